This is an optimization exercise on Yosys and OpenROAD, whose aim is small area, a short achievable clock period and few clock cycles per item, not a production implementation. RTL that was checked went through simulation tests only; none was proved equivalent to the original. The runs stand in the order in which they began. Some may have run side by side, so a run need not build on the results above it, and the first need not be the original design. Not every run is shown, and edits may drop behaviour that the tests do not exercise. For runs 4 to 7, 9 and 19, only the layout was checked, not whether the RTL still works.

===== flow/config.mk =====
export PLATFORM = sky130hd
export DESIGN_NAME = mul_acc_nn
export DESIGN_NICKNAME = mul_acc_nn
export VERILOG_FILES = /design/flow/design.v
export SDC_FILE = /design/flow/constraint.sdc
export NUM_CORES = 4
export LEC_CHECK = 0
export CAP_MARGIN = 20
export CORE_MARGIN = 2
export CORE_UTILIZATION = 40
export PLACE_DENSITY = 0.6
export SLEW_MARGIN = 20

===== flow/constraint.sdc =====
create_clock -name core_clock -period 11.0 [get_ports {clk}]
set_input_delay 2.2000 -clock core_clock [delete_from_list [all_inputs] [get_ports {clk}]]
set_output_delay 2.2000 -clock core_clock [all_outputs]
set_load 0.01 [all_outputs]

===== flow/design.v =====
module mul_acc_nn
#(
  parameter int WIDTH = 64,
  parameter int DIGIT = 4
) (
  input  logic               clk,
  input  logic               rst,
  input  logic               start,
  input  logic [WIDTH-1:0]   ina,
  input  logic [WIDTH-1:0]   inb,
  input  logic               acc_en,
  input  logic [2*WIDTH-1:0] acc_in,
  output logic [2*WIDTH-1:0] result,
  output logic               carry,
  output logic               busy,
  output logic               done,
  output logic               ready_n
);
  localparam int K  = 8;
  localparam int NS = 8;
  localparam int SW = 65;
  localparam int XW = 73;
  localparam int CW = 4;
  logic          accept;
  logic          resolve;
  logic [CW-1:0] cnt;
  logic [63:0]   a_q;       
  logic [63:0]   l_q;       
  logic [63:0]   r_q;       
  logic [SW-1:0] s_q;       
  logic [SW-1:0] c_q;       
  logic [K-1:0]  ls_q;      
  logic [K-1:0]  lc_q;      
  logic          ci_q;      
  logic [K-1:0]  d;
  logic [XW-1:0] s_q_x, c_q_x;
  logic [XW-1:0] pp0, pp1, pp2, pp3, pp4, pp5, pp6, pp7;
  assign accept  = start & ~busy;
  assign resolve = busy & (cnt == CW'(NS));
  assign d     = l_q[K-1:0];
  assign s_q_x = XW'(s_q);
  assign c_q_x = XW'(c_q);
  assign pp0 = XW'({a_q & {64{d[0]}}}) << 0;
  assign pp1 = XW'({a_q & {64{d[1]}}}) << 1;
  assign pp2 = XW'({a_q & {64{d[2]}}}) << 2;
  assign pp3 = XW'({a_q & {64{d[3]}}}) << 3;
  assign pp4 = XW'({a_q & {64{d[4]}}}) << 4;
  assign pp5 = XW'({a_q & {64{d[5]}}}) << 5;
  assign pp6 = XW'({a_q & {64{d[6]}}}) << 6;
  assign pp7 = XW'({a_q & {64{d[7]}}}) << 7;
  logic [XW-1:0] cs0_s, cs0_c;
  assign cs0_s  = s_q_x ^ c_q_x ^ pp0;
  assign cs0_c = XW'({((s_q_x & c_q_x) | (s_q_x & pp0) | (c_q_x & pp0)), 1'b0});
  logic [XW-1:0] cs1_s, cs1_c;
  assign cs1_s  = pp1 ^ pp2 ^ pp3;
  assign cs1_c = XW'({((pp1 & pp2) | (pp1 & pp3) | (pp2 & pp3)), 1'b0});
  logic [XW-1:0] cs2_s, cs2_c;
  assign cs2_s  = pp4 ^ pp5 ^ pp6;
  assign cs2_c = XW'({((pp4 & pp5) | (pp4 & pp6) | (pp5 & pp6)), 1'b0});
  logic [XW-1:0] cs3_s, cs3_c;
  assign cs3_s  = pp7 ^ cs0_s ^ cs0_c;
  assign cs3_c = XW'({((pp7 & cs0_s) | (pp7 & cs0_c) | (cs0_s & cs0_c)), 1'b0});
  logic [XW-1:0] cs4_s, cs4_c;
  assign cs4_s  = cs1_s ^ cs1_c ^ cs2_s;
  assign cs4_c = XW'({((cs1_s & cs1_c) | (cs1_s & cs2_s) | (cs1_c & cs2_s)), 1'b0});
  logic [XW-1:0] cs5_s, cs5_c;
  assign cs5_s  = cs2_c ^ cs3_s ^ cs3_c;
  assign cs5_c = XW'({((cs2_c & cs3_s) | (cs2_c & cs3_c) | (cs3_s & cs3_c)), 1'b0});
  logic [XW-1:0] cs6_s, cs6_c;
  assign cs6_s  = cs4_s ^ cs4_c ^ cs5_s;
  assign cs6_c = XW'({((cs4_s & cs4_c) | (cs4_s & cs5_s) | (cs4_c & cs5_s)), 1'b0});
  logic [XW-1:0] cs7_s, cs7_c;
  assign cs7_s  = cs5_c ^ cs6_s ^ cs6_c;
  assign cs7_c = XW'({((cs5_c & cs6_s) | (cs5_c & cs6_c) | (cs6_s & cs6_c)), 1'b0});
  logic [K:0] fin;
  assign fin = {1'b0, ls_q} + {1'b0, lc_q} + (K+1)'(ci_q);
  logic [SW-1:0] rs, rc;
  logic [SW+K-1:0] z;
  assign rs = s_q ^ c_q ^ SW'(r_q);
  assign rc = SW'({((s_q & c_q) | (s_q & SW'(r_q)) | (c_q & SW'(r_q))), 1'b0});
  assign z  = {rs, ls_q} + {rc, lc_q} + (SW+K)'(ci_q);
  assign result = {r_q, l_q};
  always_ff @(posedge clk or posedge rst) begin
    if (rst) begin
      cnt     <= '0;
      busy    <= 1'b0;
      done    <= 1'b0;
      ready_n <= 1'b1;
    end else begin
      done <= resolve;
      if (accept) begin
        cnt     <= '0;
        busy    <= 1'b1;
        ready_n <= 1'b1;
      end else if (busy) begin
        cnt <= cnt + CW'(1);
        if (resolve) begin
          busy    <= 1'b0;
          ready_n <= 1'b0;
        end
      end
    end
  end
  always_ff @(posedge clk) begin
    if (!busy) begin
      a_q  <= ina;
      s_q  <= acc_en ? SW'(acc_in[63:0]) : '0;
      c_q  <= '0;
      ls_q <= '0;
      lc_q <= '0;
      ci_q <= 1'b0;
    end else begin
      s_q  <= cs7_c[XW-1:K];
      c_q  <= cs7_s[XW-1:K];
      ls_q <= cs7_c[K-1:0];
      lc_q <= cs7_s[K-1:0];
      ci_q <= fin[K];
    end
    if (accept) begin
      l_q <= inb;
      r_q <= acc_en ? acc_in[127:64] : '0;
    end else if (busy) begin
      l_q <= {fin[K-1:0], l_q[63:K]};
      if (resolve) begin
        r_q   <= z[K+63:K];
        carry <= z[SW+K-1];
      end
    end
  end
endmodule

===== flow/run.sh =====
#!/bin/bash
# synth_recipe.tcl (not shown) runs the flow's synth.tcl, then flattens the netlist and writes it again
# the make line also repeats each setting of config.mk as NAME=value (left out here)
make -C /OpenROAD-flow-scripts/flow DESIGN_CONFIG=/design/flow/config.mk WORK_HOME=/design/flow/orfs CLKGATE_MAP_FILE= SYNTH_SCRIPT=/design/flow/synth_recipe.tcl finish

==> results.tsv, run 1 <==
metric	value	unit
run_status	finished clean	
grt_usage	0.234	
global_route_wire_length_before_repair	153	mm
cts_buffer_depth	3	
yosys-mux-area-fraction	0.000302	
cts_tree	built	
drt_wl_total	97.1	mm
cp-start-kind	flip-flop	
placeableCoreArea	82000	µm²
n_fill_cell	7834	
cts.root.buffer_cell	clkbuf_16	
ys.warnings.count	1	
post_synth.cell_area_avg	9.61	µm²
post_synth_num_cell_types	66	
synth-async-reset-ratio	0.0205	
first_pass_iters	5	
synthesis.instances	3445	
synth-edff-count	193	
post_cts_hold_buffer_count	0	
design_area	39600	µm²
yosysMostFrequentCell	inv_1	
place_area	38000	µm²
maxSlewViolCount	0	
synth_largest_area_cell	fa_1	
synth-main-ff-cell	edfxtp_1	
rsz0062_at_grt	no	
synthTopCellsByCount	inv_1, fa_1, nand2_1, and2_1, edfxtp_1	
cts.htree.levels	2	
rows	105	
areaGrowthSynthToFinish	19.8	%
ctsResizeCount	0	
die_height	292	µm
clock_latency	610	ps
mappedNetlistArea	33100	µm²
cts.sink_count	341	
setup_total_negative_slack	0	ps
ant_nets	0	
timing.critical_path.arrival	2350	ps
worst_pin_slew	1060	ps
finalClockSkew	24.8	ps
achievable-frequency	220	MHz
layout_min_cycle_time	4550	ps
synth_compound_area_frac	0.0766	
dr_total_vias	24200	
pin_count_of_the_biggest_net_entering_global_routing	89	
die_w	292	µm
timing.slew.headroom	0.295	
diodes	0	
critPathCaptureType	output pin	
floorplan.initialDensity	0.404	
wl_per_cell	20.0	µm
finalCritPeriodShare	0.413	
cp.required	8800	ps
drt_iter0_drc	1465	
num_io_pins	392	
die-area	85100	µm²
yosys.area.top_type_share	0.340	
area.sequential	8800	µm²
post-cts-setup-buffers	0	
synthTopCellsByArea	fa_1, edfxtp_1, inv_1	
synth-simple-area-share	0.157	
placement.io_buffers	391	
first_global_vias	25600	
postSynthRegisterBits	341	
combinational_family_with_the_most_area_after_synthesis	adder cells	
globalRoute.totalOverflow	0	
maxCapViolations	0	
cts.clk_slew.worst_paths	60	ps
remaining_design_rule_violation_count	0	
vias_per_cell	4.97	
worstHoldPathType	reg2reg	
multi_input_area	20900	µm²
worst_path_largest_cell_delay	720	ps
share_of_layout_cells_above_drive_strength_1	0.0298	
post_synth_fa_ha_maj_area_fraction	0.378	
finish.net_count	4681	
timing.critical_path.cells	buf_4 -> clkdlybuf4s50_1	
antenna_found_initial	2	
critical_path.slowest_cell	clkdlybuf4s50_1	
synth_seq_area_share	0.266	
routabilityCongestion	0.896	
xor_and_xnor_fraction_of_the_mapped_netlist_area	0.0177	
numCtsBuffers	46	
timing.final.setup_violations	0	
cp_max_fo	65	
timing.setup.critical_path_class	reg2out	
hpwlAfterDp	75.4	mm
final_number_of_hold_violating_endpoints	0	
## per-stage QoR
step / hold WS (ps) / worst slack [ps] / cells / utilization
6_report: 459 / 6450 / 4866 / 0.484
5_1_grt: 478 / 6380 / 4866 / 0.484
4_1_cts: 459 / 6430 / 4866 / 0.484
3_5_place_dp: 449 / 6020 / 4781 / 0.463
3_3_place_gp: 447 / 6060 / 4780 / 0.463
2_1_floorplan: 465 / 6260 / 3445 / -
## cells by family (layout without fill, tap and decap cells)
kind of cell | Yosys count | after routing
DFF | 341 | 341
muxes | 1 | 1
and+or+nand+nor | 1071 | 1071
buffers and inverters | 919 | 1270
AOI/OAI and AO/OA | 384 | 384
xor gates and xnor gates | 67 | 67
adders and majority gates | 662 | 662
## cells in the final DEF (no fill, tap or decap), drive strengths merged, types with 24 or more instances in the layout
| cell type | n |
|---|---|
| xor2 | 28 |
| a21oi | 97 |
| nand4 | 24 |
| o21ai | 105 |
| a21o | 35 |
| a22o | 65 |
| ha | 100 |
| clkbuf | 64 |
| clkdlybuf4s50 | 390 |
| dfxtp | 141 |
| and2 | 353 |
| nand3 | 88 |
| fa | 562 |
| nor2 | 64 |
| nand2 | 489 |
| edfxtp | 193 |
| inv | 778 |
| xnor2 | 39 |
## registers in the layout, indices dropped and copies added (netlist names), 4 cells and up
register,flops
cnt,4
l_q,64
a_q,64
c_q,63
lc_q,8
ls_q,5
r_q,64
s_q,64
## critical path, delay by kind of cell (launching register included)
family	cells	cell delay (ps)
buffers and inverters	2	1420
flip-flops	1	320
## layout make-up
class / count / share of cell area
Clock inverter: 21 / 0.00764
Tap cell: 1070 / 0.0338
Multi-Input combinational cell: 2185 / 0.526
Inverter: 775 / 0.0734
Timing Repair Buffer: 410 / 0.102
Sequential cell: 341 / 0.222
Clock buffer: 64 / 0.0344
## per-layer routing
metal,vias up,share of wire,track usage
li1,11100,-,-
met1,12200,0.43,0.319
met2,712,0.49,0.397
met3,121,0.059,0.0323
met4,0,0.025,0.0553
met5,-,0,0
## final timing paths
check                      startpoint   endpoint  slack (ps)  depth (start not counted)
max reg2reg                    l_q[0]     c_q[5]        6720                         11
min reg2reg                   ready_n    ready_n         460                          2
max                            l_q[5]  result[5]        6450                          2
min in group asynchronous         rst     cnt[3]        1880                          2
max in group asynchronous         rst    ready_n        8820                          2
min                           ready_n    ready_n         460                          2
Testbench counts, summed over its fixed seeds: cycles 24,000, ops 2,400.
Power of run 1 is left out: the tool's default activity adds up to more than one toggle a clock period on the data nets, which glitch-free logic cannot reach.
## Run 2: large edit since run 1, in outline
flow/design.v: 130 -> 1939 lines; modules unchanged: 0
  mul_fa: new, 10 lines
  mul_bsel: new, 10 lines
  mul_ha: new, 9 lines
  mul_acc_nn: edited, 130 -> 1910 lines, shown in part
==> module mul_fa as of run 2 <==
module mul_fa (
  input  logic a,
  input  logic b,
  input  logic c,
  output logic s,
  output logic co
);
  assign s  = a ^ b ^ c;
  assign co = (a & b) | (a & c) | (b & c);
endmodule
==> module mul_bsel as of run 2 <==
module mul_bsel (
  input  logic a1,
  input  logic a0,
  input  logic one,
  input  logic two,
  input  logic neg,
  output logic p
);
  assign p = ((a1 & one) | (a0 & two)) ^ neg;
endmodule
==> module mul_ha as of run 2 <==
module mul_ha (
  input  logic a,
  input  logic b,
  output logic s,
  output logic co
);
  assign s  = a ^ b;
  assign co = a & b;
endmodule
==> module mul_acc_nn, changes in run 2, first 72 of 1935 lines <==
@@ -16,12 +16,14 @@
   output logic               done,
   output logic               ready_n
 );
-  localparam int K  = 8;
-  localparam int NS = 8;
-  localparam int SW = 65;
-  localparam int XW = 73;
-  localparam int CW = 4;
+  localparam int K  = 16;
+  localparam int NS = 4;
+  localparam int SW = 66;
+  localparam int XW = 82;
+  localparam int CW = 3;
+  localparam int ND = 8;
   logic          accept;
+  logic          last;
   logic          resolve;
   logic [CW-1:0] cnt;
   logic [63:0]   a_q;       
@@ -32,53 +34,1827 @@
   logic [K-1:0]  ls_q;      
   logic [K-1:0]  lc_q;      
   logic          ci_q;      
-  logic [K-1:0]  d;
-  logic [XW-1:0] s_q_x, c_q_x;
-  logic [XW-1:0] pp0, pp1, pp2, pp3, pp4, pp5, pp6, pp7;
+  logic [ND-1:0] bneg_q, bone_q, btwo_q;   
+  logic          xsel_q;    
+  logic [XW-1:0] xs, ys;
+  logic [65:0] brow0;
+  logic [65:0] brow1;
+  logic [65:0] brow2;
+  logic [65:0] brow3;
+  logic [65:0] brow4;
+  logic [65:0] brow5;
+  logic [65:0] brow6;
+  logic [65:0] brow7;
+  logic [7:0] nneg, none, ntwo;
+  logic [16:0] eb;
+  logic [63:0] xa;
+  logic f0_s, f0_c;
+  logic f1_s, f1_c;
+  logic f2_s, f2_c;
+  logic f3_s, f3_c;
+  logic f4_s, f4_c;
+  logic f5_s, f5_c;
+  logic f6_s, f6_c;
+  logic f7_s, f7_c;
+  logic f8_s, f8_c;
+  logic f9_s, f9_c;
+  logic f10_s, f10_c;
+  logic f11_s, f11_c;
+  logic f12_s, f12_c;
+  logic f13_s, f13_c;
+  logic f14_s, f14_c;
+  logic f15_s, f15_c;
+  logic f16_s, f16_c;
+  logic f17_s, f17_c;
+  logic f18_s, f18_c;
+  logic f19_s, f19_c;
+  logic f20_s, f20_c;
+  logic f21_s, f21_c;
+  logic f22_s, f22_c;
+  logic f23_s, f23_c;
+  logic f24_s, f24_c;
+  logic f25_s, f25_c;
+  logic f26_s, f26_c;
+  logic f27_s, f27_c;
+  logic f28_s, f28_c;
+  logic f29_s, f29_c;
+  logic f30_s, f30_c;
--- a/flow/config.mk
+++ b/flow/config.mk
@@ -10,3 +10,5 @@
 export CORE_UTILIZATION = 40
 export PLACE_DENSITY = 0.6
 export SLEW_MARGIN = 20
+export SYNTH_HIERARCHICAL = 1
+export SYNTH_MINIMUM_KEEP_SIZE = 0
==> run 2 against run 1 <==
Effect of this change:
- clock skew rose by 35 ps
- die area increased by 28%
- first-iteration DRC count rose by 100%
- critical path type is now reg2reg
- largest cell class unchanged
==> results.tsv, run 2 <==
metric	value	unit	change
run_status	finished clean		
maxSlewViolCount	0		unchanged
achievable-frequency	215	MHz	-2.1%
synth_compound_area_frac	0.222		+0.145
dr_total_vias	32400		+34%
post_cts_hold_buffer_count	0		unchanged
timing.critical_path.arrival	5200	ps	+2850 ps
synthTopCellsByArea	fa_1, a22oi_2, edfxtp_1		
areaGrowthSynthToFinish	18.5	%	
floorplan.initialDensity	0.404		about the same
cp_dominant_cell_by_count	fa_1		
layout_common_cells	fa_1, xnor2_1, a22oi_2		
drt_wl_total	165	mm	+70%
antenna_found_initial	4		+2
worst_path_largest_cell_delay	770	ps	+50 ps
yosysMostFrequentCell	fa_1		
num_io_pins	392		unchanged
pin_count_of_the_biggest_net_entering_global_routing	113		+27%
cp_max_fo	38		-42%
first_global_vias	33600		+31%
yosys-mux-area-fraction	0.00356		+0.00326
timing.critical_path.cells	buf_4 -> a22oi_2 -> xnor2_1 -> fa_1 -> fa_1 -> fa_1 -> fa_1 -> fa_1 -> a22o_1		
cts.sink_count	388		+14%
cts.clk_slew.worst_paths	60	ps	about the same
synth-simple-area-share	0.0765		-0.0810
ctsResizeCount	0		unchanged
maxCapViolations	0		unchanged
cp-start-kind	flip-flop		
rows	119		+13%
synthTopCellsByCount	fa_1, xnor2_1, a22oi_2, nand2_1, edfxtp_1		
placement.io_buffers	391		unchanged
routabilityCongestion	0.945		+5.5%
setup_total_negative_slack	0	ps	unchanged
die_w	330	µm	+13%
finish.net_count	4964		+6.0%
wl_per_cell	30.5	µm	+53%
numCtsBuffers	50		+8.7%
cp.required	11560	ps	+2760 ps
timing.slew.headroom	0.219		-0.0760
die_height	330	µm	+13%
worstHoldPathType	reg2reg		
timing.final.setup_violations	0		unchanged
cts_tree	built		
timing.setup.critical_path_class	reg2reg		
yosys.area.top_type_share	0.300		-0.0397
remaining_design_rule_violation_count	0		unchanged
vias_per_cell	5.99		+20%
critPathCaptureType	flip-flop		
critical_path.slowest_cell	dfxtp_4		
grt_usage	0.302		+0.0680
final_number_of_hold_violating_endpoints	0		unchanged
cts_buffer_depth	3		unchanged
rsz0062_at_grt	no		
first_pass_iters	5		unchanged
share_of_layout_cells_above_drive_strength_1	0.187		+0.157
post_synth_fa_ha_maj_area_fraction	0.328		-0.0496
synth-edff-count	193		unchanged
post_synth_num_cell_types	85		+29%
synth-async-reset-ratio	0.0155		-0.00506
worst_pin_slew	1170	ps	+114 ps
post_synth.cell_area_avg	12.0	µm²	+25%
synth_seq_area_share	0.229		-0.0367
clock_latency	680	ps	+70 ps
post-cts-setup-buffers	0		unchanged
finalClockSkew	59.9	ps	+35.1 ps
mappedNetlistArea	42500	µm²	+28%
top_regs	c_q x66, s_q x65		
max_flop_register	c_q		
hpwlAfterDp	123	mm	+63%
ant_nets	0		unchanged
cts.root.buffer_cell	clkbuf_16		
cts.htree.levels	2		unchanged
drt_iter0_drc	2947		+100%
postSynthRegisterBits	388		+14%
layout_min_cycle_time	4650	ps	+99.2 ps
largest_register_ffs	66		
finalCritPeriodShare	0.422		+0.00902
synth-main-ff-cell	edfxtp_1		
die-area	109000	µm²	+28%
global_route_wire_length_before_repair	239	mm	+56%
ys.warnings.count	7		+6
xor_and_xnor_fraction_of_the_mapped_netlist_area	0.123		+0.106
most_frequent_standard_cell_in_the_layout_excluding_fill_and_tap_cells	fa_1		
globalRoute.totalOverflow	0		unchanged
combinational_family_with_the_most_area_after_synthesis	adder cells		
synth_largest_area_cell	fa_1		
placeableCoreArea	105000	µm²	+28%
synthesis.instances	3534		+2.6%
run 2: logic make-up after synthesis:
logic type               Yosys count
buffers and inverters            176
other                              1
flip-flops                       388
multiplexers                      15
AO/OA/AOI/OAI                    967
XOR/XNOR                         599
adder cells (fa/ha/maj)          732
AND/OR/NAND/NOR                  656
run 2: area by class of cell:
class                           instances  area [µm²]
Fill cell                            9678       54900
Multi-Input combinational cell       2986       32100
Sequential cell                       388        9830
Timing Repair Buffer                  477        4590
Tap cell                             1391        1740
Clock buffer                           66        1500
Clock inverter                         28         352
Inverter                               69         262
Antenna cell                            1        2.50
run 2: path summary, 6_finish.rpt:
kind | from | to | slack (ps) | depth (start not counted)
worst min register to register | ready_n | ready_n | 470 | 2
worst max register to register | bone_q[2] | s_q[21] | 6350 | 9
worst min-delay path | ready_n | ready_n | 470 | 2
worst max-delay path | bone_q[2] | s_q[21] | 6350 | 9
max in group asynchronous | rst | ready_n | 8990 | 2
min in group asynchronous | rst | busy | 1750 | 2
run 2: worst max-delay path, delay by kind of cell, from the launching register on:
kind	cells	cell delay [ps]
flip-flops	1	770
buffers and inverters	1	710
AO/OA/AOI/OAI	2	470
adder cells (fa/ha/maj)	5	2240
XOR/XNOR	1	180
run 2: layer usage:
| layer | wire (µm) | GRT usage | vias to the layer above |
|---|---|---|---|
| li1 | - | - | 13600 |
| met1 | 66400 | 0.402 | 16900 |
| met2 | 76400 | 0.482 | 1646 |
| met3 | 16600 | 0.0795 | 264 |
| met4 | 5620 | 0.0952 | 4 |
| met5 | 22 | 0 | - |
run 2: per-module statistics from Yosys, one instance, submodules excluded:
module      times used  cells  area [µm²]  flip-flops and latches
mul_acc_nn           1   1852       18600                     388
mul_bsel           520      2        21.3                       0
mul_fa             635      1        20.0                       0
mul_ha               7      1        12.5                       0
run 2: through the flow:
stage / instance area (µm²) / cells / hold slack, ps / setup slack, ps / util
final: 50400 / 5406 / 470 / 6350 / 0.478
after global placement: 48500 / 5308 / 451 / 5760 / 0.460
after detailed placement: 48500 / 5308 / 459 / 5740 / 0.460
after CTS: 50300 / 5402 / 470 / 6400 / 0.478
after floorplan: 42600 / 3550 / 427 / 5800 / -
after global routing: 50400 / 5406 / 490 / 6140 / 0.478
Testbench counts for the RTL of run 2, summed over its fixed seeds: cycles 14,400, ops 2,400.
Power of run 2 is left out for the same reason.
==> run 3, diff against run 2 <==
==> flow/flow/run.sh (new file) <==
#!/bin/bash
# The standard layout (standard.sh), with two changes to how it is made:
#  - timing repair aims at a setup slack of SETUP_SLACK_MARGIN ns against the 11 ns clock,
#    so the resizer works toward a shorter period than the clock's;
#  - the ports are buffered by sky130_fd_sc_hd__buf_1 instead of the default delay buffer.
# The clock, the SDC and every other setting are the standard ones.  The make output goes
# to flow.log here; each ORFS step writes its own log under orfs/logs/.
set -euo pipefail
bash standard.sh SETUP_SLACK_MARGIN=7.0 \
  BUFFER_PORTS_ARGS="-buffer_cell sky130_fd_sc_hd__buf_1" finish > flow.log 2>&1
==> flow/standard.sh (new file) <==
#!/bin/bash
# synth_recipe.tcl (not shown) runs the flow's synth.tcl, then flattens the netlist and writes it again
# the make line also repeats each setting of config.mk as NAME=value (left out here)
make -C /OpenROAD-flow-scripts/flow DESIGN_CONFIG=/design/flow/config.mk WORK_HOME=/design/flow/orfs CLKGATE_MAP_FILE= SYNTH_SCRIPT=/design/flow/synth_recipe.tcl "${@:-finish}"
--- a/flow/config.mk
+++ b/flow/config.mk
@@ -5,6 +5,7 @@
 export SDC_FILE = /design/flow/constraint.sdc
 export NUM_CORES = 4
 export LEC_CHECK = 0
+export ABC_CLOCK_PERIOD_IN_PS = 4000
 export CAP_MARGIN = 20
 export CORE_MARGIN = 2
 export CORE_UTILIZATION = 40
removed: flow/run.sh
==> run 3 against run 2 <==
Effect of this change:
- final cell count up 2.7%
- register-to-register slack improved by 560 ps
- worst setup slack improved by 560 ps
- first-iteration DRC count grew 17%
- fmax is 14% higher
- area after synthesis is the same
- highest routed layer unchanged
- utilization rose by 0.13 points
- critical path type unchanged
- sequential share of layout area about the same
- via count grew 4.5%
- clock skew rose by 8.3 ps
- non-clock buffer count is 145 higher
- wire length up 7.1%
==> results.tsv, run 3 <==
metric	value	unit	change
post_cts_hold_buffer_count	0		unchanged
yosys.area.top_type_share	0.300		unchanged
worstHoldPathType	reg2reg		
floorplan.initialDensity	0.404		unchanged
global_route_wire_length_before_repair	251	mm	+5.0%
globalRoute.totalOverflow	0		unchanged
drt_wl_total	177	mm	+7.1%
layout_min_cycle_time	4090	ps	-560 ps
post_synth.cell_area_avg	12.0	µm²	unchanged
hold_path_depth	2		unchanged
synthesis.instances	3534		unchanged
routabilityCongestion	0.967		+2.3%
timing.critical_path.arrival	4570	ps	-630 ps
placement.io_buffers	391		unchanged
finish.net_count	5111		+3.0%
die_height	330	µm	unchanged
achievable-frequency	245	MHz	+14%
cp.required	11480	ps	-80 ps
max_flop_register	c_q		
remaining_design_rule_violation_count	0		unchanged
setup.reg_to_reg.worst_slack	6910	ps	+560 ps
postSynthRegisterBits	388		unchanged
die-area	109000	µm²	unchanged
worstHoldStart	ready_n		
cp-start-kind	flip-flop		
finalCritPeriodShare	0.371		-0.0509
largest_register_ffs	66		unchanged
areaGrowthSynthToFinish	18.9	%	
rows	119		unchanged
hpwlAfterDp	121	mm	-0.99%
antenna_found_initial	2		-2
cts_tree	built		
grt_usage	0.322		+0.0198
yosysMostFrequentCell	fa_1		
pin_count_of_the_biggest_net_entering_global_routing	89		-21%
xor_and_xnor_fraction_of_the_mapped_netlist_area	0.123		unchanged
drt_iter0_drc	3459		+17%
ys.warnings.count	7		unchanged
worst_pin_slew	1120	ps	-53.1 ps
maxCapViolations	0		unchanged
cts.root.buffer_cell	clkbuf_16		
top_regs	c_q x66, s_q x65		
share_of_layout_cells_above_drive_strength_1	0.234		+0.0470
post_synth_num_cell_types	85		unchanged
num_io_pins	392		unchanged
timing.slew.headroom	0.254		+0.0354
rsz0062_at_grt	yes		
mappedNetlistArea	42500	µm²	unchanged
synth-edff-count	193		unchanged
first_global_vias	34500		+2.5%
run_status	finished clean		
clock_latency	690	ps	about the same
r2r_cells	12		+3
synth_compound_area_frac	0.222		unchanged
vias_per_cell	6.09		+1.7%
r2r-start	r_q[16]		
wl_per_cell	31.8	µm	+4.3%
final_number_of_hold_violating_endpoints	0		unchanged
synth-async-reset-ratio	0.0155		unchanged
most_frequent_standard_cell_in_the_layout_excluding_fill_and_tap_cells	fa_1		
cts.clk_slew.worst_paths	60	ps	about the same
synth-main-ff-cell	edfxtp_1		
cp_max_fo	5		-87%
synth_largest_area_cell	fa_1		
maxSlewViolCount	0		unchanged
dr_total_vias	33800		+4.5%
die_w	330	µm	unchanged
worstReg2RegEnd	r_q[62]		
post_synth_fa_ha_maj_area_fraction	0.328		unchanged
cts_buffer_depth	3		unchanged
timing.setup.critical_path_class	reg2reg		
synthTopCellsByArea	fa_1, a22oi_2, edfxtp_1		
synth_seq_area_share	0.229		unchanged
critPathCaptureType	flip-flop		
first_pass_iters	5		unchanged
combinational_family_with_the_most_area_after_synthesis	adder cells		
yosys-mux-area-fraction	0.00356		unchanged
finalClockSkew	68.3	ps	+8.32 ps
setup_total_negative_slack	0	ps	unchanged
numCtsBuffers	51		+2.0%
cts.sink_count	388		unchanged
ant_nets	0		unchanged
timing.hold.worst_endpoint	ready_n		
cts.htree.levels	2		unchanged
synthTopCellsByCount	fa_1, xnor2_1, a22oi_2, nand2_1, edfxtp_1		
placeableCoreArea	105000	µm²	unchanged
timing.final.setup_violations	0		unchanged
synth-simple-area-share	0.0765		unchanged
layout_common_cells	fa_1, xnor2_1, a22oi_2		
[run 3: final cells by class]
cell class / count / area, µm²
sequential: 388 / 9850
inverter: 69 / 260
multi-input combinational: 2987 / 32700
fill: 9688 / 54800
clock inverter: 20 / 309
timing repair buffer: 622 / 4180
antenna: 2 / 5.00
clock buffer: 75 / 1500
tap: 1391 / 1740
[run 3: worst max-delay path by stage]
| stage | start | endpoint | slack [ps] |
|---|---|---|---|
| detailed placement | ls_q[0] | carry | 5770 |
| CTS | r_q[17] | r_q[62] | 6880 |
| global route | r_q[17] | r_q[62] | 6870 |
| floorplan | bneg_q[6] | s_q[2] | 6990 |
| global placement | ls_q[0] | carry | 5730 |
| finish | r_q[16] | r_q[62] | 6910 |
[run 3: repair_timing]
action                     in CTS  in global routing
setup endpoints to repair     157                123
pin swaps                      23                 27
setup buffers                  86                 51
resized for setup             112                 80
gates cloned                    0                  1
[run 3: logic make-up after synthesis]
family | Yosys count
compound gates | 967
xor+xnor | 599
fa+ha+maj | 732
buf+inv | 176
flops | 388
mux | 15
other cells | 1
simple gates | 656
[run 3: critical path, stage by stage (launching register included)]
cell,delay [ps]
edfxtp_1,530
fa_1,560
ha_4,300
nand4_4,70
or3_4,340
or4_4,440
a211oi_4,240
o21ai_2,110
o211ai_2,290
a221oi_4,210
or3_4,420
a211o_1,300
nand3_1,70
[run 3: modules after synthesis, one instance, submodules excluded]
module      area [µm²]  copies in the design
mul_acc_nn       18600                     1
mul_bsel          21.3                   520
mul_fa            20.0                   635
mul_ha            12.5                     7
[run 3: per-stage QoR]
stage | std cells | util | instance area [µm²] | setup slack (ps) | hold slack (ps)
finish | 5554 | 0.480 | 50500 | 6910 | 475
CTS | 5500 | 0.472 | 49700 | 6880 | 475
global route | 5552 | 0.480 | 50500 | 6870 | 498
detailed placement | 5319 | 0.439 | 46200 | 5770 | 465
floorplan | 3550 | - | 42600 | 6990 | 427
global placement | 5315 | 0.438 | 46100 | 5730 | 455
[run 3: per-layer routing]
layer / global-route usage / share of wire
met2: 0.487 / 0.44
met1: 0.422 / 0.39
met5: 0 / 0.000079
met4: 0.141 / 0.051
met3: 0.105 / 0.12
Power of run 3 is left out for the same reason.
## Run 4: large edit since run 3, in outline
flow/design.v: 1939 -> 1998 lines; modules unchanged: 3
  mul_benc: new, 12 lines
  mul_acc_nn: edited, 1910 -> 1957 lines, shown in part
==> module mul_benc as of run 4 <==
module mul_benc (
  input  logic b1,
  input  logic b0,
  input  logic bm,
  output logic one,
  output logic two,
  output logic neg
);
  assign one = b0 ^ bm;
  assign two = (b1 & ~b0 & ~bm) | (~b1 & b0 & bm);
  assign neg = b1;
endmodule
==> module mul_acc_nn, changes in run 4, first 73 of 1567 lines <==
@@ -18,12 +18,11 @@
 );
   localparam int K  = 16;
   localparam int NS = 4;
+  localparam int ND = 8;
   localparam int SW = 66;
   localparam int XW = 82;
   localparam int CW = 3;
-  localparam int ND = 8;
   logic          accept;
-  logic          last;
   logic          resolve;
   logic [CW-1:0] cnt;
   logic [63:0]   a_q;       
@@ -35,7 +34,11 @@
   logic [K-1:0]  lc_q;      
   logic          ci_q;      
   logic [ND-1:0] bneg_q, bone_q, btwo_q;   
+  logic          last_q;    
   logic          xsel_q;    
+  logic [ND-1:0] nneg, none, ntwo;
+  logic [K:0]    eb;
+  logic [63:0]   xa, xr;
   logic [XW-1:0] xs, ys;
   logic [65:0] brow0;
   logic [65:0] brow1;
@@ -45,9 +48,6 @@
   logic [65:0] brow5;
   logic [65:0] brow6;
   logic [65:0] brow7;
-  logic [7:0] nneg, none, ntwo;
-  logic [16:0] eb;
-  logic [63:0] xa;
   logic f0_s, f0_c;
   logic f1_s, f1_c;
   logic f2_s, f2_c;
@@ -128,7 +128,7 @@
   logic f77_s, f77_c;
   logic f78_s, f78_c;
   logic f79_s, f79_c;
-  logic h80_s, h80_c;
+  logic f80_s, f80_c;
   logic f81_s, f81_c;
   logic f82_s, f82_c;
   logic f83_s, f83_c;
@@ -138,7 +138,7 @@
   logic f87_s, f87_c;
   logic f88_s, f88_c;
   logic f89_s, f89_c;
-  logic f90_s, f90_c;
+  logic h90_s, h90_c;
   logic f91_s, f91_c;
   logic f92_s, f92_c;
   logic f93_s, f93_c;
@@ -570,7 +570,7 @@
   logic f519_s, f519_c;
   logic f520_s, f520_c;
   logic f521_s, f521_c;
-  logic k522_s, k522_c;
+  logic f522_s, f522_c;
   logic f523_s, f523_c;
   logic f524_s, f524_c;
   logic f525_s, f525_c;
@@ -585,60 +585,122 @@
   logic f534_s, f534_c;
   logic f535_s, f535_c;
   logic f536_s, f536_c;
-  logic k537_s, k537_c;
+  logic f537_s, f537_c;
   logic f538_s, f538_c;
   logic f539_s, f539_c;
   logic f540_s, f540_c;
   logic f541_s, f541_c;
--- a/flow/flow/run.sh
+++ b/flow/flow/run.sh
@@ -6,5 +6,5 @@
 # The clock, the SDC and every other setting are the standard ones.  The make output goes
 # to flow.log here; each ORFS step writes its own log under orfs/logs/.
 set -euo pipefail
-bash standard.sh SETUP_SLACK_MARGIN=7.0 \
+bash standard.sh SETUP_SLACK_MARGIN=7.3 \
   BUFFER_PORTS_ARGS="-buffer_cell sky130_fd_sc_hd__buf_1" finish > flow.log 2>&1
--- a/flow/config.mk
+++ b/flow/config.mk
@@ -5,7 +5,7 @@
 export SDC_FILE = /design/flow/constraint.sdc
 export NUM_CORES = 4
 export LEC_CHECK = 0
-export ABC_CLOCK_PERIOD_IN_PS = 4000
+export ABC_CLOCK_PERIOD_IN_PS = 3500
 export CAP_MARGIN = 20
 export CORE_MARGIN = 2
 export CORE_UTILIZATION = 40
==> run 4 against run 3 <==
Effect of this change:
- global-route usage grew 1.0 points
- design area grew 5.8%
- non-clock buffer count grew 68
- utilization grew 2.0 points
- fmax grew 7.1%
- register-to-register slack gained 270 ps
- die area grew 1.5%
- critical path depth shrank 1
==> results.tsv, run 4 <==
metric	value	unit	change
critical_path.top_delay_family	adder cells		
die_height	332	µm	+0.73%
dr_total_vias	35300		+4.4%
timing.critical_path.arrival	4410	ps	-160 ps
pin_count_of_the_biggest_net_entering_global_routing	97		+9.0%
final_number_of_hold_violating_endpoints	0		unchanged
timing.hold.worst_endpoint	ready_n		
cts.clk_slew.worst_paths	60	ps	about the same
hpwlAfterDp	126	mm	+3.6%
yosysMostFrequentCell	fa_1		
cp-start-kind	flip-flop		
antenna_found_initial	7		+5
cts_tree	built		
xor_and_xnor_fraction_of_the_mapped_netlist_area	0.121		-0.00242
postSynthRegisterBits	389		+0.26%
cts.sink_count	389		+0.26%
worst_pin_slew	999	ps	-119 ps
ant_nets	0		unchanged
critical_path_depth	11		-1
path_buf_inv	3		+3
timing.setup.critical_path_class	reg2reg		
worstHoldPathType	reg2reg		
cts_buffer_depth	3		unchanged
cp_dominant_cell_by_count	fa_2		
remaining_design_rule_violation_count	0		unchanged
finalCritPeriodShare	0.347		-0.0246
top_regs	s_q x66, c_q x65		
areaGrowthSynthToFinish	24.0	%	
ys.warnings.count	7		unchanged
critical_path.slowest_cell	fa_1		
achievable-frequency	262	MHz	+7.1%
cts.htree.levels	2		unchanged
cp.required	11590	ps	+110 ps
synthTopCellsByCount	fa_1, xnor2_1, a22oi_2, nand2_1, and2_1		
routabilityCongestion	0.978		+1.2%
rows	120		+0.84%
post_synth.cell_area_avg	11.9	µm²	-1.2%
die_w	332	µm	+0.73%
r2r-start	bone_q[0]		
vias_per_cell	6.18		+1.4%
post_cts_hold_buffer_count	0		unchanged
synth_seq_area_share	0.226		-0.00290
setup_total_negative_slack	0	ps	unchanged
clock_latency	700	ps	about the same
global_route_wire_length_before_repair	265	mm	+5.7%
post_synth_num_cell_types	80		-5.9%
numCtsBuffers	50		-2.0%
synth-edff-count	193		unchanged
critPathCaptureType	flip-flop		
placeableCoreArea	107000	µm²	+1.7%
most_frequent_standard_cell_in_the_layout_excluding_fill_and_tap_cells	a22oi_2		
wl_per_cell	33.2	µm	+4.2%
timing.final.setup_violations	0		unchanged
drt_wl_total	189	mm	+7.2%
setup.reg_to_reg.worst_slack	7180	ps	+270 ps
globalRoute.totalOverflow	0		unchanged
share_of_layout_cells_above_drive_strength_1	0.306		+0.0725
yosys-mux-area-fraction	0.00534		+0.00178
maxSlewViolCount	0		unchanged
yosys.area.top_type_share	0.295		-0.00487
layout_min_cycle_time	3820	ps	-271 ps
combinational_family_with_the_most_area_after_synthesis	adder cells		
cp_max_fo	5		unchanged
post_synth_fa_ha_maj_area_fraction	0.323		-0.00470
worstHoldStart	ready_n		
finish.net_count	5260		+2.9%
largest_register_ffs	66		unchanged
grt_usage	0.333		+0.0104
synthesis.instances	3632		+2.8%
worst_path_largest_cell_delay	570	ps	about the same
timing.slew.headroom	0.334		+0.0797
synth-async-reset-ratio	0.0154		-0.0000398
synthTopCellsByArea	fa_1, a22oi_2, edfxtp_1		
rsz0062_at_grt	yes		
hold_path_depth	2		unchanged
mappedNetlistArea	43100	µm²	+1.5%
maxCapViolations	0		unchanged
synth-main-ff-cell	edfxtp_1		
first_pass_iters	7		+2
layout_common_cells	a22oi_2, xnor2_1, buf_1		
synth_largest_area_cell	fa_1		
synth-simple-area-share	0.0857		+0.00924
num_io_pins	392		unchanged
die-area	110000	µm²	+1.5%
worstReg2RegEnd	c_q[22]		
floorplan.initialDensity	0.403		-0.000818
run_status	finished clean		
finalClockSkew	75.1	ps	+6.87 ps
synth_compound_area_frac	0.221		-0.000671
first_global_vias	36600		+6.1%
max_flop_register	s_q		
placement.io_buffers	391		unchanged
r2r_cells	11		-1
drt_iter0_drc	4039		+17%
timing.critical_path.cells	buf_12 -> buf_12 -> clkbuf_16 -> a22oi_2 -> xnor2_2 -> fa_1 -> fa_2 -> fa_2 -> fa_1 -> fa_2 -> and2_1		
cts.root.buffer_cell	clkbuf_16		
-- run 4: worst max path at each step --
stage | from | endpoint | slack, ps
final | bone_q[0] | c_q[22] | 7180
after global routing | bone_q[0] | c_q[22] | 7150
after CTS | bone_q[0] | c_q[28] | 7180
after detailed placement | start | l_q[56] | 5920
after global placement | start | l_q[55] | 5990
after floorplan | bone_q[0] | c_q[48] | 7130
-- run 4: metal layers --
layer | wire, µm | vias to the layer above | global-route usage
li1 | - | 14300 | -
met1 | 72400 | 18100 | 0.426
met2 | 82200 | 2307 | 0.502
met3 | 21100 | 599 | 0.0901
met4 | 13800 | 2 | 0.200
met5 | 13 | - | 0
-- run 4: Yosys stat by module, one instance, submodules excluded --
module      copies in the design  area (µm²)
mul_acc_nn                     1       19000
mul_benc                       8        38.8
mul_bsel                     520        21.3
mul_fa                       634        20.0
mul_ha                         7        12.5
-- run 4: final cells by class --
type,instances,area (µm²)
antenna,2,5.00
clock buffer,66,1400
clock inverter,28,453
fill,9560,53600
inverter,63,243
multi-input combinational,3073,33900
sequential,389,9850
tap,1403,1760
timing repair buffer,690,5800
-- run 4: logic make-up after synthesis --
logic type               count (synthesis)
adder cells (fa/ha/maj)                733
flip-flops                             389
XOR/XNOR                               596
AO/OA/AOI/OAI                          970
multiplexers                            21
buffers and inverters                  186
AND/OR/NAND/NOR                        736
other                                    1
-- run 4: worst min-delay path, cell delays in order, from the launching register on --
cell     delay, ps
dfstp_2        360
nand2_1         50
nand2_1         50
-- run 4: per-stage QoR --
stage          worst slack (ps)  instance area (µm²)  hold WS (ps)  std cells  utilization
2_1_floorplan              7130                43800           465       3648            -
3_3_place_gp               5990                47200           449       5394        0.440
3_5_place_dp               5920                47200           452       5398        0.441
4_1_cts                    7180                52300           461       5665        0.488
5_1_grt                    7150                53500           478       5712        0.499
6_report                   7180                53500           458       5714        0.499
-- run 4: timing repair --
item	4_1_cts	5_1_grt
setup buffers	166	33
hold endpoints to repair	0	0
pin swaps	76	86
resized for setup	141	109
endpoints found under the setup margin	237	141
cloned	7	14
Power of run 4 is left out for the same reason.
==> run 5, diff against run 4 <==
==> flow/flow/run.sh (replaced) <==
#!/bin/bash
# The standard layout (standard.sh), with three changes to how it is made:
#  - after synthesis, flow/downsize.tcl swaps the Booth select AOI cells to single drive;
#  - timing repair aims at a setup slack of SETUP_SLACK_MARGIN ns against the 11 ns clock,
#    so the resizer works toward a shorter period than the clock's;
#  - the ports are buffered by sky130_fd_sc_hd__buf_1 instead of the default delay buffer.
# The clock, the SDC and every other setting are the standard ones.  The make output goes
# to flow.log here; each ORFS step writes its own log under orfs/logs/.
set -euo pipefail
bash standard.sh SETUP_SLACK_MARGIN=7.3 \
  POST_SYNTH_TCL="$PWD/flow/downsize.tcl" \
  BUFFER_PORTS_ARGS="-buffer_cell sky130_fd_sc_hd__buf_1" finish > flow.log 2>&1
==> flow/flow/downsize.tcl (new file) <==
# Run after synthesis (POST_SYNTH_TCL): ABC maps the Booth select cell with a double-drive
# AOI; use the single-drive one.  Timing repair upsizes any instance that needs more.
set db [ord::get_db]
set from [$db findMaster sky130_fd_sc_hd__a22oi_2]
set to [$db findMaster sky130_fd_sc_hd__a22oi_1]
set n 0
foreach inst [[ord::get_db_block] getInsts] {
  if {[$inst getMaster] == $from} {
    $inst swapMaster $to
    incr n
  }
}
puts "downsize.tcl: $n a22oi_2 cells now a22oi_1"
--- a/flow/config.mk
+++ b/flow/config.mk
@@ -8,8 +8,8 @@
 export ABC_CLOCK_PERIOD_IN_PS = 3500
 export CAP_MARGIN = 20
 export CORE_MARGIN = 2
-export CORE_UTILIZATION = 40
-export PLACE_DENSITY = 0.6
+export CORE_UTILIZATION = 55
+export PLACE_DENSITY = 0.7
 export SLEW_MARGIN = 20
 export SYNTH_HIERARCHICAL = 1
 export SYNTH_MINIMUM_KEEP_SIZE = 0
==> run 5 against run 4 <==
Effect of this change:
- area after synthesis fell by 6.0%
- hold slack improved by 20 ps
- die area fell by 31%
- worst setup slack got worse by 25 ps
- global-route usage rose by 13 points
- fmax fell by 0.65%
- final cell count fell by 7.8%
- critical path depth did not move
- clock skew fell by 31 ps
- utilization rose by 19 points
- first-iteration DRC count rose by 50%
- critical path type unchanged
- highest routed layer unchanged
==> results.tsv, run 5 <==
metric	value	unit	change
run_status	finished clean		
setup_total_negative_slack	0	ps	unchanged
global_route_wire_length_before_repair	250	mm	-5.7%
path_buf_inv	3		unchanged
placement.io_buffers	391		unchanged
cts_buffer_depth	3		unchanged
layout_common_cells	xnor2_1, fa_1, a22oi_1		
dr_total_vias	36800		+4.3%
timing.setup.critical_path_class	reg2reg		
worst_pin_slew	991	ps	-7.95 ps
timing.critical_path.cells	buf_12 -> buf_12 -> buf_16 -> a22oi_2 -> xnor2_2 -> fa_2 -> fa_2 -> fa_2 -> fa_1 -> fa_2 -> and2_1		
wl_per_cell	34.6	µm	+4.4%
finalCoreUtilization	0.690		+0.191
cts.root.buffer_cell	clkbuf_16		
routabilityCongestion	0.994		+1.7%
timing.final.setup_violations	0		unchanged
hpwlAfterDp	107	mm	-15%
globalRoute.totalOverflow	0		unchanged
synthesis.instances	3632		unchanged
die_w	275	µm	-17%
die_height	275	µm	-17%
worst_path_largest_cell_delay	610	ps	+40 ps
worstHoldPathType	reg2reg		
numCtsBuffers	48		-4.0%
timing.critical_path.arrival	4350	ps	-60 ps
finish.net_count	5253		-0.13%
critical_path.slowest_cell	fa_2		
finalCritPeriodShare	0.349		+0.00227
pin_count_of_the_biggest_net_entering_global_routing	88		-9.3%
drt_iter0_drc	6041		+50%
cp_max_fo	5		unchanged
cts_tree	built		
mappedNetlistArea	40500	µm²	-6.0%
cts.clk_slew.worst_paths	60	ps	about the same
post_synth.cell_area_avg	11.2	µm²	-6.0%
maxSlewViolCount	0		unchanged
critPathCaptureType	flip-flop		
wl_met3	29.8	mm	+41%
timing.slew.headroom	0.336		+0.00231
first_global_vias	36700		+0.30%
share_of_layout_cells_above_drive_strength_1	0.175		-0.131
detailed_route_wirelength_on_metal2	76.3	mm	-7.2%
vias_per_cell	6.99		+13%
cp_dominant_cell_by_count	fa_2		
maxCapViolations	0		unchanged
cp.required	11510	ps	-80 ps
layout_min_cycle_time	3840	ps	+24.9 ps
ys.warnings.count	7		unchanged
cts.sink_count	389		unchanged
num_io_pins	392		unchanged
rows	99		-18%
grt_usage	0.460		+0.127
finalClockSkew	43.9	ps	-31.2 ps
wirelength_met1	59.4	mm	-18%
clock_latency	640	ps	-60 ps
largest_register_ffs	66		unchanged
cp-start-kind	flip-flop		
first_pass_iters	13		+6
ant_nets	0		unchanged
drt_wl_total	182	mm	-3.8%
antenna_found_initial	15		+8
routed.top_layer	met5		
top_regs	s_q x66, c_q x65		
most_frequent_standard_cell_in_the_layout_excluding_fill_and_tap_cells	xnor2_1		
setup_slack	7160	ps	-24.9 ps
die-area	75900	µm²	-31%
remaining_design_rule_violation_count	0		unchanged
critical_path.top_delay_family	adder cells		
final_number_of_hold_violating_endpoints	0		unchanged
areaGrowthSynthToFinish	24.3	%	
post_cts_hold_buffer_count	0		unchanged
floorplan.initialDensity	0.555		+0.153
placeableCoreArea	73000	µm²	-32%
achievable-frequency	260	MHz	-0.65%
rsz0062_at_grt	yes		
cts.htree.levels	2		unchanged
pre_cts_slack	6310	ps	+397 ps
max_flop_register	s_q		
## run 5: timing repair
item,CTS,global route
setup endpoints to repair,235,198
gates cloned,7,16
pin swaps,40,107
gates resized for setup,175,215
setup buffers,216,21
## run 5: path summary, 6_finish.rpt
kind	from	end	slack (ps)	cells past startpoint
worst max-delay path	bone_q[0]	c_q[37]	7160	11
worst min-delay path	ready_n	ready_n	480	2
worst max register to register	bone_q[0]	c_q[37]	7160	11
worst min register to register	ready_n	ready_n	480	2
max in group asynchronous	rst	ready_n	9280	2
min in group asynchronous	rst	cnt[0]	1440	2
## run 5: final cells by class
class,count,area (µm²)
multi-input cells,3075,31400
fillers,5434,22600
flip-flops and latches,389,9850
repair buffers,683,6070
clock buffers,66,1410
well taps,959,1200
inverters,63,241
clock inverters,24,208
diodes,8,20.0
## run 5: through the flow
step / instance area (µm²) / hold WS, ps / cells
3_5_place_dp: 43100 / 468 / 4908
6_report: 50400 / 478 / 5267
2_1_floorplan: 40700 / 465 / 3648
5_1_grt: 50400 / 520 / 5262
4_1_cts: 48800 / 473 / 5221
3_3_place_gp: 43100 / 444 / 4908
## run 5: per-layer routing
layer | GRT usage | vias up
met4 | 0.310 | 18
met5 | 0.00815 | -
li1 | - | 14300
met1 | 0.561 | 18000
met3 | 0.191 | 1002
met2 | 0.664 | 3485
## run 5: worst reg2reg max path, cell delays in order, from the launching register on
cell     delay, ps
dfxtp_4        350
buf_12         150
buf_12         150
buf_16         140
a22oi_2        200
xnor2_2         90
fa_2           610
fa_2           460
fa_2           360
fa_1           590
fa_2           430
and2_1         160
Power of run 5 is left out for the same reason.
==> run 6: too many edits to list; what changed since run 5 <==
flow/design.v: 1998 -> 1812 lines; modules unchanged: 4
  mul_acc_nn: edited, 1957 -> 1771 lines, shown in part
==> module mul_acc_nn, changes in run 6, first 70 of 1347 lines <==
@@ -19,8 +19,8 @@
   localparam int K  = 16;
   localparam int NS = 4;
   localparam int ND = 8;
-  localparam int SW = 66;
-  localparam int XW = 82;
+  localparam int SW = 68;
+  localparam int XW = 84;
   localparam int CW = 3;
   logic          accept;
   logic          resolve;
@@ -34,11 +34,11 @@
   logic [K-1:0]  lc_q;      
   logic          ci_q;      
   logic [ND-1:0] bneg_q, bone_q, btwo_q;   
-  logic          last_q;    
-  logic          xsel_q;    
+  logic          b63_q;     
   logic [ND-1:0] nneg, none, ntwo;
   logic [K:0]    eb;
-  logic [63:0]   xa, xr;
+  logic [K-1:0]  kr, ka;    
+  logic [64+K+1:0] rx, ax;
   logic [XW-1:0] xs, ys;
   logic [65:0] brow0;
   logic [65:0] brow1;
@@ -138,7 +138,7 @@
   logic f87_s, f87_c;
   logic f88_s, f88_c;
   logic f89_s, f89_c;
-  logic h90_s, h90_c;
+  logic f90_s, f90_c;
   logic f91_s, f91_c;
   logic f92_s, f92_c;
   logic f93_s, f93_c;
@@ -512,7 +512,7 @@
   logic f461_s, f461_c;
   logic f462_s, f462_c;
   logic f463_s, f463_c;
-  logic f464_s, f464_c;
+  logic k464_s, k464_c;
   logic f465_s, f465_c;
   logic f466_s, f466_c;
   logic f467_s, f467_c;
@@ -520,7 +520,7 @@
   logic f469_s, f469_c;
   logic f470_s, f470_c;
   logic f471_s, f471_c;
-  logic f472_s, f472_c;
+  logic h472_s, h472_c;
   logic f473_s, f473_c;
   logic f474_s, f474_c;
   logic f475_s, f475_c;
@@ -539,7 +539,7 @@
   logic f488_s, f488_c;
   logic f489_s, f489_c;
   logic f490_s, f490_c;
-  logic f491_s, f491_c;
+  logic k491_s, k491_c;
   logic f492_s, f492_c;
   logic f493_s, f493_c;
   logic f494_s, f494_c;
@@ -554,152 +554,62 @@
   logic f503_s, f503_c;
   logic f504_s, f504_c;
   logic f505_s, f505_c;
-  logic f506_s, f506_c;
+  logic k506_s, k506_c;
   logic f507_s, f507_c;
   logic f508_s, f508_c;
--- a/flow/flow/run.sh
+++ b/flow/flow/run.sh
@@ -7,6 +7,6 @@
 # The clock, the SDC and every other setting are the standard ones.  The make output goes
 # to flow.log here; each ORFS step writes its own log under orfs/logs/.
 set -euo pipefail
-bash standard.sh SETUP_SLACK_MARGIN=7.3 \
+bash standard.sh SETUP_SLACK_MARGIN=7.2 \
   POST_SYNTH_TCL="$PWD/flow/downsize.tcl" \
   BUFFER_PORTS_ARGS="-buffer_cell sky130_fd_sc_hd__buf_1" finish > flow.log 2>&1
--- a/flow/config.mk
+++ b/flow/config.mk
@@ -8,8 +8,8 @@
 export ABC_CLOCK_PERIOD_IN_PS = 3500
 export CAP_MARGIN = 20
 export CORE_MARGIN = 2
-export CORE_UTILIZATION = 55
-export PLACE_DENSITY = 0.7
+export CORE_UTILIZATION = 40
+export PLACE_DENSITY = 0.6
 export SLEW_MARGIN = 20
 export SYNTH_HIERARCHICAL = 1
 export SYNTH_MINIMUM_KEEP_SIZE = 0
==> run 6 against run 5 <==
Effect of this change:
- critical path type unchanged
- fmax decreased by 4.6%
- clock skew down 6.2 ps
- via count shrank 5.6%
- largest cell class unchanged
- sequential share of layout area grew 1.2 points
- sequential cell count up 2
- still clean
==> results.tsv, run 6 <==
metric	value	unit	change
cts_buffer_depth	3		unchanged
setup_total_negative_slack	0	ps	unchanged
ys.warnings.count	7		unchanged
timing.hold.worst_endpoint	ready_n		
hpwlAfterDp	121	mm	+13%
finish.net_count	4954		-5.7%
placeableCoreArea	94900	µm²	+30%
ant_nets	0		unchanged
mappedNetlistArea	38200	µm²	-5.6%
maxSlewViolCount	0		unchanged
first_global_vias	33800		-8.0%
clock_latency	690	ps	+50 ps
cp.required	11560	ps	+50 ps
critical_path.slowest_cell	dfrtp_4		
num_io_pins	392		unchanged
cts_tree	built		
cts.root.buffer_cell	clkbuf_16		
worstHoldPathType	reg2reg		
routabilityCongestion	1.03		+3.3%
die_height	313	µm	+14%
drt_iter0_drc	5481		-9.3%
grt_usage	0.369		-0.0909
timing.setup.critical_path_class	reg2reg		
cp_max_fo	3		-2
rows	113		+14%
remaining_design_rule_violation_count	0		unchanged
worstReg2RegEnd	c_q[53]		
dr_total_vias	34800		-5.6%
globalRoute.totalOverflow	0		unchanged
timing.critical_path.cells	buf_4 -> buf_4 -> mux4_2 -> nor2b_1 -> fa_1 -> fa_2 -> fa_2 -> fa_1 -> fa_2 -> and2_1		
cts.sink_count	391		+0.51%
hold_path_depth	2		unchanged
top_regs	c_q x67, s_q x67		
pin_count_of_the_biggest_net_entering_global_routing	110		+25%
synthesis.instances	3392		-6.6%
drt_wl_total	198	mm	+8.8%
global_route_wire_length_before_repair	255	mm	+2.2%
floorplan.initialDensity	0.403		-0.152
critPathCaptureType	flip-flop		
antenna_found_initial	12		-3
maxCapViolations	0		unchanged
worstHoldStart	ready_n		
achievable-frequency	248	MHz	-4.6%
worst_path_largest_cell_delay	510	ps	-100 ps
layout_common_cells	xnor2_1, a22oi_1, fa_1		
post_cts_hold_buffer_count	0		unchanged
rsz0062_at_grt	yes		
finalCritPeriodShare	0.366		+0.0169
cp-start-kind	flip-flop		
timing.final.setup_violations	0		unchanged
r2r_cells	10		-1
vias_per_cell	6.48		-7.3%
cp_dominant_cell_by_count	fa_2		
numCtsBuffers	51		+6.3%
layout_min_cycle_time	4030	ps	+186 ps
cts.clk_slew.worst_paths	70	ps	about the same
die_w	313	µm	+14%
cts.htree.levels	2		unchanged
timing.slew.headroom	0.289		-0.0468
placement.io_buffers	391		unchanged
run_status	finished clean		
most_frequent_standard_cell_in_the_layout_excluding_fill_and_tap_cells	xnor2_1		
timing.critical_path.arrival	4590	ps	+240 ps
setup.reg_to_reg.worst_slack	6970	ps	-190 ps
finalClockSkew	37.7	ps	-6.17 ps
die-area	98100	µm²	+29%
r2r-start	cnt[0]		
worst_pin_slew	1070	ps	+74.7 ps
wl_per_cell	37.0	µm	+6.8%
share_of_layout_cells_above_drive_strength_1	0.145		-0.0300
first_pass_iters	6		-7
areaGrowthSynthToFinish	24.7	%	
final_number_of_hold_violating_endpoints	0		unchanged
post_synth.cell_area_avg	11.3	µm²	+1.0%
-- run 6: how the worst max path moves through the flow --
| stage | startpoint | slack, ps | to | cells after the start |
|---|---|---|---|---|
| after floorplan | bneg_q[7] | 7200 | s_q[1] | 7 |
| final | cnt[0] | 6970 | c_q[53] | 10 |
| after detailed placement | cnt[0] | 6150 | s_q[53] | 8 |
| after global routing | cnt[0] | 6910 | s_q[54] | 12 |
| after CTS | cnt[0] | 6980 | s_q[56] | 12 |
| after global placement | cnt[0] | 6210 | s_q[53] | 8 |
-- run 6: per-layer routing --
metal | track usage | routed length [µm] | vias up
met5 | 0 | 24 | -
met4 | 0.205 | 16000 | 4
met3 | 0.114 | 29700 | 740
met2 | 0.543 | 81900 | 3053
met1 | 0.483 | 70800 | 17400
li1 | - | - | 13600
-- run 6: metrics by stage --
step | area (µm²) | util | setup slack, ps | hold slack (ps) | instances
floorplan | 38400 | - | 7200 | 504 | 3409
global placement | 41400 | 0.437 | 6210 | 499 | 5016
detailed placement | 41400 | 0.437 | 6150 | 503 | 5016
CTS | 46500 | 0.490 | 6980 | 514 | 5325
global route | 47700 | 0.503 | 6910 | 543 | 5364
finish | 47700 | 0.503 | 6970 | 512 | 5366
-- run 6: critical path: cells and delay by family, from the launching register on --
kind	cells	cell delay [ps]
buf+inv	2	300
fa+ha+maj	5	2240
mux	1	500
flops	1	510
simple gates	2	360
-- run 6: layout make-up --
cell class	instances	area, µm²
antenna	2	5.00
clock buffer	67	1440
clock inverter	29	460
fill	8621	47200
inverter	49	193
multi-input combinational	2871	28500
sequential	391	9920
tap	1265	1580
timing repair buffer	692	5640
-- run 6: timing repair --
item,4_1_cts,5_1_grt
setup endpoints to repair,236,129
setup buffers,211,13
pin swaps,17,45
gates cloned,2,26
resized for setup,121,113
Power of run 6 is left out for the same reason.
==> run 7, diff against run 6 <==
--- a/flow/design.v
+++ b/flow/design.v
@@ -59,6 +59,7 @@
 );
   localparam int K  = 16;
   localparam int NS = 4;
+  localparam int RK = 16;
   localparam int ND = 8;
   localparam int SW = 68;
   localparam int XW = 84;
@@ -78,8 +79,9 @@
   logic          b63_q;     
   logic [ND-1:0] nneg, none, ntwo;
   logic [K:0]    eb;
-  logic [K-1:0]  kr, ka;    
-  logic [64+K+1:0] rx, ax;
+  logic [K-1:0]  kr_q, ka_q;   
+  logic [K:0]    ebmask;    
+  logic [64+2*K+1:0] rx, ax;
   logic [XW-1:0] xs, ys;
   logic [65:0] brow0;
   logic [65:0] brow1;
@@ -646,11 +648,10 @@
   logic h554_s, h554_c;
   assign accept  = start & ~busy;
   assign resolve = busy & (cnt == CW'(NS));
-  assign eb = busy ? l_q[2*K-1:K-1] : {inb[K-1:0], 1'b0};
-  assign rx = {(K+2)'(0), r_q};
-  assign ax = {(K+2)'(0), a_q};
-  assign kr = rx[K*cnt+2 +: K];
-  assign ka = ax[K*cnt+2 +: K] & {K{b63_q}};
+  assign eb = busy ? (l_q[2*K-1:K-1] & ebmask) : {inb[K-1:0], 1'b0};
+  assign rx = {(2*K+2)'(0), r_q};
+  assign ax = {(2*K+2)'(0), a_q};
+  assign ebmask = (cnt == CW'(NS - 2)) ? (K+1)'({(K+1){1'b1}} >> 0) : '1;
   mul_benc u_be0 (.b1(eb[2]), .b0(eb[1]), .bm(eb[0]), .one(none[0]), .two(ntwo[0]), .neg(nneg[0]));
   assign brow0[65] = ~bneg_q[0];
   mul_bsel u_bs0_0 (.a1(a_q[0]), .a0(1'b0), .one(bone_q[0]), .two(btwo_q[0]), .neg(bneg_q[0]), .p(brow0[0]));
@@ -1661,102 +1662,102 @@
   mul_fa u_fa470 (.a(f459_c), .b(f460_c), .c(f468_s), .s(f470_s), .co(f470_c));
   mul_fa u_fa471 (.a(f469_s), .b(f461_c), .c(f470_s), .s(f471_s), .co(f471_c));
   mul_ha u_ha472 (.a(f462_c), .b(f471_s), .s(h472_s), .co(h472_c));
-  mul_fa u_fa473 (.a(s_q[66]), .b(c_q[66]), .c(kr[0]), .s(f473_s), .co(f473_c));
-  mul_fa u_fa474 (.a(ka[0]), .b(k464_c), .c(brow1[64]), .s(f474_s), .co(f474_c));
-  mul_fa u_fa475 (.a(brow2[62]), .b(brow3[60]), .c(brow4[58]), .s(f475_s), .co(f475_c));
-  mul_fa u_fa476 (.a(brow5[56]), .b(brow6[54]), .c(brow7[52]), .s(f476_s), .co(f476_c));
-  mul_fa u_fa477 (.a(f473_s), .b(f465_c), .c(f466_c), .s(f477_s), .co(f477_c));
-  mul_fa u_fa478 (.a(f467_c), .b(f474_s), .c(f475_s), .s(f478_s), .co(f478_c));
+  mul_fa u_fa473 (.a(s_q[66]), .b(c_q[66]), .c(kr_q[0]), .s(f473_s), .co(f473_c));
+  mul_fa u_fa474 (.a(ka_q[0]), .b(k464_c), .c(f473_s), .s(f474_s), .co(f474_c));
+  mul_fa u_fa475 (.a(brow1[64]), .b(brow2[62]), .c(brow3[60]), .s(f475_s), .co(f475_c));
+  mul_fa u_fa476 (.a(brow4[58]), .b(brow5[56]), .c(brow6[54]), .s(f476_s), .co(f476_c));
+  mul_fa u_fa477 (.a(brow7[52]), .b(f474_s), .c(f465_c), .s(f477_s), .co(f477_c));
+  mul_fa u_fa478 (.a(f466_c), .b(f467_c), .c(f475_s), .s(f478_s), .co(f478_c));
   mul_fa u_fa479 (.a(f476_s), .b(f468_c), .c(f469_c), .s(f479_s), .co(f479_c));
   mul_fa u_fa480 (.a(f477_s), .b(f478_s), .c(f470_c), .s(f480_s), .co(f480_c));
   mul_fa u_fa481 (.a(f479_s), .b(f471_c), .c(f480_s), .s(f481_s), .co(f481_c));
-  mul_fa u_fa482 (.a(s_q[67]), .b(c_q[67]), .c(kr[1]), .s(f482_s), .co(f482_c));
-  mul_fa u_fa483 (.a(ka[1]), .b(brow1[65]), .c(brow2[63]), .s(f483_s), .co(f483_c));
-  mul_fa u_fa484 (.a(brow3[61]), .b(brow4[59]), .c(brow5[57]), .s(f484_s), .co(f484_c));
-  mul_fa u_fa485 (.a(brow6[55]), .b(brow7[53]), .c(f473_c), .s(f485_s), .co(f485_c));
-  mul_fa u_fa486 (.a(f482_s), .b(f474_c), .c(f475_c), .s(f486_s), .co(f486_c));
-  mul_fa u_fa487 (.a(f476_c), .b(f483_s), .c(f484_s), .s(f487_s), .co(f487_c));
-  mul_fa u_fa488 (.a(f485_s), .b(f477_c), .c(f478_c), .s(f488_s), .co(f488_c));
-  mul_fa u_fa489 (.a(f486_s), .b(f487_s), .c(f479_c), .s(f489_s), .co(f489_c));
+  mul_fa u_fa482 (.a(s_q[67]), .b(c_q[67]), .c(kr_q[1]), .s(f482_s), .co(f482_c));
+  mul_fa u_fa483 (.a(ka_q[1]), .b(f473_c), .c(f482_s), .s(f483_s), .co(f483_c));
+  mul_fa u_fa484 (.a(brow1[65]), .b(brow2[63]), .c(brow3[61]), .s(f484_s), .co(f484_c));
+  mul_fa u_fa485 (.a(brow4[59]), .b(brow5[57]), .c(brow6[55]), .s(f485_s), .co(f485_c));
+  mul_fa u_fa486 (.a(brow7[53]), .b(f474_c), .c(f483_s), .s(f486_s), .co(f486_c));
+  mul_fa u_fa487 (.a(f475_c), .b(f476_c), .c(f484_s), .s(f487_s), .co(f487_c));
+  mul_fa u_fa488 (.a(f485_s), .b(f486_s), .c(f477_c), .s(f488_s), .co(f488_c));
+  mul_fa u_fa489 (.a(f478_c), .b(f487_s), .c(f479_c), .s(f489_s), .co(f489_c));
   mul_fa u_fa490 (.a(f488_s), .b(f480_c), .c(f489_s), .s(f490_s), .co(f490_c));
-  assign k491_s = ~(kr[2] ^ ka[2]);
-  assign k491_c = kr[2] | ka[2];
-  mul_fa u_fa492 (.a(k491_s), .b(brow2[64]), .c(brow3[62]), .s(f492_s), .co(f492_c));
-  mul_fa u_fa493 (.a(brow4[60]), .b(brow5[58]), .c(brow6[56]), .s(f493_s), .co(f493_c));
-  mul_fa u_fa494 (.a(brow7[54]), .b(f482_c), .c(f483_c), .s(f494_s), .co(f494_c));
+  assign k491_s = ~(kr_q[2] ^ ka_q[2]);
+  assign k491_c = kr_q[2] | ka_q[2];
+  mul_fa u_fa492 (.a(k491_s), .b(f482_c), .c(brow2[64]), .s(f492_s), .co(f492_c));
+  mul_fa u_fa493 (.a(brow3[62]), .b(brow4[60]), .c(brow5[58]), .s(f493_s), .co(f493_c));
+  mul_fa u_fa494 (.a(brow6[56]), .b(brow7[54]), .c(f483_c), .s(f494_s), .co(f494_c));
   mul_fa u_fa495 (.a(f484_c), .b(f485_c), .c(f492_s), .s(f495_s), .co(f495_c));
-  mul_fa u_fa496 (.a(f493_s), .b(f486_c), .c(f487_c), .s(f496_s), .co(f496_c));
-  mul_fa u_fa497 (.a(f494_s), .b(f495_s), .c(f488_c), .s(f497_s), .co(f497_c));
-  mul_fa u_fa498 (.a(f496_s), .b(f489_c), .c(f497_s), .s(f498_s), .co(f498_c));
-  mul_fa u_fa499 (.a(kr[3]), .b(ka[3]), .c(k491_c), .s(f499_s), .co(f499_c));
+  mul_fa u_fa496 (.a(f493_s), .b(f486_c), .c(f494_s), .s(f496_s), .co(f496_c));
+  mul_fa u_fa497 (.a(f487_c), .b(f495_s), .c(f496_s), .s(f497_s), .co(f497_c));
+  mul_fa u_fa498 (.a(f488_c), .b(f497_s), .c(f489_c), .s(f498_s), .co(f498_c));
+  mul_fa u_fa499 (.a(kr_q[3]), .b(ka_q[3]), .c(k491_c), .s(f499_s), .co(f499_c));
   mul_fa u_fa500 (.a(brow2[65]), .b(brow3[63]), .c(brow4[61]), .s(f500_s), .co(f500_c));
   mul_fa u_fa501 (.a(brow5[59]), .b(brow6[57]), .c(brow7[55]), .s(f501_s), .co(f501_c));
   mul_fa u_fa502 (.a(f499_s), .b(f492_c), .c(f493_c), .s(f502_s), .co(f502_c));
   mul_fa u_fa503 (.a(f500_s), .b(f501_s), .c(f494_c), .s(f503_s), .co(f503_c));
   mul_fa u_fa504 (.a(f495_c), .b(f502_s), .c(f496_c), .s(f504_s), .co(f504_c));
   mul_fa u_fa505 (.a(f503_s), .b(f497_c), .c(f504_s), .s(f505_s), .co(f505_c));
-  assign k506_s = ~(kr[4] ^ ka[4]);
-  assign k506_c = kr[4] | ka[4];
+  assign k506_s = ~(kr_q[4] ^ ka_q[4]);
+  assign k506_c = kr_q[4] | ka_q[4];
   mul_fa u_fa507 (.a(k506_s), .b(brow3[64]), .c(brow4[62]), .s(f507_s), .co(f507_c));
   mul_fa u_fa508 (.a(brow5[60]), .b(brow6[58]), .c(brow7[56]), .s(f508_s), .co(f508_c));
   mul_fa u_fa509 (.a(f499_c), .b(f500_c), .c(f501_c), .s(f509_s), .co(f509_c));
   mul_fa u_fa510 (.a(f507_s), .b(f508_s), .c(f502_c), .s(f510_s), .co(f510_c));
   mul_fa u_fa511 (.a(f509_s), .b(f503_c), .c(f510_s), .s(f511_s), .co(f511_c));
   mul_ha u_ha512 (.a(f504_c), .b(f511_s), .s(h512_s), .co(h512_c));
-  mul_fa u_fa513 (.a(kr[5]), .b(ka[5]), .c(k506_c), .s(f513_s), .co(f513_c));
+  mul_fa u_fa513 (.a(kr_q[5]), .b(ka_q[5]), .c(k506_c), .s(f513_s), .co(f513_c));
   mul_fa u_fa514 (.a(brow3[65]), .b(brow4[63]), .c(brow5[61]), .s(f514_s), .co(f514_c));
   mul_fa u_fa515 (.a(brow6[59]), .b(brow7[57]), .c(f513_s), .s(f515_s), .co(f515_c));
   mul_fa u_fa516 (.a(f507_c), .b(f508_c), .c(f514_s), .s(f516_s), .co(f516_c));
   mul_fa u_fa517 (.a(f515_s), .b(f509_c), .c(f516_s), .s(f517_s), .co(f517_c));
   mul_fa u_fa518 (.a(f510_c), .b(f517_s), .c(f511_c), .s(f518_s), .co(f518_c));
-  assign k519_s = ~(kr[6] ^ ka[6]);
-  assign k519_c = kr[6] | ka[6];
+  assign k519_s = ~(kr_q[6] ^ ka_q[6]);
+  assign k519_c = kr_q[6] | ka_q[6];
   mul_fa u_fa520 (.a(k519_s), .b(brow4[64]), .c(brow5[62]), .s(f520_s), .co(f520_c));
   mul_fa u_fa521 (.a(brow6[60]), .b(brow7[58]), .c(f513_c), .s(f521_s), .co(f521_c));
   mul_fa u_fa522 (.a(f514_c), .b(f520_s), .c(f515_c), .s(f522_s), .co(f522_c));
   mul_fa u_fa523 (.a(f521_s), .b(f516_c), .c(f522_s), .s(f523_s), .co(f523_c));
   mul_ha u_ha524 (.a(f517_c), .b(f523_s), .s(h524_s), .co(h524_c));
-  mul_fa u_fa525 (.a(kr[7]), .b(ka[7]), .c(k519_c), .s(f525_s), .co(f525_c));
+  mul_fa u_fa525 (.a(kr_q[7]), .b(ka_q[7]), .c(k519_c), .s(f525_s), .co(f525_c));
   mul_fa u_fa526 (.a(brow4[65]), .b(brow5[63]), .c(brow6[61]), .s(f526_s), .co(f526_c));
   mul_fa u_fa527 (.a(brow7[59]), .b(f525_s), .c(f520_c), .s(f527_s), .co(f527_c));
   mul_fa u_fa528 (.a(f526_s), .b(f521_c), .c(f527_s), .s(f528_s), .co(f528_c));
   mul_fa u_fa529 (.a(f522_c), .b(f528_s), .c(f523_c), .s(f529_s), .co(f529_c));
-  assign k530_s = ~(kr[8] ^ ka[8]);
-  assign k530_c = kr[8] | ka[8];
+  assign k530_s = ~(kr_q[8] ^ ka_q[8]);
+  assign k530_c = kr_q[8] | ka_q[8];
   mul_fa u_fa531 (.a(k530_s), .b(brow5[64]), .c(brow6[62]), .s(f531_s), .co(f531_c));
   mul_fa u_fa532 (.a(brow7[60]), .b(f525_c), .c(f526_c), .s(f532_s), .co(f532_c));
   mul_fa u_fa533 (.a(f531_s), .b(f527_c), .c(f532_s), .s(f533_s), .co(f533_c));
   mul_ha u_ha534 (.a(f528_c), .b(f533_s), .s(h534_s), .co(h534_c));
-  mul_fa u_fa535 (.a(kr[9]), .b(ka[9]), .c(k530_c), .s(f535_s), .co(f535_c));
+  mul_fa u_fa535 (.a(kr_q[9]), .b(ka_q[9]), .c(k530_c), .s(f535_s), .co(f535_c));
   mul_fa u_fa536 (.a(brow5[65]), .b(brow6[63]), .c(brow7[61]), .s(f536_s), .co(f536_c));
   mul_fa u_fa537 (.a(f535_s), .b(f531_c), .c(f536_s), .s(f537_s), .co(f537_c));
   mul_fa u_fa538 (.a(f532_c), .b(f537_s), .c(f533_c), .s(f538_s), .co(f538_c));
-  assign k539_s = ~(kr[10] ^ ka[10]);
-  assign k539_c = kr[10] | ka[10];
+  assign k539_s = ~(kr_q[10] ^ ka_q[10]);
+  assign k539_c = kr_q[10] | ka_q[10];
   mul_fa u_fa540 (.a(k539_s), .b(brow6[64]), .c(brow7[62]), .s(f540_s), .co(f540_c));
   mul_fa u_fa541 (.a(f535_c), .b(f536_c), .c(f540_s), .s(f541_s), .co(f541_c));
   mul_ha u_ha542 (.a(f537_c), .b(f541_s), .s(h542_s), .co(h542_c));
-  mul_fa u_fa543 (.a(kr[11]), .b(ka[11]), .c(k539_c), .s(f543_s), .co(f543_c));
+  mul_fa u_fa543 (.a(kr_q[11]), .b(ka_q[11]), .c(k539_c), .s(f543_s), .co(f543_c));
   mul_fa u_fa544 (.a(brow6[65]), .b(brow7[63]), .c(f543_s), .s(f544_s), .co(f544_c));
   mul_fa u_fa545 (.a(f540_c), .b(f544_s), .c(f541_c), .s(f545_s), .co(f545_c));
-  assign k546_s = ~(kr[12] ^ ka[12]);
-  assign k546_c = kr[12] | ka[12];
+  assign k546_s = ~(kr_q[12] ^ ka_q[12]);
+  assign k546_c = kr_q[12] | ka_q[12];
   mul_fa u_fa547 (.a(k546_s), .b(brow7[64]), .c(f543_c), .s(f547_s), .co(f547_c));
   mul_ha u_ha548 (.a(f544_c), .b(f547_s), .s(h548_s), .co(h548_c));
-  mul_fa u_fa549 (.a(kr[13]), .b(ka[13]), .c(k546_c), .s(f549_s), .co(f549_c));
+  mul_fa u_fa549 (.a(kr_q[13]), .b(ka_q[13]), .c(k546_c), .s(f549_s), .co(f549_c));
   mul_fa u_fa550 (.a(brow7[65]), .b(f549_s), .c(f547_c), .s(f550_s), .co(f550_c));
-  assign k551_s = ~(kr[14] ^ ka[14]);
-  assign k551_c = kr[14] | ka[14];
+  assign k551_s = ~(kr_q[14] ^ ka_q[14]);
+  assign k551_c = kr_q[14] | ka_q[14];
   mul_ha u_ha552 (.a(k551_s), .b(f549_c), .s(h552_s), .co(h552_c));
-  assign k553_s = ~(kr[15] ^ ka[15]);
-  assign k553_c = kr[15] | ka[15];
+  assign k553_s = ~(kr_q[15] ^ ka_q[15]);
+  assign k553_c = kr_q[15] | ka_q[15];
   mul_ha u_ha554 (.a(k551_c), .b(k553_s), .s(h554_s), .co(h554_c));
-  assign xs = {1'b0, k553_c, h554_s, h552_s, h548_c, h548_s, h542_c, h542_s, h534_c, h534_s, h524_c, h524_s, h512_c, h512_s, f498_c, f490_c, f481_c, h472_c, h472_s, f455_c, f447_c, f439_c, f431_c, f423_c, f415_c, f407_c, f399_c, f391_c, f383_c, f375_c, f367_c, f359_c, f351_c, f343_c, f335_c, f327_c, f319_c, f311_c, f303_c, f295_c, f287_c, f279_c, f271_c, f263_c, f255_c, f247_c, f239_c, f231_c, f223_c, f215_c, f207_c, f199_c, f191_c, f183_c, f175_c, f167_c, f159_c, f151_c, f143_c, f135_c, f127_c, f119_c, f111_c, f103_c, f95_c, f87_c, f79_c, f78_s, f63_c, f55_c, f48_c, f41_c, f35_c, f34_s, f24_c, f19_c, f15_c, f14_s, f8_c, f5_c, f4_s, f1_c, f0_c, brow0[0]};
-  assign ys = {1'b0, h554_c, h552_c, f550_c, f550_s, f545_c, f545_s, f538_c, f538_s, f529_c, f529_s, f518_c, f518_s, f505_c, f505_s, f498_s, f490_s, f481_s, f463_c, f463_s, f455_s, f447_s, f439_s, f431_s, f423_s, f415_s, f407_s, f399_s, f391_s, f383_s, f375_s, f367_s, f359_s, f351_s, f343_s, f335_s, f327_s, f319_s, f311_s, f303_s, f295_s, f287_s, f279_s, f271_s, f263_s, f255_s, f247_s, f239_s, f231_s, f223_s, f215_s, f207_s, f199_s, f191_s, f183_s, f175_s, f167_s, f159_s, f151_s, f143_s, f135_s, f127_s, f119_s, f111_s, f103_s, f95_s, f87_s, f79_s, f71_s, f63_s, f55_s, f48_s, f41_s, f35_s, f29_s, f24_s, f19_s, f15_s, f11_s, f8_s, f5_s, f3_s, f1_s, f0_s};
+  assign xs = {1'b0, k553_c, h554_s, h552_s, h548_c, h548_s, h542_c, h542_s, h534_c, h534_s, h524_c, h524_s, h512_c, f505_c, f505_s, f490_c, f481_c, h472_c, h472_s, f455_c, f447_c, f439_c, f431_c, f423_c, f415_c, f407_c, f399_c, f391_c, f383_c, f375_c, f367_c, f359_c, f351_c, f343_c, f335_c, f327_c, f319_c, f311_c, f303_c, f295_c, f287_c, f279_c, f271_c, f263_c, f255_c, f247_c, f239_c, f231_c, f223_c, f215_c, f207_c, f199_c, f191_c, f183_c, f175_c, f167_c, f159_c, f151_c, f143_c, f135_c, f127_c, f119_c, f111_c, f103_c, f95_c, f87_c, f79_c, f78_s, f63_c, f55_c, f48_c, f41_c, f35_c, f34_s, f24_c, f19_c, f15_c, f14_s, f8_c, f5_c, f4_s, f1_c, f0_c, brow0[0]};
+  assign ys = {1'b0, h554_c, h552_c, f550_c, f550_s, f545_c, f545_s, f538_c, f538_s, f529_c, f529_s, f518_c, f518_s, h512_s, f498_c, f498_s, f490_s, f481_s, f463_c, f463_s, f455_s, f447_s, f439_s, f431_s, f423_s, f415_s, f407_s, f399_s, f391_s, f383_s, f375_s, f367_s, f359_s, f351_s, f343_s, f335_s, f327_s, f319_s, f311_s, f303_s, f295_s, f287_s, f279_s, f271_s, f263_s, f255_s, f247_s, f239_s, f231_s, f223_s, f215_s, f207_s, f199_s, f191_s, f183_s, f175_s, f167_s, f159_s, f151_s, f143_s, f135_s, f127_s, f119_s, f111_s, f103_s, f95_s, f87_s, f79_s, f71_s, f63_s, f55_s, f48_s, f41_s, f35_s, f29_s, f24_s, f19_s, f15_s, f11_s, f8_s, f5_s, f3_s, f1_s, f0_s};
   logic [K:0] fin;
   assign fin = {1'b0, ls_q} + {1'b0, lc_q} + (K+1)'(ci_q);
-  logic [64+K:0] z;
-  assign z = {s_q[64:0], ls_q} + {c_q[64:0], lc_q} + (65+K)'(ci_q);
+  logic [64+RK:0] z;
+  assign z = {s_q[64:0], ls_q} + {c_q[64:0], lc_q} + (65+RK)'(ci_q);
   assign result = {r_q, l_q};
   always_ff @(posedge clk or posedge rst) begin
     if (rst) begin
@@ -1785,6 +1786,8 @@
     btwo_q <= ntwo;
     if (!busy) begin
       a_q   <= ina;
+      kr_q  <= acc_en ? acc_in[64+2 +: K] : '0;
+      ka_q  <= ina[2 +: K] & {K{inb[63]}};
       b63_q <= inb[63];
       s_q   <= acc_en ? SW'(acc_in[65:0]) : '0;
       c_q   <= SW'({1'b1, ina[1:0] & {2{inb[63]}}}) << 64;
@@ -1792,6 +1795,8 @@
       lc_q <= '0;
       ci_q <= 1'b0;
     end else begin
+      kr_q <= rx[K*cnt+K+2 +: K];
+      ka_q <= ax[K*cnt+K+2 +: K] & {K{b63_q}};
       s_q  <= xs[XW-1:K];
       c_q  <= ys[XW-1:K];
       ls_q <= xs[K-1:0];
@@ -1802,10 +1807,14 @@
       l_q <= inb;
       r_q <= acc_en ? acc_in[127:64] : '0;
     end else if (busy) begin
-      l_q <= {fin[K-1:0], l_q[63:K]};
       if (resolve) begin
-        r_q   <= z[K+63:K];
-        carry <= z[64+K];
+        l_q <= {fin[RK-1:0], l_q[63:RK]};
+      end else begin
+        l_q <= {fin[K-1:0], l_q[63:K]};
+      end
+      if (resolve) begin
+        r_q   <= z[RK+63:RK];
+        carry <= z[64+RK];
       end
     end
   end
==> run 7 against run 6 <==
Effect of this change:
- final cell count grew 2.9%
- largest cell class unchanged
- area after synthesis grew 2.7%
- highest routed layer unchanged
- still clean on timing, DRC and antenna
- hold slack gained 35 ps
==> results.tsv, run 7 <==
metric	value	unit	change
critPathCaptureType	flip-flop		
placement.io_buffers	391		unchanged
finish.net_count	5095		+2.8%
critical_path.top_delay_family	compound AO/OA/AOI/OAI gates		
share_of_layout_cells_above_drive_strength_1	0.131		-0.0138
cts.htree.levels	2		unchanged
n_fill_cell	8892		+3.1%
routed.top_layer	met5		
pin_count_of_the_biggest_net_entering_global_routing	91		-17%
finalCoreUtilization	0.501		-0.00177
final-instance-count-excl-fill	5523		+2.9%
wirelength_met1	72.4	mm	+2.2%
detailed_route_wirelength_on_metal2	82.3	mm	+0.50%
num_io_pins	392		unchanged
wl_per_cell	35.9	µm	-3.0%
layout_min_cycle_time	3890	ps	-138 ps
timing.slew.headroom	0.280		-0.00989
rsz0062_at_grt	yes		
design_area	48600	µm²	+1.9%
first_pass_iters	6		unchanged
floorplan.initialDensity	0.405		+0.00169
layout_common_cells	xnor2_1, a22oi_1, fa_1		
most_frequent_standard_cell_in_the_layout_excluding_fill_and_tap_cells	xnor2_1		
path_buf_inv	1		-1
die_w	317	µm	+1.3%
maxSlewViolCount	0		unchanged
final_number_of_hold_violating_endpoints	0		unchanged
numCtsBuffers	54		+5.9%
antenna_found_initial	12		unchanged
maxCapViolations	0		unchanged
drt_wl_total	198	mm	-0.12%
cts.clk_slew.worst_paths	60	ps	about the same
wl_met3	28.4	mm	-4.4%
drt_iter0_drc	5224		-4.7%
vias_per_cell	6.40		-1.3%
top_regs	c_q x67, s_q x67		
ant_nets	0		unchanged
achievable-frequency	257	MHz	+3.6%
clock_latency	670	ps	-20 ps
routabilityCongestion	1.01		-1.8%
mappedNetlistArea	39300	µm²	+2.7%
timing.setup.critical_path_class	in2reg		
run_status	finished clean		
die-area	101000	µm²	+2.6%
finalClockSkew	30.7	ps	-6.98 ps
cp-start-kind	primary input		
hpwlAfterDp	127	mm	+4.7%
cp_max_fo	80		+77
setup_total_negative_slack	0	ps	unchanged
timing.final.setup_violations	0		unchanged
dr_total_vias	35300		+1.6%
post_synth.cell_area_avg	11.1	µm²	-1.5%
cts.sink_count	423		+8.2%
ys.warnings.count	7		unchanged
place.detailed.instances	5137		+2.4%
grt_usage	0.358		-0.0105
die_height	317	µm	+1.3%
place_area	42200	µm²	+1.8%
critical_path.slowest_cell	a21oi_1		
placeableCoreArea	97000	µm²	+2.2%
global_route_wire_length_before_repair	254	mm	-0.35%
post_cts_hold_buffer_count	0		unchanged
timing.critical_path.arrival	4260	ps	-330 ps
cts.root.buffer_cell	clkbuf_16		
areaGrowthSynthToFinish	23.8	%	
worst_pin_slew	1050	ps	-15.2 ps
worst_path_largest_cell_delay	720	ps	+210 ps
synthesis.instances	3536		+4.2%
globalRoute.totalOverflow	0		unchanged
finalCritPeriodShare	0.353		-0.0126
remaining_design_rule_violation_count	0		unchanged
worstHoldPathType	reg2reg		
first_global_vias	34200		+1.4%
rows	114		+0.88%
cts_buffer_depth	3		unchanged
cts_tree	built		
cp.required	11370	ps	-190 ps
timing.critical_path.cells	buf_1 -> nand2_8 -> a21oi_1		
[run 7: worst paths after layout]
check	from	cells after the start	slack, ps	endpoint
hold / removal	ka_q[15]	3	550	s_q[66]
hold reg to reg	ka_q[15]	3	550	s_q[66]
setup / recovery	start	3	7110	l_q[58]
min in group asynchronous	rst	2	1460	done
setup reg to reg	ls_q[0]	12	7140	r_q[46]
max in group asynchronous	rst	2	9280	ready_n
[run 7: worst min-delay path, cell delays in order, from the launching register on]
cell	delay, ps
dfxtp_1	290
inv_1	40
ha_1	130
nor2_1	40
[run 7: stage by stage]
stage,hold WS (ps),setup slack [ps]
after detailed placement,534,6060
after floorplan,465,7140
final,547,7110
after global placement,528,6110
after CTS,546,7100
after global routing,548,7120
[run 7: cell type report]
type	instances	area (µm²)	share of cell area
sequential	423	10500	0.217
clock buffer	69	1580	0.0324
multi-input combinational	2943	28500	0.588
clock inverter	32	322	0.00662
tap	1276	1600	0.0329
timing repair buffer	705	5730	0.118
inverter	70	268	0.00551
antenna	5	12.5	0.000258
[run 7: timing repair]
action                     in CTS  in global routing
setup endpoints to repair     315                154
resized for setup             104                 75
cloned                          3                 29
setup buffers                 215                 32
pin swaps                      11                 25
[run 7: metal layers]
metal | vias up | GRT usage
li1 | 14100 | -
met1 | 17700 | 0.473
met2 | 2927 | 0.534
met3 | 640 | 0.108
met4 | 12 | 0.179
met5 | - | 0
Power of run 7 is left out for the same reason.
## Run 8: large edit since run 7, in outline
flow/design.v: 1821 -> 1947 lines; modules unchanged: 4
  mul_acc_nn: edited, 1780 -> 1906 lines, shown in part
==> module mul_acc_nn, changes in run 8, first 79 of 1604 lines <==
@@ -50,129 +50,129 @@
   logic [65:0] brow5;
   logic [65:0] brow6;
   logic [65:0] brow7;
-  logic f0_s, f0_c;
-  logic f1_s, f1_c;
+  logic h0_s, h0_c;
+  logic h1_s, h1_c;
   logic f2_s, f2_c;
-  logic f3_s, f3_c;
+  logic h3_s, h3_c;
   logic f4_s, f4_c;
-  logic f5_s, f5_c;
+  logic h5_s, h5_c;
   logic f6_s, f6_c;
-  logic f7_s, f7_c;
+  logic h7_s, h7_c;
   logic f8_s, f8_c;
-  logic f9_s, f9_c;
+  logic h9_s, h9_c;
   logic f10_s, f10_c;
-  logic f11_s, f11_c;
+  logic h11_s, h11_c;
   logic f12_s, f12_c;
-  logic f13_s, f13_c;
+  logic h13_s, h13_c;
   logic f14_s, f14_c;
-  logic f15_s, f15_c;
+  logic h15_s, h15_c;
   logic f16_s, f16_c;
-  logic f17_s, f17_c;
+  logic h17_s, h17_c;
   logic f18_s, f18_c;
-  logic f19_s, f19_c;
+  logic h19_s, h19_c;
   logic f20_s, f20_c;
-  logic f21_s, f21_c;
+  logic h21_s, h21_c;
   logic f22_s, f22_c;
-  logic f23_s, f23_c;
+  logic h23_s, h23_c;
   logic f24_s, f24_c;
-  logic f25_s, f25_c;
+  logic h25_s, h25_c;
   logic f26_s, f26_c;
-  logic f27_s, f27_c;
+  logic h27_s, h27_c;
   logic f28_s, f28_c;
-  logic f29_s, f29_c;
+  logic h29_s, h29_c;
   logic f30_s, f30_c;
-  logic f31_s, f31_c;
+  logic h31_s, h31_c;
   logic f32_s, f32_c;
-  logic f33_s, f33_c;
+  logic h33_s, h33_c;
   logic f34_s, f34_c;
-  logic f35_s, f35_c;
+  logic h35_s, h35_c;
   logic f36_s, f36_c;
-  logic f37_s, f37_c;
+  logic h37_s, h37_c;
   logic f38_s, f38_c;
-  logic f39_s, f39_c;
+  logic h39_s, h39_c;
   logic f40_s, f40_c;
-  logic f41_s, f41_c;
+  logic h41_s, h41_c;
   logic f42_s, f42_c;
-  logic f43_s, f43_c;
+  logic h43_s, h43_c;
   logic f44_s, f44_c;
-  logic f45_s, f45_c;
+  logic h45_s, h45_c;
   logic f46_s, f46_c;
-  logic f47_s, f47_c;
+  logic h47_s, h47_c;
   logic f48_s, f48_c;
-  logic f49_s, f49_c;
==> run 8 against run 7 <==
Effect of this change:
- register-to-register slack better by 90 ps
- sequential share of layout area up 0.28 points
- clock skew is 21 ps higher
- largest cell class unchanged
- design area decreased by 1.5%
- sequential cell count unchanged
- global-route usage shrank 1.7 points
- critical endpoint is now result[116]
- non-clock buffer count down 56
- first-iteration DRC count decreased by 17%
- final cell count is essentially flat
- wire length down 9.9%
==> results.tsv, run 8 <==
metric	value	unit	change
post_cts_hold_buffer_count	0		unchanged
routed.top_layer	met5		
finalClockSkew	51.7	ps	+21.0 ps
layout_common_cells	xnor2_1, a22oi_1, fa_1		
worst_pin_slew	1300	ps	+253 ps
rows	115		+0.88%
cp.required	8800	ps	-2570 ps
clock_latency	670	ps	about the same
cts.htree.levels	2		unchanged
worstHoldPathType	reg2reg		
timing.critical_path.arrival	1600	ps	-2660 ps
share_of_layout_cells_above_drive_strength_1	0.111		-0.0200
maxCapViolations	0		unchanged
cp_max_fo	2		-98%
setup_total_negative_slack	0	ps	unchanged
n_fill_cell	9171		+3.1%
timing.hold.worst_endpoint	ready_n		
finalCoreUtilization	0.485		-0.0158
placeableCoreArea	98700	µm²	+1.8%
worst_path_largest_cell_delay	700	ps	-20 ps
maxSlewViolCount	0		unchanged
ys.warnings.count	7		unchanged
r2r_cells	11		-1
post_synth.cell_area_avg	11.2	µm²	+0.61%
layout_min_cycle_time	3800	ps	-91.6 ps
numCtsBuffers	53		-1.9%
hold_path_depth	2		-1
dr_total_vias	34700		-1.9%
timing.slew.headroom	0.106		-0.174
critPathCaptureType	output pin		
cts_buffer_depth	3		unchanged
cts.sink_count	423		unchanged
finish.net_count	5151		+1.1%
cts_tree	built		
mappedNetlistArea	39900	µm²	+1.7%
wl_per_cell	32.3	µm	-9.9%
die-area	102000	µm²	+1.7%
worstHoldStart	ready_n		
critical_path.slowest_cell	edfxtp_1		
timing.critical_path.cells	buf_1		
path_buf_inv	1		unchanged
worstReg2RegEnd	r_q[60]		
die_w	320	µm	+0.85%
drt_iter0_drc	4353		-17%
globalRoute.totalOverflow	0		unchanged
critical_path.top_delay_family	flip-flops		
cp-start-kind	flip-flop		
detailed_route_wirelength_on_metal2	75.3	mm	-8.4%
floorplan.initialDensity	0.405		about the same
most_frequent_standard_cell_in_the_layout_excluding_fill_and_tap_cells	xnor2_1		
synthesis.instances	3575		+1.1%
final_number_of_hold_violating_endpoints	0		unchanged
timing.final.setup_violations	0		unchanged
first_global_vias	34500		+0.70%
achievable-frequency	263	MHz	+2.4%
top_regs	c_q x67, s_q x67		
wirelength_met1	70.4	mm	-2.7%
area.sequential	10500	µm²	-0.20%
routabilityCongestion	1.01		+0.14%
setup.reg_to_reg.worst_slack	7230	ps	+90 ps
drt_wl_total	178	mm	-9.9%
antenna_found_initial	13		+1
run_status	finished clean		
grt_usage	0.341		-0.0171
timing.setup.critical_path_class	reg2out		
pin_count_of_the_biggest_net_entering_global_routing	94		+3.3%
die_height	320	µm	+0.85%
areaGrowthSynthToFinish	19.9	%	
global_route_wire_length_before_repair	252	mm	-0.87%
finalCritPeriodShare	0.345		-0.00832
r2r-start	c_q[9]		
num_io_pins	392		unchanged
placement.io_buffers	391		unchanged
remaining_design_rule_violation_count	0		unchanged
cts.root.buffer_cell	clkbuf_16		
hpwlAfterDp	125	mm	-1.3%
first_pass_iters	9		+3
wl_met3	23.9	mm	-16%
ant_nets	0		unchanged
multi_input_area	29300	µm²	+2.6%
rsz0062_at_grt	yes		
cts.clk_slew.worst_paths	70	ps	about the same
vias_per_cell	6.28		-1.8%
run 8: timing repair:
action / CTS / global route
setup buffers: 172 / 37
gates cloned: 4 / 4
endpoints found under the setup margin: 296 / 121
gates resized for setup: 87 / 53
pin swaps: 2 / 16
hold endpoints to repair: 0 / 0
run 8: worst max path at each step:
stage / endpoint / cells after the start / from
final: result[116] / 1 / r_q[52]
after floorplan: c_q[10] / 6 / bneg_q[4]
after detailed placement: r_q[58] / 6 / start
after global routing: r_q[30] / 12 / ls_q[0]
after global placement: r_q[58] / 6 / start
after CTS: s_q[9] / 9 / bone_q[0]
run 8: through the flow:
| stage | hold slack, ps | std cells | setup WS, ps | instance area (µm²) |
|---|---|---|---|---|
| floorplan | 465 | 3595 | 7210 | 40100 |
| global placement | 457 | 5203 | 5830 | 43000 |
| detailed placement | 460 | 5203 | 5750 | 43000 |
| CTS | 470 | 5479 | 7180 | 47000 |
| global route | 501 | 5520 | 7100 | 47900 |
| finish | 474 | 5521 | 7200 | 47900 |
run 8: area by class of cell:
class / instances / share of cell area
Antenna cell: 1 / 0.0000523
Clock buffer: 63 / 0.0314
Clock inverter: 37 / 0.00750
Inverter: 50 / 0.00410
Multi-Input combinational cell: 3011 / 0.612
Sequential cell: 423 / 0.220
Tap cell: 1287 / 0.0336
Timing Repair Buffer: 649 / 0.0921
run 8: routing by layer:
metal / global-route usage / up-vias
li1: - / 14200
met4: 0.136 / 6
met3: 0.112 / 419
met1: 0.460 / 17500
met2: 0.505 / 2556
met5: 0 / -
Testbench counts for the RTL of run 8, summed over its fixed seeds: cycles 14,400, ops 2,400.
Power of run 8 is left out for the same reason.
==> run 9: too many edits to list; what changed since run 8 <==
flow/design.v: 1947 -> 2530 lines; modules unchanged: 4
  mul_acc_nn: edited, 1906 -> 2489 lines, shown in part
==> module mul_acc_nn, changes in run 9, first 76 of 2212 lines <==
@@ -16,13 +16,13 @@
   output logic               done,
   output logic               ready_n
 );
-  localparam int K  = 16;
-  localparam int NS = 4;
-  localparam int RK = 16;
-  localparam int ND = 8;
+  localparam int K  = 22;
+  localparam int NS = 3;
+  localparam int RK = 20;
+  localparam int ND = 11;
   localparam int SW = 68;
-  localparam int XW = 84;
-  localparam int CW = 3;
+  localparam int XW = 90;
+  localparam int CW = 2;
   logic          accept;
   logic          resolve;
   logic [CW-1:0] cnt;
@@ -50,129 +50,132 @@
   logic [65:0] brow5;
   logic [65:0] brow6;
   logic [65:0] brow7;
+  logic [65:0] brow8;
+  logic [65:0] brow9;
+  logic [65:0] brow10;
   logic h0_s, h0_c;
   logic h1_s, h1_c;
-  logic f2_s, f2_c;
+  logic h2_s, h2_c;
   logic h3_s, h3_c;
-  logic f4_s, f4_c;
+  logic h4_s, h4_c;
   logic h5_s, h5_c;
-  logic f6_s, f6_c;
+  logic h6_s, h6_c;
   logic h7_s, h7_c;
-  logic f8_s, f8_c;
+  logic h8_s, h8_c;
   logic h9_s, h9_c;
-  logic f10_s, f10_c;
+  logic h10_s, h10_c;
   logic h11_s, h11_c;
-  logic f12_s, f12_c;
+  logic h12_s, h12_c;
   logic h13_s, h13_c;
-  logic f14_s, f14_c;
+  logic h14_s, h14_c;
   logic h15_s, h15_c;
-  logic f16_s, f16_c;
+  logic h16_s, h16_c;
   logic h17_s, h17_c;
-  logic f18_s, f18_c;
+  logic h18_s, h18_c;
   logic h19_s, h19_c;
-  logic f20_s, f20_c;
+  logic h20_s, h20_c;
   logic h21_s, h21_c;
-  logic f22_s, f22_c;
+  logic h22_s, h22_c;
   logic h23_s, h23_c;
-  logic f24_s, f24_c;
+  logic h24_s, h24_c;
   logic h25_s, h25_c;
-  logic f26_s, f26_c;
+  logic h26_s, h26_c;
   logic h27_s, h27_c;
-  logic f28_s, f28_c;
+  logic h28_s, h28_c;
   logic h29_s, h29_c;
-  logic f30_s, f30_c;
+  logic h30_s, h30_c;
   logic h31_s, h31_c;
-  logic f32_s, f32_c;
+  logic h32_s, h32_c;
==> run 9 against run 8 <==
Effect of this change:
- design area is 31% higher
- first-iteration DRC count up 50%
- fmax down 4.7%
- final cell count grew 20%
- die area up 19%
- highest routed layer unchanged
- sequential share of layout area fell by 4.8 points
==> results.tsv, run 9 <==
metric	value	unit	change
run_status	finished clean		
antenna_found_initial	15		+2
floorplan.initialDensity	0.404		-0.000811
cts.sink_count	432		+2.1%
wl_met3	41.1	mm	+72%
placement.io_buffers	391		unchanged
grt_usage	0.395		+0.0542
share_of_layout_cells_above_drive_strength_1	0.255		+0.144
globalRoute.totalOverflow	0		unchanged
cts.root.buffer_cell	clkbuf_16		
top_regs	c_q x67, s_q x67		
ant_nets	0		unchanged
drt_wl_total	255	mm	+43%
maxSlewViolCount	0		unchanged
wl_per_cell	38.4	µm	+19%
setup.reg_to_reg.worst_slack	7020	ps	-210 ps
layout_common_cells	xnor2_1, a22oi_1, buf_1		
num_io_pins	392		unchanged
die_height	349	µm	+9.2%
areaGrowthSynthToFinish	30.9	%	
routabilityCongestion	0.995		-1.4%
clock_latency	700	ps	+30 ps
detailed_route_wirelength_on_metal2	105	mm	+39%
layout_min_cycle_time	3980	ps	+187 ps
final_number_of_hold_violating_endpoints	0		unchanged
cp-start-kind	flip-flop		
n_fill_cell	10300		+12%
post_cts_hold_buffer_count	0		unchanged
post_synth.cell_area_avg	11.2	µm²	about the same
numCtsBuffers	55		+3.8%
finalCritPeriodShare	0.362		+0.0170
most_frequent_standard_cell_in_the_layout_excluding_fill_and_tap_cells	xnor2_1		
wirelength_met1	87.7	mm	+25%
achievable-frequency	251	MHz	-4.7%
first_global_vias	43800		+27%
cp_max_fo	7		+5
timing.setup.critical_path_class	reg2reg		
timing.critical_path.arrival	4510	ps	+2910 ps
remaining_design_rule_violation_count	0		unchanged
cts_buffer_depth	3		unchanged
timing.final.setup_violations	0		unchanged
hpwlAfterDp	152	mm	+22%
rsz0062_at_grt	yes		
global_route_wire_length_before_repair	338	mm	+34%
mappedNetlistArea	47700	µm²	+20%
worstHoldPathType	reg2reg		
finalClockSkew	82.3	ps	+30.6 ps
cts.htree.levels	2		unchanged
ys.warnings.count	7		unchanged
placeableCoreArea	118000	µm²	+20%
pin_count_of_the_biggest_net_entering_global_routing	185		+97%
cts.clk_slew.worst_paths	60	ps	about the same
drt_iter0_drc	6551		+50%
timing.slew.headroom	0.286		+0.181
die_w	349	µm	+9.2%
routed.top_layer	met5		
cts_tree	built		
vias_per_cell	6.72		+7.0%
critPathCaptureType	flip-flop		
finish.net_count	6200		+20%
maxCapViolations	0		unchanged
worst_pin_slew	1070	ps	-239 ps
setup_total_negative_slack	0	ps	unchanged
synthesis.instances	4274		+20%
rows	126		+9.6%
cp.required	11520	ps	+2720 ps
first_pass_iters	8		-1
die-area	122000	µm²	+19%
dr_total_vias	44600		+29%
-- run 9: final timing paths --
check | endpoint | startpoint | cells after the start
worst max-delay path | c_q[22] | btwo_q[6] | 11
worst min-delay path | ready_n | ready_n | 2
worst max register to register | c_q[22] | btwo_q[6] | 11
worst min register to register | ready_n | ready_n | 2
max in group asynchronous | ready_n | rst | 2
min in group asynchronous | done | rst | 2
-- run 9: critical path, cell delays in order, from the launching register on --
cell and delay, ps:
dfxtp_4 480, buf_12 150, clkbuf_16 170, clkbuf_8 210, a22oi_1 90, xnor2_1 150, fa_2 550, fa_2 450
fa_2 360, fa_2 550, fa_2 460, and2_1 170
-- run 9: cell type report --
type                       instances  area (µm²)  share of cell area
inverter                          64         254             0.00406
clock buffer                      67        1470              0.0236
clock inverter                    37         432             0.00691
antenna                           10        25.0            0.000400
sequential                       432       10700               0.172
multi-input combinational       3667       39200               0.627
timing repair buffer             824        8480               0.136
tap                             1536        1920              0.0308
-- run 9: timing repair --
action                                  in CTS  in global routing
resized for setup                          490                405
gates cloned                                39                 22
setup buffers                              246                 53
endpoints found under the setup margin     276                199
pin swaps                                  233                292
-- run 9: through the flow --
step	util	worst slack [ps]	cell area [µm²]	instances	hold WS, ps
floorplan	-	7010	48000	4302	465
detailed placement	0.435	5710	51500	6163	465
finish	0.529	7020	62500	6637	501
global route	0.528	6990	62500	6633	544
CTS	0.505	7050	59700	6552	475
global placement	0.434	5740	51300	6152	468
-- run 9: layer usage --
layer,up-vias,GRT usage
met5,-,0.0290
met4,16,0.251
met3,1055,0.170
met2,4004,0.572
met1,22400,0.480
li1,17100,-
Power of run 9 is left out for the same reason.
==> run 10, diff against run 9 <==
==> flow/design.v: back to that of run 8 <==
--- a/flow/flow/run.sh
+++ b/flow/flow/run.sh
@@ -7,6 +7,6 @@
 # The clock, the SDC and every other setting are the standard ones.  The make output goes
 # to flow.log here; each ORFS step writes its own log under orfs/logs/.
 set -euo pipefail
-bash standard.sh SETUP_SLACK_MARGIN=7.2 \
+bash standard.sh SETUP_SLACK_MARGIN=6.9 \
   POST_SYNTH_TCL="$PWD/flow/downsize.tcl" \
   BUFFER_PORTS_ARGS="-buffer_cell sky130_fd_sc_hd__buf_1" finish > flow.log 2>&1
==> run 10 against run 9 <==
Effect of this change:
- still clean
- critical path depth unchanged
- wire length fell by 34%
- clock skew fell by 48 ps
- die area is 16% lower
- register-to-register slack lost 80 ps
- non-clock buffer count down 313
- synthesized cell count fell by 16%
- clock-buffer cell count is 1 higher
- global-route usage shrank 7.2 points
- largest cell class unchanged
==> results.tsv, run 10 <==
metric	value	unit	change
maxSlewViolCount	0		unchanged
finalClockSkew	34.8	ps	-47.5 ps
cts_tree	built		
maxCapViolations	0		unchanged
timing.setup.critical_path_class	reg2reg		
wl_per_cell	31.5	µm	-18%
setup_total_negative_slack	0	ps	unchanged
top_regs	c_q x67, s_q x67		
timing.slew.headroom	0.206		-0.0809
critical_path.slowest_cell	ha_1		
final_number_of_hold_violating_endpoints	0		unchanged
cp-start-kind	flip-flop		
die_w	320	µm	-8.4%
antenna_found_initial	11		-4
run_status	finished clean		
rows	115		-8.7%
global_route_wire_length_before_repair	239	mm	-29%
hpwlAfterDp	124	mm	-18%
areaGrowthSynthToFinish	14.4	%	
synthesis.instances	3575		-16%
cts.htree.levels	2		unchanged
numCtsBuffers	52		-5.5%
pin_count_of_the_biggest_net_entering_global_routing	87		-53%
die-area	102000	µm²	-16%
num_io_pins	392		unchanged
remaining_design_rule_violation_count	0		unchanged
ys.warnings.count	7		unchanged
worstHoldPathType	reg2reg		
pre_cts_slack	5870	ps	+151 ps
cp.required	11410	ps	-110 ps
achievable-frequency	246	MHz	-1.9%
placeableCoreArea	98700	µm²	-17%
worst_path_largest_cell_delay	520	ps	-30 ps
cts.clk_slew.worst_paths	60	ps	about the same
first_pass_iters	6		-2
dr_total_vias	33400		-25%
die_height	320	µm	-8.4%
first_global_vias	32400		-26%
n_fill_cell	9372		-9.1%
drt_wl_total	169	mm	-34%
setup_slack	6940	ps	-75.7 ps
cp_dominant_cell_by_count	or3_1		
most_frequent_standard_cell_in_the_layout_excluding_fill_and_tap_cells	xnor2_1		
timing.final.setup_violations	0		unchanged
critPathCaptureType	flip-flop		
drt_iter0_drc	4664		-29%
cts.root.buffer_cell	clkbuf_16		
clock_latency	700	ps	about the same
placement.io_buffers	391		unchanged
timing.critical_path.arrival	4470	ps	-40 ps
routabilityCongestion	1.01		+1.3%
post_synth.cell_area_avg	11.2	µm²	about the same
cp_max_fo	8		+1
worst_pin_slew	1190	ps	+126 ps
globalRoute.totalOverflow	0		unchanged
layout_common_cells	xnor2_1, a22oi_1, fa_1		
floorplan.initialDensity	0.405		+0.000811
cts.sink_count	423		-2.1%
finish.net_count	5010		-19%
rsz0062_at_grt	no		
share_of_layout_cells_above_drive_strength_1	0.0711		-0.184
finalCritPeriodShare	0.369		+0.00688
cts_buffer_depth	3		unchanged
vias_per_cell	6.22		-7.5%
mappedNetlistArea	39900	µm²	-16%
ant_nets	0		unchanged
grt_usage	0.323		-0.0724
layout_min_cycle_time	4060	ps	+75.7 ps
timing.critical_path.cells	ha_1 -> nand4_4 -> or3_1 -> or3_1 -> or3_1 -> o22ai_2 -> nor3_1 -> o31ai_2 -> a21oi_1 -> xor2_1 -> o21ai_0		
run 10: area by class of cell:
class	count	area, µm²	share of cell area
diodes	1	2.50	0.0000548
clock buffers	68	1480	0.0323
clock inverters	30	309	0.00676
inverters	50	189	0.00414
multi-input cells	3009	28900	0.634
flip-flops and latches	423	10500	0.230
well taps	1287	1610	0.0352
repair buffers	511	2650	0.0580
run 10: layer usage:
metal	part of all wire	GRT usage	vias up
met5	0.00020	0	-
met4	0.040	0.100	6
li1	-	-	13900
met2	0.43	0.487	2231
met3	0.12	0.0885	315
met1	0.41	0.451	17000
run 10: worst paths after layout:
path | start | cells after the start | to | slack [ps]
worst max-delay path | c_q[15] | 11 | r_q[39] | 6940
worst min register to register | ready_n | 2 | ready_n | 470
worst min-delay path | ready_n | 2 | ready_n | 470
min in group asynchronous | rst | 2 | cnt[2] | 1400
worst max register to register | c_q[15] | 11 | r_q[39] | 6940
max in group asynchronous | rst | 2 | ready_n | 9330
run 10: timing repair:
| action | 4_1_cts | 5_1_grt |
|---|---|---|
| pin swaps | 2 | 2 |
| setup buffers | 7 | 65 |
| setup endpoints to repair | 111 | 172 |
| cloned | 0 | 1 |
| hold buffers | 0 | 0 |
| resized for setup | 23 | 23 |
run 10: per-stage QoR:
step / instance area, µm² / std cells / hold slack, ps / utilization
finish: 45700 / 5379 / 468 / 0.463
global route: 45700 / 5378 / 488 / 0.463
CTS: 44900 / 5312 / 466 / 0.455
detailed placement: 43000 / 5207 / 457 / 0.436
global placement: 43000 / 5207 / 448 / 0.436
floorplan: 40000 / 3595 / 465 / -
run 10: critical path, delay by kind of cell (launching register included):
| kind | cells | cell delay [ps] |
|---|---|---|
| flops | 1 | 410 |
| compound gates | 4 | 960 |
| fa+ha+maj | 1 | 520 |
| simple gates | 5 | 1550 |
| xor+xnor | 1 | 350 |
Testbench counts for the RTL of run 10, summed over its fixed seeds: cycles 14,400, ops 2,400.
Power of run 10 is left out for the same reason.
==> run 11, diff against run 10 <==
--- a/flow/flow/run.sh
+++ b/flow/flow/run.sh
@@ -7,6 +7,6 @@
 # The clock, the SDC and every other setting are the standard ones.  The make output goes
 # to flow.log here; each ORFS step writes its own log under orfs/logs/.
 set -euo pipefail
-bash standard.sh SETUP_SLACK_MARGIN=6.9 \
+bash standard.sh SETUP_SLACK_MARGIN=7.2 \
   POST_SYNTH_TCL="$PWD/flow/downsize.tcl" \
   BUFFER_PORTS_ARGS="-buffer_cell sky130_fd_sc_hd__buf_1" finish > flow.log 2>&1
--- a/flow/config.mk
+++ b/flow/config.mk
@@ -9,6 +9,8 @@
 export CAP_MARGIN = 20
 export CORE_MARGIN = 2
 export CORE_UTILIZATION = 40
+export CTS_BUF_LIST = sky130_fd_sc_hd__clkbuf_4 sky130_fd_sc_hd__clkbuf_8
+export CTS_CLUSTER_SIZE = 20
 export PLACE_DENSITY = 0.6
 export SLEW_MARGIN = 20
 export SYNTH_HIERARCHICAL = 1
==> run 11 against run 10 <==
Effect of this change:
- hold slack about the same
- fmax up 6.4%
- first-iteration DRC count down 0.34%
- worst setup slack better by 240 ps
- design area up 5.3%
- highest routed layer unchanged
- clock skew up 12 ps
- clock-buffer cell count up 51
- non-clock buffer count up 147
- sequential share of layout area down 1.1 points
- die area unchanged
- critical endpoint is now result[118]
==> results.tsv, run 11 <==
metric	value	unit	change
post_synth.cell_area_avg	11.2	µm²	unchanged
first_global_vias	35000		+8.2%
layout_common_cells	xnor2_1, a22oi_1, fa_1		
worst_path_largest_cell_delay	660	ps	+140 ps
worstReg2RegEnd	s_q[10]		
cp-start-kind	flip-flop		
placement.io_buffers	391		unchanged
die_w	320	µm	unchanged
achievable-frequency	262	MHz	+6.4%
synthesis.instances	3575		unchanged
num_io_pins	392		unchanged
critical_path.top_delay_family	flip-flops		
layout_min_cycle_time	3820	ps	-243 ps
mappedNetlistArea	39900	µm²	unchanged
path_buf_inv	1		+1
worstHoldStart	ready_n		
most_frequent_standard_cell_in_the_layout_excluding_fill_and_tap_cells	xnor2_1		
wl_per_cell	32.7	µm	+3.8%
die-area	102000	µm²	unchanged
r2r-start	btwo_q[0]		
hold_path_depth	2		unchanged
timing.final.setup_violations	0		unchanged
maxSlewViolCount	0		unchanged
n_fill_cell	9213		-1.7%
pre_cts_slack	5750	ps	-112 ps
top_regs	c_q x67, s_q x67		
r2r_cells	10		-1
critical_path.slowest_cell	edfxtp_1		
antenna_found_initial	13		+2
floorplan.initialDensity	0.405		unchanged
finalCoreUtilization	0.487		+0.0244
setup.reg_to_reg.worst_slack	7200	ps	+260 ps
clock_latency	770	ps	+70 ps
cts_buffer_depth	3		unchanged
maxCapViolations	0		unchanged
final_number_of_hold_violating_endpoints	0		unchanged
cp_max_fo	2		-6
post_cts_hold_buffer_count	0		unchanged
timing.setup.critical_path_class	reg2out		
rsz0062_at_grt	yes		
ys.warnings.count	7		unchanged
critPathCaptureType	output pin		
cts.sink_count	423		unchanged
area.sequential	10500	µm²	about the same
timing.slew.headroom	0.227		+0.0212
finalCritPeriodShare	0.347		-0.0221
placeableCoreArea	98700	µm²	unchanged
drt_wl_total	182	mm	+7.8%
die_height	320	µm	unchanged
cts.htree.levels	3		+1
setup_total_negative_slack	0	ps	unchanged
first_pass_iters	7		+1
timing.critical_path.arrival	1620	ps	-2850 ps
multi_input_area	29300	µm²	+1.3%
routabilityCongestion	1.01		+0.14%
cts.clk_slew.worst_paths	60	ps	about the same
run_status	finished clean		
worstHoldPathType	reg2reg		
setup_slack	7180	ps	+243 ps
ant_nets	0		unchanged
grt_usage	0.346		+0.0232
cts_tree	built		
finish.net_count	5189		+3.6%
vias_per_cell	6.28		+1.0%
hpwlAfterDp	125	mm	+0.82%
timing.critical_path.cells	buf_1		
areaGrowthSynthToFinish	20.4	%	
share_of_layout_cells_above_drive_strength_1	0.128		+0.0567
worst_pin_slew	1130	ps	-64.0 ps
finalClockSkew	46.3	ps	+11.6 ps
timing.hold.worst_endpoint	ready_n		
cp.required	8800	ps	-2610 ps
pin_count_of_the_biggest_net_entering_global_routing	94		+8.0%
cts.root.buffer_cell	clkbuf_8		
globalRoute.totalOverflow	0		unchanged
remaining_design_rule_violation_count	0		unchanged
numCtsBuffers	82		+58%
global_route_wire_length_before_repair	255	mm	+6.6%
rows	115		unchanged
dr_total_vias	35100		+4.9%
drt_iter0_drc	4648		-0.34%
==> run 11: worst max-delay path by stage <==
stage	from	endpoint	slack (ps)	depth (start not counted)
5_1_grt	bone_q[0]	s_q[5]	7140	10
2_1_floorplan	bneg_q[4]	c_q[10]	7210	6
6_report	r_q[54]	result[118]	7180	1
4_1_cts	ls_q[0]	r_q[52]	7120	13
3_5_place_dp	start	r_q[58]	5750	6
3_3_place_gp	start	r_q[58]	5830	6
==> run 11: per-layer routing <==
| layer | share of wire | global-route usage | vias up |
|---|---|---|---|
| met5 | 0.00022 | 0 | - |
| li1 | - | - | 14300 |
| met1 | 0.39 | 0.460 | 17700 |
| met4 | 0.056 | 0.156 | 6 |
| met3 | 0.14 | 0.118 | 463 |
| met2 | 0.42 | 0.509 | 2638 |
==> run 11: layout make-up <==
cell class / instances / share of cell area
sequential: 423 / 0.219
clock buffer: 119 / 0.0309
inverter: 50 / 0.00408
clock inverter: 35 / 0.00736
timing repair buffer: 658 / 0.0957
multi-input combinational: 3011 / 0.610
antenna: 3 / 0.000156
tap: 1287 / 0.0335
==> run 11: metrics by stage <==
| stage | cells | cell area [µm²] | hold slack, ps |
|---|---|---|---|
| finish | 5586 | 48100 | 468 |
| global route | 5584 | 48100 | 500 |
| CTS | 5549 | 47100 | 469 |
| detailed placement | 5203 | 43000 | 460 |
| global placement | 5203 | 43000 | 457 |
| floorplan | 3595 | 40100 | 465 |
==> run 11: worst min-delay path: cells and delay by family, from the launching register on <==
| family | cells | cell delay (ps) |
|---|---|---|
| flip-flops | 1 | 380 |
| AND/OR/NAND/NOR | 2 | 90 |
==> run 11: timing repair <==
| action | in CTS | in global routing |
|---|---|---|
| endpoints found under the setup margin | 267 | 173 |
| pin swaps | 2 | 29 |
| cloned | 6 | 8 |
| setup buffers | 186 | 25 |
| resized for setup | 80 | 76 |
Power of run 11 is left out for the same reason.
==> run 12, diff against run 11 <==
--- a/flow/flow/run.sh
+++ b/flow/flow/run.sh
@@ -7,6 +7,6 @@
 # The clock, the SDC and every other setting are the standard ones.  The make output goes
 # to flow.log here; each ORFS step writes its own log under orfs/logs/.
 set -euo pipefail
-bash standard.sh SETUP_SLACK_MARGIN=7.2 \
+bash standard.sh SETUP_SLACK_MARGIN=7.5 \
   POST_SYNTH_TCL="$PWD/flow/downsize.tcl" \
   BUFFER_PORTS_ARGS="-buffer_cell sky130_fd_sc_hd__buf_1" finish > flow.log 2>&1
--- a/flow/config.mk
+++ b/flow/config.mk
@@ -9,8 +9,6 @@
 export CAP_MARGIN = 20
 export CORE_MARGIN = 2
 export CORE_UTILIZATION = 40
-export CTS_BUF_LIST = sky130_fd_sc_hd__clkbuf_4 sky130_fd_sc_hd__clkbuf_8
-export CTS_CLUSTER_SIZE = 20
 export PLACE_DENSITY = 0.6
 export SLEW_MARGIN = 20
 export SYNTH_HIERARCHICAL = 1
==> run 12 against run 11 <==
Effect of this change:
- area after synthesis stayed put
- worst setup slack improved by 130 ps
- wire length is 1.2% higher
- largest cell class unchanged
==> results.tsv, run 12 <==
metric	value	unit	change
placement.io_buffers	391		unchanged
achievable-frequency	272	MHz	+3.6%
detailed_route_wirelength_on_metal2	77.8	mm	+1.9%
maxCapViolations	0		unchanged
numCtsBuffers	51		-38%
remaining_design_rule_violation_count	0		unchanged
first_global_vias	35100		+0.23%
die-area	102000	µm²	unchanged
timing.hold.worst_endpoint	l_q[26]		
ys.warnings.count	7		unchanged
timing.slew.headroom	0.333		+0.106
worstHoldStart	l_q[42]		
setup.reg_to_reg.worst_slack	7320	ps	+120 ps
pre_cts_slack	6600	ps	+849 ps
routed.top_layer	met5		
finalClockSkew	42.3	ps	-4.07 ps
hpwlAfterDp	125	mm	+0.10%
share_of_layout_cells_above_drive_strength_1	0.204		+0.0758
run_status	finished clean		
finish.net_count	5238		+0.94%
rsz0062_at_grt	yes		
setup_total_negative_slack	0	ps	unchanged
cp_dominant_cell_by_count	fa_2		
routabilityCongestion	1.02		+0.97%
dr_total_vias	35200		+0.32%
critical_path.top_delay_family	adder cells		
pin_count_of_the_biggest_net_entering_global_routing	87		-7.4%
post_synth.cell_area_avg	11.2	µm²	unchanged
cp_max_fo	9		+7
worst_path_largest_cell_delay	590	ps	-70 ps
layout_common_cells	xnor2_1, a22oi_1, fa_1		
cts.root.buffer_cell	clkbuf_16		
final-instance-count-excl-fill	5608		+0.39%
wl_met3	25.9	mm	+4.0%
cts.clk_slew.worst_paths	60	ps	about the same
cts_tree	built		
cts.htree.levels	2		-1
r2r-start	bone_q[0]		
worst_pin_slew	972	ps	-155 ps
cts.sink_count	423		unchanged
hold_path_depth	2		unchanged
path_buf_inv	2		+1
clock_latency	670	ps	-100 ps
timing.final.setup_violations	0		unchanged
die_w	320	µm	unchanged
most_frequent_standard_cell_in_the_layout_excluding_fill_and_tap_cells	xnor2_1		
die_height	320	µm	unchanged
cp-start-kind	flip-flop		
finalCoreUtilization	0.512		+0.0245
worstHoldPathType	reg2reg		
timing.critical_path.arrival	4230	ps	+2610 ps
maxSlewViolCount	0		unchanged
top_regs	c_q x67, s_q x67		
timing.setup.critical_path_class	reg2reg		
globalRoute.totalOverflow	0		unchanged
critical_path.slowest_cell	fa_1		
final_number_of_hold_violating_endpoints	0		unchanged
worstReg2RegEnd	c_q[25]		
finalCritPeriodShare	0.335		-0.0121
antenna_found_initial	10		-3
global_route_wire_length_before_repair	258	mm	+1.2%
placeableCoreArea	98700	µm²	unchanged
layout_min_cycle_time	3680	ps	-134 ps
place.detailed.instances	5201		-0.038%
vias_per_cell	6.28		about the same
ant_nets	0		unchanged
drt_wl_total	185	mm	+1.2%
cts_buffer_depth	3		unchanged
r2r_cells	10		unchanged
critPathCaptureType	flip-flop		
floorplan.initialDensity	0.405		unchanged
num_io_pins	392		unchanged
timing.critical_path.cells	buf_12 -> buf_16 -> a22oi_2 -> xnor2_1 -> fa_1 -> fa_2 -> fa_2 -> fa_2 -> fa_2 -> and2_1		
mappedNetlistArea	39900	µm²	unchanged
grt_usage	0.350		+0.00420
cp.required	11550	ps	+2750 ps
setup_slack	7320	ps	+134 ps
rows	115		unchanged
wirelength_met1	69.8	mm	-1.7%
wl_per_cell	32.9	µm	+0.85%
first_pass_iters	6		-1
areaGrowthSynthToFinish	26.5	%	
synthesis.instances	3575		unchanged
drt_iter0_drc	4251		-8.5%
run 12: worst max-delay path by stage:
stage	startpoint	endpoint	cells after the start
4_1_cts	bone_q[0]	s_q[40]	10
3_3_place_gp	acc_en	r_q[34]	6
6_report	bone_q[0]	c_q[25]	10
2_1_floorplan	start	l_q[0]	2
5_1_grt	bone_q[0]	c_q[25]	10
3_5_place_dp	start	r_q[29]	3
run 12: final cells by class:
| class | count | area, µm² |
|---|---|---|
| clock inverters | 29 | 352 |
| well taps | 1287 | 1610 |
| multi-input cells | 3011 | 30400 |
| inverters | 50 | 193 |
| clock buffers | 67 | 1490 |
| flip-flops and latches | 423 | 10500 |
| repair buffers | 738 | 5900 |
| fillers | 8878 | 48200 |
| diodes | 3 | 7.51 |
run 12: repair_timing:
action                                  CTS  global route
cloned                                    5            10
hold buffers                              0             0
pin swaps                                50            88
endpoints found under the setup margin  299           205
setup buffers                           245            47
hold endpoints to repair                  0             0
gates resized for setup                 279           219
run 12: metal layers:
layer  vias up  GRT usage
met5         -          0
met4         8      0.161
met3       540      0.116
met2      2624      0.519
met1     17700      0.464
li1      14300          -
run 12: through the flow:
stage | area, µm² | hold WS (ps)
after CTS | 49000 | 554
after detailed placement | 43100 | 464
after global routing | 50500 | 596
final | 50500 | 555
after global placement | 43100 | 452
after floorplan | 40300 | 465
run 12: worst reg2reg max path, cell delays in order, from the launching register on:
cell,delay (ps)
dfxtp_4,360
buf_12,160
buf_16,170
a22oi_2,220
xnor2_1,110
fa_1,590
fa_2,480
fa_2,360
fa_2,540
fa_2,430
and2_1,180
Power of run 12 is left out for the same reason.
==> run 13, diff against run 12 <==
--- a/flow/flow/run.sh
+++ b/flow/flow/run.sh
@@ -7,6 +7,6 @@
 # The clock, the SDC and every other setting are the standard ones.  The make output goes
 # to flow.log here; each ORFS step writes its own log under orfs/logs/.
 set -euo pipefail
-bash standard.sh SETUP_SLACK_MARGIN=7.5 \
+bash standard.sh SETUP_SLACK_MARGIN=7.1 \
   POST_SYNTH_TCL="$PWD/flow/downsize.tcl" \
   BUFFER_PORTS_ARGS="-buffer_cell sky130_fd_sc_hd__buf_1" finish > flow.log 2>&1
--- a/flow/config.mk
+++ b/flow/config.mk
@@ -8,8 +8,8 @@
 export ABC_CLOCK_PERIOD_IN_PS = 3500
 export CAP_MARGIN = 20
 export CORE_MARGIN = 2
-export CORE_UTILIZATION = 40
-export PLACE_DENSITY = 0.6
+export CORE_UTILIZATION = 50
+export PLACE_DENSITY = 0.65
 export SLEW_MARGIN = 20
 export SYNTH_HIERARCHICAL = 1
 export SYNTH_MINIMUM_KEEP_SIZE = 0
==> run 13 against run 12 <==
Effect of this change:
- clock-buffer cell count rose by 3
- fmax fell by 5.7%
- sequential share of layout area rose by 1.6 points
- via count fell by 2.6%
- hold slack got worse by 92 ps
- global-route usage rose by 5.5 points
- area after synthesis did not move
- first-iteration DRC count rose by 9.2%
- final cell count fell by 6.7%
==> results.tsv, run 13 <==
metric	value	unit	change
run_status	finished clean		
pre_cts_slack	6530	ps	-72.6 ps
layout_min_cycle_time	3900	ps	+222 ps
timing.final.setup_violations	0		unchanged
pin_count_of_the_biggest_net_entering_global_routing	167		+92%
final_number_of_hold_violating_endpoints	0		unchanged
cts_buffer_depth	3		unchanged
finalCritPeriodShare	0.355		+0.0202
cts_tree	built		
ys.warnings.count	7		unchanged
critPathCaptureType	flip-flop		
clock_latency	680	ps	about the same
die_w	287	µm	-10%
die_height	287	µm	-10%
numCtsBuffers	53		+3.9%
maxCapViolations	0		unchanged
timing.setup.critical_path_class	in2reg		
die-area	82100	µm²	-20%
dr_total_vias	34300		-2.6%
area.sequential	10500	µm²	-0.19%
post_cts_hold_buffer_count	0		unchanged
num_io_pins	392		unchanged
cp_max_fo	65		+56
drt_wl_total	173	mm	-6.5%
post_synth.cell_area_avg	11.2	µm²	unchanged
floorplan.initialDensity	0.505		+0.101
setup_total_negative_slack	0	ps	unchanged
vias_per_cell	6.55		+4.4%
remaining_design_rule_violation_count	0		unchanged
ant_nets	0		unchanged
n_fill_cell	6809		-23%
timing.slew.headroom	0.283		-0.0503
hpwlAfterDp	119	mm	-4.8%
routabilityCongestion	1.02		about the same
first_global_vias	33900		-3.4%
placement.io_buffers	391		unchanged
placeableCoreArea	79000	µm²	-20%
multi_input_area	29100	µm²	-4.5%
setup_slack	7100	ps	-222 ps
rows	103		-10%
cp-start-kind	primary input		
drt_iter0_drc	4641		+9.2%
maxSlewViolCount	0		unchanged
most_frequent_standard_cell_in_the_layout_excluding_fill_and_tap_cells	xnor2_1		
top_regs	c_q x67, s_q x67		
wl_per_cell	33.0	µm	+0.13%
antenna_found_initial	14		+4
areaGrowthSynthToFinish	17.4	%	
cts.sink_count	423		unchanged
achievable-frequency	256	MHz	-5.7%
mappedNetlistArea	39900	µm²	unchanged
cts.clk_slew.worst_paths	70	ps	about the same
finalClockSkew	58.1	ps	+15.9 ps
cts.root.buffer_cell	clkbuf_16		
first_pass_iters	8		+2
worst_pin_slew	1050	ps	+73.4 ps
finish.net_count	5097		-2.7%
globalRoute.totalOverflow	0		unchanged
global_route_wire_length_before_repair	240	mm	-7.0%
worstHoldPathType	reg2reg		
synthesis.instances	3575		unchanged
grt_usage	0.405		+0.0547
cp.required	11570	ps	+20 ps
rsz0062_at_grt	yes		
timing.critical_path.arrival	4470	ps	+240 ps
share_of_layout_cells_above_drive_strength_1	0.0955		-0.108
layout_common_cells	xnor2_1, a22oi_1, fa_1		
cts.htree.levels	2		unchanged
[run 13: changes by cell type in the layout (fill, tap and decap cells not counted), moves of 16 or more]
cell / change
xnor2_2: -30
fa_1: +140
buf_12: -53
a22oi_2: -68
ha_1: +16
buf_6: -34
a22oi_1: +68
xnor2_1: +31
buf_4: -60
fa_2: -140
buf_1: +32
[run 13: area by class of cell]
class | instances | share of cell area
clock inverter | 30 | 0.00804
clock buffer | 70 | 0.0343
multi-input combinational | 3009 | 0.620
antenna | 5 | 0.000267
tap | 1050 | 0.0280
sequential | 423 | 0.224
inverter | 50 | 0.00411
timing repair buffer | 597 | 0.0807
[run 13: worst max-delay path, stage by stage]
cell and delay, ps:
buf_1 70, buf_4 270, nor2b_4 640, buf_4 850
a22o_1 290
[run 13: path summary, 6_finish.rpt]
| kind | slack, ps | from | cells past startpoint | endpoint |
|---|---|---|---|---|
| hold / removal | 460 | ready_n | 2 | ready_n |
| hold reg to reg | 460 | ready_n | 2 | ready_n |
| setup reg to reg | 7130 | bone_q[0] | 10 | s_q[26] |
| max in group asynchronous | 9150 | rst | 2 | ready_n |
| min in group asynchronous | 1550 | rst | 2 | cnt[1] |
| setup / recovery | 7100 | acc_en | 5 | s_q[44] |
[run 13: metal layers]
metal / vias to the layer above / GRT usage / part of all wire
met2: 2675 / 0.595 / 0.42
met3: 495 / 0.115 / 0.14
met5: - / 0 / 0.00045
met4: 12 / 0.214 / 0.065
met1: 17000 / 0.544 / 0.38
li1: 14100 / - / -
[run 13: stage by stage]
step / utilization / cell area, µm² / hold slack (ps) / std cells
2_1_floorplan: - / 40100 / 465 / 3595
3_3_place_gp: 0.540 / 42700 / 445 / 4962
3_5_place_dp: 0.540 / 42700 / 454 / 4962
4_1_cts: 0.581 / 45900 / 462 / 5171
5_1_grt: 0.593 / 46800 / 471 / 5231
6_report: 0.593 / 46900 / 463 / 5234
[run 13: timing repair]
action,CTS,global route
setup buffers,109,54
gates resized for setup,40,37
setup endpoints to repair,149,131
gates cloned,0,4
pin swaps,1,7
Power of run 13 is left out for the same reason.
==> run 14, diff against run 13 <==
--- a/flow/flow/run.sh
+++ b/flow/flow/run.sh
@@ -7,6 +7,6 @@
 # The clock, the SDC and every other setting are the standard ones.  The make output goes
 # to flow.log here; each ORFS step writes its own log under orfs/logs/.
 set -euo pipefail
-bash standard.sh SETUP_SLACK_MARGIN=7.1 \
+bash standard.sh SETUP_SLACK_MARGIN=7.35 \
   POST_SYNTH_TCL="$PWD/flow/downsize.tcl" \
   BUFFER_PORTS_ARGS="-buffer_cell sky130_fd_sc_hd__buf_1" finish > flow.log 2>&1
==> run 14 against run 13 <==
Effect of this change:
- clock-buffer cell count up 8
- critical path depth grew 6
- worst setup slack better by 130 ps
- register-to-register slack improved by 100 ps
- first-iteration DRC count increased by 7.6%
- via count is 2.9% higher
- non-clock buffer count is 117 higher
- synthesized cell count unchanged
- sequential share of layout area fell by 1.1 points
- sequential cell count stayed put
- wire length is 4.5% higher
- area after synthesis unchanged
- largest cell class unchanged
==> results.tsv, run 14 <==
metric	value	unit	change
run_status	finished clean		
ys.warnings.count	7		unchanged
global_route_wire_length_before_repair	252	mm	+5.0%
num_io_pins	392		unchanged
globalRoute.totalOverflow	0		unchanged
share_of_layout_cells_above_drive_strength_1	0.180		+0.0846
pin_count_of_the_biggest_net_entering_global_routing	79		-53%
r2r_cells	11		+1
mappedNetlistArea	39900	µm²	unchanged
setup_slack	7230	ps	+134 ps
timing.critical_path.arrival	4320	ps	-150 ps
numCtsBuffers	52		-1.9%
timing.final.setup_violations	0		unchanged
setup_total_negative_slack	0	ps	unchanged
die_height	287	µm	unchanged
die-area	82100	µm²	unchanged
achievable-frequency	265	MHz	+3.6%
grt_usage	0.431		+0.0255
first_global_vias	34900		+2.9%
areaGrowthSynthToFinish	23.6	%	
synthesis.instances	3575		unchanged
cts.htree.levels	2		unchanged
finalClockSkew	71.3	ps	+13.2 ps
rsz0062_at_grt	yes		
timing.hold.worst_endpoint	ready_n		
place_area	42700	µm²	about the same
die_w	287	µm	unchanged
cts.root.buffer_cell	clkbuf_16		
cts.clk_slew.worst_paths	60	ps	about the same
setup.reg_to_reg.worst_slack	7230	ps	+100 ps
hold_path_depth	2		unchanged
remaining_design_rule_violation_count	0		unchanged
worst_pin_slew	892	ps	-154 ps
cp_max_fo	8		-88%
layout_min_cycle_time	3770	ps	-134 ps
timing.setup.critical_path_class	reg2reg		
r2r-start	bone_q[0]		
cp.required	11550	ps	-20 ps
finalCritPeriodShare	0.343		-0.0122
dr_total_vias	35300		+2.9%
rows	103		unchanged
timing.slew.headroom	0.388		+0.106
worstHoldPathType	reg2reg		
most_frequent_standard_cell_in_the_layout_excluding_fill_and_tap_cells	xnor2_1		
antenna_found_initial	14		unchanged
vias_per_cell	6.60		+0.75%
final_number_of_hold_violating_endpoints	0		unchanged
cts_tree	built		
placeableCoreArea	79000	µm²	unchanged
floorplan.initialDensity	0.505		unchanged
worstHoldStart	ready_n		
cts_buffer_depth	3		unchanged
clock_latency	670	ps	about the same
top_regs	c_q x67, s_q x67		
wl_per_cell	33.7	µm	+2.3%
first_pass_iters	8		unchanged
ant_nets	0		unchanged
finish.net_count	5213		+2.3%
maxCapViolations	0		unchanged
maxSlewViolCount	0		unchanged
post_cts_hold_buffer_count	0		unchanged
drt_iter0_drc	4996		+7.6%
worstReg2RegEnd	c_q[2]		
cp-start-kind	flip-flop		
drt_wl_total	180	mm	+4.5%
cts.sink_count	423		unchanged
design_area	49300	µm²	+5.3%
critPathCaptureType	flip-flop		
routabilityCongestion	1.05		+3.2%
hpwlAfterDp	120	mm	about the same
pre_cts_slack	6570	ps	+38.7 ps
placement.io_buffers	391		unchanged
layout_common_cells	xnor2_1, a22oi_1, fa_1		
post_synth.cell_area_avg	11.2	µm²	unchanged
-- run 14: changes by cell type in the layout (fill, tap and decap cells not counted), sizes merged --
cell      delta
buf        +111
clkbuf      +14
inv          -6
bufinv       -5
clkinv       +3
clkinvlp     -3
-- run 14: cell type report --
cell class	instances	area (µm²)
multi-input combinational	3009	30200
fill	6417	29700
sequential	423	10500
timing repair buffer	714	5350
clock buffer	78	1600
tap	1050	1310
inverter	50	193
clock inverter	19	164
antenna	5	12.5
-- run 14: critical path, cell delays in order (launching register included) --
cell and delay, ps:
dfxtp_4 370, buf_12 150, buf_6 120, buf_12 150
a22oi_2 180, xnor2_1 110, fa_1 590, fa_1 470
fa_2 360, fa_2 540, fa_1 420, and2_1 170
-- run 14: through the flow --
stage | std cells | util | hold slack (ps)
6_report | 5348 | 0.625 | 548
5_1_grt | 5343 | 0.624 | 570
4_1_cts | 5299 | 0.608 | 549
3_5_place_dp | 4962 | 0.540 | 533
3_3_place_gp | 4962 | 0.540 | 528
2_1_floorplan | 3595 | - | 465
-- run 14: timing repair --
| item | 4_1_cts | 5_1_grt |
|---|---|---|
| resized for setup | 211 | 196 |
| cloned | 4 | 7 |
| setup buffers | 236 | 37 |
| pin swaps | 85 | 132 |
| endpoints found under the setup margin | 253 | 156 |
-- run 14: worst max path at each step --
stage / start / end / slack [ps] / cells after the start
after floorplan: start / l_q[0] / 7360 / 2
after global placement: start / r_q[48] / 6610 / 4
after detailed placement: start / r_q[58] / 6570 / 6
after CTS: a_q[59] / c_q[44] / 7240 / 9
after global routing: bone_q[0] / c_q[2] / 7160 / 11
final: bone_q[0] / c_q[2] / 7230 / 11
-- run 14: metal layers --
metal	wire length, µm	global-route usage
met2	75300	0.628
met3	26900	0.154
met1	65000	0.557
met4	13100	0.241
met5	101	0
Power of run 14 is left out for the same reason.
==> run 15, diff against run 14 <==
--- a/flow/flow/run.sh
+++ b/flow/flow/run.sh
@@ -7,6 +7,6 @@
 # The clock, the SDC and every other setting are the standard ones.  The make output goes
 # to flow.log here; each ORFS step writes its own log under orfs/logs/.
 set -euo pipefail
-bash standard.sh SETUP_SLACK_MARGIN=7.35 \
+bash standard.sh SETUP_SLACK_MARGIN=7.2 \
   POST_SYNTH_TCL="$PWD/flow/downsize.tcl" \
   BUFFER_PORTS_ARGS="-buffer_cell sky130_fd_sc_hd__buf_1" finish > flow.log 2>&1
==> run 15 against run 14 <==
Effect of this change:
- sequential cell count unchanged
- via count down 1.3%
- non-clock buffer count down 90
- global-route usage down 1.6 points
- largest cell class unchanged
- critical path depth down 1
- synthesized cell count unchanged
- utilization down 2.7 points
- wire length down 1.3%
- worst setup slack worse by 30 ps
- area after synthesis unchanged
- still clean on timing, DRC and antenna
==> results.tsv, run 15 <==
metric	value	unit	change
cp.required	11380	ps	-170 ps
cts.root.buffer_cell	clkbuf_16		
post_cts_hold_buffer_count	0		unchanged
maxCapViolations	0		unchanged
areaGrowthSynthToFinish	18.3	%	
pin_count_of_the_biggest_net_entering_global_routing	88		+11%
vias_per_cell	6.63		+0.41%
placement.io_buffers	391		unchanged
maxSlewViolCount	0		unchanged
global_route_wire_length_before_repair	244	mm	-3.1%
clock_latency	650	ps	-20 ps
synthesis.instances	3575		unchanged
cts.htree.levels	2		unchanged
timing.final.setup_violations	0		unchanged
rsz0062_at_grt	yes		
area.sequential	10500	µm²	about the same
layout_common_cells	xnor2_1, a22oi_1, fa_1		
setup_slack	7200	ps	-30.5 ps
cp-start-kind	flip-flop		
run_status	finished clean		
numCtsBuffers	51		-1.9%
timing.critical_path.arrival	4180	ps	-140 ps
worstHoldPathType	reg2reg		
multi_input_area	29100	µm²	-3.4%
floorplan.initialDensity	0.505		unchanged
most_frequent_standard_cell_in_the_layout_excluding_fill_and_tap_cells	xnor2_1		
ant_nets	0		unchanged
cp_max_fo	7		-1
cts_tree	built		
finalCritPeriodShare	0.345		+0.00277
cts_buffer_depth	3		unchanged
critPathCaptureType	flip-flop		
drt_wl_total	178	mm	-1.3%
remaining_design_rule_violation_count	0		unchanged
timing.slew.headroom	0.234		-0.154
dr_total_vias	34800		-1.3%
cts.sink_count	423		unchanged
pre_cts_slack	6200	ps	-371 ps
final_number_of_hold_violating_endpoints	0		unchanged
cts.clk_slew.worst_paths	60	ps	about the same
final-instance-count-excl-fill	5257		-1.7%
rows	103		unchanged
hpwlAfterDp	120	mm	+0.40%
achievable-frequency	263	MHz	-0.80%
wl_per_cell	33.9	µm	+0.38%
layout_min_cycle_time	3800	ps	+30.5 ps
first_pass_iters	7		-1
ys.warnings.count	7		unchanged
num_io_pins	392		unchanged
drt_iter0_drc	4356		-13%
antenna_found_initial	15		+1
share_of_layout_cells_above_drive_strength_1	0.101		-0.0789
finalClockSkew	33.0	ps	-38.3 ps
globalRoute.totalOverflow	0		unchanged
place.detailed.instances	4964		+0.040%
n_fill_cell	6735		+5.0%
top_regs	c_q x67, s_q x67		
timing.setup.critical_path_class	reg2reg		
die_height	287	µm	unchanged
finalCoreUtilization	0.598		-0.0268
worst_pin_slew	1120	ps	+225 ps
post_synth.cell_area_avg	11.2	µm²	unchanged
placeableCoreArea	79000	µm²	unchanged
mappedNetlistArea	39900	µm²	unchanged
routabilityCongestion	1.05		-0.18%
setup_total_negative_slack	0	ps	unchanged
die-area	82100	µm²	unchanged
finish.net_count	5122		-1.7%
first_global_vias	34300		-1.5%
die_w	287	µm	unchanged
grt_usage	0.415		-0.0160
## run 15: area by class of cell
class	count	share of cell area
diodes	5	0.000265
clock buffers	64	0.0292
well taps	1050	0.0278
flip-flops and latches	423	0.223
clock inverters	32	0.00752
repair buffers	624	0.0912
multi-input cells	3009	0.617
inverters	50	0.00416
## run 15: timing repair
item / in CTS / in global routing
gates cloned: 0 / 7
setup endpoints to repair: 295 / 117
setup buffers: 148 / 36
pin swaps: 1 / 9
resized for setup: 63 / 54
## run 15: stage by stage
stage / hold slack (ps) / cell area, µm²
after floorplan: 465 / 40100
after global placement: 445 / 42700
after detailed placement: 453 / 42700
after CTS: 461 / 46300
after global routing: 494 / 47200
final: 466 / 47200
## run 15: final timing paths
| kind | from | endpoint | slack [ps] | cells after the start |
|---|---|---|---|---|
| min in group asynchronous | rst | cnt[2] | 1580 | 2 |
| max in group asynchronous | rst | ready_n | 9120 | 2 |
| worst max register to register | s_q[16] | r_q[63] | 7200 | 10 |
| worst min-delay path | ready_n | ready_n | 470 | 2 |
| worst max-delay path | s_q[16] | r_q[63] | 7200 | 10 |
| worst min register to register | ready_n | ready_n | 470 | 2 |
## run 15: routing by layer
metal	share of wire	GRT usage	wire length (µm)
met1	0.37	0.541	65100
met2	0.42	0.616	75100
met3	0.14	0.138	25600
met4	0.069	0.212	12200
met5	0.00043	0.000581	76
## run 15: worst max-delay path, cell delays in order (launching register included)
cell	delay, ps
dfxtp_1	620
ha_4	290
nand4_4	100
or3_1	400
or3_4	390
or3_1	370
o22ai_4	240
o21ai_2	140
a211o_1	350
a31o_1	290
o311a_1	340
Power of run 15 is left out for the same reason.
==> run 16: too many edits to list; what changed since run 15 <==
flow/design.v: 1947 -> 1960 lines; modules unchanged: 4
  mul_acc_nn: edited, 1906 -> 1919 lines, shown in part
==> module mul_acc_nn, changes in run 16, first 28 of 628 lines <==
@@ -35,8 +35,10 @@
   logic [K-1:0]  lc_q;      
   logic          ci_q;      
   logic [ND-1:0] bneg_q, bone_q, btwo_q;   
+  logic [ND-1:0] fneg_q, fone_q, ftwo_q;   
   logic          b63_q;     
   logic [ND-1:0] nneg, none, ntwo;
+  logic [ND-1:0] fneg, fone, ftwo;
   logic [K:0]    eb;
   logic [K-1:0]  kr_q, ka_q;   
   logic [K:0]    ebmask;    
@@ -676,8 +678,9 @@
   assign rx = {(2*K+2)'(0), r_q};
   assign ax = {(2*K+2)'(0), a_q};
   assign ebmask = (cnt == CW'(NS - 2)) ? (K+1)'({(K+1){1'b1}} >> 0) : '1;
+  mul_benc u_bf0 (.b1(eb[2]), .b0(eb[1]), .bm(eb[0]), .one(fone[0]), .two(ftwo[0]), .neg(fneg[0]));
   mul_benc u_be0 (.b1(eb[2]), .b0(eb[1]), .bm(eb[0]), .one(none[0]), .two(ntwo[0]), .neg(nneg[0]));
-  assign brow0[65] = ~bneg_q[0];
+  assign brow0[65] = ~fneg_q[0];
   mul_bsel u_bs0_0 (.a1(a_q[0]), .a0(1'b0), .one(bone_q[0]), .two(btwo_q[0]), .neg(bneg_q[0]), .p(brow0[0]));
   mul_bsel u_bs0_1 (.a1(a_q[1]), .a0(a_q[0]), .one(bone_q[0]), .two(btwo_q[0]), .neg(bneg_q[0]), .p(brow0[1]));
   mul_bsel u_bs0_2 (.a1(a_q[2]), .a0(a_q[1]), .one(bone_q[0]), .two(btwo_q[0]), .neg(bneg_q[0]), .p(brow0[2]));
@@ -711,40 +714,41 @@
   mul_bsel u_bs0_30 (.a1(a_q[30]), .a0(a_q[29]), .one(bone_q[0]), .two(btwo_q[0]), .neg(bneg_q[0]), .p(brow0[30]));
   mul_bsel u_bs0_31 (.a1(a_q[31]), .a0(a_q[30]), .one(bone_q[0]), .two(btwo_q[0]), .neg(bneg_q[0]), .p(brow0[31]));
   mul_bsel u_bs0_32 (.a1(a_q[32]), .a0(a_q[31]), .one(bone_q[0]), .two(btwo_q[0]), .neg(bneg_q[0]), .p(brow0[32]));
-  mul_bsel u_bs0_33 (.a1(a_q[33]), .a0(a_q[32]), .one(bone_q[0]), .two(btwo_q[0]), .neg(bneg_q[0]), .p(brow0[33]));
-  mul_bsel u_bs0_34 (.a1(a_q[34]), .a0(a_q[33]), .one(bone_q[0]), .two(btwo_q[0]), .neg(bneg_q[0]), .p(brow0[34]));
--- a/flow/flow/run.sh
+++ b/flow/flow/run.sh
@@ -7,6 +7,6 @@
 # The clock, the SDC and every other setting are the standard ones.  The make output goes
 # to flow.log here; each ORFS step writes its own log under orfs/logs/.
 set -euo pipefail
-bash standard.sh SETUP_SLACK_MARGIN=7.2 \
+bash standard.sh SETUP_SLACK_MARGIN=7.3 \
   POST_SYNTH_TCL="$PWD/flow/downsize.tcl" \
   BUFFER_PORTS_ARGS="-buffer_cell sky130_fd_sc_hd__buf_1" finish > flow.log 2>&1
==> run 16 against run 15 <==
Effect of this change:
- register-to-register slack improved by 40 ps
- non-clock buffer count increased by 17
- via count increased by 0.28%
- design area increased by 2.1%
- critical path type unchanged
- critical endpoint is now s_q[9]
==> results.tsv, run 16 <==
metric	value	unit	change
run_status	finished clean		
finalClockSkew	35.7	ps	+2.66 ps
clock_latency	670	ps	+20 ps
cts.root.buffer_cell	clkbuf_16		
cp_max_fo	8		+1
grt_usage	0.386		-0.0288
path_buf_inv	2		+2
timing.slew.headroom	0.185		-0.0486
num_io_pins	392		unchanged
die_height	290	µm	+1.2%
timing.critical_path.cells	buf_12 -> clkbuf_16 -> a22oi_1 -> xnor2_1 -> fa_1 -> fa_1 -> fa_1 -> fa_1 -> fa_1 -> a22o_1		
die-area	84000	µm²	+2.3%
pin_count_of_the_biggest_net_entering_global_routing	96		+9.1%
worst_path_largest_cell_delay	520	ps	-100 ps
hpwlAfterDp	122	mm	+2.0%
cp-start-kind	flip-flop		
cts.htree.levels	2		unchanged
timing.critical_path.arrival	4290	ps	+110 ps
placement.io_buffers	391		unchanged
timing.final.setup_violations	0		unchanged
finalCritPeriodShare	0.342		-0.00386
area.sequential	11000	µm²	+4.8%
pre_cts_slack	6160	ps	-33.6 ps
n_fill_cell	6909		+2.6%
startpoint	bone_q[0]		
wl_per_cell	31.4	µm	-7.2%
synthesis.instances	3664		+2.5%
ant_nets	0		unchanged
dr_total_vias	34900		+0.28%
remaining_design_rule_violation_count	0		unchanged
critical_path.top_delay_family	adder cells		
ys.warnings.count	7		unchanged
worstHoldPathType	reg2reg		
post_synth.cell_area_avg	11.2	µm²	-0.13%
first_global_vias	34300		-0.029%
routabilityCongestion	1.06		+0.71%
cp.required	11540	ps	+160 ps
critPathCaptureType	flip-flop		
cp_dominant_cell_by_count	fa_1		
share_of_layout_cells_above_drive_strength_1	0.118		+0.0168
r2r_cells	10		unchanged
placeableCoreArea	80700	µm²	+2.1%
most_frequent_standard_cell_in_the_layout_excluding_fill_and_tap_cells	xnor2_1		
mappedNetlistArea	40900	µm²	+2.4%
die_w	290	µm	+1.2%
timing.setup.critical_path_class	reg2reg		
setup_total_negative_slack	0	ps	unchanged
top_regs	c_q x67, s_q x67		
drt_wl_total	169	mm	-5.3%
drt_iter0_drc	4503		+3.4%
cts.clk_slew.worst_paths	70	ps	about the same
worstHoldStart	ready_n		
maxCapViolations	0		unchanged
critical_path.slowest_cell	fa_1		
setup_slack	7240	ps	+42.5 ps
areaGrowthSynthToFinish	18.0	%	
multi_input_area	29600	µm²	+1.5%
worst_pin_slew	1220	ps	+105 ps
achievable-frequency	266	MHz	+1.1%
post_cts_hold_buffer_count	0		unchanged
floorplan.initialDensity	0.507		+0.00114
rows	104		+0.97%
layout_common_cells	xnor2_1, fa_1, a22oi_1		
cts_tree	built		
global_route_wire_length_before_repair	238	mm	-2.3%
cts_buffer_depth	3		unchanged
r2r-start	bone_q[0]		
globalRoute.totalOverflow	0		unchanged
vias_per_cell	6.51		-1.8%
first_pass_iters	6		-1
rsz0062_at_grt	yes		
cts.sink_count	447		+5.7%
final-instance-count-excl-fill	5367		+2.1%
hold_path_depth	2		unchanged
critical_path_depth	10		unchanged
final_number_of_hold_violating_endpoints	0		unchanged
antenna_found_initial	10		-5
numCtsBuffers	56		+9.8%
finish.net_count	5214		+1.8%
maxSlewViolCount	0		unchanged
layout_min_cycle_time	3760	ps	-42.5 ps
place.detailed.instances	5054		+1.8%
-- run 16: changes by cell type in the layout (fill, tap and decap cells not counted), sizes merged, moves of 7 or more --
cell | previous run | this run
buf | 619 | 634
xor2 | 35 | 46
nand2b | 14 | 21
dfxtp | 223 | 247
a22o | 67 | 74
o22ai | 10 | 18
nand4 | 28 | 40
o21bai | 13 | 24
inv | 51 | 64
a21oi | 104 | 120
clkbuf | 69 | 76
nor3 | 22 | 13
a211oi | 14 | 6
-- run 16: per-stage QoR --
step                hold WS [ps]  instance area (µm²)   util
floorplan                    465                41000      -
global placement             449                43700  0.541
detailed placement           456                43700  0.541
CTS                          466                47200  0.585
global route                 500                48200  0.598
finish                       472                48200  0.598
-- run 16: worst paths after layout --
| check | end | slack (ps) |
|---|---|---|
| worst min-delay path | ready_n | 470 |
| min in group asynchronous | cnt[2] | 1440 |
| worst max-delay path | s_q[9] | 7240 |
| max in group asynchronous | ready_n | 9290 |
| worst max register to register | s_q[9] | 7240 |
| worst min register to register | ready_n | 470 |
-- run 16: layout make-up --
cell class,count,area share
well taps,1060,0.0275
clock inverters,37,0.0102
clock buffers,69,0.0324
diodes,8,0.000415
inverters,58,0.00462
multi-input cells,3047,0.613
repair buffers,641,0.0829
flip-flops and latches,447,0.229
-- run 16: repair_timing --
item,CTS,global route
setup buffers,146,44
pin swaps,15,24
setup endpoints to repair,211,214
gates cloned,0,9
resized for setup,45,92
endpoints found under the hold margin,0,0
-- run 16: worst register-to-register path: cells and delay by family, from the launching register on --
family | cells | cell delay (ps)
AOI/OAI and AO/OA | 2 | 490
xor gates and xnor gates | 1 | 210
adders and majority gates | 5 | 2260
buffers and inverters | 2 | 320
DFF | 1 | 360
-- run 16: metal layers --
layer  track usage  wire, µm
met5             0        34
met4         0.151      8890
met3        0.0913     20200
met2         0.600     74700
met1         0.523     64800
Testbench counts for the RTL of run 16, summed over its fixed seeds: cycles 14,400, ops 2,400.
Power of run 16 is left out for the same reason.
==> run 17, diff against run 16 <==
--- a/flow/flow/run.sh
+++ b/flow/flow/run.sh
@@ -7,6 +7,6 @@
 # The clock, the SDC and every other setting are the standard ones.  The make output goes
 # to flow.log here; each ORFS step writes its own log under orfs/logs/.
 set -euo pipefail
-bash standard.sh SETUP_SLACK_MARGIN=7.3 \
+bash standard.sh SETUP_SLACK_MARGIN=7.4 \
   POST_SYNTH_TCL="$PWD/flow/downsize.tcl" \
   BUFFER_PORTS_ARGS="-buffer_cell sky130_fd_sc_hd__buf_1" finish > flow.log 2>&1
==> run 17 against run 16 <==
Effect of this change:
- still clean
- non-clock buffer count increased by 10
- final cell count increased by 0.11%
- sequential cell count unchanged
- global-route usage increased by 0.12 points
- fmax increased by 1.1%
==> results.tsv, run 17 <==
metric	value	unit	change
run_status	finished clean		
post_synth.cell_area_avg	11.2	µm²	unchanged
placeableCoreArea	80700	µm²	unchanged
die-area	84000	µm²	unchanged
rows	104		unchanged
path_buf_inv	2		unchanged
finish.net_count	5222		+0.15%
first_global_vias	34700		+1.0%
cts.root.buffer_cell	clkbuf_16		
timing.slew.headroom	0.391		+0.205
layout_min_cycle_time	3720	ps	-39.6 ps
pin_count_of_the_biggest_net_entering_global_routing	89		-7.3%
final-instance-count-excl-fill	5373		+0.11%
share_of_layout_cells_above_drive_strength_1	0.158		+0.0399
finalCritPeriodShare	0.338		-0.00360
critical_path.top_delay_family	adder cells		
finalClockSkew	47.8	ps	+12.1 ps
cts_buffer_depth	3		unchanged
maxSlewViolCount	0		unchanged
areaGrowthSynthToFinish	19.9	%	
layout_common_cells	xnor2_1, a22oi_1, fa_1		
num_io_pins	392		unchanged
timing.setup.critical_path_class	reg2reg		
grt_usage	0.387		+0.00119
cp.required	11540	ps	about the same
vias_per_cell	6.48		-0.47%
wl_per_cell	31.0	µm	-1.5%
remaining_design_rule_violation_count	0		unchanged
routabilityCongestion	1.06		+0.17%
ys.warnings.count	7		unchanged
setup_total_negative_slack	0	ps	unchanged
rsz0062_at_grt	yes		
floorplan.initialDensity	0.507		unchanged
ant_nets	0		unchanged
timing.critical_path.cells	buf_12 -> buf_4 -> a22oi_2 -> xnor2_2 -> fa_1 -> fa_1 -> fa_2 -> fa_1 -> fa_2 -> and2_1		
dr_total_vias	34800		-0.36%
cts_tree	built		
cts.clk_slew.worst_paths	70	ps	about the same
cp-start-kind	flip-flop		
drt_wl_total	166	mm	-1.4%
maxCapViolations	0		unchanged
numCtsBuffers	56		unchanged
cts.sink_count	447		unchanged
placement.io_buffers	391		unchanged
globalRoute.totalOverflow	0		unchanged
timing.final.setup_violations	0		unchanged
final_number_of_hold_violating_endpoints	0		unchanged
cp_max_fo	5		-3
post_cts_hold_buffer_count	0		unchanged
antenna_found_initial	12		+2
clock_latency	670	ps	about the same
first_pass_iters	6		unchanged
worst_path_largest_cell_delay	560	ps	+40 ps
timing.critical_path.arrival	4260	ps	-30 ps
critPathCaptureType	flip-flop		
global_route_wire_length_before_repair	239	mm	+0.36%
drt_iter0_drc	4140		-8.1%
n_fill_cell	6886		-0.33%
mappedNetlistArea	40900	µm²	unchanged
hpwlAfterDp	122	mm	-0.50%
worstHoldPathType	reg2reg		
cp_dominant_cell_by_count	fa_1		
synthesis.instances	3664		unchanged
die_w	290	µm	unchanged
top_regs	c_q x67, s_q x67		
place.detailed.instances	5054		unchanged
cts.htree.levels	2		unchanged
worst_pin_slew	914	ps	-308 ps
most_frequent_standard_cell_in_the_layout_excluding_fill_and_tap_cells	xnor2_1		
die_height	290	µm	unchanged
achievable-frequency	269	MHz	+1.1%
critical_path.slowest_cell	fa_1		
run 17: cell types whose count changed in the layout (fill, tap and decap cells not counted), sizes merged:
cell,change
clkbuf,+8
inv,-4
nor2b,-2
clkinv,+1
buf,+3
diode,-2
bufinv,+2
run 17: layout make-up:
class / instances / area (µm²) / share of cell area
Multi-Input combinational cell: 3045 / 30200 / 0.617
Inverter: 58 / 226 / 0.00462
Clock buffer: 70 / 1520 / 0.0310
Antenna cell: 6 / 15.0 / 0.000306
Sequential cell: 447 / 11000 / 0.225
Tap cell: 1060 / 1330 / 0.0271
Timing Repair Buffer: 651 / 4110 / 0.0839
Clock inverter: 36 / 537 / 0.0110
run 17: path summary, 6_finish.rpt:
path | start | end | slack, ps | cells after the start
worst max-delay path | bone_q[0] | c_q[5] | 7280 | 10
worst min-delay path | ready_n | ready_n | 460 | 2
worst max register to register | bone_q[0] | c_q[5] | 7280 | 10
worst min register to register | ready_n | ready_n | 460 | 2
max in group asynchronous | rst | ready_n | 9300 | 2
min in group asynchronous | rst | done | 1450 | 2
run 17: repair_timing:
item | CTS | global route
setup buffers | 165 | 37
pin swaps | 30 | 101
endpoints found under the setup margin | 222 | 146
cloned | 0 | 4
resized for setup | 103 | 221
run 17: metrics by stage:
step | hold WS (ps) | setup WS (ps) | area, µm² | util
floorplan | 465 | 7360 | 41000 | -
global placement | 447 | 6680 | 43700 | 0.541
detailed placement | 451 | 6670 | 43700 | 0.541
CTS | 458 | 7300 | 47600 | 0.591
global route | 473 | 7210 | 49000 | 0.607
finish | 459 | 7280 | 49000 | 0.607
run 17: worst min-delay path, delay by kind of cell, from the launching register on:
kind,cells,cell delay (ps)
simple gates,2,90
flops,1,370
run 17: metal layers:
layer  GRT usage  share of wire  up-vias  wire length (µm)
li1            -              -    14400                 -
met1       0.524           0.39    17500             64200
met2       0.594           0.44     2421             72900
met3      0.0931           0.12      500             19300
met4       0.169          0.059       10              9870
met5           0        0.00041        -                69
Power of run 17 is left out for the same reason.
==> run 18, diff against run 17 <==
--- a/flow/flow/run.sh
+++ b/flow/flow/run.sh
@@ -7,6 +7,6 @@
 # The clock, the SDC and every other setting are the standard ones.  The make output goes
 # to flow.log here; each ORFS step writes its own log under orfs/logs/.
 set -euo pipefail
-bash standard.sh SETUP_SLACK_MARGIN=7.4 \
+bash standard.sh SETUP_SLACK_MARGIN=7.2 \
   POST_SYNTH_TCL="$PWD/flow/downsize.tcl" \
   BUFFER_PORTS_ARGS="-buffer_cell sky130_fd_sc_hd__buf_1" finish > flow.log 2>&1
==> run 18 against run 17 <==
Effect of this change:
- clock-buffer cell count rose by 4
- design area fell by 3.7%
- still clean on timing, DRC and antenna
- wire length fell by 1.7%
- clock skew rose by 11 ps
- final cell count fell by 1.3%
- highest routed layer unchanged
==> results.tsv, run 18 <==
metric	value	unit	change
cp-start-kind	flip-flop		
top_regs	c_q x67, s_q x67		
achievable-frequency	266	MHz	-0.94%
finalClockSkew	58.7	ps	+11.0 ps
hold_path_depth	2		unchanged
pin_count_of_the_biggest_net_entering_global_routing	153		+72%
setup.reg_to_reg.worst_slack	7250	ps	-40 ps
globalRoute.totalOverflow	0		unchanged
die_height	290	µm	unchanged
worst_pin_slew	974	ps	+60.6 ps
drt_iter0_drc	4340		+4.8%
timing.slew.headroom	0.350		-0.0404
run_status	finished clean		
rsz0062_at_grt	no		
layout_common_cells	xnor2_1, a22oi_1, fa_1		
global_route.peak_usage_layer	met2		
die-area	84000	µm²	unchanged
worstHoldPathType	reg2reg		
placeableCoreArea	80700	µm²	unchanged
cts.sink_count	447		unchanged
ys.warnings.count	7		unchanged
critPathCaptureType	flip-flop		
cts.clk_slew.worst_paths	60	ps	about the same
worstReg2RegEnd	c_q[8]		
routabilityCongestion	1.01		-4.3%
first_global_vias	34700		+0.084%
cp_max_fo	17		+12
first_pass_iters	6		unchanged
setup_total_negative_slack	0	ps	unchanged
share_of_layout_cells_above_drive_strength_1	0.0961		-0.0618
timing.hold.worst_endpoint	ready_n		
timing.critical_path.arrival	4290	ps	+30 ps
groute.layer.met1.usage	0.510		-0.0136
placement.io_buffers	391		unchanged
wl_per_cell	30.8	µm	-0.40%
cts.htree.levels	2		unchanged
ant_nets	0		unchanged
mappedNetlistArea	40900	µm²	unchanged
critical_path.top_delay_family	adder cells		
grt_usage	0.382		-0.00472
maxSlewViolCount	0		unchanged
finalCritPeriodShare	0.341		+0.00322
cts_buffer_depth	3		unchanged
hpwlAfterDp	121	mm	-1.0%
worst_path_largest_cell_delay	580	ps	+20 ps
critical_path.slowest_cell	fa_1		
num_io_pins	392		unchanged
drt_wl_total	164	mm	-1.7%
remaining_design_rule_violation_count	0		unchanged
vias_per_cell	6.52		+0.72%
timing.final.setup_violations	0		unchanged
path_buf_inv	1		-1
n_fill_cell	6969		+1.2%
rows	104		unchanged
global_route_wire_length_before_repair	237	mm	-0.95%
timing.setup.critical_path_class	reg2reg		
areaGrowthSynthToFinish	15.5	%	
most_frequent_standard_cell_in_the_layout_excluding_fill_and_tap_cells	xnor2_1		
cts_tree	built		
final_number_of_hold_violating_endpoints	0		unchanged
post_synth.cell_area_avg	11.2	µm²	unchanged
antenna_found_initial	15		+3
r2r-start	a_q[22]		
finish.net_count	5154		-1.3%
worstHoldStart	ready_n		
layout_min_cycle_time	3750	ps	+35.4 ps
r2r_cells	9		-1
clock_latency	670	ps	about the same
maxCapViolations	0		unchanged
cp_dominant_cell_by_count	fa_1		
timing.critical_path.cells	buf_4 -> a22oi_1 -> xnor2_1 -> fa_1 -> fa_1 -> fa_1 -> fa_1 -> fa_1 -> and2_1		
die_w	290	µm	unchanged
dr_total_vias	34600		-0.59%
numCtsBuffers	54		-3.6%
floorplan.initialDensity	0.507		unchanged
synthesis.instances	3664		unchanged
use_met3	0.0956		+0.00253
cp.required	11540	ps	about the same
cts.root.buffer_cell	clkbuf_16		
use_met2	0.590		-0.00410
==> run 18: how the worst max path moves through the flow <==
| stage | from | endpoint | slack [ps] | cells past startpoint |
|---|---|---|---|---|
| 3_5_place_dp | acc_en | kr_q[12] | 6790 | 7 |
| 2_1_floorplan | bneg_q[3] | c_q[10] | 7220 | 6 |
| 6_report | a_q[22] | c_q[8] | 7250 | 9 |
| 3_3_place_gp | acc_en | kr_q[6] | 6820 | 7 |
| 4_1_cts | a_q[11] | s_q[3] | 7200 | 8 |
| 5_1_grt | ci_q | r_q[56] | 7190 | 13 |
==> run 18: through the flow <==
step                setup slack (ps)  utilization  instance area (µm²)  hold WS (ps)  std cells
floorplan                       7220            -                41000           465       3684
global placement                6820        0.541                43700           446       5056
detailed placement              6790        0.541                43700           452       5056
CTS                             7200        0.579                46700           474       5270
global route                    7190        0.585                47200           499       5300
finish                          7250        0.585                47200           473       5303
==> run 18: repair_timing <==
item                       CTS  global route
pin swaps                    5            13
setup endpoints to repair  133           108
hold buffers                 0             0
setup buffers              112            27
resized for setup           17            52
cloned                       0             0
==> run 18: per-layer routing <==
metal,share of wire,up-vias
li1,-,14300
met5,0.00067,-
met2,0.45,2490
met4,0.054,12
met1,0.38,17400
met3,0.12,439
==> run 18: worst register-to-register path, delay by kind of cell, from the launching register on <==
family                   cells  cell delay [ps]
AO/OA/AOI/OAI                1              250
XOR/XNOR                     1              160
adder cells (fa/ha/maj)      5             2410
buffers and inverters        1              240
flip-flops                   1              370
AND/OR/NAND/NOR              1              210
==> run 18: final cells by class <==
type / count / area, µm² / share of cell area
antenna: 6 / 15.0 / 0.000318
timing repair buffer: 585 / 3320 / 0.0702
clock inverter: 28 / 358 / 0.00758
multi-input combinational: 3045 / 29400 / 0.623
tap: 1060 / 1330 / 0.0281
inverter: 58 / 226 / 0.00480
clock buffer: 74 / 1560 / 0.0331
sequential: 447 / 11000 / 0.233
Power of run 18 is left out for the same reason.
## Run 19: large edit since run 18, in outline
flow/design.v: 1960 -> 1834 lines; modules unchanged: 4
  mul_acc_nn: edited, 1919 -> 1793 lines, shown in part
==> module mul_acc_nn, changes in run 19, first 79 of 1604 lines <==
@@ -52,129 +52,129 @@
   logic [65:0] brow5;
   logic [65:0] brow6;
   logic [65:0] brow7;
-  logic h0_s, h0_c;
-  logic h1_s, h1_c;
+  logic f0_s, f0_c;
+  logic f1_s, f1_c;
   logic f2_s, f2_c;
-  logic h3_s, h3_c;
+  logic f3_s, f3_c;
   logic f4_s, f4_c;
-  logic h5_s, h5_c;
+  logic f5_s, f5_c;
   logic f6_s, f6_c;
-  logic h7_s, h7_c;
+  logic f7_s, f7_c;
   logic f8_s, f8_c;
-  logic h9_s, h9_c;
+  logic f9_s, f9_c;
   logic f10_s, f10_c;
-  logic h11_s, h11_c;
+  logic f11_s, f11_c;
   logic f12_s, f12_c;
-  logic h13_s, h13_c;
+  logic f13_s, f13_c;
   logic f14_s, f14_c;
-  logic h15_s, h15_c;
+  logic f15_s, f15_c;
   logic f16_s, f16_c;
-  logic h17_s, h17_c;
+  logic f17_s, f17_c;
   logic f18_s, f18_c;
-  logic h19_s, h19_c;
+  logic f19_s, f19_c;
   logic f20_s, f20_c;
-  logic h21_s, h21_c;
+  logic f21_s, f21_c;
   logic f22_s, f22_c;
-  logic h23_s, h23_c;
+  logic f23_s, f23_c;
   logic f24_s, f24_c;
-  logic h25_s, h25_c;
+  logic f25_s, f25_c;
   logic f26_s, f26_c;
-  logic h27_s, h27_c;
+  logic f27_s, f27_c;
   logic f28_s, f28_c;
-  logic h29_s, h29_c;
+  logic f29_s, f29_c;
   logic f30_s, f30_c;
-  logic h31_s, h31_c;
+  logic f31_s, f31_c;
   logic f32_s, f32_c;
-  logic h33_s, h33_c;
+  logic f33_s, f33_c;
   logic f34_s, f34_c;
-  logic h35_s, h35_c;
+  logic f35_s, f35_c;
   logic f36_s, f36_c;
-  logic h37_s, h37_c;
+  logic f37_s, f37_c;
   logic f38_s, f38_c;
-  logic h39_s, h39_c;
+  logic f39_s, f39_c;
   logic f40_s, f40_c;
-  logic h41_s, h41_c;
+  logic f41_s, f41_c;
   logic f42_s, f42_c;
-  logic h43_s, h43_c;
+  logic f43_s, f43_c;
   logic f44_s, f44_c;
-  logic h45_s, h45_c;
+  logic f45_s, f45_c;
   logic f46_s, f46_c;
-  logic h47_s, h47_c;
+  logic f47_s, f47_c;
   logic f48_s, f48_c;
-  logic h49_s, h49_c;
==> run 19 against run 18 <==
Effect of this change:
- global-route usage is 0.97 points higher
- synthesized cell count is 1.7% lower
- wire length is 3.9% higher
- utilization is 1.4 points higher
- first-iteration DRC count is 3.6% higher
- register-to-register slack worse by 90 ps
- critical path depth is 4 higher
- sequential share of layout area is 0.092 points lower
- area after synthesis is 2.0% lower
- final cell count is 0.38% lower
- fmax is 2.3% lower
- sequential cell count stayed put
- largest cell class unchanged
- highest routed layer unchanged
==> results.tsv, run 19 <==
metric	value	unit	change
run_status	finished clean		
use_met2	0.600		+0.0100
timing.critical_path.cells	fa_2 -> fa_2 -> a211o_1 -> a211o_1 -> nand3_2 -> a21o_1 -> a21oi_4 -> o311a_4 -> a21oi_4 -> o31a_4 -> o211ai_1 -> nor3b_2 -> a211oi_2		
grt_usage	0.392		+0.00971
layout_common_cells	xnor2_1, a22oi_1, fa_1		
finish.net_count	5082		-1.4%
hpwlAfterDp	120	mm	-0.40%
antenna_found_initial	6		-9
finalClockSkew	33.1	ps	-25.6 ps
n_fill_cell	6728		-3.5%
cts.root.buffer_cell	clkbuf_16		
design_area	47400	µm²	+0.49%
timing.critical_path.arrival	4300	ps	about the same
pin_count_of_the_biggest_net_entering_global_routing	95		-38%
achievable-frequency	260	MHz	-2.3%
path_buf_inv	0		-1
setup_total_negative_slack	0	ps	unchanged
setup.reg_to_reg.worst_slack	7160	ps	-90 ps
use_met3	0.0840		-0.0115
startpoint	ci_q		
die-area	82400	µm²	-2.0%
final-instance-count-excl-fill	5283		-0.38%
cp_max_fo	3		-14
first_global_vias	33800		-2.6%
area.sequential	11000	µm²	about the same
multi_input_area	28500	µm²	-2.9%
routabilityCongestion	1.01		about the same
worst_path_largest_cell_delay	410	ps	-170 ps
maxCapViolations	0		unchanged
vias_per_cell	6.60		+1.1%
worstReg2RegEnd	carry		
post_synth.cell_area_avg	11.1	µm²	-0.26%
timing.setup.critical_path_class	reg2reg		
mappedNetlistArea	40100	µm²	-2.0%
dr_total_vias	34900		+0.77%
endpoint	carry		
maxSlewViolCount	0		unchanged
placement.io_buffers	391		unchanged
timing.slew.headroom	0.218		-0.133
critical_path.top_delay_family	compound AO/OA/AOI/OAI gates		
finalCritPeriodShare	0.349		+0.00797
top_regs	c_q x67, s_q x67		
critical_path.slowest_cell	fa_2		
clock_latency	660	ps	about the same
die_height	287	µm	-0.99%
cts_tree	built		
placeableCoreArea	79100	µm²	-1.9%
synthesis.instances	3600		-1.7%
rsz0062_at_grt	yes		
first_pass_iters	6		unchanged
areaGrowthSynthToFinish	18.5	%	
cp-start-kind	flip-flop		
r2r_cells	13		+4
rows	103		-0.96%
cts.clk_slew.worst_paths	70	ps	about the same
place_area	42700	µm²	-2.3%
critPathCaptureType	flip-flop		
r2r-start	ci_q		
global_route.peak_usage_layer	met2		
ant_nets	0		unchanged
floorplan.initialDensity	0.506		about the same
timing.final.setup_violations	0		unchanged
most_frequent_standard_cell_in_the_layout_excluding_fill_and_tap_cells	xnor2_1		
groute.layer.met1.usage	0.532		+0.0215
globalRoute.totalOverflow	0		unchanged
wl_per_cell	32.2	µm	+4.3%
place.detailed.instances	4975		-1.6%
cts_buffer_depth	3		unchanged
cts.htree.levels	2		unchanged
global_route_wire_length_before_repair	234	mm	-1.1%
critical_path_depth	13		+4
die_w	287	µm	-0.99%
numCtsBuffers	54		unchanged
final_number_of_hold_violating_endpoints	0		unchanged
drt_wl_total	170	mm	+3.9%
worst_pin_slew	1170	ps	+199 ps
cts.sink_count	447		unchanged
ys.warnings.count	7		unchanged
layout_min_cycle_time	3840	ps	+87.7 ps
cp.required	11460	ps	-80 ps
share_of_layout_cells_above_drive_strength_1	0.110		+0.0141
worstHoldPathType	reg2reg		
drt_iter0_drc	4497		+3.6%
num_io_pins	392		unchanged
remaining_design_rule_violation_count	0		unchanged
## run 19: cell types whose count changed in the layout (fill, tap and decap cells not counted), sizes merged, moves of 9 or more
cell    delta
buf       +52
inv        +9
nand4     -16
clkbuf    +14
ha        -61
nand2     +17
## run 19: worst register-to-register path: stages, from the launching register on
cell      delay [ps]
dfxtp_2          320
fa_2             410
fa_2             390
a211o_1          300
a211o_1          360
nand3_2           90
a21o_1           200
a21oi_4          120
o311a_4          410
a21oi_4          220
o31a_4           190
o211ai_1         150
nor3b_2          240
a211oi_2         260
## run 19: what timing repair did
action / CTS / global route
setup buffers: 177 / 26
gates resized for setup: 35 / 66
hold buffers: 0 / 0
gates cloned: 0 / 0
pin swaps: 2 / 18
setup endpoints to repair: 188 / 122
## run 19: worst min path at each step
stage               slack [ps]  startpoint       to  cells past startpoint
floorplan                  460     ready_n  ready_n                      2
global placement           450     ready_n  ready_n                      2
detailed placement         460     ready_n  ready_n                      2
CTS                        470     ready_n  ready_n                      2
global route               480     ready_n  ready_n                      2
finish                     470     ready_n  ready_n                      2
## run 19: area by class of cell
cell class | count | area share
Multi-Input combinational cell | 2973 | 0.601
Clock inverter | 14 | 0.00351
Timing Repair Buffer | 638 | 0.0942
Inverter | 70 | 0.00564
Sequential cell | 447 | 0.232
Clock buffer | 87 | 0.0351
Tap cell | 1050 | 0.0277
Antenna cell | 4 | 0.000211
## run 19: layer usage
layer,wire length (µm),share of wire,up-vias
met2,73000,0.43,2758
met3,22300,0.13,582
met1,62700,0.37,17400
li1,-,-,14100
met4,12000,0.070,6
met5,41,0.00024,-
## run 19: through the flow
stage | util | setup slack [ps] | hold slack, ps
after detailed placement | 0.539 | 6220 | 464
after floorplan | - | 7200 | 465
after CTS | 0.589 | 7070 | 472
after global routing | 0.599 | 7100 | 480
after global placement | 0.539 | 6360 | 446
final | 0.600 | 7160 | 468
Power of run 19 is left out for the same reason.
==> run 20, diff against run 19 <==
==> flow/design.v: back to that of run 16 <==
--- a/flow/flow/run.sh
+++ b/flow/flow/run.sh
@@ -9,4 +9,5 @@
 set -euo pipefail
 bash standard.sh SETUP_SLACK_MARGIN=7.2 \
   POST_SYNTH_TCL="$PWD/flow/downsize.tcl" \
+  RECOVER_POWER=30 \
   BUFFER_PORTS_ARGS="-buffer_cell sky130_fd_sc_hd__buf_1" finish > flow.log 2>&1
==> run 20 against run 19 <==
Effect of this change:
- now fails the layout checks on max-capacitance violations, max-slew violations
- synthesized cell count grew 1.8%
- utilization shrank 1.5 points
- clock-buffer cell count shrank 13
- critical path type unchanged
- sequential cell count is the same
- fmax shrank 44%
- area after synthesis grew 2.0%
- first-iteration DRC count shrank 7.4%
- worst setup slack lost 3000 ps
- global-route usage shrank 0.97 points
- critical path depth shrank 9
- die area grew 2.0%
==> results.tsv, run 20 <==
metric	value	unit	change
post_synth.cell_area_avg	11.2	µm²	+0.26%
maxCapViolations	6		+6
wl_per_cell	30.8	µm	-4.3%
layout_min_cycle_time	6830	ps	+2990 ps
layout.failed_checks	max-capacitance violations, max-slew violations		
placement.io_buffers	391		unchanged
cp_max_fo	64		+61
r2r_cells	4		-9
num_io_pins	392		unchanged
areaGrowthSynthToFinish	15.3	%	
globalRoute.totalOverflow	0		unchanged
share_of_layout_cells_above_drive_strength_1	0.0909		-0.0193
floorplan.initialDensity	0.507		about the same
worstHoldStart	ready_n		
timing.critical_path.arrival	7070	ps	+2770 ps
finalCritPeriodShare	0.621		+0.272
finalCoreUtilization	0.584		-0.0152
startpoint	busy		
drt_iter0_drc	4166		-7.4%
grt_usage	0.382		-0.00971
synthesis.instances	3664		+1.8%
timing.final.setup_violations	0		unchanged
cts_buffer_depth	3		unchanged
antenna_found_initial	15		+9
place_area	43700	µm²	+2.4%
vias_per_cell	6.53		-0.99%
worstReg2RegEnd	r_q[41]		
numCtsBuffers	54		unchanged
global_route_wire_length_before_repair	237	mm	+1.2%
finish.net_count	5154		+1.4%
cts.htree.levels	2		unchanged
cp.required	11240	ps	-220 ps
routabilityCongestion	1.01		about the same
first_global_vias	34700		+2.7%
ys.warnings.count	7		unchanged
die_w	290	µm	+1.0%
pin_count_of_the_biggest_net_entering_global_routing	153		+61%
r2r-start	busy		
design_area	47100	µm²	-0.64%
drt_wl_total	163	mm	-3.9%
n_fill_cell	6984		+3.8%
critPathCaptureType	flip-flop		
cts.sink_count	447		unchanged
die-area	84000	µm²	+2.0%
finalClockSkew	60.4	ps	+27.3 ps
setup_total_negative_slack	0	ps	unchanged
maxSlewViolCount	220		+220
timing.slew.headroom	-1.08		-1.30
mappedNetlistArea	40900	µm²	+2.0%
place.detailed.instances	5056		+1.6%
post_cts_hold_buffer_count	0		unchanged
hpwlAfterDp	121	mm	+0.41%
worst_pin_slew	3130	ps	+1950 ps
ant_nets	0		unchanged
top_regs	c_q x67, s_q x67		
most_frequent_standard_cell_in_the_layout_excluding_fill_and_tap_cells	xnor2_1		
hold_path_depth	2		unchanged
final-instance-count-excl-fill	5302		+0.36%
cp-start-kind	flip-flop		
final_number_of_hold_violating_endpoints	0		unchanged
run_status	failed layout checks		
dr_total_vias	34600		-0.63%
setup.reg_to_reg.worst_slack	4170	ps	-2990 ps
achievable-frequency	146	MHz	-44%
die_height	290	µm	+1.0%
placeableCoreArea	80700	µm²	+2.0%
rsz0062_at_grt	no		
worstHoldPathType	reg2reg		
rows	104		+0.97%
cts.root.buffer_cell	clkbuf_16		
clock_latency	670	ps	about the same
cts_tree	built		
timing.hold.worst_endpoint	ready_n		
timing.setup.critical_path_class	reg2reg		
first_pass_iters	6		unchanged
cts.clk_slew.worst_paths	60	ps	about the same
remaining_design_rule_violation_count	0		unchanged
layout_common_cells	xnor2_1, a22oi_1, fa_1		
[run 20: final cells by class]
class | instances | area (µm²) | area share
Clock buffer | 74 | 1560 | 0.0332
Sequential cell | 447 | 11000 | 0.234
Timing Repair Buffer | 585 | 3290 | 0.0698
Antenna cell | 5 | 12.5 | 0.000265
Inverter | 58 | 223 | 0.00472
Clock inverter | 28 | 358 | 0.00759
Multi-Input combinational cell | 3045 | 29400 | 0.623
Tap cell | 1060 | 1330 | 0.0281
[run 20: worst max-delay path by stage]
stage / endpoint / slack [ps] / cells past startpoint
finish: r_q[41] / 4170 / 4
CTS: s_q[3] / 7200 / 8
global route: r_q[62] / 3870 / 4
detailed placement: kr_q[12] / 6790 / 7
global placement: kr_q[6] / 6820 / 7
floorplan: c_q[10] / 7220 / 6
[run 20: timing repair]
| item | CTS | global route |
|---|---|---|
| setup endpoints to repair | 133 | 108 |
| pin swaps | 5 | 13 |
| cloned | 0 | 0 |
| resized for setup | 17 | 52 |
| setup buffers | 112 | 27 |
| hold endpoints to repair | 0 | 0 |
[run 20: per-stage QoR]
stage               hold WS [ps]  setup WS (ps)
floorplan                    465           7220
global placement             446           6820
detailed placement           452           6790
CTS                          474           7200
global route                 499           3870
finish                       472           4170
[run 20: worst max-delay path, stage by stage, from the launching register on]
cell and delay [ps]:
dfrtp_1 770, clkinvlp_2 1250, clkbuf_1 2030, nand2_1 1150, nand2_4 1040
[run 20: metal layers]
layer	global-route usage	routed length, µm	share of wire	up-vias
li1	-	-	-	14300
met5	0.00510	109	0.00067	-
met4	0.170	9010	0.055	12
met2	0.590	72500	0.44	2566
met1	0.510	61600	0.38	17300
met3	0.0956	20100	0.12	475
Testbench counts for the RTL of run 20, summed over its fixed seeds: cycles 14,400, ops 2,400.
Power of run 20 is left out for the same reason.
==> run 21, diff against run 20 <==
--- a/flow/flow/run.sh
+++ b/flow/flow/run.sh
@@ -9,5 +9,4 @@
 set -euo pipefail
 bash standard.sh SETUP_SLACK_MARGIN=7.2 \
   POST_SYNTH_TCL="$PWD/flow/downsize.tcl" \
-  RECOVER_POWER=30 \
   BUFFER_PORTS_ARGS="-buffer_cell sky130_fd_sc_hd__buf_1" finish > flow.log 2>&1
--- a/flow/config.mk
+++ b/flow/config.mk
@@ -8,8 +8,8 @@
 export ABC_CLOCK_PERIOD_IN_PS = 3500
 export CAP_MARGIN = 20
 export CORE_MARGIN = 2
-export CORE_UTILIZATION = 50
-export PLACE_DENSITY = 0.65
+export CORE_UTILIZATION = 45
+export PLACE_DENSITY = 0.62
 export SLEW_MARGIN = 20
 export SYNTH_HIERARCHICAL = 1
 export SYNTH_MINIMUM_KEEP_SIZE = 0
==> run 21 against run 20 <==
Effect of this change:
- now clean on timing, DRC and antenna
- sequential share of layout area shrank 0.14 points
- worst setup slack gained 3100 ps
- hold slack lost 7.8 ps
- fmax grew 81%
- critical endpoint is now c_q[1]
- die area grew 11%
- non-clock buffer count grew 11
- critical path depth grew 5
- register-to-register slack gained 3100 ps
- final cell count grew 2.4%
- wire length grew 2.9%
- via count shrank 1.0%
- global-route usage shrank 2.6 points
==> results.tsv, run 21 <==
metric	value	unit	change
run_status	finished clean		
cp_max_fo	33		-48%
global_route_wire_length_before_repair	242	mm	+2.2%
critical_path.top_delay_family	adder cells		
worstHoldPathType	reg2reg		
clock_latency	700	ps	+30 ps
wl_per_cell	30.9	µm	+0.45%
drt_wl_total	168	mm	+2.9%
remaining_design_rule_violation_count	0		unchanged
share_of_layout_cells_above_drive_strength_1	0.0995		+0.00866
final_number_of_hold_violating_endpoints	0		unchanged
die-area	93200	µm²	+11%
placeableCoreArea	90000	µm²	+12%
first_global_vias	34500		-0.51%
cts.clk_slew.worst_paths	60	ps	about the same
globalRoute.totalOverflow	0		unchanged
cp-start-kind	flip-flop		
top_regs	c_q x67, s_q x67		
finish.net_count	5167		+0.25%
drt_iter0_drc	3871		-7.1%
timing.slew.headroom	0.335		+1.42
setup_slack	7220	ps	+3060 ps
grt_usage	0.356		-0.0263
cp_dominant_cell_by_count	fa_1		
cts.htree.levels	2		unchanged
placement.io_buffers	391		unchanged
die_w	305	µm	+5.3%
hpwlAfterDp	124	mm	+2.5%
rsz0062_at_grt	no		
timing.setup.critical_path_class	reg2reg		
maxCapViolations	0		-6
timing.final.setup_violations	0		unchanged
ant_nets	0		unchanged
path_buf_inv	1		-1
cts.sink_count	447		unchanged
maxSlewViolCount	0		-100%
cts_tree	built		
first_pass_iters	7		+1
mappedNetlistArea	40900	µm²	unchanged
synthesis.instances	3664		unchanged
rows	110		+5.8%
finalHoldWorstSlack	464	ps	-7.84 ps
timing.critical_path.arrival	4340	ps	-2730 ps
worst_pin_slew	998	ps	-2130 ps
antenna_found_initial	8		-7
most_frequent_standard_cell_in_the_layout_excluding_fill_and_tap_cells	xnor2_1		
finalClockSkew	75.3	ps	+14.9 ps
cts.root.buffer_cell	clkbuf_16		
critical_path.slowest_cell	fa_1		
routabilityCongestion	1.03		+1.6%
cp.required	11560	ps	+320 ps
num_io_pins	392		unchanged
areaGrowthSynthToFinish	16.0	%	
finalCritPeriodShare	0.343		-0.278
pin_count_of_the_biggest_net_entering_global_routing	90		-41%
pre_cts_slack	5470	ps	-1320 ps
cts_buffer_depth	3		unchanged
post_synth.cell_area_avg	11.2	µm²	unchanged
layout_min_cycle_time	3780	ps	-3060 ps
floorplan.initialDensity	0.454		-0.0525
vias_per_cell	6.31		-3.4%
dr_total_vias	34300		-1.0%
die_height	305	µm	+5.3%
ys.warnings.count	7		unchanged
achievable-frequency	265	MHz	+81%
worst_path_largest_cell_delay	560	ps	-1470 ps
n_fill_cell	8162		+17%
critPathCaptureType	flip-flop		
timing.critical_path.cells	buf_8 -> a22oi_1 -> xnor2_1 -> fa_1 -> fa_1 -> fa_1 -> fa_1 -> fa_1 -> and2_1		
layout_common_cells	xnor2_1, a22oi_1, fa_1		
setup_total_negative_slack	0	ps	unchanged
numCtsBuffers	55		+1.9%
[run 21: worst min-delay path, cell delays in order, from the launching register on]
cell and delay [ps]:
dfstp_2 370, nand2_1 50, nand2_1 50
[run 21: routing by layer]
layer / vias up / share of wire / track usage
met2: 2233 / 0.45 / 0.549
met4: 4 / 0.048 / 0.151
met1: 17400 / 0.39 / 0.472
met3: 388 / 0.11 / 0.0958
met5: - / 0.00015 / 0
li1: 14300 / - / -
[run 21: path summary, 6_finish.rpt]
| path | from | end | slack [ps] | cells past startpoint |
|---|---|---|---|---|
| hold / removal | ready_n | ready_n | 460 | 2 |
| max in group asynchronous | rst | ready_n | 9340 | 2 |
| setup / recovery | btwo_q[0] | c_q[1] | 7220 | 9 |
| min in group asynchronous | rst | done | 1400 | 2 |
| setup reg to reg | btwo_q[0] | c_q[1] | 7220 | 9 |
| hold reg to reg | ready_n | ready_n | 460 | 2 |
[run 21: layout make-up]
cell class | instances | area (µm²) | share of cell area
Inverter | 58 | 224 | 0.00472
Clock inverter | 30 | 352 | 0.00742
Multi-Input combinational cell | 3046 | 29400 | 0.620
Timing Repair Buffer | 596 | 3380 | 0.0713
Tap cell | 1176 | 1470 | 0.0310
Sequential cell | 447 | 11000 | 0.232
Antenna cell | 5 | 12.5 | 0.000264
Clock buffer | 73 | 1560 | 0.0328
[run 21: through the flow]
step / util / area (µm²) / cells
floorplan: - / 41000 / 3684
global placement: 0.487 / 43800 / 5176
detailed placement: 0.487 / 43800 / 5176
CTS: 0.524 / 47200 / 5422
global route: 0.526 / 47400 / 5427
finish: 0.527 / 47400 / 5431
[run 21: timing repair]
item / in CTS / in global routing
setup buffers: 142 / 4
gates resized for setup: 30 / 36
hold buffers: 0 / 0
pin swaps: 7 / 6
endpoints found under the setup margin: 152 / 58
cloned: 1 / 0
Power of run 21 is left out for the same reason.
==> run 22, diff against run 21 <==
--- a/flow/config.mk
+++ b/flow/config.mk
@@ -8,8 +8,8 @@
 export ABC_CLOCK_PERIOD_IN_PS = 3500
 export CAP_MARGIN = 20
 export CORE_MARGIN = 2
-export CORE_UTILIZATION = 45
-export PLACE_DENSITY = 0.62
+export CORE_UTILIZATION = 60
+export PLACE_DENSITY = 0.72
 export SLEW_MARGIN = 20
 export SYNTH_HIERARCHICAL = 1
 export SYNTH_MINIMUM_KEEP_SIZE = 0
==> run 22 against run 21 <==
Effect of this change:
- critical path type unchanged
- clock-buffer cell count shrank 3
- final cell count fell by 5.3%
- utilization up 18 points
- die area is 25% lower
- largest cell class unchanged
- clock skew fell by 20 ps
- area after synthesis stayed put
- synthesized cell count unchanged
- first-iteration DRC count increased by 38%
- non-clock buffer count rose by 12
==> results.tsv, run 22 <==
metric	value	unit	change
r2r_cells	9		unchanged
areaGrowthSynthToFinish	15.5	%	
global_route_wire_length_before_repair	238	mm	-1.9%
placement.io_buffers	391		unchanged
die_w	265	µm	-13%
rsz0062_at_grt	yes		
num_io_pins	392		unchanged
first_pass_iters	8		+1
routabilityCongestion	1.07		+3.9%
final_number_of_hold_violating_endpoints	0		unchanged
cp_max_fo	33		unchanged
cts.clk_slew.worst_paths	60	ps	about the same
die_height	265	µm	-13%
achievable-frequency	262	MHz	-1.0%
ys.warnings.count	7		unchanged
finalHoldWorstSlack	466	ps	+1.45 ps
rows	95		-14%
timing.setup.critical_path_class	reg2reg		
drt_iter0_drc	5342		+38%
floorplan.initialDensity	0.607		+0.153
timing.critical_path.arrival	4360	ps	+20 ps
post_synth.cell_area_avg	11.2	µm²	unchanged
antenna_found_initial	15		+7
finalCoreUtilization	0.702		+0.175
vias_per_cell	6.89		+9.1%
run_status	finished clean		
grt_usage	0.466		+0.110
finish.net_count	5178		+0.21%
critPathCaptureType	flip-flop		
cp-start-kind	flip-flop		
cp.required	11550	ps	about the same
setup_total_negative_slack	0	ps	unchanged
maxCapViolations	0		unchanged
mappedNetlistArea	40900	µm²	unchanged
wl_per_cell	32.4	µm	+4.7%
worst_pin_slew	1110	ps	+113 ps
numCtsBuffers	53		-3.6%
top_regs	c_q x67, s_q x67		
layout_common_cells	xnor2_1, a22oi_1, fa_1		
finalClockSkew	55.4	ps	-19.9 ps
finalCritPeriodShare	0.347		+0.00350
globalRoute.totalOverflow	0		unchanged
dr_total_vias	35400		+3.3%
place_area	43300	µm²	-1.2%
timing.final.setup_violations	0		unchanged
remaining_design_rule_violation_count	0		unchanged
ant_nets	0		unchanged
placeableCoreArea	67300	µm²	-25%
layout_min_cycle_time	3810	ps	+38.5 ps
hpwlAfterDp	121	mm	-2.0%
drt_wl_total	167	mm	-0.86%
cts_tree	built		
synthesis.instances	3664		unchanged
cts.sink_count	447		unchanged
die-area	70200	µm²	-25%
cts_buffer_depth	3		unchanged
share_of_layout_cells_above_drive_strength_1	0.0995		about the same
most_frequent_standard_cell_in_the_layout_excluding_fill_and_tap_cells	xnor2_1		
first_global_vias	35100		+1.7%
maxSlewViolCount	0		unchanged
clock_latency	660	ps	-40 ps
cts.root.buffer_cell	clkbuf_16		
timing.slew.headroom	0.259		-0.0754
hold_path_depth	2		unchanged
cts.htree.levels	2		unchanged
pin_count_of_the_biggest_net_entering_global_routing	98		+8.9%
worstHoldPathType	reg2reg		
design_area	47200	µm²	-0.41%
run 22: changes by cell type in the layout (fill, tap and decap cells not counted), moves of 4 or more:
cell and delta:
clkbuf_8 -6, dfxtp_2 -9, inv_4 -6, inv_6 -4, clkinv_1 +5, buf_4 +14
diode_2 +6, dfxtp_1 +6, buf_12 +4, buf_6 -9
run 22: final timing paths:
check | start | to | slack [ps]
min reg2reg | ready_n | ready_n | 470
min | ready_n | ready_n | 470
min in group asynchronous | rst | busy | 1490
max | bone_q[1] | s_q[4] | 7190
max in group asynchronous | rst | ready_n | 9240
max reg2reg | bone_q[1] | s_q[4] | 7190
run 22: layout make-up:
class / instances / area, µm²
fill: 5214 / 20100
multi-input combinational: 3047 / 29500
tap: 873 / 1090
inverter: 58 / 223
timing repair buffer: 608 / 3530
sequential: 447 / 11000
clock buffer: 70 / 1530
antenna: 11 / 27.5
clock inverter: 30 / 348
run 22: worst max-delay path: stages, from the launching register on:
cell and delay, ps:
dfxtp_1 310, buf_4 400, a22oi_1 210, xnor2_1 310
ha_1 320, fa_1 550, fa_1 410, fa_1 460
fa_1 470, a22o_1 260
run 22: per-stage QoR:
step	cells	setup slack [ps]
5_1_grt	5141	7130
2_1_floorplan	3684	7220
6_report	5144	7190
3_5_place_dp	4855	5860
3_3_place_gp	4855	5940
4_1_cts	5110	7200
run 22: timing repair:
item / 4_1_cts / 5_1_grt
resized for setup: 31 / 44
setup endpoints to repair: 274 / 81
hold buffers: 0 / 0
setup buffers: 153 / 23
gates cloned: 2 / 0
pin swaps: 5 / 17
run 22: routing by layer:
layer	track usage	part of all wire	wire length [µm]
met5	0	0.00023	39
met4	0.258	0.073	12200
met3	0.136	0.14	24000
met2	0.681	0.42	70300
met1	0.626	0.36	60100
Power of run 22 is left out for the same reason.

what the ideal ports hide:
Ports are ideal in the flow. The routed layouts listed here were re-timed in OpenROAD.
Step 1 sets driving cells, clkbuf_16 on the clock port and buf_2 on the other inputs (assumed; they add their load-dependent delay and slew).
Step 2, shift: input delay + t, output delay - t, t = (earliest + latest rising clock arrival at the registers) / 2. This alone moves slack from input paths to output paths.
Three values: ideal, step 1, step 2; two values: the first two.
| run | t (ns) | slack for setup (ns) | latest minus earliest clock arrival (ns) | worst data-port slew with drivers (ns) |
|---|---|---|---|---|
| run 1 | 0.659 | 6.453 / 6.387 / 5.990 | 0.025 / 0.025 | 0.09 |
| run 2 | 0.722 | 6.354 / 6.354 / 5.727 | 0.062 / 0.063 | 0.09 |
| run 3 | 0.721 | 6.914 / 6.914 / 6.442 | 0.069 / 0.069 | 0.08 |
| run 4 | 0.740 | 7.185 / 7.185 / 6.762 | 0.079 / 0.079 | 0.08 |
| run 5 | 0.694 | 7.160 / 7.160 / 6.700 | 0.046 / 0.047 | 0.10 |
| run 6 | 0.745 | 6.974 / 6.974 / 6.451 | 0.041 / 0.040 | 0.09 |
| run 7 | 0.729 | 7.112 / 7.097 / 6.427 | 0.031 / 0.030 | 0.15 |
| run 8 | 0.716 | 7.204 / 7.134 / 6.627 | 0.055 / 0.055 | 0.09 |
| run 9 | 0.734 | 7.017 / 7.017 / 6.510 | 0.082 / 0.083 | 0.22 |
| run 10 | 0.748 | 6.942 / 6.942 / 6.485 | 0.035 / 0.035 | 0.11 |
| run 11 | 0.820 | 7.185 / 7.115 / 6.583 | 0.049 / 0.048 | 0.09 |
| run 12 | 0.718 | 7.318 / 7.289 / 6.778 | 0.044 / 0.045 | 0.16 |
| run 13 | 0.727 | 7.097 / 7.129 / 6.421 | 0.058 / 0.058 | 0.13 |
| run 14 | 0.704 | 7.231 / 7.231 / 6.821 | 0.071 / 0.071 | 0.11 |
| run 15 | 0.711 | 7.200 / 7.151 / 6.791 | 0.034 / 0.034 | 0.14 |
| run 16 | 0.724 | 7.243 / 7.243 / 6.692 | 0.038 / 0.037 | 0.16 |
| run 17 | 0.718 | 7.282 / 7.282 / 6.849 | 0.048 / 0.047 | 0.13 |
| run 18 | 0.714 | 7.247 / 7.199 / 6.706 | 0.059 / 0.059 | 0.11 |
| run 19 | 0.718 | 7.159 / 7.159 / 6.648 | 0.033 / 0.033 | 0.07 |
| run 20 | 0.717 | 4.168 / 4.168 / 4.168 | 0.061 / 0.060 | 0.11 |
| run 21 | 0.730 | 7.224 / 7.203 / 6.576 | 0.076 / 0.077 | 0.07 |
| run 22 | 0.704 | 7.186 / 7.186 / 6.580 | 0.056 / 0.056 | 0.14 |
The setup slack of run 7, which loses most, moves by -0.015 ns with the drivers and by -0.685 ns with both steps.
